Background: an optimization exercise with open tools, aiming at small area, a short achievable clock period and few clock cycles. Do not read the settings as production practice.
At most, simulation tests tie the RTL to the original design; equivalence was not proved.
Runs are listed by start time; runs that overlapped did not see each other's results, and the first one shown may already differ from the original design.
Some runs may be left out. An edit can pass the tests and still lose a function that they never use.
No functional check of the RTL was part of run 6.
No activity file was given, so power comes from the tool's default toggle rates.

==> flow/design.v <==
`default_nettype none
package sort_pkg;
  localparam int DATA_W = 32;
  localparam int IDX_W  = 16;
  localparam logic [1:0] REG_GO    = 2'd0;
  localparam logic [1:0] REG_BASE  = 2'd1;
  localparam logic [1:0] REG_SIZE  = 2'd2;
  localparam logic [1:0] REG_STACK = 2'd3;
endpackage
`default_nettype wire
`timescale 1ns/100ps
`default_nettype none
module sort_xcel_regs (
  input  wire logic                        clk,
  input  wire logic                        xcel_req_val_i,
  output logic                             xcel_req_rdy_o,
  input  wire logic                        xcel_req_write_i,
  input  wire logic [1:0]                  xcel_req_addr_i,
  input  wire logic [sort_pkg::DATA_W-1:0] xcel_req_data_i,
  output logic                             xcel_resp_val_o,
  input  wire logic                        xcel_resp_rdy_i,
  output logic [sort_pkg::DATA_W-1:0]      xcel_resp_data_o,
  input  wire logic                        busy_i,
  output logic                             go_o,
  output logic [29:0]                      base_o,    
  output logic [sort_pkg::IDX_W-1:0]       size_o,
  output logic [29:0]                      stack_o    
);
  logic wr_xfer;
  assign xcel_req_rdy_o   = !busy_i && xcel_resp_rdy_i;
  assign xcel_resp_val_o  = xcel_req_val_i && !busy_i;
  assign xcel_resp_data_o = {{(sort_pkg::DATA_W-1){1'b0}}, !xcel_req_write_i};
  assign wr_xfer          = xcel_req_val_i && xcel_req_rdy_o && xcel_req_write_i;
  assign go_o             = wr_xfer && (xcel_req_addr_i == sort_pkg::REG_GO);
  always_ff @(posedge clk) begin
    if (wr_xfer) begin
      case (xcel_req_addr_i)
        sort_pkg::REG_BASE:  base_o  <= xcel_req_data_i[31:2];
        sort_pkg::REG_SIZE:  size_o  <= xcel_req_data_i[sort_pkg::IDX_W-1:0];
        sort_pkg::REG_STACK: stack_o <= xcel_req_data_i[31:2];
        default: ;
      endcase
    end
  end
endmodule
`default_nettype wire
`timescale 1ns/100ps
`default_nettype none
module sort_xcel (
  input  wire logic                        clk,
  input  wire logic                        reset,
  input  wire logic                        xcel_req_val_i,
  output logic                             xcel_req_rdy_o,
  input  wire logic                        xcel_req_write_i,
  input  wire logic [1:0]                  xcel_req_addr_i,
  input  wire logic [sort_pkg::DATA_W-1:0] xcel_req_data_i,
  output logic                             xcel_resp_val_o,
  input  wire logic                        xcel_resp_rdy_i,
  output logic [sort_pkg::DATA_W-1:0]      xcel_resp_data_o,
  output logic                             mem_req_val_o,
  input  wire logic                        mem_req_rdy_i,
  output logic                             mem_req_write_o,
  output logic [sort_pkg::DATA_W-1:0]      mem_req_addr_o,
  output logic [sort_pkg::DATA_W-1:0]      mem_req_data_o,
  input  wire logic                        mem_resp_val_i,
  output logic                             mem_resp_rdy_o,
  input  wire logic                        mem_resp_write_i,
  input  wire logic [sort_pkg::DATA_W-1:0] mem_resp_data_i
);
  localparam int DW = sort_pkg::DATA_W;
  localparam int IW = sort_pkg::IDX_W;
  logic          busy, go;
  logic [29:0]   base_w, stack_w;
  logic [IW-1:0] n;
  sort_xcel_regs i_regs (
    .clk,
    .xcel_req_val_i, .xcel_req_rdy_o, .xcel_req_write_i, .xcel_req_addr_i,
    .xcel_req_data_i, .xcel_resp_val_o, .xcel_resp_rdy_i, .xcel_resp_data_o,
    .busy_i(busy), .go_o(go), .base_o(base_w), .size_o(n), .stack_o(stack_w)
  );
  logic [IW:0]   w;           
  logic          src_arr;     
  logic          dst_arr;     
  logic          all_done;
  logic          first_odd;   
  assign all_done = ({1'b0, n} <= w);
  always_comb begin
    logic [IW-1:0] m;
    m = n - 1'b1;
    first_odd = 1'b0;
    for (int k = 0; k < IW; k++) if (m[k]) first_odd = (k % 2 == 0);
  end
  logic [IW-1:0] ra, ea, rb, eb;
  logic          solo_rd;     
  logic          a_left, b_left, rd_idle;
  logic [IW+1:0] s1, s2;
  assign a_left  = (ra != ea);
  assign b_left  = (rb != eb);
  assign rd_idle = !a_left && !b_left;
  assign s1      = {2'b0, eb} + {1'b0, w};
  assign s2      = {2'b0, eb} + {w, 1'b0};
  typedef struct packed {
    logic          v;
    logic          last;
    logic          solo;
    logic [DW-1:0] d;
  } ent_t;
  ent_t ha, na, hb, nb, ha_d, na_d, hb_d, nb_d, rsp_e;
  logic [1:0] occ_a, occ_b;   
  logic       lt;             
  logic       done_a, done_b;
  logic [2:0] tq [4];
  logic [2:0] tcnt;
  logic       rsp, push_a, push_b;
  assign rsp    = mem_resp_val_i && !mem_resp_write_i;
  assign push_a = rsp && !tq[0][2];
  assign push_b = rsp &&  tq[0][2];
  assign rsp_e  = {1'b1, tq[0][1], tq[0][0], mem_resp_data_i};
  logic          pwv;         
  logic [DW-1:0] pwd;
  logic [IW-1:0] wp;          
  logic          can_a, can_b, sel_a, sel_b, pop_a, pop_b, fin_a, fin_b, merge_end;
  assign can_a     = ha.v && !done_a;
  assign can_b     = hb.v && !done_b;
  assign sel_a     = can_a && (done_b || ha.solo || (can_b && lt));
  assign sel_b     = can_b && !sel_a && (done_a || can_a);
  assign pop_a     = busy && !pwv && sel_a;
  assign pop_b     = busy && !pwv && sel_b;
  assign fin_a     = pop_a && ha.last;
  assign fin_b     = pop_b && hb.last;
  assign merge_end = (fin_a && (done_b || ha.solo)) || (fin_b && done_a);
  always_comb begin
    ha_d = ha; na_d = na;
    if (pop_a) begin
      if (na.v) begin
        ha_d = na;
        na_d = push_a ? rsp_e : '0;
      end else begin
        ha_d = push_a ? rsp_e : '0;
      end
    end else if (push_a) begin
      if (!ha.v) ha_d = rsp_e;
      else       na_d = rsp_e;
    end
    hb_d = hb; nb_d = nb;
    if (pop_b) begin
      if (nb.v) begin
        hb_d = nb;
        nb_d = push_b ? rsp_e : '0;
      end else begin
        hb_d = push_b ? rsp_e : '0;
      end
    end else if (push_b) begin
      if (!hb.v) hb_d = rsp_e;
      else       nb_d = rsp_e;
    end
  end
  logic          rv, rw;
  logic [29:0]   raddr;
  logic [DW-1:0] rdata;
  logic          rfree, rd_a, rd_b, iss_a, iss_b, iss_w;
  logic          ok_a, ok_b;
  logic [IW-1:0] ridx;
  logic [29:0]   rbase;
  assign rfree = !rv || mem_req_rdy_i;
  assign ok_a  = a_left && (!occ_a[1] || pop_a);
  assign ok_b  = b_left && (!occ_b[1] || pop_b);
  assign rd_a  = ok_a && (!ok_b || (occ_a - pop_a) <= (occ_b - pop_b));
  assign rd_b  = ok_b && !rd_a;
  assign iss_w = rfree && pwv;
  assign iss_a = busy && rfree && !pwv && rd_a;
  assign iss_b = busy && rfree && !pwv && rd_b;
  always_comb begin
    if (pwv) begin
      ridx  = wp;
      rbase = dst_arr ? base_w : stack_w;
    end else begin
      ridx  = rd_a ? ra : rb;
      rbase = src_arr ? base_w : stack_w;
    end
  end
  assign mem_req_val_o   = rv;
  assign mem_req_write_o = rw;
  assign mem_req_addr_o  = {raddr, 2'b00};
  assign mem_req_data_o  = rdata;
  assign mem_resp_rdy_o  = 1'b1;
  logic pass_end;
  assign pass_end = busy && !all_done && rd_idle && (eb == n) && (wp == n);
  always_ff @(posedge clk) begin
    if (reset) begin
      busy   <= 1'b0;
      rv     <= 1'b0;
      pwv    <= 1'b0;
      occ_a  <= '0;
      occ_b  <= '0;
      tcnt   <= '0;
      ha.v   <= 1'b0;
      na.v   <= 1'b0;
      hb.v   <= 1'b0;
      nb.v   <= 1'b0;
      done_a <= 1'b0;
      done_b <= 1'b0;
    end else begin
      ha <= ha_d;
      na <= na_d;
      hb <= hb_d;
      nb <= nb_d;
      occ_a <= occ_a + iss_a - pop_a;
      occ_b <= occ_b + iss_b - pop_b;
      tcnt  <= tcnt + (iss_a || iss_b) - rsp;
      if (merge_end) begin
        done_a <= 1'b0;
        done_b <= 1'b0;
      end else begin
        if (fin_a) done_a <= 1'b1;
        if (fin_b) done_b <= 1'b1;
      end
      if (pop_a || pop_b) pwv <= 1'b1;
      else if (iss_w)     pwv <= 1'b0;
      if (rfree) rv <= iss_w || iss_a || iss_b;
      if (go) begin
        busy <= 1'b1;
      end else if (busy && all_done && !pwv && rfree) begin
        busy <= 1'b0;
      end
    end
  end
  logic [2:0] tnew;
  assign tnew = rd_a ? {1'b0, ra + 1'b1 == ea, solo_rd} : {1'b1, rb + 1'b1 == eb, 1'b0};
  always_ff @(posedge clk) begin
    if (rsp) begin
      tq[0] <= tq[1];
      tq[1] <= tq[2];
      tq[2] <= tq[3];
    end
    if (iss_a || iss_b) tq[tcnt - rsp] <= tnew;
  end
  always_ff @(posedge clk) begin
    lt <= (ha_d.d < hb_d.d);
    if (pop_a || pop_b) pwd <= pop_a ? ha.d : hb.d;
    if (rfree) begin
      rw    <= iss_w;
      raddr <= rbase + {14'b0, ridx};
      rdata <= pwd;
    end
    if (go) begin
      w       <= {{IW{1'b0}}, 1'b1};
      src_arr <= 1'b1;
      dst_arr <= first_odd;
      ra      <= '0;
      ea      <= '0;
      rb      <= '0;
      eb      <= '0;
      wp      <= '0;
    end else if (pass_end) begin
      w       <= {w[IW-1:0], 1'b0};
      src_arr <= dst_arr;
      dst_arr <= !dst_arr;
      ra      <= '0;
      ea      <= '0;
      rb      <= '0;
      eb      <= '0;
      wp      <= '0;
    end else begin
      if (iss_w) wp <= wp + 1'b1;
      if (iss_a) ra <= ra + 1'b1;
      if (iss_b) rb <= rb + 1'b1;
      if (busy && !all_done && rd_idle && (eb != n)) begin
        ra      <= eb;
        ea      <= (s1 >= {2'b0, n}) ? n : s1[IW-1:0];
        rb      <= (s1 >= {2'b0, n}) ? n : s1[IW-1:0];
        eb      <= (s2 >= {2'b0, n}) ? n : s2[IW-1:0];
        solo_rd <= (s1 >= {2'b0, n});
      end
    end
  end
endmodule
`default_nettype wire
==> flow/run.sh <==
#!/bin/bash
# synth_recipe.tcl (not shown) runs the flow's synth.tcl, then flattens the netlist and writes it again
# the make line also repeats each setting of config.mk as NAME=value (left out here)
make -C /OpenROAD-flow-scripts/flow DESIGN_CONFIG=/design/flow/config.mk WORK_HOME=/design/flow/orfs CLKGATE_MAP_FILE= SYNTH_SCRIPT=/design/flow/synth_recipe.tcl finish
==> flow/config.mk <==
export PLATFORM = sky130hd
export DESIGN_NAME = sort_xcel
export DESIGN_NICKNAME = sort_xcel
export VERILOG_FILES = /design/flow/design.v
export SDC_FILE = /design/flow/constraint.sdc
export NUM_CORES = 4
export LEC_CHECK = 0
export CAP_MARGIN = 20
export CORE_MARGIN = 2
export CORE_UTILIZATION = 40
export SLEW_MARGIN = 20
==> flow/constraint.sdc <==
create_clock -name core_clock -period 9.0 [get_ports {clk}]
set_input_delay 1.8000 -clock core_clock [delete_from_list [all_inputs] [get_ports {clk}]]
set_output_delay 1.8000 -clock core_clock [all_outputs]
set_load 0.01 [all_outputs]
==> results of run 1 <==
## through the flow
| stage | worst slack [ns] | util (%) | hold WS [ns] | instances | area [um^2] |
|---|---|---|---|---|---|
| 2_1_floorplan | 3.39 | - | 0.400 | 2331 | 24000 |
| 3_3_place_gp | 2.20 | 44.0 | 0.405 | 3126 | 26000 |
| 3_5_place_dp | 2.06 | 44.0 | 0.408 | 3127 | 26000 |
| 4_1_cts | 2.06 | 46.7 | 0.421 | 3217 | 27500 |
| 5_1_grt | 1.86 | 46.7 | 0.426 | 3217 | 27500 |
| 6_report | 2.47 | 46.7 | 0.420 | 3218 | 27600 |
## registers in the layout, indices dropped and copies added, names as in the netlist, 2 cells and up
| register | cells |
|---|---|
| i_regs.base_o | 30 |
| na | 35 |
| rb | 16 |
| rdata | 32 |
| eb | 16 |
| nb | 34 |
| ra | 16 |
| i_regs.stack_o | 30 |
| i_regs.size_o | 16 |
| occ_b | 2 |
| ha | 35 |
| w | 17 |
| tcnt | 2 |
| pwd | 32 |
| hb | 34 |
| ea | 16 |
| tq | 12 |
| occ_a | 2 |
| wp | 16 |
| raddr | 30 |
## power by group through the flow
stage          Combinational (mW)  Clock [mW]  Sequential [mW]
3_5_place_dp                 1.20           0             2.42
2_1_floorplan               0.831           0             2.37
3_3_place_gp                 1.18           0             2.42
4_1_cts                      1.21        1.99             2.38
5_1_grt                      1.34        2.07             2.39
6_report                     1.22        1.95             2.38
## worst max-delay path, stage by stage, from the launching register on
cell and delay (ns):
dfxtp_1 0.30, buf_4 0.24, nand2b_1 0.23, or3_1 0.35
inv_2 0.64, ha_1 0.29, xor2_1 0.16, ha_1 0.26
a21oi_1 0.13, a21oi_1 0.10, a21oi_4 0.60, mux2i_1 0.16
o21ai_1 0.16, ha_1 0.19, inv_1 0.05, fa_1 0.41
nor2b_1 0.14, o21a_1 0.16, o21ai_0 0.09, o21ai_0 0.25
o41ai_1 0.21, o41ai_2 0.61, nand2_1 0.17, nor3b_1 0.27
xnor2_1 0.10
## layout make-up
class                      count  area share [%]
timing repair buffer         175            6.07
inverter                     142            1.93
tap                          773            3.51
antenna                        1         0.00908
multi-input combinational   1604            39.8
sequential                   433            43.1
clock inverter                17           0.545
clock buffer                  73            5.07
## logic make-up (layout without fill, tap and decap cells)
family / after synthesis / after routing
buffers and inverters: 294 / 407
AOI/OAI and AO/OA: 478 / 478
DFF: 433 / 433
muxes: 75 / 75
and+or+nand+nor: 694 / 694
xor gates and xnor gates: 180 / 180
adders and majority gates: 143 / 143
other: 2 / 35
## worst max path at each step
stage	from	end	slack [ns]	depth (start not counted)
floorplan	hb[34]	raddr[26]	3.39	25
global placement	pwv	raddr[26]	2.20	24
detailed placement	pwv	raddr[26]	2.06	24
CTS	pwv	raddr[26]	2.06	24
global route	pwv	raddr[26]	1.86	24
finish	pwv	raddr[26]	2.47	24
## cell usage after synthesis (53+ instances only)
| cell type | instances |
|---|---|
| edfxtp_1 | 319 |
| nand2_1 | 197 |
| nor2_1 | 171 |
| ha_1 | 140 |
| inv_1 | 137 |
| a21oi_1 | 125 |
| dfxtp_1 | 114 |
| xnor2_1 | 110 |
| o21ai_0 | 101 |
| clkbuf_1 | 94 |
| xor2_1 | 70 |
| a222oi_1 | 63 |
| nor2b_1 | 55 |
| mux2i_1 | 53 |
## metal layers
layer	wire length, um	track usage [%]	vias to the layer above
met5	42	0	-
met4	2250	7.67	6
met3	4700	3.25	138
met2	31800	35.7	720
met1	31300	31.0	8748
li1	-	-	8511
==> summary.md, run 1 <==
| Metric | Value |
|---|---|
| Run status | `timing/DRC/antenna clean` |
| Post_cts resized | `0` |
| Worst hold start | `pwd[9]` |
| Share of cells above drive strength 1 | `6.91%` |
| Mapped Area | `23900 um^2` |
| Nets | `2621` |
| PortBufs | `140` |
| Hold Buf Count CTS | `0` |
| Number of enable flip-flop cells after synthesis | `319` |
| Num CTS Buffers | `48` |
| Leakage | `11.1 nW` |
| Drt pass-1 iters | `8` |
| R2r endpoint | `raddr[26]` |
| Via density | `5.63` |
| Hold Path Class | `reg2reg` |
| Top cells by area, synth | `edfxtp_1 40%, dfxtp_1 9.6%, ha_1 7.3%` |
| Post-synthesis adder-cell area fraction | `7.59%` |
| Most frequent cells in the layout | `319 x edfxtp_1, 197 x nand2_1, 169 x nor2_1` |
| Iter 0 DRT Violations | `1966` |
| # IOs | `175` |
| Unrepaired setup endpoints after global routing | `false` |
| Vias | `18123` |
| Starting density of the core | `40.5%` |
| Vias in the first global route | `17549` |
| CP Launch Type | `flip-flop` |
| Worst skew pair latency | `0.61 ns` |
| Sequential share of power | `42.9%` |
| First-pass GRT wire length | `106 mm` |
| Clk sink count | `433` |
| Most common cell after layout, fill and taps aside | `edfxtp_1` |
| CTS Buffer Depth | `3` |
| Post-synth top area share | `40.1%` |
| Hold Crit Depth | `0` |
| Slew @ Worst Pin | `1.12 ns` |
| Max Clock Skew | `0.0296 ns` |
| Cell variety after synth | `80` |
| Worst flop-to-flop path startpoint | `pwv` |
| Initial antenna violation count | `4` |
| Worst Path Arrival | `6.87 ns` |
| TritonCTS clock tree | `done` |
| Clk slew on worst S/H paths | `0.06 ns` |
| Pint | `3.86 mW` |
| Number of synthesized register bits | `433` |
| Mean routed wirelength per cell | `21.8 um` |
| Max_cap viols | `0` |
| Synthesized area per cell | `10.4 um^2` |
| DIE WIDTH | `248 um` |
| Dominant synthesized flop cell | `edfxtp_1` |
| Setup TNS | `0 ns` |
| Grt ovf | `0` |
| Post-CTS Setup Inserts | `0` |
| Mux contribution to synthesized area | `3.26%` |
| CTS H-tree lvls | `2` |
| Worst VDD drop | `0.000157 V` |
| Main combinational cell family by area after synthesis | `simple AND/OR/NAND/NOR gates` |
| Compound-gate portion of the synthesized area | `13.5%` |
| Sw frac | `30.5%` |
| XOR/XNOR Fraction of Synth Area | `6.60%` |
| F_max | `153 MHz` |
| Synth warn | `2` |
| Max FO, Critical Path | `38` |
| Final Cycle Share | `72.5%` |
| Comb power frac | `22.0%` |
| Switch Pwr | `1.69 mW` |
| Pwr Total | `5.55 mW` |
| Gr usage total | `22.3%` |
| Multi-input combinational cell area | `11000 um^2` |
| Clock power frac | `35.1%` |
| Largest net degree at the start of global routing | `65` |
| Dominant cell type by area after synthesis | `edfxtp_1` |
| Core ar. | `59000 um^2` |
| Post-Route WL | `70.1 mm` |
| Die H | `248 um` |
| Simple-gate portion of the synthesized area | `14.1%` |
| CP endpoint kind | `flip-flop` |
| Sequential-to-total area share from yosys stat | `49.7%` |
| Endpoints failing setup | `0` |
| Fillers | `5473` |
| Final ANT Viol Nets | `0` |
| Cells after synthesis | `2299` |
| Die ar. | `61700 um^2` |
| Placer congestion estimate | `0.920` |
| Normalized max-slew margin | `24.1%` |
| R2R Setup Slk | `2.47 ns` |
| # DRC | `0` |
| Worst hold endpoint | `rdata[9]` |
| CTS root buf | `clkbuf_16` |
| Area Overhead vs Synth | `15.4%` |
| Setup CP Type | `reg2reg` |
| R2R cell count | `24` |
| Final Hold Vio Count | `0` |
| Row Count | `89` |
| Max Transition Viols Final | `0` |
| CP required | `9.35 ns` |
| Sequential Area | `11900 um^2` |
| Min Tclk post-route | `6.53 ns` |
| Post-synth ARST share | `0%` |
| Cell Pwr Density | `202 nW/um^2` |
| Final HPWL from detailed placement | `48.4 mm` |
Testbench counts, summed over its fixed seeds: cycles 181,233.
==> run 2: changes to the inputs <==
--- a/flow/design.v
+++ b/flow/design.v
@@ -85,3 +85,4 @@
   logic          first_odd;   
-  assign all_done = ({1'b0, n} <= w);
+  logic          pre;         
+  assign all_done = pre ? (n <= 16'd1) : ({1'b0, n} <= w);
   always_comb begin
@@ -90,3 +91,4 @@
     first_odd = 1'b0;
-    for (int k = 0; k < IW; k++) if (m[k]) first_odd = (k % 2 == 0);
+    for (int k = 0; k < IW; k++) if (m[k]) first_odd = (k % 2 == 1);
+    if (n == 16'd2) first_odd = 1'b1;
   end
@@ -110,2 +112,4 @@
   logic       lt;             
+  logic       ltn_a, ltn_b;   
+  logic       swap_a, swap_b;
   logic       done_a, done_b;
@@ -122,4 +126,6 @@
   logic          can_a, can_b, sel_a, sel_b, pop_a, pop_b, fin_a, fin_b, merge_end;
-  assign can_a     = ha.v && !done_a;
-  assign can_b     = hb.v && !done_b;
+  assign swap_a    = pre && ha.v && !ha.last && na.v && ltn_a;
+  assign swap_b    = pre && hb.v && !hb.last && nb.v && ltn_b;
+  assign can_a     = ha.v && !done_a && (!pre || ha.last || (na.v && !ltn_a));
+  assign can_b     = hb.v && !done_b && (!pre || hb.last || (nb.v && !ltn_b));
   assign sel_a     = can_a && (done_b || ha.solo || (can_b && lt));
@@ -131,27 +137,26 @@
   assign merge_end = (fin_a && (done_b || ha.solo)) || (fin_b && done_a);
+  logic ht_rsp_a, ht_n_a, nt_rsp_a, ht_rsp_b, ht_n_b, nt_rsp_b;
+  assign ht_n_a   = (pop_a && na.v) || swap_a;
+  assign ht_rsp_a = push_a && (pop_a ? !na.v : !ha.v);
+  assign nt_rsp_a = push_a && !ht_rsp_a;
+  assign ht_n_b   = (pop_b && nb.v) || swap_b;
+  assign ht_rsp_b = push_b && (pop_b ? !nb.v : !hb.v);
+  assign nt_rsp_b = push_b && !ht_rsp_b;
   always_comb begin
-    ha_d = ha; na_d = na;
-    if (pop_a) begin
-      if (na.v) begin
-        ha_d = na;
-        na_d = push_a ? rsp_e : '0;
-      end else begin
-        ha_d = push_a ? rsp_e : '0;
-      end
-    end else if (push_a) begin
-      if (!ha.v) ha_d = rsp_e;
-      else       na_d = rsp_e;
-    end
-    hb_d = hb; nb_d = nb;
-    if (pop_b) begin
-      if (nb.v) begin
-        hb_d = nb;
-        nb_d = push_b ? rsp_e : '0;
-      end else begin
-        hb_d = push_b ? rsp_e : '0;
-      end
-    end else if (push_b) begin
-      if (!hb.v) hb_d = rsp_e;
-      else       nb_d = rsp_e;
-    end
+    ha_d.d    = ht_rsp_a ? rsp_e.d : ht_n_a ? na.d : ha.d;
+    ha_d.last = ht_rsp_a ? rsp_e.last : (pop_a && na.v) ? na.last : ha.last;
+    ha_d.solo = ht_rsp_a ? rsp_e.solo : (pop_a && na.v) ? na.solo : ha.solo;
+    ha_d.v    = ht_rsp_a || (pop_a ? na.v : ha.v);
+    na_d.d    = nt_rsp_a ? rsp_e.d : swap_a ? ha.d : na.d;
+    na_d.last = nt_rsp_a ? rsp_e.last : na.last;
+    na_d.solo = nt_rsp_a ? rsp_e.solo : na.solo;
+    na_d.v    = nt_rsp_a || (na.v && !pop_a);
+    hb_d.d    = ht_rsp_b ? rsp_e.d : ht_n_b ? nb.d : hb.d;
+    hb_d.last = ht_rsp_b ? rsp_e.last : (pop_b && nb.v) ? nb.last : hb.last;
+    hb_d.solo = 1'b0;
+    hb_d.v    = ht_rsp_b || (pop_b ? nb.v : hb.v);
+    nb_d.d    = nt_rsp_b ? rsp_e.d : swap_b ? hb.d : nb.d;
+    nb_d.last = nt_rsp_b ? rsp_e.last : nb.last;
+    nb_d.solo = 1'b0;
+    nb_d.v    = nt_rsp_b || (nb.v && !pop_b);
   end
@@ -238,3 +243,5 @@
   always_ff @(posedge clk) begin
-    lt <= (ha_d.d < hb_d.d);
+    lt    <= (ha_d.d < hb_d.d);
+    ltn_a <= (na_d.d < ha_d.d);
+    ltn_b <= (nb_d.d < hb_d.d);
     if (pop_a || pop_b) pwd <= pop_a ? ha.d : hb.d;
@@ -246,3 +253,4 @@
     if (go) begin
-      w       <= {{IW{1'b0}}, 1'b1};
+      w       <= {{(IW-1){1'b0}}, 2'b10};
+      pre     <= 1'b1;
       src_arr <= 1'b1;
@@ -256,2 +264,3 @@
       w       <= {w[IW-1:0], 1'b0};
+      pre     <= 1'b0;
       src_arr <= dst_arr;
--- a/flow/config.mk
+++ b/flow/config.mk
@@ -10,2 +10,3 @@
 export CORE_UTILIZATION = 40
+export SETUP_SLACK_MARGIN = 4.7
 export SLEW_MARGIN = 20
==> summary.md, run 2 <==
| Metric | Value |
|---|---|
| Final ANT Viol Nets | `0` |
| Normalized max-slew margin | `31.5%` |
| Endpoints failing setup | `0` |
| Setup TNS | `0 ns` |
| Mapped Area | `26700 um^2` |
| Grt ovf | `0` |
| Final Hold Vio Count | `0` |
| Slew @ Worst Pin | `1.03 ns` |
| Min Tclk post-route | `5.06 ns` |
| Cells after synthesis | `2668` |
| Vias in the first global route | `21062` |
| TritonCTS clock tree | `done` |
| Max Transition Viols Final | `0` |
| DIE WIDTH | `262 um` |
| Post-synth ARST share | `0%` |
| # IOs | `175` |
| Hold Buf Count CTS | `0` |
| Sw frac | `29.6%` |
| Leakage | `13.7 nW` |
| N_diodes | `0` |
| Final Cycle Share | `56.2%` |
| Switch Pwr | `1.77 mW` |
| Synthesized area per cell | `9.99 um^2` |
| Post-synth top area share | `35.9%` |
| Max_cap viols | `0` |
| Final HPWL from detailed placement | `55.1 mm` |
| Die H | `262 um` |
| Share of cells above drive strength 1 | `16.5%` |
| Most common cell after layout, fill and taps aside | `edfxtp_1` |
| Row Count | `94` |
| F_max | `198 MHz` |
| Worst skew pair latency | `0.60 ns` |
| R2R cell count | `25` |
| Dominant cell type by area after synthesis | `edfxtp_1` |
| Clk sink count | `434` |
| Worst VDD drop | `0.000153 V` |
| Cell Pwr Density | `183 nW/um^2` |
| Largest net degree at the start of global routing | `73` |
| CP Launch Type | `flip-flop` |
| Max Clock Skew | `0.0268 ns` |
| Worst Path Arrival | `5.36 ns` |
| Synth warn | `2` |
| CTS Buffer Depth | `3` |
| Iter 0 DRT Violations | `1955` |
| Top post-synthesis cells by count | `319 x edfxtp_1, 285 x nor2_1, 224 x a21oi_1` |
| Max FO, Critical Path | `6` |
| Dominant synthesized flop cell | `edfxtp_1` |
| Cell variety after synth | `87` |
| Initial antenna violation count | `3` |
| # DRC | `0` |
| Die ar. | `68700 um^2` |
| Clk slew on worst S/H paths | `0.06 ns` |
| Placer congestion estimate | `0.896` |
| Hold Path Class | `reg2reg` |
| Setup CP Type | `reg2reg` |
| Placed cell area | `28900 um^2` |
| Comb power frac | `24.4%` |
| Worst hold endpoint | `rdata[19]` |
| R2r endpoint | `raddr[24]` |
| PortBufs | `140` |
| Hold Crit Depth | `0` |
| Unrepaired setup endpoints after global routing | `true` |
| Number of synthesized register bits | `434` |
| Final Cell Area | `32800 um^2` |
| CP required | `9.30 ns` |
| Sequential share of power | `40.5%` |
| Area Overhead vs Synth | `22.9%` |
| Nets | `3155` |
| Number of enable flip-flop cells after synthesis | `319` |
| Top cells by area, synth | `edfxtp_1 36%, ha_1 9.4%, dfxtp_1 8.6%` |
| First-pass GRT wire length | `123 mm` |
| Post-Route WL | `82.4 mm` |
| Vias | `21475` |
| Largest registers | `ha (35), na (35)` |
| Clock power frac | `35.1%` |
| Gr usage total | `23.1%` |
| Worst flop-to-flop path startpoint | `nb[34]` |
| Via density | `5.68` |
| CP endpoint kind | `flip-flop` |
| Sequential-to-total area share from yosys stat | `44.6%` |
| Mean routed wirelength per cell | `21.8 um` |
| Most frequent cells in the layout | `319 x edfxtp_1, 278 x nor2_1, 189 x nand2_1` |
| CTS root buf | `clkbuf_16` |
| Starting density of the core | `40.5%` |
| Num CTS Buffers | `50` |
| Top-count cell post-synth | `edfxtp_1` |
| Run status | `timing/DRC/antenna clean` |
| CTS H-tree lvls | `2` |
| R2R Setup Slk | `3.94 ns` |
| Drt pass-1 iters | `6` |
| Worst hold start | `pwd[19]` |
| Pint | `4.22 mW` |
| Core ar. | `65900 um^2` |
[run 2: cell types whose count changed after synthesis, moves of 10 or more]
cell	previous run	this run
mux2_2	22	59
o21ai_1	25	13
a21o_1	38	56
nor2_1	171	285
o22ai_1	1	14
nor2b_1	55	26
a211oi_1	24	34
and2_1	44	9
ha_1	140	201
a21oi_1	125	224
a31oi_1	15	47
a222oi_1	63	0
mux2i_1	53	148
[run 2: layout make-up]
cell class | count | area, um^2
fillers | 5945 | 33100
clock inverters | 25 | 215
flip-flops and latches | 434 | 11900
multi-input cells | 1968 | 14700
clock buffers | 69 | 1490
inverters | 143 | 556
repair buffers | 280 | 2830
well taps | 864 | 1080
[run 2: kinds of logic after synthesis]
logic type,count (synthesis),synth area share [%]
adder cells (fa/ha/maj),205,9.70
flip-flops,434,44.6
other,2,0.0282
AO/OA/AOI/OAI,585,13.5
buffers and inverters,302,4.87
multiplexers,211,8.22
AND/OR/NAND/NOR,742,13.0
XOR/XNOR,187,6.14
[run 2: worst max-delay path by stage]
stage          startpoint   endpoint  depth (start not counted)
3_5_place_dp         w[1]  raddr[24]                         23
6_report           nb[34]  raddr[24]                         25
3_3_place_gp         w[1]  raddr[20]                         21
5_1_grt            nb[34]  raddr[20]                         24
4_1_cts              busy  raddr[20]                         23
2_1_floorplan        busy  raddr[20]                         25
[run 2: power by group through the flow]
stage	registers (mW)	logic [mW]	clock network (mW)
2_1_floorplan	2.42	0.776	0
3_3_place_gp	2.46	1.11	0
3_5_place_dp	2.47	1.13	0
4_1_cts	2.42	1.34	2.14
5_1_grt	2.44	1.58	2.22
6_report	2.43	1.46	2.10
[run 2: timing repair]
item                                    CTS  global route
setup buffers                            61            38
resized for setup                       174           124
pin swaps                                43            32
endpoints found under the setup margin  184            93
cloned                                   10             4
[run 2: critical path: stages (launching register included)]
cell and delay [ns]:
dfxtp_1 0.47, nor2b_2 0.26, o211ai_1 0.11, buf_4 0.17, a21oi_4 0.20, ha_4 0.16
xor2_2 0.12, ha_1 0.26, buf_4 0.15, nand2_4 0.07, o21ai_4 0.06, o21a_4 0.24
buf_4 0.16, buf_12 0.12, mux2i_4 0.19, o21ai_2 0.18, ha_4 0.23, o21a_1 0.11
o31a_1 0.12, o311a_1 0.35, o21bai_2 0.18, a21oi_2 0.11, o311ai_4 0.30, a21boi_1 0.13
xnor2_1 0.19, mux2i_1 0.12
[run 2: per-layer routing]
layer	global-route usage, %	wire [um]
met5	0	26
met4	7.96	2700
met3	2.60	4910
met2	39.6	39900
met1	30.1	34900
[run 2: stage by stage]
step	hold slack (ns)	utilization, %	setup slack [ns]	power (mW)	std cells
finish	0.414	49.7	3.94	6.00	3783
global route	0.424	49.7	3.73	6.24	3783
CTS	0.416	48.5	3.96	5.91	3741
detailed placement	0.405	43.9	3.02	3.60	3576
global placement	0.403	43.9	3.25	3.57	3576
floorplan	0.400	-	3.81	3.20	2700
Testbench counts for the RTL of run 2, summed over its fixed seeds: cycles 164,875.
==> run 3: changes to the inputs <==
--- a/flow/design.v
+++ b/flow/design.v
@@ -167,4 +167,2 @@
   logic          ok_a, ok_b;
-  logic [IW-1:0] ridx;
-  logic [29:0]   rbase;
   assign rfree = !rv || mem_req_rdy_i;
@@ -172,3 +170,3 @@
   assign ok_b  = b_left && (!occ_b[1] || pop_b);
-  assign rd_a  = ok_a && (!ok_b || (occ_a - pop_a) <= (occ_b - pop_b));
+  assign rd_a  = ok_a && (!ok_b || pop_a || (!pop_b && occ_a <= occ_b));
   assign rd_b  = ok_b && !rd_a;
@@ -177,11 +175,11 @@
   assign iss_b = busy && rfree && !pwv && rd_b;
-  always_comb begin
-    if (pwv) begin
-      ridx  = wp;
-      rbase = dst_arr ? base_w : stack_w;
-    end else begin
-      ridx  = rd_a ? ra : rb;
-      rbase = src_arr ? base_w : stack_w;
-    end
-  end
+  logic [29:0]   rbase, addr;
+  logic [IW-1:0] ridx;
+  logic [13:0]   rhi1;
+  logic [16:0]   rlo;
+  assign rbase = (pwv ? dst_arr : src_arr) ? base_w : stack_w;
+  assign ridx  = pwv ? wp : rd_a ? ra : rb;
+  assign rhi1  = rbase[29:16] + 1'b1;
+  assign rlo   = {1'b0, rbase[15:0]} + {1'b0, ridx};
+  assign addr  = {rlo[16] ? rhi1 : rbase[29:16], rlo[15:0]};
   assign mem_req_val_o   = rv;
@@ -249,3 +247,3 @@
       rw    <= iss_w;
-      raddr <= rbase + {14'b0, ridx};
+      raddr <= addr;
       rdata <= pwd;
==> summary.md, run 3 <==
| Metric | Value |
|---|---|
| Sequential Area | `12000 um^2` |
| Buf+Inv Stages, Crit Path | `4` |
| Core ar. | `66900 um^2` |
| Dpl ws | `2.99 ns` |
| Fin Hold WS | `0.419 ns` |
| Setup TNS | `0 ns` |
| Most frequent cells in the layout | `319 x edfxtp_1, 205 x nor2_1, 201 x nand2_1` |
| R2R Setup Slk | `4.72 ns` |
| Hold Path Class | `reg2reg` |
| Cell Pwr Density | `194 nW/um^2` |
| R2R cell count | `20` |
| Sequential-to-total area share from yosys stat | `44.1%` |
| F_max | `234 MHz` |
| CTS root buf | `clkbuf_16` |
| Max FO, Critical Path | `5` |
| Initial antenna violation count | `1` |
| Most common cell after layout, fill and taps aside | `edfxtp_1` |
| Number of synthesized register bits | `434` |
| Final Hold Vio Count | `0` |
| # DRC | `0` |
| Row Count | `95` |
| Dpl cells | `3559` |
| Max_cap viols | `0` |
| Clk slew on worst S/H paths | `0.06 ns` |
| Die H | `263 um` |
| CTS H-tree lvls | `2` |
| Setup CP Type | `reg2reg` |
| Run status | `timing/DRC/antenna clean` |
| Layout Cells excl Fill | `3762` |
| Endpoints failing setup | `0` |
| Largest net degree at the start of global routing | `67` |
| Top-count cell post-synth | `edfxtp_1` |
| Vias | `21370` |
| CP required | `9.31 ns` |
| Worst VDD drop | `0.000131 V` |
| Hold Buf Count CTS | `0` |
| Slowest CP cell | `edfxtp_1` |
| Unrepaired setup endpoints after global routing | `true` |
| Nets | `3126` |
| Dominant synthesized flop cell | `edfxtp_1` |
| Slowest stage delay, CP | `0.43 ns` |
| Max Transition Viols Final | `0` |
| Top cells by area, synth | `edfxtp_1 36%, ha_1 9.3%, dfxtp_1 8.6%` |
| R2r endpoint | `raddr[24]` |
| Cells after synthesis | `2645` |
| Worst Path Arrival | `4.59 ns` |
| Worst skew pair latency | `0.60 ns` |
| Dominant cell type by area after synthesis | `edfxtp_1` |
| Worst hold endpoint | `rdata[18]` |
| Post-synth top area share | `35.6%` |
| # IOs | `175` |
| Vias in the first global route | `21059` |
| Area Overhead vs Synth | `23.5%` |
| Num CTS Buffers | `48` |
| Slew @ Worst Pin | `1.10 ns` |
| PortBufs | `140` |
| DIE WIDTH | `263 um` |
| Hold Crit Depth | `0` |
| Drt pass-1 iters | `7` |
| Worst flop-to-flop path startpoint | `hb[33]` |
| CTS Buffer Depth | `3` |
| Die ar. | `69400 um^2` |
| Worst hold start | `pwd[18]` |
| Final Cycle Share | `47.6%` |
| Multi-input combinational cell area | `15200 um^2` |
| CP endpoint kind | `flip-flop` |
| Top delay family on crit path | `compound AO/OA/AOI/OAI gates` |
| Synthesized area per cell | `10.2 um^2` |
| Fillers | `6049` |
| Final worst slack | `4.72 ns` |
| Placer congestion estimate | `0.964` |
| Pwr Total | `6.44 mW` |
| Clk sink count | `434` |
| Max Clock Skew | `0.0277 ns` |
| Gr usage total | `23.3%` |
| Post-synth ARST share | `0%` |
| Starting density of the core | `40.2%` |
| First-pass GRT wire length | `126 mm` |
| CP Launch Type | `flip-flop` |
| Normalized max-slew margin | `26.5%` |
| Grt ovf | `0` |
| Largest registers | `ha (35), na (35)` |
| Iter 0 DRT Violations | `1690` |
| Top post-synthesis cells by count | `319 x edfxtp_1, 210 x nor2_1, 205 x nand2_1` |
| Final ANT Viol Nets | `0` |
| Synth warn | `2` |
| Mapped Area | `26900 um^2` |
| Share of cells above drive strength 1 | `18.2%` |
| Final HPWL from detailed placement | `56.7 mm` |
| Worst-path cell chain | `nand2b_4 > o211ai_1 > a211oi_4 > buf_12 > a31oi_4 > a21oi_4 > buf_12 > buf_4 > mux2i_1 > o21ai_1 > ha_1 > a21o_1 > a21oi_1 > nand2_1 > a21oi_4 > nor4b_4 > buf_6 > nand3_2 > xor2_1 > mux2i_1` |
| Via density | `5.68` |
| Mean routed wirelength per cell | `22.3 um` |
| Leakage | `13.3 nW` |
| TritonCTS clock tree | `done` |
| Cell variety after synth | `84` |
| Post-Route WL | `83.9 mm` |
| Min Tclk post-route | `4.28 ns` |
| Number of enable flip-flop cells after synthesis | `319` |
## run 3: cell types whose count changed in the layout (fill, tap and decap cells not counted), moves of 16 or more
cell / change
a31oi_1: -25
xnor2_1: -16
dfxtp_2: +18
a21oi_1: -59
mux2i_1: +39
nor2_1: -73
o21ai_0: +55
dfxtp_1: -28
## run 3: stage by stage
stage | cell area [um^2] | utilization, %
final | 33200 | 49.7
after global routing | 33200 | 49.7
after floorplan | 27200 | -
after detailed placement | 29100 | 43.5
after CTS | 32300 | 48.3
after global placement | 29100 | 43.5
## run 3: timing repair
action                                  4_1_cts  5_1_grt
cloned                                       16        2
resized for setup                           223      141
endpoints found under the setup margin      110       76
setup buffers                                55       40
pin swaps                                    51       66
## run 3: kinds of logic (layout without fill, tap and decap cells)
logic type,count (synthesis),in the layout,share of synthesized area [%]
other,2,35,0.0279
multiplexers,257,257,9.87
buffers and inverters,296,497,4.83
AO/OA/AOI/OAI,568,570,13.4
AND/OR/NAND/NOR,710,718,12.5
adder cells (fa/ha/maj),204,204,9.56
XOR/XNOR,174,174,5.69
flip-flops,434,434,44.1
## run 3: worst max-delay path by stage
stage          depth (start not counted)  slack [ns]      startpoint          endpoint
3_3_place_gp                          15        3.07  mem_resp_val_i                lt
4_1_cts                               20        4.64          eb[15]         raddr[24]
2_1_floorplan                          3        4.23  xcel_req_val_i  i_regs.base_o[0]
5_1_grt                               20        4.62          nb[34]         raddr[24]
3_5_place_dp                          15        2.99  mem_resp_val_i                lt
6_report                              20        4.72          hb[33]         raddr[24]
## run 3: final cells by class
type                    instances  share of cell area, %
diodes                          1                0.00753
flip-flops and latches        434                   36.0
clock inverters                12                  0.614
well taps                     873                   3.29
repair buffers                276                   8.36
clock buffers                  77                   4.50
multi-input cells            1957                   45.7
inverters                     132                   1.55
## run 3: where the power goes
part	switching [mW]	internal, mW
Clock	0.832	1.28
Combinational	1.00	0.833
Sequential	0.176	2.31
## run 3: per-layer routing
metal | GRT usage, % | wire length, um
met3 | 3.35 | 4340
met2 | 40.8 | 41800
met1 | 29.1 | 34800
met5 | 0 | 0
met4 | 8.65 | 3010
Testbench counts for the RTL of run 3, summed over its fixed seeds: cycles 165,398.
==> run 4: changes to the inputs <==
==> flow/design.v (replaced) <==
`default_nettype none
package sort_pkg;
  localparam int DATA_W = 32;
  localparam int IDX_W  = 16;
  localparam logic [1:0] REG_GO    = 2'd0;
  localparam logic [1:0] REG_BASE  = 2'd1;
  localparam logic [1:0] REG_SIZE  = 2'd2;
  localparam logic [1:0] REG_STACK = 2'd3;
endpackage
`default_nettype wire
`timescale 1ns/100ps
`default_nettype none
module sort_xcel_regs (
  input  wire logic                        clk,
  input  wire logic                        xcel_req_val_i,
  output logic                             xcel_req_rdy_o,
  input  wire logic                        xcel_req_write_i,
  input  wire logic [1:0]                  xcel_req_addr_i,
  input  wire logic [sort_pkg::DATA_W-1:0] xcel_req_data_i,
  output logic                             xcel_resp_val_o,
  input  wire logic                        xcel_resp_rdy_i,
  output logic [sort_pkg::DATA_W-1:0]      xcel_resp_data_o,
  input  wire logic                        busy_i,
  output logic                             go_o,
  output logic [29:0]                      base_o,    
  output logic [sort_pkg::IDX_W-1:0]       size_o,
  output logic [29:0]                      stack_o    
);
  logic wr_xfer;
  assign xcel_req_rdy_o   = !busy_i && xcel_resp_rdy_i;
  assign xcel_resp_val_o  = xcel_req_val_i && !busy_i;
  assign xcel_resp_data_o = {{(sort_pkg::DATA_W-1){1'b0}}, !xcel_req_write_i};
  assign wr_xfer          = xcel_req_val_i && xcel_req_rdy_o && xcel_req_write_i;
  assign go_o             = wr_xfer && (xcel_req_addr_i == sort_pkg::REG_GO);
  always_ff @(posedge clk) begin
    if (wr_xfer) begin
      case (xcel_req_addr_i)
        sort_pkg::REG_BASE:  base_o  <= xcel_req_data_i[31:2];
        sort_pkg::REG_SIZE:  size_o  <= xcel_req_data_i[sort_pkg::IDX_W-1:0];
        sort_pkg::REG_STACK: stack_o <= xcel_req_data_i[31:2];
        default: ;
      endcase
    end
  end
endmodule
`default_nettype wire
`timescale 1ns/100ps
`default_nettype none
module sort_xcel (
  input  wire logic                        clk,
  input  wire logic                        reset,
  input  wire logic                        xcel_req_val_i,
  output logic                             xcel_req_rdy_o,
  input  wire logic                        xcel_req_write_i,
  input  wire logic [1:0]                  xcel_req_addr_i,
  input  wire logic [sort_pkg::DATA_W-1:0] xcel_req_data_i,
  output logic                             xcel_resp_val_o,
  input  wire logic                        xcel_resp_rdy_i,
  output logic [sort_pkg::DATA_W-1:0]      xcel_resp_data_o,
  output logic                             mem_req_val_o,
  input  wire logic                        mem_req_rdy_i,
  output logic                             mem_req_write_o,
  output logic [sort_pkg::DATA_W-1:0]      mem_req_addr_o,
  output logic [sort_pkg::DATA_W-1:0]      mem_req_data_o,
  input  wire logic                        mem_resp_val_i,
  output logic                             mem_resp_rdy_o,
  input  wire logic                        mem_resp_write_i,
  input  wire logic [sort_pkg::DATA_W-1:0] mem_resp_data_i
);
  localparam int DW = sort_pkg::DATA_W;
  localparam int IW = sort_pkg::IDX_W;
  logic          busy, go;
  logic [29:0]   base_w, stack_w;
  logic [IW-1:0] n;
  sort_xcel_regs i_regs (
    .clk,
    .xcel_req_val_i, .xcel_req_rdy_o, .xcel_req_write_i, .xcel_req_addr_i,
    .xcel_req_data_i, .xcel_resp_val_o, .xcel_resp_rdy_i, .xcel_resp_data_o,
    .busy_i(busy), .go_o(go), .base_o(base_w), .size_o(n), .stack_o(stack_w)
  );
  logic [IW+1:0] w;           
  logic          pre;         
  logic          src_arr;     
  logic          dst_arr;     
  logic          all_done;
  logic          first_odd;   
  assign all_done = pre ? (n <= 16'd1) : ({2'b0, n} <= w);
  assign first_odd = !((n > 16'd8) ^ (n > 16'd32) ^ (n > 16'd128) ^ (n > 16'd512) ^
                       (n > 16'd2048) ^ (n > 16'd8192) ^ (n > 16'd32768));
  logic [3:0][IW-1:0] r, e;     
  logic [3:0]         left;     
  logic [3:0]         lastr;    
  logic [1:0]         sstep;    
  logic               sbusy;    
  logic [1:0]         sact;     
  logic               rd_idle, rd_end;
  logic [IW-1:0]      sbase;    
  logic [IW+2:0]      ssum;
  logic [IW-1:0]      send;
  logic [IW+1:0]      rw_w;     
  always_comb begin
    for (int k = 0; k < 4; k++) begin
      left[k]  = (r[k] != e[k]);
      lastr[k] = (r[k] + 1'b1 == e[k]);
    end
  end
  assign rd_idle = !(|left) && !sbusy;
  assign rd_end  = rd_idle && (e[3] == n);
  assign rw_w    = pre ? {{IW{1'b0}}, 2'b10} : w;
  assign ssum    = {3'b0, sbase} + {1'b0, rw_w};
  assign send    = (ssum >= {3'b0, n}) ? n : ssum[IW-1:0];
  logic [3:0][DW-1:0] hd, xd, hd_d, xd_d;
  logic [3:0]         hv, hl, xv, xl, hv_d, hl_d, xv_d, xl_d;
  logic [3:0][1:0]    occ;      
  logic [3:0][3:0]    gt;       
  logic [3:0]         ltx;      
  logic [3:0]         swap;
  logic [3:0]         done;
  logic [3:0][2:0] tq;
  logic [2:0]      tq_h;
  logic [1:0]      trp, twp;
  logic [2:0]      tcnt;
  logic            rsp;
  logic [3:0]      push;
  logic [2:0]      tnew;
  assign rsp  = mem_resp_val_i && !mem_resp_write_i;
  assign tq_h = tq[trp];
  always_comb for (int k = 0; k < 4; k++) push[k] = rsp && (tq_h[2:1] == k);
  logic [1:0][1:0] mq;
  logic [1:0]      mcnt;
  logic [3:0]      act;
  always_comb for (int k = 0; k < 4; k++) act[k] = (mcnt != 2'd0) && (k <= mq[0]);
  logic          pwv;         
  logic [DW-1:0] pwd;
  logic [IW-1:0] wp;          
  logic [3:0]    live, ready, win, pop, fin, ht_x, ht_rsp, xt_rsp;
  logic          all_ready, pop_any, merge_end;
  always_comb begin
    for (int k = 0; k < 4; k++) begin
      swap[k]  = pre && hv[k] && !hl[k] && xv[k] && ltx[k];
      live[k]  = act[k] && !done[k];
      ready[k] = hv[k] && (!pre || hl[k] || (xv[k] && !ltx[k]));
    end
    all_ready = 1'b1;
    for (int k = 0; k < 4; k++) if (live[k] && !ready[k]) all_ready = 1'b0;
    for (int k = 0; k < 4; k++) begin
      win[k] = live[k];
      for (int j = 0; j < 4; j++) begin
        if (j > k && live[j] &&  gt[k][j]) win[k] = 1'b0;
        if (j < k && live[j] && !gt[j][k]) win[k] = 1'b0;
      end
    end
    pop_any   = busy && !pwv && all_ready && (|live);
    merge_end = 1'b0;
    for (int k = 0; k < 4; k++) begin
      pop[k] = pop_any && win[k];
      fin[k] = pop[k] && hl[k];
      if (fin[k] && ((live & ~(4'b1 << k)) == 4'b0)) merge_end = 1'b1;
    end
  end
  always_comb begin
    for (int k = 0; k < 4; k++) begin
      ht_x[k]   = (pop[k] && xv[k]) || swap[k];
      ht_rsp[k] = push[k] && (pop[k] ? !xv[k] : !hv[k]);
      xt_rsp[k] = push[k] && !ht_rsp[k];
      hd_d[k] = ht_rsp[k] ? mem_resp_data_i : ht_x[k] ? xd[k] : hd[k];
      hl_d[k] = ht_rsp[k] ? tq_h[0] : (pop[k] && xv[k]) ? xl[k] : hl[k];
      hv_d[k] = ht_rsp[k] || (pop[k] ? xv[k] : hv[k]);
      xd_d[k] = xt_rsp[k] ? mem_resp_data_i : swap[k] ? hd[k] : xd[k];
      xl_d[k] = xt_rsp[k] ? tq_h[0] : xl[k];
      xv_d[k] = xt_rsp[k] || (xv[k] && !pop[k]);
    end
  end
  logic          rv, rwr;
  logic [29:0]   raddr;
  logic [DW-1:0] rdata;
  logic          rfree, iss_w, iss_r, rd_any;
  logic [3:0]    fb, sel, iss;
  logic [3:0]    popl;
  assign rfree = !rv || mem_req_rdy_i;
  always_comb begin
    logic found;
    found = 1'b0;
    for (int k = 0; k < 4; k++) begin
      fb[k] = 1'b0;
      if (!found && left[k] && !occ[k][1]) begin
        fb[k] = 1'b1;
        found = 1'b1;
      end
    end
    popl = pop & left;
    sel  = (|popl) ? popl : fb;
  end
  assign rd_any = (|sel) && (tcnt != 3'd4);
  assign iss_w  = rfree && pwv;
  assign iss_r  = busy && rfree && !pwv && rd_any;
  assign iss    = iss_r ? sel : 4'b0;
  logic [29:0]   rbase, addr;
  logic [IW-1:0] ridx, rsel;
  logic [13:0]   rhi1;
  logic [16:0]   rlo;
  always_comb begin
    rsel = '0;
    for (int k = 0; k < 4; k++) if (sel[k]) rsel = rsel | r[k];
    tnew = '0;
    for (int k = 0; k < 4; k++) if (sel[k]) tnew = tnew | {k[1:0], lastr[k]};
  end
  assign rbase = (pwv ? dst_arr : src_arr) ? base_w : stack_w;
  assign ridx  = pwv ? wp : rsel;
  assign rhi1  = rbase[29:16] + 1'b1;
  assign rlo   = {1'b0, rbase[15:0]} + {1'b0, ridx};
  assign addr  = {rlo[16] ? rhi1 : rbase[29:16], rlo[15:0]};
  assign mem_req_val_o   = rv;
  assign mem_req_write_o = rwr;
  assign mem_req_addr_o  = {raddr, 2'b00};
  assign mem_req_data_o  = rdata;
  assign mem_resp_rdy_o  = 1'b1;
  logic pass_end, setup_go;
  assign pass_end = busy && !all_done && rd_end && (wp == n);
  assign setup_go = busy && !all_done && rd_idle && (e[3] != n) && (mcnt != 2'd2);
  always_ff @(posedge clk) begin
    if (reset) begin
      busy  <= 1'b0;
      rv    <= 1'b0;
      pwv   <= 1'b0;
      occ   <= '0;
      tcnt  <= '0;
      twp   <= '0;
      trp   <= '0;
      hv    <= '0;
      xv    <= '0;
      done  <= '0;
      sbusy <= 1'b0;
      mcnt  <= '0;
    end else begin
      hv <= hv_d;
      xv <= xv_d;
      for (int k = 0; k < 4; k++) occ[k] <= occ[k] + iss[k] - pop[k];
      tcnt <= tcnt + iss_r - rsp;
      if (iss_r) twp <= twp + 1'b1;
      if (rsp)   trp <= trp + 1'b1;
      if (merge_end) done <= '0;
      else           done <= done | fin;
      if (pop_any)    pwv <= 1'b1;
      else if (iss_w) pwv <= 1'b0;
      if (rfree) rv <= iss_w || iss_r;
      if (go) begin
        busy <= 1'b1;
      end else if (busy && all_done && !pwv && rfree) begin
        busy <= 1'b0;
      end
      if (setup_go) sbusy <= 1'b1;
      else if (mpush) sbusy <= 1'b0;
      mcnt <= mcnt + mpush - merge_end;
    end
  end
  logic       mpush;
  logic [1:0] mval;
  assign mpush = sbusy && (sstep == 2'd3);
  assign mval  = (sbase < n) ? 2'd3 : sact;
  always_ff @(posedge clk) begin
    if (merge_end) mq[0] <= mq[1];
    if (mpush) mq[mcnt[0] ^ merge_end] <= mval;
  end
  always_ff @(posedge clk) begin
    if (iss_r) tq[twp] <= tnew;
  end
  always_ff @(posedge clk) begin
    hd <= hd_d;
    xd <= xd_d;
    hl <= hl_d;
    xl <= xl_d;
    for (int k = 0; k < 4; k++) begin
      ltx[k] <= (xd_d[k] < hd_d[k]);
      for (int j = 0; j < 4; j++) gt[k][j] <= (j > k) && (hd_d[j] < hd_d[k]);
    end
    for (int k = 0; k < 4; k++) if (pop[k]) pwd <= hd[k];
    if (rfree) begin
      rwr   <= iss_w;
      raddr <= addr;
      rdata <= pwd;
    end
    if (go) begin
      w       <= {{(IW-2){1'b0}}, 4'b1000};
      pre     <= 1'b1;
      src_arr <= 1'b1;
      dst_arr <= first_odd;
      r       <= '0;
      e       <= '0;
      wp      <= '0;
      sstep   <= '0;
      sbase   <= '0;
    end else if (pass_end) begin
      if (!pre) w <= {w[IW-1:0], 2'b00};
      pre     <= 1'b0;
      src_arr <= dst_arr;
      dst_arr <= !dst_arr;
      r       <= '0;
      e       <= '0;
      wp      <= '0;
      sbase   <= '0;
    end else begin
      if (iss_w) wp <= wp + 1'b1;
      for (int k = 0; k < 4; k++) if (iss[k]) r[k] <= r[k] + 1'b1;
      if (sbusy) begin
        r[sstep] <= sbase;
        e[sstep] <= send;
        sbase    <= send;
        sstep    <= sstep + 1'b1;
        if (sbase < n) sact <= sstep;
      end
    end
  end
endmodule
`default_nettype wire
==> summary.md, run 4 <==
| Metric | Value |
|---|---|
| Min Tclk post-route | `5.73 ns` |
| Grt ovf | `0` |
| Leakage | `22.6 nW` |
| Worst hold start | `pwd[7]` |
| Setup CP Type | `reg2reg` |
| Number of enable flip-flop cells after synthesis | `196` |
| Worst skew pair latency | `0.66 ns` |
| Largest registers | `hd (128), xd (128)` |
| Final Cycle Share | `63.6%` |
| Worst path depth | `28` |
| Fin Hold WS | `0.406 ns` |
| CP Launch Type | `flip-flop` |
| Clk sink count | `669` |
| Final ANT Viol Nets | `0` |
| Slew @ Worst Pin | `1.20 ns` |
| Final Cell Area | `51200 um^2` |
| Dpl cells | `5557` |
| Drt pass-1 iters | `7` |
| Placer congestion estimate | `0.947` |
| Sequential Area | `15400 um^2` |
| F_max | `175 MHz` |
| Cell variety after synth | `97` |
| Top delay family on crit path | `compound AO/OA/AOI/OAI gates` |
| Compound-gate portion of the synthesized area | `16.6%` |
| Top cells by area, synth | `dfxtp_1 24%, edfxtp_1 15%, ha_1 12%` |
| Final HPWL from detailed placement | `93.1 mm` |
| Hold Crit Depth | `0` |
| Layout Cells excl Fill | `5975` |
| Via density | `5.76` |
| CTS H-tree lvls | `3` |
| CP endpoint kind | `flip-flop` |
| Area Overhead vs Synth | `27.2%` |
| Slowest stage delay, CP | `0.67 ns` |
| Unrepaired setup endpoints after global routing | `true` |
| Hold Path Class | `reg2reg` |
| Die H | `321 um` |
| First-pass GRT wire length | `206 mm` |
| Fillers | `8849` |
| CTS Buffer Depth | `3` |
| Post-synth ARST share | `0%` |
| Number of synthesized register bits | `669` |
| Max Clock Skew | `0.0234 ns` |
| XOR/XNOR Fraction of Synth Area | `6.09%` |
| Clk slew on worst S/H paths | `0.06 ns` |
| Post-synthesis adder-cell area fraction | `12.6%` |
| Most common cell after layout, fill and taps aside | `dfxtp_1` |
| Iter 0 DRT Violations | `3029` |
| Crit path top cell by count | `buf_6` |
| Main combinational cell family by area after synthesis | `compound AO/OA/AOI/OAI gates` |
| PortBufs | `140` |
| Multi-input combinational cell area | `25800 um^2` |
| CTS root buf | `clkbuf_16` |
| Hold Buf Count CTS | `0` |
| Starting density of the core | `40.3%` |
| Buf+Inv Stages, Crit Path | `15` |
| Simple-gate portion of the synthesized area | `13.5%` |
| # DRC | `0` |
| Top-count cell post-synth | `dfxtp_1` |
| Dominant synthesized flop cell | `dfxtp_1` |
| Core ar. | `100000 um^2` |
| Sequential-to-total area share from yosys stat | `38.1%` |
| Slowest CP cell | `a222oi_1` |
| Final worst slack | `3.27 ns` |
| Die ar. | `103000 um^2` |
| Vias | `34404` |
| Initial antenna violation count | `1` |
| Vias in the first global route | `32322` |
| Post-Route WL | `144 mm` |
| Top post-synthesis cells by count | `473 x dfxtp_1, 449 x nand2_1, 402 x ha_1` |
| DIE WIDTH | `321 um` |
| Placed cell area | `43000 um^2` |
| CP startpoint | `mcnt[1]` |
| Setup TNS | `0 ns` |
| Most frequent cells in the layout | `454 x dfxtp_1, 435 x nand2_1, 377 x ha_1` |
| Largest net degree at the start of global routing | `60` |
| Nets | `5090` |
| CP required | `9.40 ns` |
| Normalized max-slew margin | `19.6%` |
| Dominant cell type by area after synthesis | `dfxtp_1` |
| Post-synth top area share | `23.5%` |
| Synth warn | `2` |
| Worst Path Arrival | `6.13 ns` |
| Max_cap viols | `0` |
| Num CTS Buffers | `78` |
| Share of cells above drive strength 1 | `20.1%` |
| Synthesized area per cell | `9.34 um^2` |
| Endpoints failing setup | `0` |
| Gr usage total | `26.2%` |
| Max Transition Viols Final | `0` |
| N_diodes | `0` |
| TritonCTS clock tree | `done` |
| Worst VDD drop | `0.000163 V` |
| Cells after synthesis | `4314` |
| R2R cell count | `28` |
| # IOs | `175` |
| Mean routed wirelength per cell | `24.1 um` |
| Max FO, Critical Path | `5` |
| Worst flop-to-flop path startpoint | `mcnt[1]` |
| Dpl ws | `2.16 ns` |
| Final Hold Vio Count | `0` |
| Mux contribution to synthesized area | `7.71%` |
| Cell Pwr Density | `248 nW/um^2` |
| Row Count | `116` |
| Mapped Area | `40300 um^2` |
| Run status | `timing/DRC/antenna clean` |
[run 4: stage by stage]
step | power (mW) | utilization, %
floorplan | 6.75 | -
global placement | 8.13 | 43.0
detailed placement | 8.20 | 43.0
CTS | 12.1 | 48.7
global route | 13.4 | 51.2
finish | 12.7 | 51.2
[run 4: what timing repair did]
action | in CTS | in global routing
gates cloned | 9 | 5
pin swaps | 86 | 117
endpoints found under the hold margin | 0 | 0
endpoints found under the setup margin | 239 | 141
gates resized for setup | 330 | 364
setup buffers | 173 | 86
[run 4: power by group]
part	switching, mW	internal, mW	total (mW)
clock network	1.38	2.03	3.41
logic	3.00	2.28	5.28
registers	0.455	3.58	4.04
[run 4: final timing paths]
path | slack, ns | end
max | 3.27 | raddr[6]
min | 0.41 | rdata[7]
max reg2reg | 3.27 | raddr[6]
min reg2reg | 0.41 | rdata[7]
[run 4: area by class of cell]
class	instances	area share, %
Clock inverter	41	1.04
Multi-Input combinational cell	3182	50.4
Inverter	214	1.66
Timing Repair Buffer	467	9.47
Clock buffer	104	4.26
Sequential cell	669	30.0
Tap cell	1298	3.17
[run 4: cell families (layout without fill, tap and decap cells)]
family,Yosys count,in the layout
XOR/XNOR,280,280
buffers and inverters,502,826
adder cells (fa/ha/maj),404,404
AND/OR/NAND/NOR,1152,1158
AO/OA/AOI/OAI,1000,1001
other,2,34
multiplexers,305,305
flip-flops,669,669
[run 4: worst reg2reg max path: cells and delay by family, from the launching register on]
family | cells | cell delay, ns
xor+xnor | 1 | 0.07
flops | 1 | 0.37
simple gates | 2 | 0.59
buf+inv | 15 | 1.74
fa+ha+maj | 1 | 0.41
compound gates | 9 | 2.32
[run 4: metal layers]
layer | routed length, um | track usage [%] | vias to the layer above
met5 | 0 | 0 | -
li1 | - | - | 16115
met3 | 9100 | 3.10 | 355
met4 | 6980 | 10.1 | 0
met2 | 67000 | 43.7 | 1265
met1 | 60600 | 34.5 | 16669
Testbench counts for the RTL of run 4, summed over its fixed seeds: cycles 89,519.
==> run 5: changes to the inputs <==
--- a/flow/design.v
+++ b/flow/design.v
@@ -80,2 +80,16 @@
   );
+  function automatic logic [16:0] add16(input logic [15:0] a, input logic [15:0] b);
+    logic [15:0] p, g, pp, gg;
+    p = a ^ b;
+    g = a & b;
+    pp = p;
+    gg = g;
+    for (int d = 1; d < 16; d = d * 2) begin
+      for (int i = 15; i >= d; i--) begin
+        gg[i] = gg[i] | (pp[i] & gg[i-d]);
+        pp[i] = pp[i] & pp[i-d];
+      end
+    end
+    add16 = {gg[15], p ^ {gg[14:0], 1'b0}};
+  endfunction
   logic [IW+1:0] w;           
@@ -89,24 +103,30 @@
                        (n > 16'd2048) ^ (n > 16'd8192) ^ (n > 16'd32768));
-  logic [3:0][IW-1:0] r, e;     
+  logic [IW-1:0]      lo;       
+  logic [3:0][IW-1:0] o, oi;    
+  logic [3:0][IW-1:0] ra;       
+  logic [3:0][IW:0]   kw;       
+  logic [3:0]         ract;     
   logic [3:0]         left;     
   logic [3:0]         lastr;    
-  logic [1:0]         sstep;    
-  logic               sbusy;    
-  logic [1:0]         sact;     
-  logic               rd_idle, rd_end;
-  logic [IW-1:0]      sbase;    
-  logic [IW+2:0]      ssum;
-  logic [IW-1:0]      send;
+  logic               need_desc;  
+  logic [IW+2:0]      lo_nx;
+  logic               rd_last;  
+  logic               rd_done;
   logic [IW+1:0]      rw_w;     
+  assign rw_w  = pre ? {{IW{1'b0}}, 2'b10} : w;
+  assign kw[0] = '0;
+  assign kw[1] = rw_w[IW:0];
+  assign kw[2] = {rw_w[IW-1:0], 1'b0};
+  assign kw[3] = rw_w[IW:0] | {rw_w[IW-1:0], 1'b0};
   always_comb begin
     for (int k = 0; k < 4; k++) begin
-      left[k]  = (r[k] != e[k]);
-      lastr[k] = (r[k] + 1'b1 == e[k]);
+      oi[k]    = o[k] + 1'b1;
+      ra[k]    = lo | kw[k][IW-1:0] | o[k];
+      ract[k]  = (({1'b0, lo} | kw[k]) < {1'b0, n});
+      lastr[k] = (|(oi[k] & rw_w[IW-1:0])) || ((lo | kw[k][IW-1:0] | oi[k]) == n);
     end
   end
-  assign rd_idle = !(|left) && !sbusy;
-  assign rd_end  = rd_idle && (e[3] == n);
-  assign rw_w    = pre ? {{IW{1'b0}}, 2'b10} : w;
-  assign ssum    = {3'b0, sbase} + {1'b0, rw_w};
-  assign send    = (ssum >= {3'b0, n}) ? n : ssum[IW-1:0];
+  assign lo_nx   = {3'b0, lo} + {rw_w, 2'b00};
+  assign rd_last = (lo_nx >= {3'b0, n});
+  assign rd_done = !(|left) && !need_desc;
   logic [3:0][DW-1:0] hd, xd, hd_d, xd_d;
@@ -116,2 +136,3 @@
   logic [3:0]         ltx;      
+  logic               rlt;      
   logic [3:0]         swap;
@@ -132,2 +153,3 @@
   always_comb for (int k = 0; k < 4; k++) act[k] = (mcnt != 2'd0) && (k <= mq[0]);
+  assign rlt = mem_resp_data_i < hd[tq_h[2:1]];
   logic          pwv;         
@@ -195,3 +217,3 @@
   assign iss_w  = rfree && pwv;
-  assign iss_r  = busy && rfree && !pwv && rd_any;
+  assign iss_r  = busy && !all_done && rfree && !pwv && rd_any;
   assign iss    = iss_r ? sel : 4'b0;
@@ -203,3 +225,3 @@
     rsel = '0;
-    for (int k = 0; k < 4; k++) if (sel[k]) rsel = rsel | r[k];
+    for (int k = 0; k < 4; k++) if (sel[k]) rsel = rsel | ra[k];
     tnew = '0;
@@ -210,3 +232,3 @@
   assign rhi1  = rbase[29:16] + 1'b1;
-  assign rlo   = {1'b0, rbase[15:0]} + {1'b0, ridx};
+  assign rlo   = add16(rbase[15:0], ridx);
   assign addr  = {rlo[16] ? rhi1 : rbase[29:16], rlo[15:0]};
@@ -217,5 +239,5 @@
   assign mem_resp_rdy_o  = 1'b1;
-  logic pass_end, setup_go;
-  assign pass_end = busy && !all_done && rd_end && (wp == n);
-  assign setup_go = busy && !all_done && rd_idle && (e[3] != n) && (mcnt != 2'd2);
+  logic pass_end, advance;
+  assign pass_end = busy && !all_done && rd_done && rd_last && (wp == n);
+  assign advance  = busy && !all_done && rd_done && !rd_last;
   always_ff @(posedge clk) begin
@@ -232,3 +254,2 @@
       done  <= '0;
-      sbusy <= 1'b0;
       mcnt  <= '0;
@@ -251,4 +272,2 @@
       end
-      if (setup_go) sbusy <= 1'b1;
-      else if (mpush) sbusy <= 1'b0;
       mcnt <= mcnt + mpush - merge_end;
@@ -258,4 +277,4 @@
   logic [1:0] mval;
-  assign mpush = sbusy && (sstep == 2'd3);
-  assign mval  = (sbase < n) ? 2'd3 : sact;
+  assign mpush = busy && !all_done && need_desc && (mcnt != 2'd2);
+  assign mval  = ract[3] ? 2'd3 : ract[2] ? 2'd2 : ract[1] ? 2'd1 : 2'd0;
   always_ff @(posedge clk) begin
@@ -273,3 +292,4 @@
     for (int k = 0; k < 4; k++) begin
-      ltx[k] <= (xd_d[k] < hd_d[k]);
+      if (xt_rsp[k])    ltx[k] <= rlt;
+      else if (swap[k]) ltx[k] <= 1'b0;
       for (int j = 0; j < 4; j++) gt[k][j] <= (j > k) && (hd_d[j] < hd_d[k]);
@@ -287,7 +307,7 @@
       dst_arr <= first_odd;
-      r       <= '0;
-      e       <= '0;
+      lo      <= '0;
+      o       <= '0;
+      left    <= '0;
+      need_desc <= 1'b1;
       wp      <= '0;
-      sstep   <= '0;
-      sbase   <= '0;
     end else if (pass_end) begin
@@ -297,15 +317,17 @@
       dst_arr <= !dst_arr;
-      r       <= '0;
-      e       <= '0;
+      lo      <= '0;
+      o       <= '0;
+      left    <= '0;
+      need_desc <= 1'b1;
       wp      <= '0;
-      sbase   <= '0;
     end else begin
       if (iss_w) wp <= wp + 1'b1;
-      for (int k = 0; k < 4; k++) if (iss[k]) r[k] <= r[k] + 1'b1;
-      if (sbusy) begin
-        r[sstep] <= sbase;
-        e[sstep] <= send;
-        sbase    <= send;
-        sstep    <= sstep + 1'b1;
-        if (sbase < n) sact <= sstep;
+      for (int k = 0; k < 4; k++) if (iss[k]) o[k] <= oi[k];
+      if (mpush) need_desc <= 1'b0;
+      if (mpush) left <= ract;
+      else for (int k = 0; k < 4; k++) if (iss[k]) left[k] <= !lastr[k];
+      if (advance) begin
+        lo        <= lo_nx[IW-1:0];
+        o         <= '0;
+        need_desc <= 1'b1;
       end
==> summary.md, run 5 <==
| Metric | Value |
|---|---|
| Switch Pwr | `2.95 mW` |
| Slowest stage delay, CP | `0.46 ns` |
| Worst skew pair latency | `0.65 ns` |
| Die ar. | `95300 um^2` |
| Vias | `30892` |
| Gr usage total | `26.3%` |
| Cells after synthesis | `3683` |
| CP required | `9.36 ns` |
| Core ar. | `91800 um^2` |
| Sw frac | `32.8%` |
| DIE WIDTH | `309 um` |
| Setup TNS | `0 ns` |
| Final ANT Viol Nets | `0` |
| Starting density of the core | `40.5%` |
| Post-synthesis adder-cell area fraction | `10.6%` |
| CP Launch Type | `flip-flop` |
| Simple-gate portion of the synthesized area | `12.8%` |
| Met2 wire len | `61.3 mm` |
| Final HPWL from detailed placement | `84.3 mm` |
| Final Hold Vio Count | `0` |
| F_max | `192 MHz` |
| Pint | `6.04 mW` |
| Run status | `timing/DRC/antenna clean` |
| CTS root buf | `clkbuf_16` |
| Mux contribution to synthesized area | `11.9%` |
| Sequential share of power | `38.2%` |
| Nets | `4389` |
| TritonCTS clock tree | `done` |
| CTS Buffer Depth | `3` |
| Layout Cells excl Fill | `5304` |
| Cell Pwr Density | `193 nW/um^2` |
| # IOs | `175` |
| Row Count | `111` |
| Worst Path Arrival | `5.57 ns` |
| Most frequent cells in the layout | `326 x edfxtp_1, 316 x nor2_1, 281 x ha_1` |
| Worst VDD drop | `0.000181 V` |
| Post-synth top area share | `26.3%` |
| First-pass GRT wire length | `189 mm` |
| Dominant cell type by area after synthesis | `edfxtp_1` |
| Die H | `309 um` |
| PortBufs | `140` |
| Top cells by area, synth | `edfxtp_1 26%, dfxtp_1 15%, ha_1 10%` |
| Final worst slack | `3.80 ns` |
| Placer congestion estimate | `0.990` |
| Normalized max-slew margin | `29.5%` |
| Worst-path cell chain | `nor2_4 > nor3_4 > buf_4 > a2111o_1 > o21ai_4 > a2111oi_4 > o21a_4 > buf_12 > buf_8 > buf_4 > a221oi_1 > a32oi_2 > ha_4 > nor4_4 > a21o_1 > a211oi_2 > o31a_1 > a211oi_4 > nor2b_2 > nor2b_4 > buf_4 > a221oi_4 > a21oi_1` |
| Mapped Area | `37200 um^2` |
| Drt pass-1 iters | `8` |
| CTS H-tree lvls | `3` |
| Via density | `5.82` |
| Hold Crit Depth | `0` |
| Unrepaired setup endpoints after global routing | `true` |
| CP endpoint kind | `flip-flop` |
| Initial antenna violation count | `4` |
| Share of cells above drive strength 1 | `22.8%` |
| R2R cell count | `23` |
| Area Overhead vs Synth | `25.4%` |
| Min Tclk post-route | `5.20 ns` |
| Dpl cells | `4929` |
| Synthesized area per cell | `10.1 um^2` |
| Fin Hold WS | `0.419 ns` |
| Max_cap viols | `0` |
| Slew @ Worst Pin | `1.06 ns` |
| Max Transition Viols Final | `0` |
| Largest net degree at the start of global routing | `61` |
| Vias in the first global route | `29450` |
| Slowest CP cell | `a2111o_1` |
| Dominant synthesized flop cell | `edfxtp_1` |
| Num CTS Buffers | `70` |
| Top post-synthesis cells by count | `360 x nor2_1, 326 x edfxtp_1, 311 x ha_1` |
| Setup CP Type | `reg2reg` |
| Worst path depth | `23` |
| Buf+Inv Stages, Crit Path | `5` |
| Post-Route WL | `132 mm` |
| Max Clock Skew | `0.0256 ns` |
| Compound-gate portion of the synthesized area | `12.7%` |
| Met3 WL | `9.93 mm` |
| Top-count cell post-synth | `nor2_1` |
| Number of enable flip-flop cells after synthesis | `326` |
| Crit path top cell by count | `buf_4` |
| Hold Path Class | `reg2reg` |
| Sequential-to-total area share from yosys stat | `41.2%` |
| Leakage | `18.9 nW` |
| Final Cycle Share | `57.8%` |
| Fillers | `8285` |
| Most common cell after layout, fill and taps aside | `edfxtp_1` |
| Main combinational cell family by area after synthesis | `simple AND/OR/NAND/NOR gates` |
| Hold Buf Count CTS | `0` |
| # DRC | `0` |
| Top delay family on crit path | `compound AO/OA/AOI/OAI gates` |
| XOR/XNOR Fraction of Synth Area | `5.63%` |
| Synth warn | `2` |
| Clock power frac | `32.1%` |
| Grt ovf | `0` |
| Cell variety after synth | `95` |
| Clk slew on worst S/H paths | `0.06 ns` |
| Dpl ws | `2.74 ns` |
| Endpoints failing setup | `0` |
| Number of synthesized register bits | `602` |
| Post-synth ARST share | `0%` |
| Highest signal layer in the routed design | `met5` |
| Max FO, Critical Path | `6` |
| Largest registers | `hd (128), xd (128), o (64)` |
| Comb power frac | `29.7%` |
| Mean routed wirelength per cell | `25.0 um` |
| Iter 0 DRT Violations | `3050` |
| M1 WL | `53.3 mm` |
| Clk sink count | `602` |
[run 5: final cells by class]
type                       count  area (um^2)  area share [%]
antenna                        2         5.00          0.0107
sequential                   602        15300            32.9
clock inverter                32          338           0.725
multi-input combinational   2690        22100            47.5
timing repair buffer         418         4470            9.58
tap                         1243         1560            3.34
inverter                     220          845            1.81
clock buffer                  97         1940            4.15
[run 5: kinds of logic (layout without fill, tap and decap cells)]
family,Yosys count,after routing
mux,380,380
buf+inv,436,767
simple gates,991,1004
fa+ha+maj,313,313
flops,602,602
other cells,2,36
xor+xnor,239,239
compound gates,720,720
[run 5: per-layer routing]
layer | track usage [%] | up-vias
li1 | - | 14008
met1 | 33.5 | 15050
met2 | 43.3 | 1410
met3 | 3.92 | 416
met4 | 13.6 | 8
met5 | 0 | -
[run 5: what timing repair did]
item,4_1_cts,5_1_grt
gates resized for setup,282,237
endpoints found under the setup margin,192,181
gates cloned,20,12
setup buffers,114,98
pin swaps,127,145
[run 5: power groups by stage]
stage / registers (mW) / logic [mW] / clock network, mW
final: 3.44 / 2.67 / 2.89
after global routing: 3.46 / 2.92 / 3.03
after CTS: 3.42 / 2.48 / 2.93
after detailed placement: 3.47 / 2.21 / 0
after global placement: 3.47 / 2.20 / 0
after floorplan: 3.38 / 1.59 / 0
[run 5: final timing paths]
kind | startpoint | to | slack [ns]
setup reg to reg | mcnt[0] | raddr[22] | 3.80
setup / recovery | mcnt[0] | raddr[22] | 3.80
hold / removal | pwd[23] | rdata[23] | 0.42
hold reg to reg | pwd[23] | rdata[23] | 0.42
[run 5: per-stage QoR]
stage / instance area (um^2) / total power [mW] / util [%]
6_report: 46600 / 8.99 / 50.8
5_1_grt: 46600 / 9.41 / 50.8
3_3_place_gp: 39800 / 5.67 / 43.4
3_5_place_dp: 39800 / 5.68 / 43.4
4_1_cts: 44600 / 8.83 / 48.6
2_1_floorplan: 37600 / 4.97 / -
Testbench counts for the RTL of run 5, summed over its fixed seeds: cycles 88,745.
==> run 6: changes to the inputs <==
==> flow/design.v (replaced) <==
`default_nettype none
package sort_pkg;
  localparam int DATA_W = 32;
  localparam int IDX_W  = 16;
  localparam logic [1:0] REG_GO    = 2'd0;
  localparam logic [1:0] REG_BASE  = 2'd1;
  localparam logic [1:0] REG_SIZE  = 2'd2;
  localparam logic [1:0] REG_STACK = 2'd3;
endpackage
`default_nettype wire
`timescale 1ns/100ps
`default_nettype none
module sort_xcel_regs (
  input  wire logic                        clk,
  input  wire logic                        xcel_req_val_i,
  output logic                             xcel_req_rdy_o,
  input  wire logic                        xcel_req_write_i,
  input  wire logic [1:0]                  xcel_req_addr_i,
  input  wire logic [sort_pkg::DATA_W-1:0] xcel_req_data_i,
  output logic                             xcel_resp_val_o,
  input  wire logic                        xcel_resp_rdy_i,
  output logic [sort_pkg::DATA_W-1:0]      xcel_resp_data_o,
  input  wire logic                        busy_i,
  output logic                             go_o,
  output logic [29:0]                      base_o,    
  output logic [sort_pkg::IDX_W-1:0]       size_o,
  output logic [29:0]                      stack_o    
);
  logic wr_xfer;
  assign xcel_req_rdy_o   = !busy_i && xcel_resp_rdy_i;
  assign xcel_resp_val_o  = xcel_req_val_i && !busy_i;
  assign xcel_resp_data_o = {{(sort_pkg::DATA_W-1){1'b0}}, !xcel_req_write_i};
  assign wr_xfer          = xcel_req_val_i && xcel_req_rdy_o && xcel_req_write_i;
  assign go_o             = wr_xfer && (xcel_req_addr_i == sort_pkg::REG_GO);
  always_ff @(posedge clk) begin
    if (wr_xfer) begin
      case (xcel_req_addr_i)
        sort_pkg::REG_BASE:  base_o  <= xcel_req_data_i[31:2];
        sort_pkg::REG_SIZE:  size_o  <= xcel_req_data_i[sort_pkg::IDX_W-1:0];
        sort_pkg::REG_STACK: stack_o <= xcel_req_data_i[31:2];
        default: ;
      endcase
    end
  end
endmodule
`default_nettype wire
`timescale 1ns/100ps
`default_nettype none
module sort_xcel (
  input  wire logic                        clk,
  input  wire logic                        reset,
  input  wire logic                        xcel_req_val_i,
  output logic                             xcel_req_rdy_o,
  input  wire logic                        xcel_req_write_i,
  input  wire logic [1:0]                  xcel_req_addr_i,
  input  wire logic [sort_pkg::DATA_W-1:0] xcel_req_data_i,
  output logic                             xcel_resp_val_o,
  input  wire logic                        xcel_resp_rdy_i,
  output logic [sort_pkg::DATA_W-1:0]      xcel_resp_data_o,
  output logic                             mem_req_val_o,
  input  wire logic                        mem_req_rdy_i,
  output logic                             mem_req_write_o,
  output logic [sort_pkg::DATA_W-1:0]      mem_req_addr_o,
  output logic [sort_pkg::DATA_W-1:0]      mem_req_data_o,
  input  wire logic                        mem_resp_val_i,
  output logic                             mem_resp_rdy_o,
  input  wire logic                        mem_resp_write_i,
  input  wire logic [sort_pkg::DATA_W-1:0] mem_resp_data_i
);
  localparam int DW = sort_pkg::DATA_W;
  localparam int IW = sort_pkg::IDX_W;
  logic          busy, go;
  logic [29:0]   base_w, stack_w;
  logic [IW-1:0] n;
  sort_xcel_regs i_regs (
    .clk,
    .xcel_req_val_i, .xcel_req_rdy_o, .xcel_req_write_i, .xcel_req_addr_i,
    .xcel_req_data_i, .xcel_resp_val_o, .xcel_resp_rdy_i, .xcel_resp_data_o,
    .busy_i(busy), .go_o(go), .base_o(base_w), .size_o(n), .stack_o(stack_w)
  );
  function automatic logic [16:0] add16(input logic [15:0] a, input logic [15:0] b);
    logic [15:0] p, g, pp, gg;
    p = a ^ b;
    g = a & b;
    pp = p;
    gg = g;
    for (int d = 1; d < 16; d = d * 2) begin
      for (int i = 15; i >= d; i--) begin
        gg[i] = gg[i] | (pp[i] & gg[i-d]);
        pp[i] = pp[i] & pp[i-d];
      end
    end
    add16 = {gg[15], p ^ {gg[14:0], 1'b0}};
  endfunction
  logic [IW:0]   w;           
  logic          src_arr;     
  logic          dst_arr;     
  logic          all_done;
  logic          first_odd;   
  logic          pre;         
  assign all_done = pre ? (n <= 16'd1) : ({1'b0, n} <= w);
  always_comb begin
    logic [IW-1:0] m;
    m = n - 1'b1;
    first_odd = 1'b0;
    for (int k = 0; k < IW; k++) if (m[k]) first_odd = (k % 2 == 1);
    if (n == 16'd2) first_odd = 1'b1;
  end
  logic [IW-1:0] ra, ea, rb, eb;
  logic          solo_rd;     
  logic          a_left, b_left, rd_idle;
  logic [IW+1:0] s1, s2;
  assign a_left  = (ra != ea);
  assign b_left  = (rb != eb);
  assign rd_idle = !a_left && !b_left;
  assign s1      = {2'b0, eb} + {1'b0, w};
  assign s2      = {2'b0, eb} + {w, 1'b0};
  typedef struct packed {
    logic          v;
    logic          last;
    logic          solo;
    logic [DW-1:0] d;
  } ent_t;
  ent_t ha, na, hb, nb, ha_d, na_d, hb_d, nb_d, rsp_e;
  logic [1:0] occ_a, occ_b;   
  logic       lt;             
  logic       ltn_a, ltn_b;   
  logic       swap_a, swap_b;
  logic       done_a, done_b;
  logic [2:0] tq [4];
  logic [2:0] tcnt;
  logic       rsp, push_a, push_b;
  assign rsp    = mem_resp_val_i && !mem_resp_write_i;
  assign push_a = rsp && !tq[0][2];
  assign push_b = rsp &&  tq[0][2];
  assign rsp_e  = {1'b1, tq[0][1], tq[0][0], mem_resp_data_i};
  logic          pwv;         
  logic [DW-1:0] pwd;
  logic [IW-1:0] wp;          
  logic          can_a, can_b, sel_a, sel_b, pop_a, pop_b, fin_a, fin_b, merge_end;
  assign swap_a    = pre && ha.v && !ha.last && na.v && ltn_a;
  assign swap_b    = pre && hb.v && !hb.last && nb.v && ltn_b;
  assign can_a     = ha.v && !done_a && (!pre || ha.last || (na.v && !ltn_a));
  assign can_b     = hb.v && !done_b && (!pre || hb.last || (nb.v && !ltn_b));
  assign sel_a     = can_a && (done_b || ha.solo || (can_b && lt));
  assign sel_b     = can_b && !sel_a && (done_a || can_a);
  assign pop_a     = busy && !pwv && sel_a;
  assign pop_b     = busy && !pwv && sel_b;
  assign fin_a     = pop_a && ha.last;
  assign fin_b     = pop_b && hb.last;
  assign merge_end = (fin_a && (done_b || ha.solo)) || (fin_b && done_a);
  logic ht_rsp_a, ht_n_a, nt_rsp_a, ht_rsp_b, ht_n_b, nt_rsp_b;
  assign ht_n_a   = (pop_a && na.v) || swap_a;
  assign ht_rsp_a = push_a && (pop_a ? !na.v : !ha.v);
  assign nt_rsp_a = push_a && !ht_rsp_a;
  assign ht_n_b   = (pop_b && nb.v) || swap_b;
  assign ht_rsp_b = push_b && (pop_b ? !nb.v : !hb.v);
  assign nt_rsp_b = push_b && !ht_rsp_b;
  always_comb begin
    ha_d.d    = ht_rsp_a ? rsp_e.d : ht_n_a ? na.d : ha.d;
    ha_d.last = ht_rsp_a ? rsp_e.last : (pop_a && na.v) ? na.last : ha.last;
    ha_d.solo = ht_rsp_a ? rsp_e.solo : (pop_a && na.v) ? na.solo : ha.solo;
    ha_d.v    = ht_rsp_a || (pop_a ? na.v : ha.v);
    na_d.d    = nt_rsp_a ? rsp_e.d : swap_a ? ha.d : na.d;
    na_d.last = nt_rsp_a ? rsp_e.last : na.last;
    na_d.solo = nt_rsp_a ? rsp_e.solo : na.solo;
    na_d.v    = nt_rsp_a || (na.v && !pop_a);
    hb_d.d    = ht_rsp_b ? rsp_e.d : ht_n_b ? nb.d : hb.d;
    hb_d.last = ht_rsp_b ? rsp_e.last : (pop_b && nb.v) ? nb.last : hb.last;
    hb_d.solo = 1'b0;
    hb_d.v    = ht_rsp_b || (pop_b ? nb.v : hb.v);
    nb_d.d    = nt_rsp_b ? rsp_e.d : swap_b ? hb.d : nb.d;
    nb_d.last = nt_rsp_b ? rsp_e.last : nb.last;
    nb_d.solo = 1'b0;
    nb_d.v    = nt_rsp_b || (nb.v && !pop_b);
  end
  logic          rv, rw;
  logic [29:0]   raddr;
  logic [DW-1:0] rdata;
  logic          rfree, rd_a, rd_b, iss_a, iss_b, iss_w;
  logic          ok_a, ok_b;
  assign rfree = !rv || mem_req_rdy_i;
  assign ok_a  = a_left && (!occ_a[1] || pop_a);
  assign ok_b  = b_left && (!occ_b[1] || pop_b);
  assign rd_a  = ok_a && (!ok_b || pop_a || (!pop_b && occ_a <= occ_b));
  assign rd_b  = ok_b && !rd_a;
  assign iss_w = rfree && pwv;
  assign iss_a = busy && rfree && !pwv && rd_a;
  assign iss_b = busy && rfree && !pwv && rd_b;
  logic [29:0]   rbase, addr;
  logic [IW-1:0] ridx;
  logic [13:0]   rhi1;
  logic [16:0]   rlo;
  assign rbase = (pwv ? dst_arr : src_arr) ? base_w : stack_w;
  assign ridx  = pwv ? wp : rd_a ? ra : rb;
  assign rhi1  = rbase[29:16] + 1'b1;
  assign rlo   = add16(rbase[15:0], ridx);
  assign addr  = {rlo[16] ? rhi1 : rbase[29:16], rlo[15:0]};
  assign mem_req_val_o   = rv;
  assign mem_req_write_o = rw;
  assign mem_req_addr_o  = {raddr, 2'b00};
  assign mem_req_data_o  = rdata;
  assign mem_resp_rdy_o  = 1'b1;
  logic pass_end;
  assign pass_end = busy && !all_done && rd_idle && (eb == n) && (wp == n);
  always_ff @(posedge clk) begin
    if (reset) begin
      busy   <= 1'b0;
      rv     <= 1'b0;
      pwv    <= 1'b0;
      occ_a  <= '0;
      occ_b  <= '0;
      tcnt   <= '0;
      ha.v   <= 1'b0;
      na.v   <= 1'b0;
      hb.v   <= 1'b0;
      nb.v   <= 1'b0;
      done_a <= 1'b0;
      done_b <= 1'b0;
    end else begin
      ha <= ha_d;
      na <= na_d;
      hb <= hb_d;
      nb <= nb_d;
      occ_a <= occ_a + iss_a - pop_a;
      occ_b <= occ_b + iss_b - pop_b;
      tcnt  <= tcnt + (iss_a || iss_b) - rsp;
      if (merge_end) begin
        done_a <= 1'b0;
        done_b <= 1'b0;
      end else begin
        if (fin_a) done_a <= 1'b1;
        if (fin_b) done_b <= 1'b1;
      end
      if (pop_a || pop_b) pwv <= 1'b1;
      else if (iss_w)     pwv <= 1'b0;
      if (rfree) rv <= iss_w || iss_a || iss_b;
      if (go) begin
        busy <= 1'b1;
      end else if (busy && all_done && !pwv && rfree) begin
        busy <= 1'b0;
      end
    end
  end
  logic [2:0] tnew;
  assign tnew = rd_a ? {1'b0, ra + 1'b1 == ea, solo_rd} : {1'b1, rb + 1'b1 == eb, 1'b0};
  always_ff @(posedge clk) begin
    if (rsp) begin
      tq[0] <= tq[1];
      tq[1] <= tq[2];
      tq[2] <= tq[3];
    end
    if (iss_a || iss_b) tq[tcnt - rsp] <= tnew;
  end
  always_ff @(posedge clk) begin
    lt    <= (ha_d.d < hb_d.d);
    ltn_a <= (na_d.d < ha_d.d);
    ltn_b <= (nb_d.d < hb_d.d);
    if (pop_a || pop_b) pwd <= pop_a ? ha.d : hb.d;
    if (rfree) begin
      rw    <= iss_w;
      raddr <= addr;
      rdata <= pwd;
    end
    if (go) begin
      w       <= {{(IW-1){1'b0}}, 2'b10};
      pre     <= 1'b1;
      src_arr <= 1'b1;
      dst_arr <= first_odd;
      ra      <= '0;
      ea      <= '0;
      rb      <= '0;
      eb      <= '0;
      wp      <= '0;
    end else if (pass_end) begin
      w       <= {w[IW-1:0], 1'b0};
      pre     <= 1'b0;
      src_arr <= dst_arr;
      dst_arr <= !dst_arr;
      ra      <= '0;
      ea      <= '0;
      rb      <= '0;
      eb      <= '0;
      wp      <= '0;
    end else begin
      if (iss_w) wp <= wp + 1'b1;
      if (iss_a) ra <= ra + 1'b1;
      if (iss_b) rb <= rb + 1'b1;
      if (busy && !all_done && rd_idle && (eb != n)) begin
        ra      <= eb;
        ea      <= (s1 >= {2'b0, n}) ? n : s1[IW-1:0];
        rb      <= (s1 >= {2'b0, n}) ? n : s1[IW-1:0];
        eb      <= (s2 >= {2'b0, n}) ? n : s2[IW-1:0];
        solo_rd <= (s1 >= {2'b0, n});
      end
    end
  end
endmodule
`default_nettype wire
--- a/flow/config.mk
+++ b/flow/config.mk
@@ -10,2 +10,5 @@
 export CORE_UTILIZATION = 40
+export CTS_BUF_LIST = sky130_fd_sc_hd__clkbuf_8
+export CTS_CLUSTER_DIAMETER = 60
+export CTS_CLUSTER_SIZE = 20
 export SETUP_SLACK_MARGIN = 4.7
==> summary.md, run 6 <==
| Metric | Value |
|---|---|
| Normalized max-slew margin | `24.8%` |
| CTS root buf | `clkbuf_8` |
| Compound-gate portion of the synthesized area | `13.7%` |
| Fin Hold WS | `0.424 ns` |
| Sequential-to-total area share from yosys stat | `44.2%` |
| Met2 wire len | `38.0 mm` |
| Placer congestion estimate | `0.913` |
| Post-synthesis adder-cell area fraction | `9.54%` |
| CTS Buffer Depth | `3` |
| PortBufs | `140` |
| Grt ovf | `0` |
| Comb power frac | `51.8%` |
| R2R Setup Slk | `4.37 ns` |
| Leakage | `13.4 nW` |
| Final Hold Vio Count | `0` |
| Sequential share of power | `31.1%` |
| Largest net degree at the start of global routing | `75` |
| R2R cell count | `21` |
| Final HPWL from detailed placement | `54.8 mm` |
| Largest registers | `ha (35), na (35)` |
| Dominant synthesized flop cell | `edfxtp_1` |
| DIE WIDTH | `263 um` |
| Num CTS Buffers | `41` |
| Max Transition Viols Final | `0` |
| Worst Path Arrival | `5.06 ns` |
| Most common cell after layout, fill and taps aside | `edfxtp_1` |
| Slowest CP cell | `dfxtp_2` |
| Number of enable flip-flop cells after synthesis | `319` |
| CP required | `9.43 ns` |
| Synth warn | `2` |
| Top delay family on crit path | `compound AO/OA/AOI/OAI gates` |
| Hold Path Class | `reg2reg` |
| Simple-gate portion of the synthesized area | `13.1%` |
| Post-Route WL | `83.2 mm` |
| Drt pass-1 iters | `7` |
| Number of synthesized register bits | `434` |
| CTS H-tree lvls | `2` |
| Max FO, Critical Path | `6` |
| Share of cells above drive strength 1 | `20.5%` |
| Hold Buf Count CTS | `0` |
| Worst-path cell chain | `xor2_2 > nor4_4 > nand4_1 > a21boi_2 > o21ai_2 > and2_4 > mux2i_4 > o21ai_2 > ha_2 > inv_2 > fa_2 > nor2b_4 > o2111ai_2 > and3_4 > o31ai_4 > a41oi_2 > a21oi_4 > buf_12 > buf_6 > buf_6 > mux2_4` |
| Row Count | `94` |
| Top-count cell post-synth | `edfxtp_1` |
| Slew @ Worst Pin | `1.12 ns` |
| Clk sink count | `434` |
| Nets | `3113` |
| Top post-synthesis cells by count | `319 x edfxtp_1, 282 x nor2_1, 200 x ha_1` |
| Worst VDD drop | `0.000472 V` |
| M1 WL | `36.9 mm` |
| Endpoints failing setup | `0` |
| Mean routed wirelength per cell | `22.3 um` |
| Vias in the first global route | `20875` |
| Initial antenna violation count | `2` |
| Worst flop-to-flop path startpoint | `rb[1]` |
| Vias | `21311` |
| CP Launch Type | `flip-flop` |
| Dpl ws | `3.17 ns` |
| Sw frac | `40.0%` |
| Hold Crit Depth | `0` |
| Area Overhead vs Synth | `22.0%` |
| Core ar. | `66100 um^2` |
| Run status | `timing/DRC/antenna clean` |
| XOR/XNOR Fraction of Synth Area | `5.94%` |
| Met3 WL | `5.98 mm` |
| Via density | `5.70` |
| # IOs | `175` |
| Cell variety after synth | `90` |
| CP endpoint kind | `flip-flop` |
| Dominant cell type by area after synthesis | `edfxtp_1` |
| Worst hold start | `pwd[23]` |
| R2r endpoint | `raddr[17]` |
| Min Tclk post-route | `4.63 ns` |
| Final worst slack | `4.37 ns` |
| Final ANT Viol Nets | `0` |
| Clock power frac | `17.0%` |
| Mux contribution to synthesized area | `8.48%` |
| Cells after synthesis | `2632` |
| Main combinational cell family by area after synthesis | `compound AO/OA/AOI/OAI gates` |
| Post-synth top area share | `35.7%` |
| Clk slew on worst S/H paths | `0.12 ns` |
| Buf+Inv Stages, Crit Path | `4` |
| Die ar. | `69200 um^2` |
| Setup CP Type | `reg2reg` |
| TritonCTS clock tree | `done` |
| Unrepaired setup endpoints after global routing | `true` |
| Highest signal layer in the routed design | `met4` |
| Most frequent cells in the layout | `319 x edfxtp_1, 268 x nor2_1, 192 x ha_1` |
| # DRC | `0` |
| First-pass GRT wire length | `124 mm` |
| Pint | `5.33 mW` |
| Iter 0 DRT Violations | `1868` |
| Cell Pwr Density | `272 nW/um^2` |
| Die H | `263 um` |
| F_max | `216 MHz` |
| Slowest stage delay, CP | `0.45 ns` |
| Max Clock Skew | `0.0692 ns` |
| Gr usage total | `22.8%` |
| Worst skew pair latency | `0.68 ns` |
| Worst hold endpoint | `rdata[23]` |
| Top cells by area, synth | `edfxtp_1 36%, ha_1 9.3%, dfxtp_1 8.6%` |
| Starting density of the core | `40.6%` |
| Setup TNS | `0 ns` |
| Final Cycle Share | `51.5%` |
| Post-synth ARST share | `0%` |
| Max_cap viols | `0` |
| Mapped Area | `26900 um^2` |
| Switch Pwr | `3.56 mW` |
| Synthesized area per cell | `10.2 um^2` |
==> run 6: worst max path at each step <==
stage	start	end	slack, ns	cells after the start
2_1_floorplan	xcel_req_val_i	i_regs.base_o[0]	4.23	3
3_3_place_gp	mem_resp_val_i	ltn_b	3.30	17
3_5_place_dp	mem_resp_val_i	ltn_b	3.17	17
4_1_cts	eb[1]	raddr[20]	4.38	21
5_1_grt	rb[2]	raddr[24]	4.21	22
6_report	rb[1]	raddr[17]	4.37	21
==> run 6: final cells by class <==
type	instances	area [um^2]
sequential	434	12000
antenna	4	10.0
tap	864	1080
clock buffer	42	578
timing repair buffer	286	3050
inverter	136	536
clock inverter	34	455
multi-input combinational	1937	15100
fill	5931	33300
==> run 6: kinds of logic after synthesis <==
group                      after synthesis
and+or+nand+nor                        751
muxes                                  219
adders and majority gates              203
other                                    2
buffers and inverters                  295
AOI/OAI and AO/OA                      546
DFF                                    434
xor gates and xnor gates               182
==> run 6: stage by stage <==
step	utilization, %	instance area (um^2)	cells	power, mW
after floorplan	-	27300	2664	5.27
after global placement	44.1	29200	3544	6.04
after detailed placement	44.1	29200	3544	6.12
after CTS	48.0	31800	3692	8.41
after global routing	49.6	32800	3735	9.33
final	49.6	32800	3737	8.90
==> run 6: metal layers <==
metal / vias up / track usage, %
met5: - / 0
met4: 0 / 6.95
met3: 142 / 3.61
met2: 795 / 36.4
met1: 10458 / 31.7
li1: 9916 / -
==> run 6: worst reg2reg max path, cell delays in order, from the launching register on <==
cell       delay (ns)
dfxtp_2          0.45
xor2_2           0.12
nor4_4           0.34
nand4_1          0.27
a21boi_2         0.25
o21ai_2          0.14
and2_4           0.24
mux2i_4          0.11
o21ai_2          0.14
ha_2             0.20
inv_2            0.04
fa_2             0.39
nor2b_4          0.14
o2111ai_2        0.15
and3_4           0.21
o31ai_4          0.21
a41oi_2          0.19
a21oi_4          0.25
buf_12           0.15
buf_6            0.09
buf_6            0.08
mux2_4           0.28
==> run 6: what timing repair did <==
item | CTS | global route
resized for setup | 215 | 144
gates cloned | 14 | 3
endpoints found under the setup margin | 96 | 73
pin swaps | 33 | 85
setup buffers | 58 | 38
==> run 6: power groups by stage <==
stage | sequential, mW | clock (mW) | combinational (mW)
floorplan | 2.67 | 0 | 2.60
global placement | 2.78 | 0 | 3.26
detailed placement | 2.79 | 0 | 3.33
CTS | 2.75 | 1.55 | 4.10
global route | 2.80 | 1.62 | 4.92
finish | 2.77 | 1.52 | 4.61
==> run 7: changes to the inputs <==
==> flow/design.v (replaced) <==
`default_nettype none
package sort_pkg;
  localparam int DATA_W = 32;
  localparam int IDX_W  = 16;
  localparam logic [1:0] REG_GO    = 2'd0;
  localparam logic [1:0] REG_BASE  = 2'd1;
  localparam logic [1:0] REG_SIZE  = 2'd2;
  localparam logic [1:0] REG_STACK = 2'd3;
endpackage
`default_nettype wire
`timescale 1ns/100ps
`default_nettype none
module sort_xcel_regs (
  input  wire logic                        clk,
  input  wire logic                        xcel_req_val_i,
  output logic                             xcel_req_rdy_o,
  input  wire logic                        xcel_req_write_i,
  input  wire logic [1:0]                  xcel_req_addr_i,
  input  wire logic [sort_pkg::DATA_W-1:0] xcel_req_data_i,
  output logic                             xcel_resp_val_o,
  input  wire logic                        xcel_resp_rdy_i,
  output logic [sort_pkg::DATA_W-1:0]      xcel_resp_data_o,
  input  wire logic                        busy_i,
  output logic                             go_o,
  output logic [29:0]                      base_o,    
  output logic [sort_pkg::IDX_W-1:0]       size_o,
  output logic [29:0]                      stack_o    
);
  logic wr_xfer;
  assign xcel_req_rdy_o   = !busy_i && xcel_resp_rdy_i;
  assign xcel_resp_val_o  = xcel_req_val_i && !busy_i;
  assign xcel_resp_data_o = {{(sort_pkg::DATA_W-1){1'b0}}, !xcel_req_write_i};
  assign wr_xfer          = xcel_req_val_i && xcel_req_rdy_o && xcel_req_write_i;
  assign go_o             = wr_xfer && (xcel_req_addr_i == sort_pkg::REG_GO);
  always_ff @(posedge clk) begin
    if (wr_xfer) begin
      case (xcel_req_addr_i)
        sort_pkg::REG_BASE:  base_o  <= xcel_req_data_i[31:2];
        sort_pkg::REG_SIZE:  size_o  <= xcel_req_data_i[sort_pkg::IDX_W-1:0];
        sort_pkg::REG_STACK: stack_o <= xcel_req_data_i[31:2];
        default: ;
      endcase
    end
  end
endmodule
`default_nettype wire
`timescale 1ns/100ps
`default_nettype none
module sort_xcel (
  input  wire logic                        clk,
  input  wire logic                        reset,
  input  wire logic                        xcel_req_val_i,
  output logic                             xcel_req_rdy_o,
  input  wire logic                        xcel_req_write_i,
  input  wire logic [1:0]                  xcel_req_addr_i,
  input  wire logic [sort_pkg::DATA_W-1:0] xcel_req_data_i,
  output logic                             xcel_resp_val_o,
  input  wire logic                        xcel_resp_rdy_i,
  output logic [sort_pkg::DATA_W-1:0]      xcel_resp_data_o,
  output logic                             mem_req_val_o,
  input  wire logic                        mem_req_rdy_i,
  output logic                             mem_req_write_o,
  output logic [sort_pkg::DATA_W-1:0]      mem_req_addr_o,
  output logic [sort_pkg::DATA_W-1:0]      mem_req_data_o,
  input  wire logic                        mem_resp_val_i,
  output logic                             mem_resp_rdy_o,
  input  wire logic                        mem_resp_write_i,
  input  wire logic [sort_pkg::DATA_W-1:0] mem_resp_data_i
);
  localparam int DW = sort_pkg::DATA_W;
  localparam int IW = sort_pkg::IDX_W;
  logic          busy, go;
  logic [29:0]   base_w, stack_w;
  logic [IW-1:0] n;
  sort_xcel_regs i_regs (
    .clk,
    .xcel_req_val_i, .xcel_req_rdy_o, .xcel_req_write_i, .xcel_req_addr_i,
    .xcel_req_data_i, .xcel_resp_val_o, .xcel_resp_rdy_i, .xcel_resp_data_o,
    .busy_i(busy), .go_o(go), .base_o(base_w), .size_o(n), .stack_o(stack_w)
  );
  function automatic logic [16:0] add16(input logic [15:0] a, input logic [15:0] b);
    logic [15:0] p, g, pp, gg;
    p = a ^ b;
    g = a & b;
    pp = p;
    gg = g;
    for (int d = 1; d < 16; d = d * 2) begin
      for (int i = 15; i >= d; i--) begin
        gg[i] = gg[i] | (pp[i] & gg[i-d]);
        pp[i] = pp[i] & pp[i-d];
      end
    end
    add16 = {gg[15], p ^ {gg[14:0], 1'b0}};
  endfunction
  logic [IW+1:0] w;           
  logic          pre;         
  logic          src_arr;     
  logic          dst_arr;     
  logic          all_done;
  logic          first_odd;   
  assign all_done = pre ? (n <= 16'd1) : ({2'b0, n} <= w);
  assign first_odd = !((n > 16'd8) ^ (n > 16'd32) ^ (n > 16'd128) ^ (n > 16'd512) ^
                       (n > 16'd2048) ^ (n > 16'd8192) ^ (n > 16'd32768));
  logic [IW-1:0]      lo;       
  logic [3:0][IW-1:0] o, oi;    
  logic [3:0][IW-1:0] ra;       
  logic [3:0][IW:0]   kw;       
  logic [3:0]         ract;     
  logic [3:0]         left;     
  logic [3:0]         lastr;    
  logic               need_desc;  
  logic [IW+2:0]      lo_nx;
  logic               rd_last;  
  logic               rd_done;
  logic [IW+1:0]      rw_w;     
  assign rw_w  = pre ? {{IW{1'b0}}, 2'b10} : w;
  assign kw[0] = '0;
  assign kw[1] = rw_w[IW:0];
  assign kw[2] = {rw_w[IW-1:0], 1'b0};
  assign kw[3] = rw_w[IW:0] | {rw_w[IW-1:0], 1'b0};
  always_comb begin
    for (int k = 0; k < 4; k++) begin
      oi[k]    = o[k] + 1'b1;
      ra[k]    = lo | kw[k][IW-1:0] | o[k];
      ract[k]  = (({1'b0, lo} | kw[k]) < {1'b0, n});
      lastr[k] = (|(oi[k] & rw_w[IW-1:0])) || ((lo | kw[k][IW-1:0] | oi[k]) == n);
    end
  end
  assign lo_nx   = {3'b0, lo} + {rw_w, 2'b00};
  assign rd_last = (lo_nx >= {3'b0, n});
  assign rd_done = !(|left) && !need_desc;
  logic [3:0][DW-1:0] hd, xd, hd_d, xd_d;
  logic [3:0]         hv, hl, xv, xl, hv_d, hl_d, xv_d, xl_d;
  logic [3:0][1:0]    occ;      
  logic [3:0][3:0]    gt;       
  logic [3:0]         ltx;      
  logic               rlt;      
  logic [3:0]         swap;
  logic [3:0]         done;
  logic [3:0][2:0] tq;
  logic [2:0]      tq_h;
  logic [1:0]      trp, twp;
  logic [2:0]      tcnt;
  logic            rsp;
  logic [3:0]      push;
  logic [2:0]      tnew;
  assign rsp  = mem_resp_val_i && !mem_resp_write_i;
  assign tq_h = tq[trp];
  always_comb for (int k = 0; k < 4; k++) push[k] = rsp && (tq_h[2:1] == k);
  logic [1:0][1:0] mq;
  logic            mpush;
  logic [1:0]      mval;
  logic [1:0]      mcnt;
  logic [3:0]      act;
  logic [3:0] live, done_n;
  logic [1:0] mq0_n;
  logic       mact_n;
  always_comb begin
    mact_n = merge_end ? (mcnt == 2'd2 || mpush) : (mcnt != 2'd0 || mpush);
    mq0_n  = merge_end ? ((mcnt == 2'd2) ? mq[1] : mval) : ((mcnt == 2'd0) ? mval : mq[0]);
    done_n = merge_end ? 4'b0 : (done | fin);
    for (int k = 0; k < 4; k++) act[k] = mact_n && (k <= mq0_n);
  end
  assign rlt = mem_resp_data_i < hd[tq_h[2:1]];
  logic          pwv;         
  logic [DW-1:0] pwd;
  logic [IW-1:0] wp;          
  logic [3:0]    ready, win, pop, fin, ht_x, ht_rsp, xt_rsp;
  logic          all_ready, pop_any, merge_end;
  always_comb begin
    for (int k = 0; k < 4; k++) begin
      swap[k]  = pre && hv[k] && !hl[k] && xv[k] && ltx[k];
      ready[k] = hv[k] && (!pre || hl[k] || (xv[k] && !ltx[k]));
    end
    all_ready = 1'b1;
    for (int k = 0; k < 4; k++) if (live[k] && !ready[k]) all_ready = 1'b0;
    for (int k = 0; k < 4; k++) begin
      win[k] = live[k];
      for (int j = 0; j < 4; j++) begin
        if (j > k && live[j] &&  gt[k][j]) win[k] = 1'b0;
        if (j < k && live[j] && !gt[j][k]) win[k] = 1'b0;
      end
    end
    pop_any   = busy && !pwv && all_ready && (|live);
    merge_end = 1'b0;
    for (int k = 0; k < 4; k++) begin
      pop[k] = pop_any && win[k];
      fin[k] = pop[k] && hl[k];
      if (fin[k] && ((live & ~(4'b1 << k)) == 4'b0)) merge_end = 1'b1;
    end
  end
  always_comb begin
    for (int k = 0; k < 4; k++) begin
      ht_x[k]   = (pop[k] && xv[k]) || swap[k];
      ht_rsp[k] = push[k] && (pop[k] ? !xv[k] : !hv[k]);
      xt_rsp[k] = push[k] && !ht_rsp[k];
      hd_d[k] = ht_rsp[k] ? mem_resp_data_i : ht_x[k] ? xd[k] : hd[k];
      hl_d[k] = ht_rsp[k] ? tq_h[0] : (pop[k] && xv[k]) ? xl[k] : hl[k];
      hv_d[k] = ht_rsp[k] || (pop[k] ? xv[k] : hv[k]);
      xd_d[k] = xt_rsp[k] ? mem_resp_data_i : swap[k] ? hd[k] : xd[k];
      xl_d[k] = xt_rsp[k] ? tq_h[0] : xl[k];
      xv_d[k] = xt_rsp[k] || (xv[k] && !pop[k]);
    end
  end
  logic          rv, rwr;
  logic [29:0]   raddr;
  logic [DW-1:0] rdata;
  logic          rfree, iss_w, iss_r, rd_any;
  logic [3:0]    fb, sel, iss;
  logic [3:0]    popl;
  assign rfree = !rv || mem_req_rdy_i;
  always_comb begin
    logic found;
    found = 1'b0;
    for (int k = 0; k < 4; k++) begin
      fb[k] = 1'b0;
      if (!found && left[k] && !occ[k][1]) begin
        fb[k] = 1'b1;
        found = 1'b1;
      end
    end
    popl = pop & left;
    sel  = (|popl) ? popl : fb;
  end
  assign rd_any = (|sel) && (tcnt != 3'd4);
  assign iss_w  = rfree && pwv;
  assign iss_r  = busy && !all_done && rfree && !pwv && rd_any;
  assign iss    = iss_r ? sel : 4'b0;
  logic [29:0]   rbase, addr;
  logic [IW-1:0] ridx, rsel;
  logic [13:0]   rhi1;
  logic [16:0]   rlo;
  always_comb begin
    rsel = '0;
    for (int k = 0; k < 4; k++) if (sel[k]) rsel = rsel | ra[k];
    tnew = '0;
    for (int k = 0; k < 4; k++) if (sel[k]) tnew = tnew | {k[1:0], lastr[k]};
  end
  assign rbase = (pwv ? dst_arr : src_arr) ? base_w : stack_w;
  assign ridx  = pwv ? wp : rsel;
  assign rhi1  = rbase[29:16] + 1'b1;
  assign rlo   = add16(rbase[15:0], ridx);
  assign addr  = {rlo[16] ? rhi1 : rbase[29:16], rlo[15:0]};
  assign mem_req_val_o   = rv;
  assign mem_req_write_o = rwr;
  assign mem_req_addr_o  = {raddr, 2'b00};
  assign mem_req_data_o  = rdata;
  assign mem_resp_rdy_o  = 1'b1;
  logic pass_end, advance;
  assign pass_end = busy && !all_done && rd_done && rd_last && (wp == n);
  assign advance  = busy && !all_done && rd_done && !rd_last;
  always_ff @(posedge clk) begin
    if (reset) begin
      busy  <= 1'b0;
      rv    <= 1'b0;
      pwv   <= 1'b0;
      occ   <= '0;
      tcnt  <= '0;
      twp   <= '0;
      trp   <= '0;
      hv    <= '0;
      xv    <= '0;
      done  <= '0;
      live  <= '0;
      mcnt  <= '0;
    end else begin
      hv <= hv_d;
      xv <= xv_d;
      for (int k = 0; k < 4; k++) occ[k] <= occ[k] + iss[k] - pop[k];
      tcnt <= tcnt + iss_r - rsp;
      if (iss_r) twp <= twp + 1'b1;
      if (rsp)   trp <= trp + 1'b1;
      done <= done_n;
      live <= act & ~done_n;
      if (pop_any)    pwv <= 1'b1;
      else if (iss_w) pwv <= 1'b0;
      if (rfree) rv <= iss_w || iss_r;
      if (go) begin
        busy <= 1'b1;
      end else if (busy && all_done && !pwv && rfree) begin
        busy <= 1'b0;
      end
      mcnt <= mcnt + mpush - merge_end;
    end
  end
  assign mpush = busy && !all_done && need_desc && (mcnt != 2'd2);
  assign mval  = ract[3] ? 2'd3 : ract[2] ? 2'd2 : ract[1] ? 2'd1 : 2'd0;
  always_ff @(posedge clk) begin
    if (merge_end) mq[0] <= mq[1];
    if (mpush) mq[mcnt[0] ^ merge_end] <= mval;
  end
  always_ff @(posedge clk) begin
    if (iss_r) tq[twp] <= tnew;
  end
  always_ff @(posedge clk) begin
    hd <= hd_d;
    xd <= xd_d;
    hl <= hl_d;
    xl <= xl_d;
    for (int k = 0; k < 4; k++) begin
      if (xt_rsp[k])    ltx[k] <= rlt;
      else if (swap[k]) ltx[k] <= 1'b0;
      for (int j = 0; j < 4; j++) gt[k][j] <= (j > k) && (hd_d[j] < hd_d[k]);
    end
    for (int k = 0; k < 4; k++) if (pop[k]) pwd <= hd[k];
    if (rfree) begin
      rwr   <= iss_w;
      raddr <= addr;
      rdata <= pwd;
    end
    if (go) begin
      w       <= {{(IW-2){1'b0}}, 4'b1000};
      pre     <= 1'b1;
      src_arr <= 1'b1;
      dst_arr <= first_odd;
      lo      <= '0;
      o       <= '0;
      left    <= '0;
      need_desc <= 1'b1;
      wp      <= '0;
    end else if (pass_end) begin
      if (!pre) w <= {w[IW-1:0], 2'b00};
      pre     <= 1'b0;
      src_arr <= dst_arr;
      dst_arr <= !dst_arr;
      lo      <= '0;
      o       <= '0;
      left    <= '0;
      need_desc <= 1'b1;
      wp      <= '0;
    end else begin
      if (iss_w) wp <= wp + 1'b1;
      for (int k = 0; k < 4; k++) if (iss[k]) o[k] <= oi[k];
      if (mpush) need_desc <= 1'b0;
      if (mpush) left <= ract;
      else for (int k = 0; k < 4; k++) if (iss[k]) left[k] <= !lastr[k];
      if (advance) begin
        lo        <= lo_nx[IW-1:0];
        o         <= '0;
        need_desc <= 1'b1;
      end
    end
  end
endmodule
`default_nettype wire
--- a/flow/config.mk
+++ b/flow/config.mk
@@ -7,2 +7,3 @@
 export LEC_CHECK = 0
+export ABC_AREA = 1
 export CAP_MARGIN = 20
@@ -10,5 +11,2 @@
 export CORE_UTILIZATION = 40
-export CTS_BUF_LIST = sky130_fd_sc_hd__clkbuf_8
-export CTS_CLUSTER_DIAMETER = 60
-export CTS_CLUSTER_SIZE = 20
 export SETUP_SLACK_MARGIN = 4.7
==> summary.md, run 7 <==
| Metric | Value |
|---|---|
| Mean routed wirelength per cell | `22.6 um` |
| F_max | `217 MHz` |
| Simple-gate portion of the synthesized area | `20.1%` |
| Share of cells above drive strength 1 | `15.4%` |
| Post-Route WL | `139 mm` |
| Top cells by area, synth | `edfxtp_1 27%, dfxtp_1 15%, nand2_1 11%` |
| Top-count cell post-synth | `nand2_1` |
| Max_cap viols | `0` |
| Num CTS Buffers | `73` |
| Dpl cells | `5809` |
| Cells after synthesis | `4601` |
| TritonCTS clock tree | `done` |
| Area Overhead vs Synth | `24.4%` |
| Run status | `timing/DRC/antenna clean` |
| Slew @ Worst Pin | `1.11 ns` |
| Mux contribution to synthesized area | `0.765%` |
| Gr usage total | `28.2%` |
| Compound-gate portion of the synthesized area | `15.7%` |
| Synth warn | `2` |
| Drt pass-1 iters | `6` |
| Clk slew on worst S/H paths | `0.06 ns` |
| M1 WL | `56.1 mm` |
| # DRC | `0` |
| Met2 wire len | `63.2 mm` |
| Max Clock Skew | `0.0291 ns` |
| Unrepaired setup endpoints after global routing | `true` |
| Clk sink count | `606` |
| Vias | `34945` |
| Core ar. | `91400 um^2` |
| Row Count | `111` |
| Slowest stage delay, CP | `0.48 ns` |
| CTS root buf | `clkbuf_16` |
| Top post-synthesis cells by count | `1124 x nand2_1, 527 x inv_1, 506 x o21ai_0` |
| Sequential-to-total area share from yosys stat | `41.8%` |
| Grt ovf | `0` |
| Number of synthesized register bits | `606` |
| Number of enable flip-flop cells after synthesis | `326` |
| Final ANT Viol Nets | `0` |
| Initial antenna violation count | `2` |
| Nets | `5309` |
| CP Launch Type | `flip-flop` |
| Setup CP Type | `reg2reg` |
| Dpl ws | `2.44 ns` |
| Via density | `5.66` |
| Dominant synthesized flop cell | `edfxtp_1` |
| Vias in the first global route | `32935` |
| Worst Path Arrival | `5.14 ns` |
| Largest registers | `hd (128), xd (128), o (64)` |
| Most common cell after layout, fill and taps aside | `nand2_1` |
| DIE WIDTH | `307 um` |
| Dominant cell type by area after synthesis | `edfxtp_1` |
| Buf+Inv Stages, Crit Path | `12` |
| Iter 0 DRT Violations | `3398` |
| Starting density of the core | `40.3%` |
| Min Tclk post-route | `4.60 ns` |
| Worst skew pair latency | `0.65 ns` |
| Final worst slack | `4.40 ns` |
| Layout Cells excl Fill | `6170` |
| Cell variety after synth | `61` |
| # IOs | `175` |
| Final Cell Area | `45800 um^2` |
| CTS H-tree lvls | `3` |
| CP required | `9.53 ns` |
| Slowest CP cell | `dfxtp_4` |
| Synthesized area per cell | `8.00 um^2` |
| Setup TNS | `0 ns` |
| Final Hold Vio Count | `0` |
| PortBufs | `140` |
| Met3 WL | `11.2 mm` |
| Leakage | `19.4 nW` |
| Main combinational cell family by area after synthesis | `simple AND/OR/NAND/NOR gates` |
| Normalized max-slew margin | `25.9%` |
| Most frequent cells in the layout | `1073 x nand2_1, 511 x inv_1, 429 x o21ai_0` |
| Mapped Area | `36800 um^2` |
| Final Cycle Share | `51.1%` |
| Post-synth ARST share | `0%` |
| CTS Buffer Depth | `3` |
| Final HPWL from detailed placement | `89.6 mm` |
| CP endpoint kind | `flip-flop` |
| Worst VDD drop | `0.000136 V` |
| Placer congestion estimate | `0.999` |
| First-pass GRT wire length | `202 mm` |
| Max FO, Critical Path | `6` |
| Endpoints failing setup | `0` |
| Top delay family on crit path | `buffers and inverters` |
| Highest signal layer in the routed design | `met4` |
| Post-synth top area share | `26.6%` |
| Die ar. | `94400 um^2` |
| XOR/XNOR Fraction of Synth Area | `2.86%` |
| Placed cell area | `39400 um^2` |
| Cell Pwr Density | `221 nW/um^2` |
| Max Transition Viols Final | `0` |
| Post-synthesis adder-cell area fraction | `10.7%` |
| Largest net degree at the start of global routing | `69` |
| Hold Path Class | `reg2reg` |
| Die H | `307 um` |
## run 7: cell types whose count changed after synthesis, sizes merged, moves of 112 or more
cell,delta
dfxtp,+165
mux2i,-142
nand2,+936
inv,+406
o21ai,+405
a21oi,+112
## run 7: where the power goes
group	switching (mW)	internal [mW]	total, mW
combinational	2.09	1.40	3.50
sequential	0.292	3.28	3.57
clock	1.27	1.76	3.03
## run 7: layout make-up
type	count	area (um^2)
fill	8696	45600
tap	1186	1480
antenna	2	5.00
inverter	543	2130
clock inverter	32	333
timing repair buffer	389	3740
clock buffer	103	2070
timing repair inverter	2	17.5
sequential	606	15400
multi-input combinational	3307	20600
## run 7: logic make-up after synthesis
group / count (synthesis)
AOI/OAI and AO/OA: 1026
buffers and inverters: 738
muxes: 26
and+or+nand+nor: 1770
xor gates and xnor gates: 120
adders and majority gates: 313
other: 2
DFF: 606
## run 7: through the flow
stage	hold WS, ns	util (%)	power, mW
final	0.417	50.1	10.1
after global routing	0.421	50.1	10.7
after CTS	0.418	48.3	9.87
after detailed placement	0.405	43.1	6.59
after global placement	0.402	43.1	6.54
after floorplan	0.400	-	5.57
## run 7: path summary, 6_finish.rpt
kind,from,end,slack [ns],depth (start not counted)
worst max register to register,pre,o[14],4.40,33
worst max-delay path,pre,o[14],4.40,33
worst min register to register,pwd[4],rdata[4],0.42,0
worst min-delay path,pwd[4],rdata[4],0.42,0
## run 7: repair_timing
item	in CTS	in global routing
setup buffers	147	48
resized for setup	284	268
setup endpoints to repair	297	148
cloned	17	11
pin swaps	74	95
hold buffers	0	0
## run 7: worst register-to-register path: cells and delay by family (launching register included)
kind                     cells  cell delay, ns
AO/OA/AOI/OAI                7            0.98
adder cells (fa/ha/maj)      2            0.45
buffers and inverters       12            1.33
flip-flops                   1            0.48
AND/OR/NAND/NOR             11            1.04
XOR/XNOR                     1            0.22
## run 7: per-layer routing
layer,GRT usage [%],up-vias
met3,4.54,454
li1,-,16392
met4,15.6,0
met1,35.8,16438
met2,45.8,1661
met5,0,-
Testbench counts for the RTL of run 7, summed over its fixed seeds: cycles 88,745.
==> run 8: changes to the inputs <==
--- a/flow/config.mk
+++ b/flow/config.mk
@@ -10,3 +10,3 @@
 export CORE_MARGIN = 2
-export CORE_UTILIZATION = 40
+export CORE_UTILIZATION = 55
 export SETUP_SLACK_MARGIN = 4.7
==> summary.md, run 8 <==
| Metric | Value |
|---|---|
| Min Tclk post-route | `4.51 ns` |
| CTS root buf | `clkbuf_16` |
| GR Util met1 | `46.3%` |
| CP endpoint kind | `flip-flop` |
| Largest registers | `hd (128), xd (128), o (64)` |
| Final Hold Vio Count | `0` |
| Vias in the first global route | `32161` |
| CTS Buffer Depth | `3` |
| Mux contribution to synthesized area | `0.765%` |
| Post-synth top area share | `26.6%` |
| Iter 0 DRT Violations | `3853` |
| # IOs | `175` |
| Worst flop-to-flop path startpoint | `pre` |
| Post-synthesis adder-cell area fraction | `10.7%` |
| Top post-synthesis cells by count | `1124 x nand2_1, 527 x inv_1, 506 x o21ai_0` |
| Grt ovf | `0` |
| Normalized max-slew margin | `26.9%` |
| Worst VDD drop | `0.000152 V` |
| # DRC | `0` |
| CTS H-tree lvls | `3` |
| First-pass GRT wire length | `195 mm` |
| Max_cap viols | `0` |
| Run status | `timing/DRC/antenna clean` |
| Setup TNS | `0 ns` |
| GRT met3 Usage | `5.65%` |
| Main combinational cell family by area after synthesis | `simple AND/OR/NAND/NOR gates` |
| Core ar. | `66000 um^2` |
| Nets | `5230` |
| Final HPWL from detailed placement | `86.9 mm` |
| Via density | `5.98` |
| Die ar. | `69000 um^2` |
| R2r endpoint | `raddr[27]` |
| Most Crowded Layer GR | `met2` |
| Synthesized area per cell | `8.00 um^2` |
| Area Overhead vs Synth | `19.8%` |
| Dominant cell type by area after synthesis | `edfxtp_1` |
| CP startpoint | `pre` |
| Fin Hold WS | `0.417 ns` |
| Clk sink count | `606` |
| R2R cell count | `20` |
| Most frequent cells in the layout | `1080 x nand2_1, 515 x inv_1, 416 x o21ai_0` |
| Number of synthesized register bits | `606` |
| Compound-gate portion of the synthesized area | `15.7%` |
| Share of cells above drive strength 1 | `11.9%` |
| Cells after synthesis | `4601` |
| Setup CP Type | `reg2reg` |
| Most common cell after layout, fill and taps aside | `nand2_1` |
| Vias | `34448` |
| Cell variety after synth | `61` |
| Die H | `263 um` |
| Row Count | `94` |
| Top-count cell post-synth | `nand2_1` |
| Unrepaired setup endpoints after global routing | `true` |
| Simple-gate portion of the synthesized area | `20.1%` |
| Top cells by area, synth | `edfxtp_1 27%, dfxtp_1 15%, nand2_1 11%` |
| Cell Pwr Density | `224 nW/um^2` |
| Max Clock Skew | `0.0275 ns` |
| Slew @ Worst Pin | `1.10 ns` |
| R2R Setup Slk | `4.49 ns` |
| Met2 GRT Util | `60.7%` |
| Mapped Area | `36800 um^2` |
| Post-Route WL | `133 mm` |
| Drt pass-1 iters | `7` |
| Largest net degree at the start of global routing | `69` |
| CP required | `9.35 ns` |
| Max FO, Critical Path | `8` |
| Placer congestion estimate | `1.02` |
| Initial antenna violation count | `1` |
| DIE WIDTH | `263 um` |
| Mean routed wirelength per cell | `23.2 um` |
| Endpoints failing setup | `0` |
| Clk slew on worst S/H paths | `0.06 ns` |
| CP Launch Type | `flip-flop` |
| TritonCTS clock tree | `done` |
| Sequential-to-total area share from yosys stat | `41.8%` |
| PortBufs | `140` |
| Worst skew pair latency | `0.63 ns` |
| Post-synth ARST share | `0%` |
| Number of enable flip-flop cells after synthesis | `326` |
| Dominant synthesized flop cell | `edfxtp_1` |
| Num CTS Buffers | `70` |
| Leakage | `18.9 nW` |
| Gr usage total | `36.9%` |
| Max Transition Viols Final | `0` |
| Worst Setup EP | `raddr[27]` |
| Fin util | `66.8%` |
| F_max | `222 MHz` |
| Final Cycle Share | `50.1%` |
| Final ANT Viol Nets | `0` |
| Worst Path Arrival | `4.86 ns` |
| Hold Path Class | `reg2reg` |
| XOR/XNOR Fraction of Synth Area | `2.86%` |
| Synth warn | `2` |
| Starting density of the core | `55.8%` |
-- run 8: worst min path at each step --
stage	from	endpoint	slack, ns	depth (start not counted)
5_1_grt	pwd[4]	rdata[4]	0.42	0
4_1_cts	pwd[0]	rdata[0]	0.42	0
2_1_floorplan	pwd[0]	rdata[0]	0.40	0
3_3_place_gp	pwd[2]	rdata[2]	0.40	0
6_report	pwd[21]	rdata[21]	0.42	0
3_5_place_dp	pwd[4]	rdata[4]	0.40	0
-- run 8: power by group --
group / switching [mW] / internal [mW] / leakage, nW
clock: 1.19 / 1.77 / 1.14
sequential: 0.294 / 3.28 / 5.35
combinational: 2.02 / 1.32 / 12.4
-- run 8: logic make-up after synthesis --
kind of cell	count (synthesis)
AO/OA/AOI/OAI	1026
XOR/XNOR	120
adder cells (fa/ha/maj)	313
buffers and inverters	738
flip-flops	606
multiplexers	26
other	2
AND/OR/NAND/NOR	1770
-- run 8: layer usage --
| metal | part of all wire (%) | wire, um |
|---|---|---|
| met4 | 7.1 | 9440 |
| met1 | 39 | 51500 |
| met3 | 8.8 | 11800 |
| met5 | 0 | 0 |
| met2 | 46 | 60800 |
-- run 8: area by class of cell --
cell class / instances / area (um^2)
fill: 5637 / 21900
multi-input combinational: 3296 / 19900
sequential: 606 / 15400
timing repair buffer: 324 / 3170
inverter: 543 / 2120
clock buffer: 92 / 1930
tap: 864 / 1080
clock inverter: 34 / 413
timing repair inverter: 2 / 12.5
antenna: 1 / 2.50
-- run 8: critical path, stage by stage, from the launching register on --
cell and delay [ns]:
dfxtp_4 0.42, buf_4 0.14, buf_6 0.08, buf_6 0.10, buf_8 0.14, nor2_1 0.19
nor2_2 0.45, inv_1 0.14, o21ai_0 0.42, nand4_1 0.35, o22a_1 0.31, ha_1 0.34
nand2_1 0.10, inv_1 0.05, a221oi_2 0.32, nand2_4 0.10, buf_4 0.14, buf_6 0.13
nand3_4 0.10, nor3_4 0.05, xor2_1 0.16
-- run 8: repair_timing --
item | 4_1_cts | 5_1_grt
setup buffers | 89 | 36
hold buffers | 0 | 0
gates cloned | 11 | 7
setup endpoints to repair | 202 | 155
hold endpoints to repair | 0 | 0
gates resized for setup | 257 | 188
pin swaps | 55 | 59
-- run 8: per-stage QoR --
step                std cells  worst slack (ns)  power, mW  area, um^2
global route             5762              4.36       10.4       44100
global placement         5490              2.59       6.49       39000
CTS                      5717              4.39       9.68       43000
detailed placement       5491              2.48       6.54       39000
finish                   5762              4.49       9.87       44100
floorplan                4633              4.27       5.57       36900
==> run 9: changes to the inputs <==
--- a/flow/design.v
+++ b/flow/design.v
@@ -167,2 +167,3 @@
   logic [IW-1:0] wp;          
+  logic [3:0]    hs_rsp, xs_rsp;
   logic [3:0]    ready, win, pop, fin, ht_x, ht_rsp, xt_rsp;
@@ -196,6 +197,8 @@
       xt_rsp[k] = push[k] && !ht_rsp[k];
-      hd_d[k] = ht_rsp[k] ? mem_resp_data_i : ht_x[k] ? xd[k] : hd[k];
+      hs_rsp[k] = (tq_h[2:1] == k) && (pop[k] ? !xv[k] : !hv[k]);
+      xs_rsp[k] = (tq_h[2:1] == k) && (pop[k] ? xv[k] : (hv[k] && !xv[k]));
+      hd_d[k] = hs_rsp[k] ? mem_resp_data_i : ht_x[k] ? xd[k] : hd[k];
       hl_d[k] = ht_rsp[k] ? tq_h[0] : (pop[k] && xv[k]) ? xl[k] : hl[k];
       hv_d[k] = ht_rsp[k] || (pop[k] ? xv[k] : hv[k]);
-      xd_d[k] = xt_rsp[k] ? mem_resp_data_i : swap[k] ? hd[k] : xd[k];
+      xd_d[k] = xs_rsp[k] ? mem_resp_data_i : swap[k] ? hd[k] : xd[k];
       xl_d[k] = xt_rsp[k] ? tq_h[0] : xl[k];
--- a/flow/config.mk
+++ b/flow/config.mk
@@ -10,3 +10,3 @@
 export CORE_MARGIN = 2
-export CORE_UTILIZATION = 55
+export CORE_UTILIZATION = 40
 export SETUP_SLACK_MARGIN = 4.7
==> summary.md, run 9 <==
| Metric | Value |
|---|---|
| CTS H-tree lvls | `3` |
| Share of cells above drive strength 1 | `11.7%` |
| Sequential Area | `15400 um^2` |
| Top post-synthesis cells by count | `980 x nand2_1, 529 x inv_1, 500 x o21ai_0` |
| Final Cell Area | `44100 um^2` |
| Final Cycle Share | `49.0%` |
| XOR/XNOR Fraction of Synth Area | `3.23%` |
| Worst skew pair latency | `0.63 ns` |
| CP Launch Type | `flip-flop` |
| Multi-input combinational cell area | `19600 um^2` |
| Sequential-to-total area share from yosys stat | `41.7%` |
| Crit path top cell by count | `a21oi_2` |
| Cell variety after synth | `66` |
| Die H | `308 um` |
| Switch Pwr | `3.36 mW` |
| Final HPWL from detailed placement | `89.8 mm` |
| Setup CP Type | `reg2reg` |
| Normalized max-slew margin | `22.7%` |
| Cells after synthesis | `4540` |
| Drt pass-1 iters | `10` |
| Endpoints failing setup | `0` |
| Unrepaired setup endpoints after global routing | `true` |
| Iter 0 DRT Violations | `3662` |
| Max Clock Skew | `0.0288 ns` |
| Top-count cell post-synth | `nand2_1` |
| Most frequent cells in the layout | `950 x nand2_1, 516 x inv_1, 457 x o21ai_0` |
| Worst hold start | `pwd[19]` |
| CP startpoint | `hl[2]` |
| Slowest CP cell | `edfxtp_1` |
| Cell Pwr Density | `214 nW/um^2` |
| Main combinational cell family by area after synthesis | `simple AND/OR/NAND/NOR gates` |
| Fin Hold WS | `0.417 ns` |
| Gr usage total | `27.6%` |
| Largest net degree at the start of global routing | `66` |
| Sw frac | `35.5%` |
| PortBufs | `140` |
| CP endpoint kind | `flip-flop` |
| CP required | `9.36 ns` |
| Mean routed wirelength per cell | `22.9 um` |
| Number of synthesized register bits | `606` |
| Dominant synthesized flop cell | `edfxtp_1` |
| Post-synth ARST share | `0%` |
| Most common cell after layout, fill and taps aside | `nand2_1` |
| Worst flop-to-flop path startpoint | `hl[2]` |
| Top cells by area, synth | `edfxtp_1 27%, dfxtp_1 15%, ha_1 11%` |
| Mux contribution to synthesized area | `0.827%` |
| Max_cap viols | `0` |
| Vias in the first global route | `31561` |
| Vias | `34067` |
| Via density | `5.66` |
| Area Overhead vs Synth | `19.6%` |
| Max Transition Viols Final | `0` |
| CTS root buf | `clkbuf_16` |
| Hold Buf Count CTS | `0` |
| Clk slew on worst S/H paths | `0.06 ns` |
| Mapped Area | `36900 um^2` |
| Final Hold Vio Count | `0` |
| Number of enable flip-flop cells after synthesis | `326` |
| Worst Path Arrival | `4.77 ns` |
| Initial antenna violation count | `4` |
| First-pass GRT wire length | `198 mm` |
| Post-synth top area share | `26.5%` |
| Hold Path Class | `reg2reg` |
| N_diodes | `0` |
| Largest registers | `hd (128), xd (128), o (64)` |
| Placer congestion estimate | `1.00` |
| Slowest stage delay, CP | `0.42 ns` |
| Pint | `6.10 mW` |
| Clock power frac | `30.5%` |
| Worst VDD drop | `0.000145 V` |
| Die ar. | `94700 um^2` |
| Run status | `timing/DRC/antenna clean` |
| Comb power frac | `31.6%` |
| Simple-gate portion of the synthesized area | `18.8%` |
| Slew @ Worst Pin | `1.15 ns` |
| Post-Route WL | `138 mm` |
| Min Tclk post-route | `4.41 ns` |
| Nets | `5164` |
| Dominant cell type by area after synthesis | `edfxtp_1` |
| Sequential share of power | `38.0%` |
| Leakage | `18.9 nW` |
| Row Count | `111` |
| Grt ovf | `0` |
| CTS Buffer Depth | `3` |
| R2R Setup Slk | `4.59 ns` |
| Post-synthesis adder-cell area fraction | `10.7%` |
| Setup TNS | `0 ns` |
| F_max | `227 MHz` |
| Fillers | `8828` |
| # DRC | `0` |
| Placed cell area | `39400 um^2` |
| Max FO, Critical Path | `7` |
| Starting density of the core | `40.3%` |
| Clk sink count | `606` |
| Compound-gate portion of the synthesized area | `16.5%` |
| Synthesized area per cell | `8.13 um^2` |
| Fin util | `48.2%` |
| # IOs | `175` |
| DIE WIDTH | `308 um` |
| TritonCTS clock tree | `done` |
| Num CTS Buffers | `73` |
| Synth warn | `2` |
| Core ar. | `91500 um^2` |
| Final ANT Viol Nets | `0` |
==> run 9: worst paths after layout <==
path / cells past startpoint / endpoint
worst max-delay path: 32 / raddr[14]
worst min-delay path: 0 / rdata[19]
worst max register to register: 32 / raddr[14]
worst min register to register: 0 / rdata[19]
==> run 9: cell type report <==
cell class / count / share of cell area [%]
flip-flops and latches: 606 / 34.9
repair inverters: 2 / 0.0340
repair buffers: 319 / 7.16
clock inverters: 26 / 0.454
multi-input cells: 3226 / 44.5
clock buffers: 108 / 4.74
inverters: 549 / 4.86
well taps: 1186 / 3.36
==> run 9: power groups by stage <==
stage	combinational (mW)	sequential, mW	clock [mW]
2_1_floorplan	1.84	3.51	0
3_3_place_gp	2.62	3.62	0
3_5_place_dp	2.67	3.62	0
4_1_cts	2.82	3.57	2.92
5_1_grt	3.34	3.62	3.03
6_report	2.99	3.59	2.88
==> run 9: cell families (layout without fill, tap and decap cells) <==
logic type	after synthesis	in the layout
AO/OA/AOI/OAI	1075	1075
XOR/XNOR	136	136
adder cells (fa/ha/maj)	313	313
buffers and inverters	747	1004
flip-flops	606	606
multiplexers	28	28
other	2	34
AND/OR/NAND/NOR	1633	1640
==> run 9: what timing repair did <==
| action | CTS | global route |
|---|---|---|
| pin swaps | 59 | 71 |
| setup endpoints to repair | 175 | 137 |
| hold endpoints to repair | 0 | 0 |
| setup buffers | 70 | 54 |
| cloned | 9 | 10 |
| resized for setup | 163 | 153 |
==> run 9: through the flow <==
step | std cells | total power, mW | worst slack, ns
6_report | 6022 | 9.46 | 4.59
3_5_place_dp | 5744 | 6.29 | 2.65
4_1_cts | 5957 | 9.32 | 4.59
5_1_grt | 6022 | 9.98 | 4.40
2_1_floorplan | 4572 | 5.35 | 4.27
3_3_place_gp | 5744 | 6.24 | 2.78
==> run 9: critical path: cells and delay by family, from the launching register on <==
family,cells,cell delay [ns]
xor+xnor,1,0.14
compound gates,10,1.47
buf+inv,8,0.79
simple gates,12,0.99
fa+ha+maj,1,0.32
flops,1,0.42
==> run 9: layer usage <==
metal,global-route usage [%],vias up,wire (um)
met3,4.20,433,11700
met5,0,-,37
met4,13.5,6,8040
met1,35.3,16014,55100
li1,-,16026,-
met2,45.4,1588,62800
Testbench counts for the RTL of run 9, summed over its fixed seeds: cycles 88,745.
==> run 10: changes to the inputs <==
--- a/flow/design.v
+++ b/flow/design.v
@@ -129,3 +129,3 @@
   assign lo_nx   = {3'b0, lo} + {rw_w, 2'b00};
-  assign rd_last = (lo_nx >= {3'b0, n});
+  always_ff @(posedge clk) rd_last <= (lo_nx >= {3'b0, n});
   assign rd_done = !(|left) && !need_desc;
--- a/flow/config.mk
+++ b/flow/config.mk
@@ -10,3 +10,3 @@
 export CORE_MARGIN = 2
-export CORE_UTILIZATION = 40
+export CORE_UTILIZATION = 60
 export SETUP_SLACK_MARGIN = 4.7
==> summary.md, run 10 <==
| Metric | Value |
|---|---|
| Starting density of the core | `60.9%` |
| Setup TNS | `0 ns` |
| Die ar. | `63500 um^2` |
| Largest registers | `hd (128), xd (128), o (64)` |
| Final HPWL from detailed placement | `85.0 mm` |
| Clk slew on worst S/H paths | `0.06 ns` |
| Number of enable flip-flop cells after synthesis | `326` |
| Final Cycle Share | `51.1%` |
| Worst skew pair latency | `0.63 ns` |
| Largest net degree at the start of global routing | `66` |
| Crit path top cell by count | `buf_6` |
| Slowest stage delay, CP | `0.38 ns` |
| Slew @ Worst Pin | `1.14 ns` |
| Worst hold start | `pwd[22]` |
| Cell Pwr Density | `241 nW/um^2` |
| TritonCTS clock tree | `done` |
| Sequential-to-total area share from yosys stat | `41.8%` |
| Vias | `34631` |
| R2R Setup Slk | `4.40 ns` |
| Core ar. | `60600 um^2` |
| Cells after synthesis | `4558` |
| Share of cells above drive strength 1 | `10.5%` |
| Hold Buf Count CTS | `0` |
| Endpoints failing setup | `0` |
| M1 WL | `47.5 mm` |
| Layout Cells excl Fill | `5626` |
| Setup CP Type | `reg2reg` |
| Met3 WL | `11.3 mm` |
| Dpl ws | `2.58 ns` |
| Top cells by area, synth | `edfxtp_1 27%, dfxtp_1 15%, ha_1 11%` |
| DIE WIDTH | `252 um` |
| Dpl cells | `5364` |
| PortBufs | `140` |
| Iter 0 DRT Violations | `4025` |
| F_max | `217 MHz` |
| Hold Path Class | `reg2reg` |
| N_diodes | `0` |
| Max_cap viols | `0` |
| Max FO, Critical Path | `8` |
| Area Overhead vs Synth | `17.0%` |
| Die H | `252 um` |
| Normalized max-slew margin | `23.8%` |
| Vias in the first global route | `32499` |
| First-pass GRT wire length | `192 mm` |
| # DRC | `0` |
| Worst flop-to-flop path startpoint | `hl[3]` |
| Num CTS Buffers | `68` |
| Worst hold endpoint | `rdata[22]` |
| Run status | `timing/DRC/antenna clean` |
| CTS H-tree lvls | `3` |
| Worst VDD drop | `0.000183 V` |
| Dominant cell type by area after synthesis | `edfxtp_1` |
| Number of synthesized register bits | `607` |
| CP endpoint kind | `flip-flop` |
| Nets | `5178` |
| Max Transition Viols Final | `0` |
| Final worst slack | `4.40 ns` |
| CP required | `9.38 ns` |
| Top-count cell post-synth | `nand2_1` |
| R2r endpoint | `raddr[6]` |
| Cell variety after synth | `67` |
| Synth warn | `2` |
| Row Count | `90` |
| Unrepaired setup endpoints after global routing | `true` |
| Gr usage total | `39.7%` |
| Dominant synthesized flop cell | `edfxtp_1` |
| Met2 wire len | `60.4 mm` |
| Drt pass-1 iters | `9` |
| Post-Route WL | `130 mm` |
| Via density | `6.16` |
| CP Launch Type | `flip-flop` |
| Top delay family on crit path | `buffers and inverters` |
| Clk sink count | `607` |
| Buf+Inv Stages, Crit Path | `17` |
| # IOs | `175` |
| R2R cell count | `36` |
| CTS root buf | `clkbuf_16` |
| Max Clock Skew | `0.0234 ns` |
| Worst Path Arrival | `4.98 ns` |
| Leakage | `19.0 nW` |
| Highest signal layer in the routed design | `met5` |
| Mapped Area | `36900 um^2` |
| Most common cell after layout, fill and taps aside | `nand2_1` |
| Most frequent cells in the layout | `950 x nand2_1, 529 x inv_1, 464 x o21ai_0` |
| Slowest CP cell | `edfxtp_1` |
| Mean routed wirelength per cell | `23.1 um` |
| Final ANT Viol Nets | `0` |
| Grt ovf | `0` |
| Top post-synthesis cells by count | `978 x nand2_1, 537 x inv_1, 494 x o21ai_0` |
| Hold Crit Depth | `0` |
| Min Tclk post-route | `4.60 ns` |
| Post-synth ARST share | `0%` |
| Synthesized area per cell | `8.10 um^2` |
| CTS Buffer Depth | `3` |
| Placer congestion estimate | `1.02` |
| Initial antenna violation count | `1` |
| Post-synth top area share | `26.5%` |
| Final Hold Vio Count | `0` |
run 10: cell types whose count changed after synthesis, sizes merged, moves of 9 or more:
cell and change:
or2 -29, a21oi -31, a211oi +13, a31oi +32, clkbuf -9, buf +11
nor2 +40, inv +11, xnor2 -16
run 10: cell type report:
cell class                      instances  area, um^2
Inverter                              561        2180
Tap cell                              782         978
Fill cell                            4797       17400
Clock buffer                           90        1900
Timing Repair Buffer                  320        3030
Clock inverter                         33         373
Sequential cell                       607       15400
Multi-Input combinational cell       3230       19300
Timing Repair inverter                  3        18.8
run 10: worst max-delay path by stage:
stage                    from                to  cells past startpoint
6_report                hl[3]          raddr[6]                     36
5_1_grt                 xv[3]          raddr[6]                     34
4_1_cts                 hl[3]         raddr[14]                     35
3_5_place_dp              pwv         raddr[29]                     28
3_3_place_gp              pwv         raddr[29]                     28
2_1_floorplan  xcel_req_val_i  i_regs.base_o[0]                      4
run 10: cell families after synthesis:
group                      Yosys count  synth area share (%)
other                                2                0.0203
and+or+nand+nor                   1644                  18.8
xor gates and xnor gates           118                  2.80
buffers and inverters              761                  8.30
DFF                                607                  41.8
adders and majority gates          313                  10.7
AOI/OAI and AO/OA                 1085                  16.9
muxes                               28                 0.837
run 10: per-layer routing:
| metal | up-vias | global-route usage (%) |
|---|---|---|
| li1 | 16158 | - |
| met1 | 15908 | 46.8 |
| met2 | 1973 | 66.1 |
| met3 | 590 | 6.45 |
| met4 | 2 | 28.5 |
| met5 | - | 0 |
run 10: metrics by stage:
stage                     power [mW]  cell area [um^2]  hold WS, ns  utilization [%]
after floorplan                 5.89             37000        0.400                -
after global placement          6.90             38900        0.401             64.3
after detailed placement        6.95             38900        0.405             64.3
after CTS                       10.1             42400        0.416             70.0
after global routing            11.0             43200        0.424             71.3
final                           10.4             43200        0.416             71.3
run 10: repair_timing:
| action | CTS | global route |
|---|---|---|
| pin swaps | 47 | 36 |
| resized for setup | 165 | 100 |
| setup buffers | 81 | 45 |
| setup endpoints to repair | 92 | 74 |
| gates cloned | 10 | 3 |
run 10: where the power goes:
part	switching (mW)	internal, mW
Clock	1.20	1.69
Combinational	2.31	1.51
Sequential	0.361	3.34
Testbench counts for the RTL of run 10, summed over its fixed seeds: cycles 88,745.
==> run 11: changes to the inputs <==
--- a/flow/config.mk
+++ b/flow/config.mk
@@ -10,3 +10,3 @@
 export CORE_MARGIN = 2
-export CORE_UTILIZATION = 60
+export CORE_UTILIZATION = 45
 export SETUP_SLACK_MARGIN = 4.7
==> summary.md, run 11 <==
| Metric | Value |
|---|---|
| Most frequent cells in the layout | `950 x nand2_1, 530 x inv_1, 458 x o21ai_0` |
| TritonCTS clock tree | `done` |
| Synth warn | `2` |
| Iter 0 DRT Violations | `2950` |
| Slowest CP cell | `edfxtp_1` |
| Worst Setup EP | `raddr[14]` |
| CTS root buf | `clkbuf_16` |
| F_max | `233 MHz` |
| Synthesized area per cell | `8.10 um^2` |
| Hold Buf Count CTS | `0` |
| Placer congestion estimate | `1.01` |
| Clk slew on worst S/H paths | `0.06 ns` |
| Number of synthesized register bits | `607` |
| Worst skew pair latency | `0.63 ns` |
| Post-synth ARST share | `0%` |
| Most common cell after layout, fill and taps aside | `nand2_1` |
| Layout Cells excl Fill | `5877` |
| CTS Buffer Depth | `3` |
| Starting density of the core | `45.2%` |
| Top-count cell post-synth | `nand2_1` |
| Setup CP Type | `reg2reg` |
| PortBufs | `140` |
| Via density | `5.67` |
| Post-synth top area share | `26.5%` |
| Final Cycle Share | `47.8%` |
| Top post-synthesis cells by count | `978 x nand2_1, 537 x inv_1, 494 x o21ai_0` |
| Setup TNS | `0 ns` |
| Row Count | `105` |
| Dpl cells | `5645` |
| Initial antenna violation count | `1` |
| Vias | `33335` |
| Hold Path Class | `reg2reg` |
| # DRC | `0` |
| Unrepaired setup endpoints after global routing | `true` |
| R2R cell count | `32` |
| CP Launch Type | `flip-flop` |
| Max Clock Skew | `0.0249 ns` |
| CP startpoint | `hl[0]` |
| Worst path depth | `32` |
| Placed cell area | `39300 um^2` |
| Final worst slack | `4.70 ns` |
| Worst flop-to-flop path startpoint | `hl[0]` |
| CP endpoint kind | `flip-flop` |
| Largest net degree at the start of global routing | `69` |
| CP required | `9.38 ns` |
| Gr usage total | `30.2%` |
| Mapped Area | `36900 um^2` |
| Die ar. | `84300 um^2` |
| Mean routed wirelength per cell | `22.5 um` |
| Top cells by area, synth | `edfxtp_1 27%, dfxtp_1 15%, ha_1 11%` |
| Post-Route WL | `132 mm` |
| Share of cells above drive strength 1 | `9.72%` |
| Max_cap viols | `0` |
| Slowest stage delay, CP | `0.44 ns` |
| Area Overhead vs Synth | `17.1%` |
| Nets | `5134` |
| Final Hold Vio Count | `0` |
| Leakage | `18.8 nW` |
| Normalized max-slew margin | `30.0%` |
| R2R Setup Slk | `4.70 ns` |
| Final ANT Viol Nets | `0` |
| Dominant cell type by area after synthesis | `edfxtp_1` |
| Largest registers | `hd (128), xd (128), o (64)` |
| Endpoints failing setup | `0` |
| Final HPWL from detailed placement | `89.5 mm` |
| Min Tclk post-route | `4.30 ns` |
| Die H | `290 um` |
| Dpl ws | `2.41 ns` |
| Max FO, Critical Path | `7` |
| Dominant synthesized flop cell | `edfxtp_1` |
| Top delay family on crit path | `simple AND/OR/NAND/NOR gates` |
| Cell Pwr Density | `241 nW/um^2` |
| Worst Path Arrival | `4.68 ns` |
| DIE WIDTH | `290 um` |
| Sequential-to-total area share from yosys stat | `41.8%` |
| Max Transition Viols Final | `0` |
| # IOs | `175` |
| Drt pass-1 iters | `8` |
| Worst VDD drop | `0.000146 V` |
| Num CTS Buffers | `72` |
| Core ar. | `81600 um^2` |
| CTS H-tree lvls | `3` |
| Cells after synthesis | `4558` |
| Run status | `timing/DRC/antenna clean` |
| R2r endpoint | `raddr[14]` |
| Clk sink count | `607` |
| Buf+Inv Stages, Crit Path | `4` |
| Number of enable flip-flop cells after synthesis | `326` |
| Vias in the first global route | `31339` |
| Final Cell Area | `43200 um^2` |
| Cell variety after synth | `67` |
| First-pass GRT wire length | `195 mm` |
| Grt ovf | `0` |
| Slew @ Worst Pin | `1.05 ns` |
==> run 11: cells by family (layout without fill, tap and decap cells) <==
family,Yosys count,count (layout),synth area share [%]
fa+ha+maj,313,313,10.7
xor+xnor,118,118,2.80
simple gates,1644,1649,18.8
buf+inv,761,972,8.30
flops,607,607,41.8
other cells,2,35,0.0203
mux,28,28,0.837
compound gates,1085,1085,16.9
==> run 11: timing repair <==
item	4_1_cts	5_1_grt
setup buffers	52	37
endpoints found under the setup margin	154	66
gates cloned	6	2
gates resized for setup	120	120
pin swaps	35	48
==> run 11: final cells by class <==
cell class                 count  area [um^2]
timing repair inverter         2         12.5
clock inverter                25          332
fill                        7779        38300
sequential                   607        15400
multi-input combinational   3227        19200
antenna                        1         2.50
timing repair buffer         276         2600
clock buffer                 108         2130
inverter                     561         2190
tap                         1070         1340
==> run 11: power by group <==
group / leakage, nW / internal, mW / switching, mW / total [mW]
combinational: 12.2 / 1.40 / 2.24 / 3.64
clock: 1.20 / 1.82 / 1.24 / 3.06
sequential: 5.37 / 3.34 / 0.382 / 3.73
total: 18.8 / 6.57 / 3.86 / 10.4
==> run 11: stage by stage <==
stage | power [mW] | util, % | hold WS [ns]
2_1_floorplan | 5.89 | - | 0.400
3_3_place_gp | 6.98 | 48.1 | 0.402
3_5_place_dp | 7.02 | 48.1 | 0.405
4_1_cts | 10.2 | 52.1 | 0.401
5_1_grt | 11.0 | 53.0 | 0.421
6_report | 10.4 | 53.0 | 0.403
==> run 11: routing by layer <==
layer | wire length, um | global-route usage [%] | vias to the layer above
met3 | 9090 | 4.01 | 337
met1 | 53400 | 37.6 | 15534
li1 | - | - | 16045
met4 | 6770 | 14.2 | 0
met5 | 0 | 0 | -
met2 | 63100 | 51.8 | 1419
==> run 11: worst min-delay path by stage <==
stage / slack [ns] / startpoint / to / depth (start not counted)
floorplan: 0.40 / pwd[0] / rdata[0] / 0
global placement: 0.40 / pwd[16] / rdata[16] / 0
detailed placement: 0.40 / pwd[27] / rdata[27] / 0
CTS: 0.40 / pwd[30] / rdata[30] / 0
global route: 0.42 / pwd[7] / rdata[7] / 0
finish: 0.40 / pwd[30] / rdata[30] / 0
==> run 12: changes to the inputs <==
--- a/flow/config.mk
+++ b/flow/config.mk
@@ -10,4 +10,4 @@
 export CORE_MARGIN = 2
-export CORE_UTILIZATION = 45
-export SETUP_SLACK_MARGIN = 4.7
+export CORE_UTILIZATION = 50
+export SETUP_SLACK_MARGIN = 4.9
 export SLEW_MARGIN = 20
==> summary.md, run 12 <==
| Metric | Value |
|---|---|
| Die ar. | `76000 um^2` |
| Drt pass-1 iters | `19` |
| CP required | `9.37 ns` |
| Clk sink count | `607` |
| Unrepaired setup endpoints after global routing | `true` |
| Max Transition Viols Final | `0` |
| Vias | `33711` |
| Most frequent cells in the layout | `948 x nand2_1, 526 x inv_1, 455 x o21ai_0` |
| Setup CP Type | `reg2reg` |
| Top cells by area, synth | `edfxtp_1 27%, dfxtp_1 15%, ha_1 11%` |
| Number of enable flip-flop cells after synthesis | `326` |
| Cell Pwr Density | `238 nW/um^2` |
| Max FO, Critical Path | `5` |
| PortBufs | `140` |
| Dominant cell type by area after synthesis | `edfxtp_1` |
| Gr usage total | `34.4%` |
| CP endpoint kind | `flip-flop` |
| Largest registers | `hd (128), xd (128), o (64)` |
| Endpoints failing setup | `0` |
| Initial antenna violation count | `0` |
| DIE WIDTH | `276 um` |
| Setup TNS | `0 ns` |
| Post-Route WL | `135 mm` |
| Pwr Total | `10.4 mW` |
| Switch Pwr | `3.89 mW` |
| Slew @ Worst Pin | `1.10 ns` |
| Post-synth ARST share | `0%` |
| Leakage | `18.9 nW` |
| Pint | `6.46 mW` |
| Final Cycle Share | `49.0%` |
| Final ANT Viol Nets | `0` |
| Clk slew on worst S/H paths | `0.06 ns` |
| Comb power frac | `36.2%` |
| Slowest stage delay, CP | `0.44 ns` |
| Min Tclk post-route | `4.41 ns` |
| First-pass GRT wire length | `197 mm` |
| F_max | `227 MHz` |
| # IOs | `175` |
| Grt ovf | `0` |
| Starting density of the core | `50.5%` |
| Area Overhead vs Synth | `17.6%` |
| Cells after synthesis | `4558` |
| Worst Path Arrival | `4.79 ns` |
| CTS H-tree lvls | `3` |
| Via density | `5.83` |
| Run status | `timing/DRC/antenna clean` |
| Die H | `276 um` |
| Top post-synthesis cells by count | `978 x nand2_1, 537 x inv_1, 494 x o21ai_0` |
| Vias in the first global route | `31814` |
| CTS Buffer Depth | `3` |
| Number of synthesized register bits | `607` |
| Synthesized area per cell | `8.10 um^2` |
| Nets | `5156` |
| Sw frac | `37.6%` |
| Cell variety after synth | `67` |
| Synth warn | `2` |
| Mean routed wirelength per cell | `23.3 um` |
| Row Count | `99` |
| Max Clock Skew | `0.0192 ns` |
| Final Hold Vio Count | `0` |
| Core ar. | `73100 um^2` |
| Worst VDD drop | `0.000144 V` |
| Mapped Area | `36900 um^2` |
| Share of cells above drive strength 1 | `10.6%` |
| Iter 0 DRT Violations | `3531` |
| Sequential-to-total area share from yosys stat | `41.8%` |
| Max_cap viols | `0` |
| Most common cell after layout, fill and taps aside | `nand2_1` |
| R2R Setup Slk | `4.59 ns` |
| Slowest CP cell | `dfxtp_4` |
| Largest net degree at the start of global routing | `69` |
| CP Launch Type | `flip-flop` |
| Dominant synthesized flop cell | `edfxtp_1` |
| Post-synth top area share | `26.5%` |
| TritonCTS clock tree | `done` |
| Hold Path Class | `reg2reg` |
| N_diodes | `0` |
| Num CTS Buffers | `70` |
| Clock power frac | `27.8%` |
| Placer congestion estimate | `0.990` |
| # DRC | `0` |
| Top-count cell post-synth | `nand2_1` |
| CTS root buf | `clkbuf_16` |
| Final HPWL from detailed placement | `89.8 mm` |
| Sequential share of power | `36.0%` |
| Worst skew pair latency | `0.63 ns` |
| Normalized max-slew margin | `26.9%` |
==> run 12: cell counts after synthesis <==
Identical to the previous run, type by type.
==> run 12: per-stage QoR <==
step | setup WS [ns] | hold slack, ns | cell area [um^2] | utilization [%] | cells
final | 4.59 | 0.419 | 43400 | 59.4 | 5785
after global routing | 4.39 | 0.433 | 43400 | 59.4 | 5785
after CTS | 4.67 | 0.419 | 42700 | 58.4 | 5752
after detailed placement | 2.74 | 0.405 | 39200 | 53.6 | 5534
after global placement | 2.79 | 0.402 | 39100 | 53.5 | 5533
after floorplan | 4.27 | 0.400 | 37100 | - | 4590
==> run 12: cell families (layout without fill, tap and decap cells) <==
group,count (synthesis),after routing,share of synthesized area [%]
AO/OA/AOI/OAI,1085,1085,16.9
multiplexers,28,28,0.837
buffers and inverters,761,991,8.30
AND/OR/NAND/NOR,1644,1650,18.8
flip-flops,607,607,41.8
XOR/XNOR,118,118,2.80
other,2,34,0.0203
adder cells (fa/ha/maj),313,313,10.7
==> run 12: worst paths after layout <==
check,start,end,depth (start not counted)
hold / removal,pwd[2],rdata[2],0
hold reg to reg,pwd[2],rdata[2],0
setup reg to reg,pre,raddr[14],33
setup / recovery,pre,raddr[14],33
==> run 12: cell type report <==
type	count	area, um^2
inverters	561	2200
fillers	6690	29700
clock buffers	99	2010
clock inverters	30	272
multi-input cells	3228	19400
repair inverters	4	31.3
flip-flops and latches	607	15400
well taps	959	1200
repair buffers	297	2880
==> run 12: layer usage <==
metal | global-route usage (%) | up-vias | wire, um
li1 | - | 16104 | -
met1 | 42.5 | 15766 | 54000
met2 | 58.0 | 1418 | 62700
met3 | 4.19 | 423 | 8650
met4 | 20.2 | 0 | 9440
met5 | 0 | - | 0
==> run 12: critical path: cells and delay by family, from the launching register on <==
kind | cells | cell delay, ns
and+or+nand+nor | 16 | 1.46
DFF | 1 | 0.44
buffers and inverters | 5 | 0.35
xor gates and xnor gates | 1 | 0.14
adders and majority gates | 2 | 0.61
AOI/OAI and AO/OA | 9 | 1.17
==> run 12: power by group through the flow <==
| stage | registers (mW) | clock network, mW | logic, mW |
|---|---|---|---|
| 4_1_cts | 3.71 | 2.91 | 3.56 |
| 2_1_floorplan | 3.63 | 0 | 2.28 |
| 6_report | 3.73 | 2.88 | 3.74 |
| 5_1_grt | 3.76 | 3.00 | 4.19 |
| 3_3_place_gp | 3.77 | 0 | 3.21 |
| 3_5_place_dp | 3.76 | 0 | 3.25 |
==> run 12: timing repair <==
item / 4_1_cts / 5_1_grt
pin swaps: 56 / 35
hold buffers: 0 / 0
resized for setup: 193 / 106
setup buffers: 79 / 28
endpoints found under the setup margin: 277 / 91
gates cloned: 10 / 5
==> run 13: changes to the inputs <==
--- a/flow/design.v
+++ b/flow/design.v
@@ -168,3 +168,5 @@
   logic [3:0]    hs_rsp, xs_rsp;
-  logic [3:0]    ready, win, pop, fin, ht_x, ht_rsp, xt_rsp;
+  logic [3:0]    ready;        
+  logic [3:0]    ltx_d, ready_d;
+  logic [3:0]    win, pop, fin, ht_x, ht_rsp, xt_rsp;
   logic          all_ready, pop_any, merge_end;
@@ -173,3 +175,2 @@
       swap[k]  = pre && hv[k] && !hl[k] && xv[k] && ltx[k];
-      ready[k] = hv[k] && (!pre || hl[k] || (xv[k] && !ltx[k]));
     end
@@ -205,2 +206,4 @@
       xv_d[k] = xt_rsp[k] || (xv[k] && !pop[k]);
+      ltx_d[k] = xt_rsp[k] ? rlt : swap[k] ? 1'b0 : ltx[k];
+      ready_d[k] = hv_d[k] && (!pre || hl_d[k] || (xv_d[k] && !ltx_d[k]));
     end
@@ -267,2 +270,3 @@
       live  <= '0;
+      ready <= '0;
       mcnt  <= '0;
@@ -270,2 +274,3 @@
       hv <= hv_d;
+      ready <= ready_d;
       xv <= xv_d;
@@ -303,4 +308,3 @@
     for (int k = 0; k < 4; k++) begin
-      if (xt_rsp[k])    ltx[k] <= rlt;
-      else if (swap[k]) ltx[k] <= 1'b0;
+      ltx[k] <= ltx_d[k];
       for (int j = 0; j < 4; j++) gt[k][j] <= (j > k) && (hd_d[j] < hd_d[k]);
--- a/flow/config.mk
+++ b/flow/config.mk
@@ -10,4 +10,4 @@
 export CORE_MARGIN = 2
-export CORE_UTILIZATION = 50
-export SETUP_SLACK_MARGIN = 4.9
+export CORE_UTILIZATION = 45
+export SETUP_SLACK_MARGIN = 4.7
 export SLEW_MARGIN = 20
==> summary.md, run 13 <==
| Metric | Value |
|---|---|
| Max_cap viols | `0` |
| Hold Buf Count CTS | `0` |
| Number of synthesized register bits | `611` |
| Sequential-to-total area share from yosys stat | `41.1%` |
| Leakage | `19.1 nW` |
| CTS Buffer Depth | `3` |
| Crit path top cell by count | `dlygate4sd2_1` |
| Drt pass-1 iters | `10` |
| Largest registers | `hd (128), xd (128), o (64)` |
| Final Cycle Share | `46.3%` |
| Clk sink count | `611` |
| Layout Cells excl Fill | `5944` |
| Post-synth ARST share | `0%` |
| R2r endpoint | `live[1]` |
| # IOs | `175` |
| Vias | `33948` |
| Most common cell after layout, fill and taps aside | `nand2_1` |
| Worst Setup EP | `xcel_resp_data_o[0]` |
| Clock power frac | `29.2%` |
| Slew @ Worst Pin | `1.13 ns` |
| Sequential share of power | `35.6%` |
| Post-synth top area share | `25.5%` |
| F_max | `240 MHz` |
| CP startpoint | `xcel_req_write_i` |
| Mean routed wirelength per cell | `22.4 um` |
| Setup TNS | `0 ns` |
| Row Count | `105` |
| CP endpoint kind | `primary output` |
| Pint | `6.46 mW` |
| Dominant cell type by area after synthesis | `edfxtp_1` |
| Die ar. | `85600 um^2` |
| Dpl cells | `5750` |
| Setup CP Type | `in2out` |
| Area Overhead vs Synth | `15.1%` |
| Nets | `5203` |
| Top cells by area, synth | `edfxtp_1 25%, dfxtp_1 16%, nand2_1 10%` |
| Comb power frac | `35.1%` |
| Share of cells above drive strength 1 | `7.76%` |
| Normalized max-slew margin | `24.8%` |
| Worst VDD drop | `0.000176 V` |
| Grt ovf | `0` |
| Pwr Total | `10.3 mW` |
| Max Transition Viols Final | `0` |
| Dominant synthesized flop cell | `edfxtp_1` |
| Synth warn | `2` |
| Final Hold Vio Count | `0` |
| Via density | `5.71` |
| Top-count cell post-synth | `nand2_1` |
| Sw frac | `37.5%` |
| Switch Pwr | `3.87 mW` |
| Endpoints failing setup | `0` |
| Core ar. | `82200 um^2` |
| Slowest CP cell | `dlygate4sd2_1` |
| Hold Path Class | `reg2reg` |
| Most frequent cells in the layout | `1022 x nand2_1, 525 x inv_1, 400 x o21ai_0` |
| M1 WL | `54.5 mm` |
| Slowest stage delay, CP | `0.25 ns` |
| CP required | `7.20 ns` |
| Worst Path Arrival | `2.37 ns` |
| Starting density of the core | `45.6%` |
| Iter 0 DRT Violations | `3159` |
| DIE WIDTH | `293 um` |
| Number of enable flip-flop cells after synthesis | `318` |
| Max Clock Skew | `0.0273 ns` |
| TritonCTS clock tree | `done` |
| Final HPWL from detailed placement | `91.0 mm` |
| Mapped Area | `37500 um^2` |
| Top post-synthesis cells by count | `1040 x nand2_1, 528 x inv_1, 431 x o21ai_0` |
| Placer congestion estimate | `1.02` |
| Unrepaired setup endpoints after global routing | `true` |
| Cells after synthesis | `4666` |
| CP Launch Type | `primary input` |
| First-pass GRT wire length | `196 mm` |
| R2R cell count | `14` |
| Vias in the first global route | `31575` |
| Run status | `timing/DRC/antenna clean` |
| CTS root buf | `clkbuf_16` |
| Met3 WL | `9.23 mm` |
| Highest signal layer in the routed design | `met5` |
| N_diodes | `0` |
| Post-Route WL | `133 mm` |
| Clk slew on worst S/H paths | `0.06 ns` |
| Worst-path cell chain | `dlygate4sd2_1 > inv_1 > dlygate4sd2_1` |
| Num CTS Buffers | `72` |
| Max FO, Critical Path | `2` |
| PortBufs | `140` |
| Gr usage total | `30.1%` |
| Die H | `293 um` |
| Initial antenna violation count | `3` |
| CTS H-tree lvls | `3` |
| Min Tclk post-route | `4.17 ns` |
| Met2 wire len | `61.9 mm` |
| Worst flop-to-flop path startpoint | `pre` |
| # DRC | `0` |
| Cell variety after synth | `69` |
| R2R Setup Slk | `4.85 ns` |
| Cell Pwr Density | `239 nW/um^2` |
| Worst skew pair latency | `0.63 ns` |
| Final ANT Viol Nets | `0` |
| Largest net degree at the start of global routing | `67` |
| Synthesized area per cell | `8.03 um^2` |
==> run 13: logic make-up after synthesis <==
family | Yosys count | synth area share, %
simple gates | 1818 | 20.9
flops | 611 | 41.1
compound gates | 1047 | 16.2
other cells | 2 | 0.0200
mux | 22 | 0.641
fa+ha+maj | 313 | 10.5
xor+xnor | 96 | 2.24
buf+inv | 757 | 8.34
==> run 13: power groups by stage <==
stage                     Clock (mW)  Sequential [mW]  Combinational [mW]
final                           3.02             3.68                3.63
after global routing            3.17             3.71                4.06
after CTS                       3.06             3.66                3.46
after detailed placement           0             3.72                3.34
after global placement             0             3.72                3.29
after floorplan                    0             3.61                2.32
==> run 13: metal layers <==
layer,vias up,track usage (%)
li1,16353,-
met1,15824,38.4
met2,1427,50.2
met3,338,3.92
met4,6,15.0
met5,-,0
==> run 13: worst max-delay path, delay by kind of cell <==
family                 cells  cell delay [ns]
buffers and inverters      3             0.56
==> run 13: repair_timing <==
item	4_1_cts	5_1_grt
gates cloned	3	4
setup buffers	24	30
endpoints found under the setup margin	165	126
resized for setup	76	97
pin swaps	14	43
==> run 13: final cells by class <==
cell class / count / area, um^2
clock buffer: 97 / 1990
clock inverter: 35 / 405
fill: 7841 / 39100
inverter: 556 / 2150
multi-input combinational: 3336 / 19500
sequential: 611 / 15400
tap: 1070 / 1340
timing repair buffer: 239 / 2350
==> run 13: worst min-delay path by stage <==
stage                       start         to  slack (ns)  cells after the start
after global placement     pwd[6]   rdata[6]        0.40                      0
after CTS                  pwd[9]   rdata[9]        0.42                      0
final                      pwd[7]   rdata[7]        0.42                      0
after floorplan            pwd[0]   rdata[0]        0.40                      0
after detailed placement  pwd[24]  rdata[24]        0.40                      0
after global routing      pwd[17]  rdata[17]        0.42                      0
==> run 13: metrics by stage <==
| stage | hold slack [ns] | worst slack, ns | instance area [um^2] | util (%) |
|---|---|---|---|---|
| 6_report | 0.417 | 4.83 | 43200 | 52.5 |
| 5_1_grt | 0.424 | 4.48 | 43200 | 52.5 |
| 4_1_cts | 0.418 | 4.67 | 42600 | 51.8 |
| 3_5_place_dp | 0.405 | 2.92 | 39700 | 48.3 |
| 3_3_place_gp | 0.400 | 2.96 | 39700 | 48.3 |
| 2_1_floorplan | 0.400 | 4.26 | 37600 | - |
Testbench counts for the RTL of run 13, summed over its fixed seeds: cycles 88,745.
==> run 14: changes to the inputs <==
--- a/flow/config.mk
+++ b/flow/config.mk
@@ -10,4 +10,4 @@
 export CORE_MARGIN = 2
-export CORE_UTILIZATION = 45
-export SETUP_SLACK_MARGIN = 4.7
+export CORE_UTILIZATION = 50
+export SETUP_SLACK_MARGIN = 4.8
 export SLEW_MARGIN = 20
==> summary.md, run 14 <==
| Metric | Value |
|---|---|
| Run status | `timing/DRC/antenna clean` |
| Hold Buf Count CTS | `0` |
| Clock power frac | `28.4%` |
| Max Transition Viols Final | `0` |
| Worst-path cell chain | `dlygate4sd2_1 > inv_2 > nor2_4 > buf_4` |
| Mapped Area | `37500 um^2` |
| CTS root buf | `clkbuf_16` |
| Number of enable flip-flop cells after synthesis | `318` |
| Top post-synthesis cells by count | `1040 x nand2_1, 528 x inv_1, 431 x o21ai_0` |
| CP Launch Type | `primary input` |
| Grt ovf | `0` |
| CTS H-tree lvls | `3` |
| Mean routed wirelength per cell | `23.1 um` |
| Nets | `5239` |
| Fin Hold WS | `0.418 ns` |
| Worst flop-to-flop path startpoint | `i_regs.size_o[8]` |
| PortBufs | `140` |
| Simple-gate portion of the synthesized area | `20.9%` |
| Worst VDD drop | `0.000187 V` |
| Largest registers | `hd (128), xd (128), o (64)` |
| Via density | `5.83` |
| Slowest CP cell | `dlygate4sd2_1` |
| Final HPWL from detailed placement | `92.1 mm` |
| Cells after synthesis | `4666` |
| Top delay family on crit path | `buffers and inverters` |
| Drt pass-1 iters | `6` |
| Largest net degree at the start of global routing | `67` |
| TritonCTS clock tree | `done` |
| Post-Route WL | `136 mm` |
| Gr usage total | `34.0%` |
| Sw frac | `38.0%` |
| Dominant synthesized flop cell | `edfxtp_1` |
| Leakage | `19.3 nW` |
| Dominant cell type by area after synthesis | `edfxtp_1` |
| Post-synth top area share | `25.5%` |
| Slowest stage delay, CP | `0.23 ns` |
| Worst Path Arrival | `2.36 ns` |
| R2R cell count | `15` |
| Core ar. | `74300 um^2` |
| Comb power frac | `36.2%` |
| Max FO, Critical Path | `2` |
| Slew @ Worst Pin | `1.09 ns` |
| R2r endpoint | `o[33]` |
| F_max | `241 MHz` |
| Worst path depth | `4` |
| Share of cells above drive strength 1 | `9.41%` |
| Final ANT Viol Nets | `0` |
| Num CTS Buffers | `72` |
| Setup CP Type | `in2out` |
| Unrepaired setup endpoints after global routing | `true` |
| Cell variety after synth | `69` |
| Hold Path Class | `reg2reg` |
| Top-count cell post-synth | `nand2_1` |
| Most common cell after layout, fill and taps aside | `nand2_1` |
| Final Hold Vio Count | `0` |
| Number of synthesized register bits | `611` |
| XOR/XNOR Fraction of Synth Area | `2.24%` |
| Final Cycle Share | `46.2%` |
| Clk sink count | `611` |
| Mux contribution to synthesized area | `0.641%` |
| Initial antenna violation count | `1` |
| Post-synthesis adder-cell area fraction | `10.5%` |
| Min Tclk post-route | `4.16 ns` |
| Iter 0 DRT Violations | `3039` |
| Main combinational cell family by area after synthesis | `simple AND/OR/NAND/NOR gates` |
| R2R Setup Slk | `4.86 ns` |
| DIE WIDTH | `278 um` |
| Vias | `34261` |
| Compound-gate portion of the synthesized area | `16.2%` |
| Area Overhead vs Synth | `16.2%` |
| CP required | `7.20 ns` |
| Cell Pwr Density | `239 nW/um^2` |
| First-pass GRT wire length | `199 mm` |
| # DRC | `0` |
| Final worst slack | `4.84 ns` |
| Sequential share of power | `35.4%` |
| Starting density of the core | `50.4%` |
| Die H | `278 um` |
| Max Clock Skew | `0.0321 ns` |
| Worst hold start | `pwd[4]` |
| Top cells by area, synth | `edfxtp_1 25%, dfxtp_1 16%, nand2_1 10%` |
| Pint | `6.45 mW` |
| Normalized max-slew margin | `27.4%` |
| Endpoints failing setup | `0` |
| Most frequent cells in the layout | `1023 x nand2_1, 522 x inv_1, 398 x o21ai_0` |
| CP endpoint kind | `primary output` |
| Clk slew on worst S/H paths | `0.06 ns` |
| CTS Buffer Depth | `3` |
| Max_cap viols | `0` |
| Worst skew pair latency | `0.64 ns` |
| Synthesized area per cell | `8.03 um^2` |
| Row Count | `100` |
| Die ar. | `77200 um^2` |
| Worst hold endpoint | `rdata[4]` |
| Vias in the first global route | `32111` |
| Placer congestion estimate | `1.04` |
| Buf+Inv Stages, Crit Path | `3` |
| Post-synth ARST share | `0%` |
| Setup TNS | `0 ns` |
| Hold Crit Depth | `0` |
| # IOs | `175` |
| Sequential-to-total area share from yosys stat | `41.1%` |
| Switch Pwr | `3.94 mW` |
| Synth warn | `2` |
| Dpl ws | `2.95 ns` |
[run 14: cell counts after synthesis]
Identical to the previous run, type by type.
[run 14: area by class of cell]
class / count / area, um^2
antenna: 1 / 2.50
clock buffer: 101 / 2070
clock inverter: 31 / 324
tap: 969 / 1210
timing repair buffer: 273 / 2620
multi-input combinational: 3338 / 19800
sequential: 611 / 15400
fill: 6939 / 30800
inverter: 556 / 2140
[run 14: worst max path at each step]
stage | start | to | slack, ns
2_1_floorplan | xcel_req_val_i | i_regs.base_o[0] | 4.26
3_3_place_gp | pwv | raddr[23] | 3.11
3_5_place_dp | pwv | raddr[23] | 2.95
4_1_cts | live[2] | gt[2] | 4.66
5_1_grt | pwv | raddr[14] | 4.63
6_report | xcel_resp_rdy_i | xcel_req_rdy_o | 4.84
[run 14: worst register-to-register path, delay by kind of cell, from the launching register on]
kind	cells	cell delay [ns]
AO/OA/AOI/OAI	6	1.09
buffers and inverters	3	1.06
flip-flops	1	0.83
AND/OR/NAND/NOR	6	1.07
[run 14: power groups by stage]
stage,Sequential [mW],Clock [mW],Combinational [mW]
3_3_place_gp,3.73,0,3.31
6_report,3.68,2.95,3.76
2_1_floorplan,3.61,0,2.32
5_1_grt,3.71,3.09,4.19
4_1_cts,3.67,3.00,3.48
3_5_place_dp,3.72,0,3.35
[run 14: cell families (layout without fill, tap and decap cells)]
family	count (synthesis)	in the layout
AND/OR/NAND/NOR	1818	1826
AO/OA/AOI/OAI	1047	1047
buffers and inverters	757	961
flip-flops	611	611
adder cells (fa/ha/maj)	313	313
XOR/XNOR	96	96
multiplexers	22	22
other	2	35
[run 14: routing by layer]
layer | global-route usage (%) | share of wire [%] | vias up
met5 | 0 | 0.0088 | -
met4 | 18.2 | 6.5 | 2
met3 | 4.79 | 6.9 | 415
met2 | 56.7 | 46 | 1403
met1 | 42.8 | 40 | 16039
li1 | - | - | 16402
[run 14: what timing repair did]
| action | CTS | global route |
|---|---|---|
| setup endpoints to repair | 135 | 73 |
| setup buffers | 31 | 48 |
| pin swaps | 31 | 56 |
| resized for setup | 126 | 104 |
| cloned | 6 | 4 |
[run 14: per-stage QoR]
stage,cell area (um^2),power (mW),utilization (%),std cells
2_1_floorplan,37600,5.93,-,4698
6_report,43600,10.4,58.6,5880
3_5_place_dp,39700,7.07,53.4,5657
3_3_place_gp,39700,7.04,53.4,5657
5_1_grt,43600,11.0,58.6,5879
4_1_cts,42700,10.1,57.4,5826
==> run 15: changes to the inputs <==
--- a/flow/design.v
+++ b/flow/design.v
@@ -222,2 +222,8 @@
       fb[k] = 1'b0;
+      if (!found && left[k] && occ[k] == 2'd0) begin
+        fb[k] = 1'b1;
+        found = 1'b1;
+      end
+    end
+    for (int k = 0; k < 4; k++) begin
       if (!found && left[k] && !occ[k][1]) begin
==> summary.md, run 15 <==
| Metric | Value |
|---|---|
| Run status | `timing/DRC/antenna clean` |
| Row Count | `100` |
| Highest signal layer in the routed design | `met5` |
| Largest registers | `hd (128), xd (128), o (64)` |
| # IOs | `175` |
| Setup TNS | `0 ns` |
| M1 WL | `55.4 mm` |
| Grt ovf | `0` |
| Final Hold Vio Count | `0` |
| Starting density of the core | `50.5%` |
| CP Launch Type | `primary input` |
| Die ar. | `77500 um^2` |
| Dominant synthesized flop cell | `edfxtp_1` |
| N_diodes | `0` |
| # DRC | `0` |
| CP endpoint kind | `primary output` |
| Num CTS Buffers | `72` |
| Normalized max-slew margin | `26.4%` |
| Vias in the first global route | `32863` |
| CTS Buffer Depth | `3` |
| Cell variety after synth | `71` |
| Worst VDD drop | `0.000174 V` |
| Leakage | `19.4 nW` |
| PortBufs | `140` |
| Max Transition Viols Final | `0` |
| Dpl ws | `2.78 ns` |
| First-pass GRT wire length | `206 mm` |
| Core ar. | `74400 um^2` |
| Max FO, Critical Path | `2` |
| Top cells by area, synth | `edfxtp_1 25%, dfxtp_1 16%, nand2_1 11%` |
| Setup CP Type | `in2out` |
| Drt pass-1 iters | `8` |
| Number of synthesized register bits | `611` |
| Mean routed wirelength per cell | `23.4 um` |
| Slew @ Worst Pin | `1.10 ns` |
| Worst Path Arrival | `2.36 ns` |
| Synthesized area per cell | `7.96 um^2` |
| Worst skew pair latency | `0.62 ns` |
| Vias | `34886` |
| Hold Buf Count CTS | `0` |
| Max Clock Skew | `0.0287 ns` |
| Top-count cell post-synth | `nand2_1` |
| Post-Route WL | `139 mm` |
| Met3 WL | `10.2 mm` |
| Most frequent cells in the layout | `1045 x nand2_1, 522 x inv_1, 385 x o21ai_0` |
| Placed cell area | `39900 um^2` |
| Synth warn | `2` |
| Max_cap viols | `0` |
| Final worst slack | `4.84 ns` |
| Min Tclk post-route | `4.16 ns` |
| Placer congestion estimate | `1.05` |
| Iter 0 DRT Violations | `3170` |
| Clk sink count | `611` |
| CTS root buf | `clkbuf_16` |
| Largest net degree at the start of global routing | `66` |
| Clk slew on worst S/H paths | `0.06 ns` |
| Cells after synthesis | `4727` |
| Top post-synthesis cells by count | `1069 x nand2_1, 527 x inv_1, 426 x o21ai_0` |
| Sequential-to-total area share from yosys stat | `41.0%` |
| Dominant cell type by area after synthesis | `edfxtp_1` |
| Nets | `5307` |
| Post-synth ARST share | `0%` |
| Most common cell after layout, fill and taps aside | `nand2_1` |
| Final ANT Viol Nets | `0` |
| F_max | `240 MHz` |
| Die H | `278 um` |
| Post-synth top area share | `25.4%` |
| Fin Hold WS | `0.415 ns` |
| Layout Cells excl Fill | `5944` |
| CP required | `7.20 ns` |
| TritonCTS clock tree | `done` |
| Dpl cells | `5720` |
| Final Cell Area | `44000 um^2` |
| Gr usage total | `35.3%` |
| Via density | `5.87` |
| DIE WIDTH | `278 um` |
| Cell Pwr Density | `247 nW/um^2` |
| Endpoints failing setup | `0` |
| Final Cycle Share | `46.2%` |
| Initial antenna violation count | `2` |
| Area Overhead vs Synth | `17.1%` |
| Met2 wire len | `63.7 mm` |
| Number of enable flip-flop cells after synthesis | `318` |
| CTS H-tree lvls | `3` |
| Mapped Area | `37600 um^2` |
| Hold Path Class | `reg2reg` |
| Share of cells above drive strength 1 | `9.93%` |
| Unrepaired setup endpoints after global routing | `true` |
| Final HPWL from detailed placement | `94.7 mm` |
==> run 15: cell types whose count changed in the layout (fill, tap and decap cells not counted), sizes merged, moves of 7 or more <==
cell,change
nor2,+45
nand2,+29
o21ai,-24
nand3,+16
a21oi,-9
bufinv,+8
clkbuf,-8
a211oi,+7
nand3b,-7
o211a,-7
==> run 15: kinds of logic (layout without fill, tap and decap cells) <==
| kind of cell | after synthesis | count (layout) | synth area share, % |
|---|---|---|---|
| adders and majority gates | 313 | 313 | 10.4 |
| and+or+nand+nor | 1901 | 1908 | 21.6 |
| xor gates and xnor gates | 95 | 95 | 2.21 |
| other | 2 | 34 | 0.0200 |
| buffers and inverters | 755 | 963 | 8.13 |
| AOI/OAI and AO/OA | 1027 | 1028 | 16.0 |
| muxes | 23 | 23 | 0.665 |
| DFF | 611 | 611 | 41.0 |
==> run 15: worst paths after layout <==
kind | start | endpoint | slack (ns) | cells past startpoint
worst min register to register | pwd[24] | rdata[24] | 0.41 | 0
worst max-delay path | xcel_req_write_i | xcel_resp_data_o[0] | 4.84 | 3
worst min-delay path | pwd[24] | rdata[24] | 0.41 | 0
worst max register to register | live[0] | raddr[27] | 4.85 | 25
==> run 15: cell type report <==
class	count	area (um^2)
flip-flops and latches	611	15400
repair buffers	278	2640
fillers	6824	30400
well taps	969	1210
inverters	556	2140
clock buffers	95	2020
clock inverters	34	438
multi-input cells	3401	20200
==> run 15: power by group <==
| part | internal, mW | total [mW] | switching, mW |
|---|---|---|---|
| Sequential | 3.35 | 3.72 | 0.365 |
| Clock | 1.87 | 3.09 | 1.22 |
| Combinational | 1.56 | 4.06 | 2.50 |
| Total | 6.78 | 10.9 | 4.08 |
==> run 15: per-layer routing <==
layer / vias to the layer above / track usage [%]
li1: 16610 / -
met1: 16214 / 44.0
met2: 1587 / 58.0
met3: 473 / 5.26
met4: 2 / 21.5
met5: - / 0
==> run 15: repair_timing <==
action                                  in CTS  in global routing
cloned                                      10                  0
gates resized for setup                    139                131
pin swaps                                   36                 50
endpoints found under the setup margin     162                115
setup buffers                               46                 38
==> run 15: worst max-delay path, cell delays in order <==
cell	delay, ns
dlygate4sd2_1	0.26
inv_1	0.05
dlygate4sd2_1	0.25
==> run 15: stage by stage <==
stage | utilization (%) | total power [mW]
finish | 59.2 | 10.9
global route | 59.2 | 11.5
CTS | 58.1 | 10.6
detailed placement | 53.5 | 7.32
global placement | 53.5 | 7.29
floorplan | - | 6.12
Testbench counts for the RTL of run 15, summed over its fixed seeds: cycles 88,179.
==> run 16: changes to the inputs <==
--- a/flow/config.mk
+++ b/flow/config.mk
@@ -10,3 +10,3 @@
 export CORE_MARGIN = 2
-export CORE_UTILIZATION = 50
+export CORE_UTILIZATION = 55
 export SETUP_SLACK_MARGIN = 4.8
==> summary.md, run 16 <==
| Metric | Value |
|---|---|
| Unrepaired setup endpoints after global routing | `true` |
| Cell variety after synth | `71` |
| Max FO, Critical Path | `2` |
| Starting density of the core | `55.8%` |
| Sequential-to-total area share from yosys stat | `41.0%` |
| Most frequent cells in the layout | `1053 x nand2_1, 518 x inv_1, 393 x o21ai_0` |
| Hold Crit Depth | `0` |
| Hold Path Class | `reg2reg` |
| CTS Buffer Depth | `3` |
| Share of cells above drive strength 1 | `9.55%` |
| Run status | `timing/DRC/antenna clean` |
| Cells after synthesis | `4727` |
| Leakage | `19.4 nW` |
| Worst hold endpoint | `rdata[30]` |
| Min Tclk post-route | `4.18 ns` |
| Setup CP Type | `in2out` |
| R2R Setup Slk | `4.88 ns` |
| Post-synth top area share | `25.4%` |
| Initial antenna violation count | `0` |
| Max_cap viols | `0` |
| Grt ovf | `0` |
| Sw frac | `37.9%` |
| Largest net degree at the start of global routing | `66` |
| R2r endpoint | `gt[11]` |
| Normalized max-slew margin | `22.1%` |
| Worst VDD drop | `0.000196 V` |
| N_diodes | `0` |
| Iter 0 DRT Violations | `3707` |
| Num CTS Buffers | `71` |
| Clock power frac | `28.5%` |
| # IOs | `175` |
| Row Count | `95` |
| Nets | `5304` |
| Top cells by area, synth | `edfxtp_1 25%, dfxtp_1 16%, nand2_1 11%` |
| Core ar. | `67400 um^2` |
| Dominant synthesized flop cell | `edfxtp_1` |
| TritonCTS clock tree | `done` |
| Top-count cell post-synth | `nand2_1` |
| Final Cycle Share | `46.5%` |
| Final Hold Vio Count | `0` |
| F_max | `239 MHz` |
| Largest registers | `hd (128), xd (128), o (64)` |
| Mapped Area | `37600 um^2` |
| Slew @ Worst Pin | `1.17 ns` |
| Via density | `6.04` |
| Drt pass-1 iters | `6` |
| CP Launch Type | `primary input` |
| CP endpoint kind | `primary output` |
| Synth warn | `2` |
| R2R cell count | `19` |
| Placed cell area | `39700 um^2` |
| Final ANT Viol Nets | `0` |
| Worst hold start | `pwd[30]` |
| Die H | `266 um` |
| Fin Hold WS | `0.417 ns` |
| Worst Path Arrival | `2.38 ns` |
| Switch Pwr | `4.11 mW` |
| PortBufs | `140` |
| Placer congestion estimate | `1.06` |
| Setup TNS | `0 ns` |
| Synthesized area per cell | `7.96 um^2` |
| Clk slew on worst S/H paths | `0.06 ns` |
| Pint | `6.74 mW` |
| Mean routed wirelength per cell | `23.4 um` |
| Fillers | `5872` |
| Final worst slack | `4.82 ns` |
| Top post-synthesis cells by count | `1069 x nand2_1, 527 x inv_1, 426 x o21ai_0` |
| First-pass GRT wire length | `199 mm` |
| Number of synthesized register bits | `611` |
| DIE WIDTH | `266 um` |
| Dpl ws | `3.01 ns` |
| Gr usage total | `37.4%` |
| CTS root buf | `clkbuf_16` |
| Final HPWL from detailed placement | `92.4 mm` |
| Endpoints failing setup | `0` |
| Cell Pwr Density | `247 nW/um^2` |
| Dominant cell type by area after synthesis | `edfxtp_1` |
| Vias in the first global route | `33028` |
| CTS H-tree lvls | `3` |
| Most common cell after layout, fill and taps aside | `nand2_1` |
| Post-synth ARST share | `0%` |
| CP required | `7.20 ns` |
| Max Transition Viols Final | `0` |
| Clk sink count | `611` |
| Sequential share of power | `34.2%` |
| Hold Buf Count CTS | `0` |
| Comb power frac | `37.3%` |
| Post-Route WL | `137 mm` |
| Area Overhead vs Synth | `16.6%` |
| Max Clock Skew | `0.0349 ns` |
| Vias | `35340` |
| Final Cell Area | `43900 um^2` |
| Die ar. | `70500 um^2` |
| # DRC | `0` |
| Worst flop-to-flop path startpoint | `live[0]` |
| Number of enable flip-flop cells after synthesis | `318` |
| Worst skew pair latency | `0.64 ns` |
## run 16: power by group through the flow
stage / clock network, mW / logic (mW) / registers (mW)
after floorplan: 0 / 2.49 / 3.63
after global placement: 0 / 3.49 / 3.75
after detailed placement: 0 / 3.53 / 3.74
after CTS: 3.12 / 3.72 / 3.69
after global routing: 3.22 / 4.47 / 3.74
final: 3.09 / 4.05 / 3.72
## run 16: final cells by class
| class | instances | area [um^2] | area share, % |
|---|---|---|---|
| repair buffers | 271 | 2590 | 5.89 |
| multi-input cells | 3406 | 20100 | 45.9 |
| inverters | 556 | 2180 | 4.96 |
| well taps | 873 | 1090 | 2.49 |
| clock inverters | 35 | 498 | 1.13 |
| flip-flops and latches | 611 | 15400 | 35.2 |
| clock buffers | 96 | 1970 | 4.49 |
## run 16: metrics by stage
step | utilization (%) | total power, mW | cells
after floorplan | - | 6.12 | 4759
after global placement | 58.9 | 7.24 | 5618
after detailed placement | 58.9 | 7.28 | 5618
after CTS | 63.7 | 10.5 | 5796
after global routing | 65.1 | 11.4 | 5848
final | 65.1 | 10.9 | 5848
## run 16: logic make-up after synthesis
family,share of synthesized area (%)
xor+xnor,2.21
buf+inv,8.13
fa+ha+maj,10.4
flops,41.0
mux,0.665
other cells,0.0200
simple gates,21.6
compound gates,16.0
## run 16: what timing repair did
| action | CTS | global route |
|---|---|---|
| gates resized for setup | 110 | 143 |
| gates cloned | 7 | 6 |
| endpoints found under the setup margin | 118 | 112 |
| setup buffers | 40 | 46 |
| pin swaps | 24 | 58 |
## run 16: worst max-delay path, cell delays in order
cell,delay [ns]
dlygate4sd2_1,0.22
inv_2,0.07
nor2_4,0.16
buf_6,0.13
## run 16: per-layer routing
metal  GRT usage, %  wire (um)
met4           25.7      10900
met5              0          0
met1           45.5      52100
met2           61.3      62600
met3           5.91      11300
## run 16: how the worst max path moves through the flow
| stage | start | endpoint | slack [ns] | depth (start not counted) |
|---|---|---|---|---|
| floorplan | xcel_req_val_i | i_regs.base_o[0] | 4.26 | 4 |
| global placement | busy | raddr[24] | 3.12 | 27 |
| detailed placement | busy | raddr[24] | 3.01 | 27 |
| CTS | i_regs.size_o[3] | occ[7] | 4.68 | 18 |
| global route | busy | raddr[27] | 4.70 | 26 |
| finish | xcel_resp_rdy_i | xcel_req_rdy_o | 4.82 | 4 |

## separate check: timing with driven ports
The results above use ideal ports. As a check the final layouts listed here were re-extracted and re-timed, cells and wires unchanged. Step 1: set_driving_cell puts a clkbuf_16 on clk and a buf_2 on each other input, an assumption about the parent block. Step 2, shift: input delay + t, output delay - t, t = (earliest + latest rising clock arrival at the registers) / 2. This alone moves slack from input paths to output paths. Slacks: no drivers / after step 1 / after step 2; pairs: no drivers / after step 1.
run | t (ns) | slack for setup (ns) | worst data-port slew with drivers (ns)
run 1 | 0.653 | 2.472 / 2.472 / 2.472 | 0.09
run 2 | 0.647 | 3.938 / 3.938 / 3.938 | 0.12
run 3 | 0.650 | 4.719 / 4.711 / 4.144 | 0.08
run 4 | 0.716 | 3.274 / 3.274 / 3.274 | 0.17
run 5 | 0.704 | 3.798 / 3.798 / 3.647 | 0.10
run 6 | 0.702 | 4.367 / 4.367 / 4.077 | 0.08
run 7 | 0.702 | 4.399 / 4.399 / 3.988 | 0.17
run 8 | 0.678 | 4.490 / 4.490 / 4.113 | 0.15
run 9 | 0.692 | 4.588 / 4.588 / 4.225 | 0.07
run 10 | 0.679 | 4.401 / 4.401 / 4.228 | 0.07
run 11 | 0.691 | 4.699 / 4.699 / 4.247 | 0.08
run 12 | 0.690 | 4.589 / 4.589 / 4.363 | 0.08
run 13 | 0.689 | 4.834 / 4.816 / 4.405 | 0.08
run 14 | 0.689 | 4.845 / 4.809 / 4.362 | 0.07
run 15 | 0.675 | 4.838 / 4.821 / 4.344 | 0.10
run 16 | 0.688 | 4.815 / 4.771 / 4.332 | 0.09
After both steps setup and hold are still met in every run listed. For run 3, which loses most, drivers alone change the setup slack by -0.008 ns; drivers and shift together by -0.575 ns.
